Background: an optimization exercise with open tools, aiming at a short achievable clock period and few clock cycles. Do not read the settings as production practice.
Where RTL was checked, it was by simulation tests only, not by an equivalence proof against the original.
Runs are listed by start time; runs that overlapped did not see each other's results, and the first one shown may already differ from the original design.
The series may have gaps, and a smaller design here may also do less where the tests do not look.
Function not checked in run 2: the RTL went through the layout flow alone.
In runs 3 to 15 the design's own scripts or RTL, not TritonCTS, make the clock network.
The clock input has no modelled driver; a real chip could not lean on it and would need a root buffer or a full tree.
Power figures rest on the tool's default switching activity, not on a simulated workload.

==> flow/run.sh <==
#!/bin/bash
# synth_recipe.tcl (not shown) runs the flow's synth.tcl, then flattens the netlist and writes it again
# the make line also repeats each setting of config.mk as NAME=value (left out here)
make -C /OpenROAD-flow-scripts/flow DESIGN_CONFIG=/design/flow/config.mk WORK_HOME=/design/flow/orfs CLKGATE_MAP_FILE= SYNTH_SCRIPT=/design/flow/synth_recipe.tcl finish
==> flow/config.mk <==
export PLATFORM = sky130hd
export DESIGN_NAME = zigzag_buffer
export DESIGN_NICKNAME = zigzag_buffer
export VERILOG_FILES = /design/flow/design.v
export SDC_FILE = /design/flow/constraint.sdc
export NUM_CORES = 4
export LEC_CHECK = 0
export CAP_MARGIN = 20
export CORE_MARGIN = 2
export CORE_UTILIZATION = 40
export SLEW_MARGIN = 20
==> flow/constraint.sdc <==
create_clock -name core_clock -period 6.0 [get_ports {clk}]
set_input_delay 1.2000 -clock core_clock [delete_from_list [all_inputs] [get_ports {clk}]]
set_output_delay 1.2000 -clock core_clock [all_outputs]
set_load 0.01 [all_outputs]
==> flow/design.v <==
module zigzag_buffer #(
    parameter int DW = 12
) (
    input  logic              clk,
    input  logic              rst,
    input  logic [DW-1:0]     dcti,
    input  logic              idv,
    input  logic              ordy,
    output logic [DW-1:0]     zzo,
    output logic              odv,
    output logic              osob,
    output logic              ovf
);
    function automatic logic [5:0] zz_addr(input logic [5:0] k);
        case (k)
            6'd0: zz_addr = 6'd0; 6'd1: zz_addr = 6'd1; 6'd2: zz_addr = 6'd8; 6'd3: zz_addr = 6'd16;
            6'd4: zz_addr = 6'd9; 6'd5: zz_addr = 6'd2; 6'd6: zz_addr = 6'd3; 6'd7: zz_addr = 6'd10;
            6'd8: zz_addr = 6'd17; 6'd9: zz_addr = 6'd24; 6'd10: zz_addr = 6'd32; 6'd11: zz_addr = 6'd25;
            6'd12: zz_addr = 6'd18; 6'd13: zz_addr = 6'd11; 6'd14: zz_addr = 6'd4; 6'd15: zz_addr = 6'd5;
            6'd16: zz_addr = 6'd12; 6'd17: zz_addr = 6'd19; 6'd18: zz_addr = 6'd26; 6'd19: zz_addr = 6'd33;
            6'd20: zz_addr = 6'd40; 6'd21: zz_addr = 6'd48; 6'd22: zz_addr = 6'd41; 6'd23: zz_addr = 6'd34;
            6'd24: zz_addr = 6'd27; 6'd25: zz_addr = 6'd20; 6'd26: zz_addr = 6'd13; 6'd27: zz_addr = 6'd6;
            6'd28: zz_addr = 6'd7; 6'd29: zz_addr = 6'd14; 6'd30: zz_addr = 6'd21; 6'd31: zz_addr = 6'd28;
            6'd32: zz_addr = 6'd35; 6'd33: zz_addr = 6'd42; 6'd34: zz_addr = 6'd49; 6'd35: zz_addr = 6'd56;
            6'd36: zz_addr = 6'd57; 6'd37: zz_addr = 6'd50; 6'd38: zz_addr = 6'd43; 6'd39: zz_addr = 6'd36;
            6'd40: zz_addr = 6'd29; 6'd41: zz_addr = 6'd22; 6'd42: zz_addr = 6'd15; 6'd43: zz_addr = 6'd23;
            6'd44: zz_addr = 6'd30; 6'd45: zz_addr = 6'd37; 6'd46: zz_addr = 6'd44; 6'd47: zz_addr = 6'd51;
            6'd48: zz_addr = 6'd58; 6'd49: zz_addr = 6'd59; 6'd50: zz_addr = 6'd52; 6'd51: zz_addr = 6'd45;
            6'd52: zz_addr = 6'd38; 6'd53: zz_addr = 6'd31; 6'd54: zz_addr = 6'd39; 6'd55: zz_addr = 6'd46;
            6'd56: zz_addr = 6'd53; 6'd57: zz_addr = 6'd60; 6'd58: zz_addr = 6'd61; 6'd59: zz_addr = 6'd54;
            6'd60: zz_addr = 6'd47; 6'd61: zz_addr = 6'd55; 6'd62: zz_addr = 6'd62; 6'd63: zz_addr = 6'd63;
            default: zz_addr = 6'd0;
        endcase
    endfunction
    logic [DW-1:0] r_mem [0:127];
    logic [1:0]    r_wblk;
    logic [5:0]    r_wcnt;
    logic          r_ovf;
    logic [DW-1:0] r_d1;
    logic          r_a1;
    logic [6:0]    r_wpos1;
    logic [1:0]    r_relblk;
    logic [1:0]    r_rblk;
    logic [5:0]    r_k;
    logic [5:0]    r_za0;       
    logic [5:0]    r_za1;       
    logic          r_av;        
    logic          r_md1;       
    logic [DW-1:0] r_q;         
    logic [DW-1:0] r_zzo;
    logic          r_odv;
    logic          r_osob;
    logic          r_olast;
    logic          w_room;
    logic          w_acc;
    logic          w_out_adv;
    logic          w_ld_ok;
    logic          w_load;
    logic [1:0]    w_rblk_n;
    logic          w_m0;
    logic          w_m1;
    logic          w_l0;
    logic [DW-1:0] w_rd0;
    logic [DW-1:0] w_rd1;
    assign w_room    = ((r_wblk - r_relblk) != 2'd2) | (r_odv & r_olast & ordy);
    assign w_acc     = idv & w_room;
    assign w_rblk_n  = r_rblk + {1'b0, (r_k == 6'd63)};
    assign w_m0      = ({r_rblk, r_za0} == {r_wblk, r_wcnt});
    assign w_m1      = ({w_rblk_n, r_za1} == {r_wblk, r_wcnt});
    assign w_l0      = (w_rblk_n != r_wblk) | (r_za1 < r_wcnt);
    assign w_out_adv = ~r_odv | ordy;
    assign w_ld_ok   = r_av | (w_acc & w_m0);
    assign w_load    = w_out_adv & w_ld_ok;
    assign w_rd0 = (r_a1 && r_wpos1 == {r_rblk[0], r_za0})  ? r_d1 : r_mem[{r_rblk[0], r_za0}];
    assign w_rd1 = (r_a1 && r_wpos1 == {w_rblk_n[0], r_za1}) ? r_d1 : r_mem[{w_rblk_n[0], r_za1}];
    always_ff @(posedge clk) begin
        if (r_a1) begin
            r_mem[r_wpos1] <= r_d1;
        end
        r_d1  <= dcti;
        r_q   <= w_load ? w_rd1 : w_rd0;
        if (w_out_adv) begin
            r_zzo <= w_m0 ? dcti : (r_md1 ? r_d1 : r_q);
        end
    end
    always_ff @(posedge clk or negedge rst) begin
        if (!rst) begin
            r_wblk   <= 2'd0;
            r_wcnt   <= 6'd0;
            r_ovf    <= 1'b0;
            r_a1     <= 1'b0;
            r_wpos1  <= 7'd0;
            r_relblk <= 2'd0;
            r_rblk   <= 2'd0;
            r_k      <= 6'd0;
            r_za0    <= 6'd0;
            r_za1    <= 6'd1;
            r_av     <= 1'b0;
            r_md1    <= 1'b0;
            r_odv    <= 1'b0;
            r_osob   <= 1'b0;
            r_olast  <= 1'b0;
        end else begin
            r_a1    <= w_acc;
            r_wpos1 <= {r_wblk[0], r_wcnt};
            if (w_acc) begin
                r_wcnt <= r_wcnt + 6'd1;
                if (r_wcnt == 6'd63) begin
                    r_wblk <= r_wblk + 2'd1;
                end
            end else if (idv) begin
                r_ovf <= 1'b1;
            end
            if (r_odv & ordy & r_olast) begin
                r_relblk <= r_relblk + 2'd1;
            end
            if (w_load) begin
                r_k    <= r_k + 6'd1;
                r_rblk <= w_rblk_n;
                r_za0  <= r_za1;
                r_za1  <= zz_addr(r_k + 6'd2);
                r_av   <= w_l0 | (w_acc & w_m1);
                r_md1  <= w_acc & w_m1;
            end else begin
                r_av   <= r_av | (w_acc & w_m0);
                r_md1  <= w_acc & w_m0;
            end
            if (w_out_adv) begin
                r_odv   <= w_ld_ok;
                r_osob  <= w_ld_ok & (r_k == 6'd0);
                r_olast <= w_ld_ok & (r_k == 6'd63);
            end
        end
    end
    assign zzo  = r_zzo;
    assign odv  = r_odv;
    assign osob = r_osob;
    assign ovf  = r_ovf;
endmodule
==> results of run 1 <==
worst paths after layout:
check | start | end | slack [ns] | cells after the start
min in group core_clock | r_ovf | r_ovf | 0.46 | 1
worst max register to register | r_k[0] | r_q[0] | 1.31 | 11
max in group asynchronous | rst | r_za0[2] | 5.20 | 1
worst max-delay path | r_k[0] | r_q[0] | 1.31 | 11
worst min-delay path | rst | r_ovf | 0.35 | 1
worst min register to register | r_ovf | r_ovf | 0.46 | 1
logic make-up after synthesis:
kind of cell,after synthesis,share of synthesized area
multiplexers,956,0.243
XOR/XNOR,45,0.00521
flip-flops,1616,0.635
AND/OR/NAND/NOR,603,0.0352
buffers and inverters,342,0.0224
adder cells (fa/ha/maj),22,0.00364
AO/OA/AOI/OAI,604,0.0554
placed cells by master, fill, tap and decap left out, drive strengths merged, types with 29 or more instances in the layout:
master / Yosys / routed
clkinv: 2 / 76
nor3: 56 / 56
o221ai: 39 / 39
mux2i: 242 / 242
edfxtp: 1548 / 1548
nand3: 56 / 56
clkdlybuf4s50: 0 / 29
nand2: 179 / 179
mux4: 705 / 705
a22oi: 178 / 178
a211oi: 36 / 36
o21ai: 70 / 70
a21oi: 95 / 95
dfrtp: 43 / 43
o22ai: 62 / 62
nor2: 217 / 217
buf: 176 / 145
clkbuf: 142 / 212
final cells by class:
type	count	area [sq um]	area share
flip-flops and latches	1616	48100	0.567
multi-input cells	2230	26300	0.310
clock buffers	212	4600	0.0542
well taps	2495	3120	0.0368
repair buffers	174	1620	0.0191
clock inverters	100	933	0.0110
inverters	24	91.3	0.00108
diodes	2	5.00	0.0000590
cell usage after synthesis, drive strengths merged, types with 24 or more instances:
cell type  number
dfxtp          24
nor2          217
mux2i         242
xor2           24
a22oi         178
nand2         179
o21ai          70
o22ai          62
edfxtp       1548
clkbuf        142
o221ai         39
mux4          705
nand3          56
a211oi         36
a21oi          95
nor2b          24
nor3           56
dfrtp          43
buf           176
power groups by stage:
stage	Sequential (mW)	Combinational [mW]	Clock, mW
3_5_place_dp	13.2	1.29	0
6_report	12.9	1.34	10.7
2_1_floorplan	13.0	0.666	0
5_1_grt	13.0	1.38	11.2
4_1_cts	12.9	1.30	10.7
3_3_place_gp	13.2	1.28	0
metal layers:
layer  GRT usage  routed length (microns)  up-vias
met5           0                       35        -
met1       0.379                   101000    24700
li1            -                        -    17800
met2       0.399                   116000     3291
met4       0.112                    12700        6
met3      0.0731                    32300      607
critical path: stages, from the launching register on:
cell,delay [ns]
dfrtp_1,0.70
ha_1,0.39
and4_1,0.26
ha_2,0.41
buf_4,0.29
nor2_1,0.91
nand2_1,0.51
o22ai_1,0.35
nor2_1,0.09
nand3_1,0.28
and3_1,0.21
o31ai_1,0.09
metrics by stage:
step / power (mW) / hold WS (ns) / setup WS, ns / utilization / cell area [sq um]
4_1_cts: 25.0 / 0.461 / 1.42 / 0.451 / 84800
3_3_place_gp: 14.4 / 0.445 / 1.55 / 0.422 / 79300
2_1_floorplan: 13.7 / 0.349 / 2.86 / - / 75700
6_report: 24.9 / 0.347 / 1.31 / 0.451 / 84900
5_1_grt: 25.5 / 0.372 / 1.32 / 0.451 / 84900
3_5_place_dp: 14.5 / 0.446 / 1.48 / 0.422 / 79300
flip-flops by register name, indices dropped and copies added (netlist names), 6 cells and up:
register / count
r_za0: 6
r_zzo: 12
r_k: 6
r_q: 12
r_mem: 1536
r_za1: 6
r_wcnt: 6
r_wpos1: 7
r_d1: 12
==> summary.txt, run 1 <==
Placement
  • Placed Cells incl. Taps: 6537
  • GP Congestion: 1.00
  • Placed wire-length estimate: 171 mm
  • Port-buffer cells: 30

Clocking
  • Post-CTS Repair Setup Buffers: 0
  • Cts hold-fix bufs: 0
  • Clock transition at path regs: ~0.060 ns
  • CTS H-tree lvls: 4
  • Worst-Skew Late Latency: 0.84 ns
  • Clk sink count: around 1600
  • PostCTS Resize Cnt: 0
  • Cts bufs inserted: around 170
  • TritonCTS clock tree: done
  • Clk buf depth: 3
  • Clk Tree Root Cell: clkbuf_16

Power
  • Cell leakage power: 24.9 nW
  • P_sw: between 5 and 6 mW
  • Combinational share of power: 0.054
  • Int Pwr: 19.1 mW
  • Power share of the clock group: 0.427
  • Sequential Power Share: 0.519
  • P per Cell Area: 294 mW/mm^2
  • Switch share: 0.234
  • Worst ir drop on vdd: 0.308 mV

Timing
  • Relative slew slack: 0.148
  • Final Hold Fails: 0
  • Slew Limit Fails: 0
  • Worst-margin pin slew: between 1 and 1.5 ns
  • Total negative slack: 0 ns
  • Clock Skews: ~0.042 ns
  • Final min period: ~4.7 ns
  • FMAX: 0.213 GHz
  • RSZ-0062 raised after global routing: no
  • Setup violations, final: 0
  • Period utilization: 0.782

Global routing
  • Total GRT Usage: 0.270
  • Grt ovf: 0
  • Largest net degree at the start of global routing: around 120
  • First-pass GRT wire length: about 360 mm
  • Antenna violations before repair: 8
  • Number of global-route vias before repair: 44700

Layout
  • Area Growth Syn to Fin: 12.1%
  • Post-Layout Cell Count: slightly below 7000
  • Share of layout cells above drive strength 1: 0.289
  • Nets: 4257
  • Fillers: 16100

Logic synthesis
  • Synth Flop Type: edfxtp_1
  • Netlist Area Pre-Place: approximately 0.076 sq mm
  • Synth cell types: 73
  • EDFF count, synth: about 1500
  • Async S/R FF share, synth: 0.0272
  • Mapped Avg Cell Area: 18.1 sq um
  • Yosys warns: 1
  • Register area share after synthesis: 0.635
  • Cells after Synth: 4188
  • Synth top area cells: edfxtp_1 (61%), mux4_2 (21%), mux2i_1 (3.2%), a22oi_1 (1.8%), dfrtp_1 (1.4%)
  • Share of the synthesized area in the top cell type: 0.614
  • Post-synth top area cell: edfxtp_1
  • Syn Nets: about 4200
  • Yosys reg bits: approximately 1600

Floorplanning
  • Initial core utilization: 0.403
  • Die H: ~440 microns
  • DIE WIDTH: 439 microns
  • Full die area: ~0.19 sq mm
  • Io pins: 31
  • Core Area: 0.188 sq mm
  • Std cell rows: around 160

Route
  • Iter 0 DRT Violations: roughly 7600
  • DRC: 0
  • DR WL/cell: ~38 microns
  • Via density: between 6 and 7
  • Routed wire length: 262 mm
  • Via count: 46500
  • Post-route ant nets: 0
  • Drt first pass iters: 6

Critical path
  • Critical Path Fanout Max: 25
  • CP Launch Type: register
  • CP required: about 6.7 ns
  • Kind of critical path: register to register
  • Crit path DAT: 5.37 ns
  • Endpoint type of the worst setup path: register

Job
  • Max_cap viols: 0

Outcome
  • Status: timing/DRC/antenna clean

Worst hold path
  • HP Class: input port to asynchronous set/reset pin
Testbench counts, summed over its fixed seeds: cycles 22,808.
==> run 2: changes to the inputs <==
--- a/flow/design.v
+++ b/flow/design.v
@@ -43,2 +43,3 @@
     logic [1:0]    r_rblk;
+    logic [1:0]    r_rblk1;     
     logic [5:0]    r_k;
@@ -58,3 +59,3 @@
     logic          w_load;
-    logic [1:0]    w_rblk_n;
+    logic [1:0]    w_rblk2;
     logic          w_m0;
@@ -66,6 +67,6 @@
     assign w_acc     = idv & w_room;
-    assign w_rblk_n  = r_rblk + {1'b0, (r_k == 6'd63)};
+    assign w_rblk2   = r_rblk1 + {1'b0, (r_k == 6'd62)};
     assign w_m0      = ({r_rblk, r_za0} == {r_wblk, r_wcnt});
-    assign w_m1      = ({w_rblk_n, r_za1} == {r_wblk, r_wcnt});
-    assign w_l0      = (w_rblk_n != r_wblk) | (r_za1 < r_wcnt);
+    assign w_m1      = ({r_rblk1, r_za1} == {r_wblk, r_wcnt});
+    assign w_l0      = (r_rblk1 != r_wblk) | (r_za1 < r_wcnt);
     assign w_out_adv = ~r_odv | ordy;
@@ -74,3 +75,3 @@
     assign w_rd0 = (r_a1 && r_wpos1 == {r_rblk[0], r_za0})  ? r_d1 : r_mem[{r_rblk[0], r_za0}];
-    assign w_rd1 = (r_a1 && r_wpos1 == {w_rblk_n[0], r_za1}) ? r_d1 : r_mem[{w_rblk_n[0], r_za1}];
+    assign w_rd1 = (r_a1 && r_wpos1 == {r_rblk1[0], r_za1}) ? r_d1 : r_mem[{r_rblk1[0], r_za1}];
     always_ff @(posedge clk) begin
@@ -94,2 +95,3 @@
             r_rblk   <= 2'd0;
+            r_rblk1  <= 2'd0;
             r_k      <= 6'd0;
@@ -118,3 +120,4 @@
                 r_k    <= r_k + 6'd1;
-                r_rblk <= w_rblk_n;
+                r_rblk  <= r_rblk1;
+                r_rblk1 <= w_rblk2;
                 r_za0  <= r_za1;
--- a/flow/config.mk
+++ b/flow/config.mk
@@ -7,2 +7,3 @@
 export LEC_CHECK = 0
+export ABC_CLOCK_PERIOD_IN_PS = 2000
 export CAP_MARGIN = 20
@@ -10,2 +11,4 @@
 export CORE_UTILIZATION = 40
+export SETUP_SLACK_MARGIN = 3.6
 export SLEW_MARGIN = 20
+export TNS_END_PERCENT = 100
==> run 2 against run 1 <==
Net effect: setup slack improved by 1.3 ns; synthesized cell count fell by 3.3%; clock-buffer cell count rose by 3; register-to-register slack improved by 1.3 ns; critical path depth unchanged; die area is 0.75% higher; global-route usage is 0.72 points higher; combinational power grew 71%; total power increased by 4.7%; flip-flop and latch count increased by 2; largest cell class unchanged; largest power group unchanged; highest routed layer unchanged.
==> summary.txt, run 2 <==
Power
  • P per Cell Area: 283 mW/mm^2 (-3.6%)
  • Cell leakage power: 27.8 nW (+12%)
  • Int Pwr: 19.5 mW (+2.2%)
  • P_sw: 6.59 mW (+13%)
  • Switch share: 0.252 (+0.0185)
  • Worst ir drop on vdd: 0.274 mV (-11%)
  • Combinational share of power: 0.088 (+0.034)
  • Power share of the clock group: 0.415 (-0.012)
  • Sequential Power Share: 0.497 (-0.022)
  • Pwr Total: 26.1 mW (+4.7%)

Logic synthesis
  • Syn Nets: 4088 (-3.3%)
  • Register area share after synthesis: 0.631 (-0.00414)
  • Most common library cells after synthesis: edfxtp_1 (1548), mux4_2 (756), mux2i_1 (257), nor2_1 (207), nand2_1 (123)
  • EDFF count, synth: 1548 (unchanged)
  • Synth cell types: 71 (-2.7%)
  • Async S/R FF share, synth: 0.0284 (+0.00120)
  • Yosys reg bits: 1618 (+0.12%)
  • Yosys warns: 1 (unchanged)
  • Synth top area cells: edfxtp_1 (61%), mux4_2 (22%), mux2i_1 (3.4%), dfrtp_1 (1.5%), o221ai_1 (1.0%)
  • Post-synth top area cell: edfxtp_1
  • Share of the synthesized area in the top cell type: 0.609 (-0.00463)
  • Mapped Avg Cell Area: 18.8 sq um (+4.2%)
  • Synth Flop Type: edfxtp_1
  • Netlist Area Pre-Place: 0.0763 sq mm (+0.76%)
  • Cells after Synth: 4050 (-3.3%)
  • Most frequently used cell type in the post-synthesis netlist: edfxtp_1

Route
  • Via density: 6.69 (-1.2%)
  • DRC: 0 (unchanged)
  • Routed wire length: 273 mm (+4.2%)
  • Drt first pass iters: 5 (-1)
  • Post-route ant nets: 0 (unchanged)
  • Via count: 47500 (+2.3%)
  • Iter 0 DRT Violations: 7844 (+3.4%)
  • DR WL/cell: 38.5 microns (+0.58%)

Timing
  • Clock Skews: 0.0363 ns (-0.00587 ns)
  • FMAX: 0.297 GHz (+39%)
  • Slew Limit Fails: 0 (unchanged)
  • Relative slew slack: 0.257 (+0.109)
  • Total negative slack: 0 ns (unchanged)
  • Final Hold Fails: 0 (unchanged)
  • Setup violations, final: 0 (unchanged)
  • RSZ-0062 raised after global routing: yes
  • Worst-margin pin slew: 1.11 ns (-0.159 ns)
  • Final min period: 3.37 ns (-1.33 ns)
  • Period utilization: 0.561 (-0.221)

Clocking
  • Clock transition at path regs: 0.06 ns (about the same)
  • Clk buf depth: 3 (unchanged)
  • TritonCTS clock tree: done
  • Worst-Skew Late Latency: 0.85 ns (about the same)
  • Clk sink count: 1618 (+0.12%)
  • Clk Tree Root Cell: clkbuf_16
  • CTS H-tree lvls: 4 (unchanged)
  • Cts hold-fix bufs: 0 (unchanged)
  • Cts bufs inserted: 176 (+1.7%)

Critical path
  • Critical-path cell list: buf_12, buf_16, buf_4, clkbuf_16, mux4_2, mux4_2, nand2_2, o21ai_2, o211ai_1, o221ai_1, a21o_1
  • Critical Path Fanout Max: 7 (-72%)
  • Slowest-stage cell, CP: mux4_2
  • Kind of critical path: register to register
  • Crit path DAT: 4.10 ns (-1.27 ns)
  • Slowest Stage Delay on Critical Path: 0.55 ns (-0.36 ns)
  • CP most frequent cell: mux4_2
  • Endpoint type of the worst setup path: register
  • CP Launch Type: register
  • CP required: 6.73 ns (+0.05 ns)

Global routing
  • Antenna violations before repair: 11 (+3)
  • First-pass GRT wire length: 372 mm (+2.8%)
  • Largest net degree at the start of global routing: 115 (-2.5%)
  • Number of global-route vias before repair: 45900 (+2.7%)
  • Grt ovf: 0 (unchanged)
  • Total GRT Usage: 0.278 (+0.00725)

Floorplanning
  • DIE WIDTH: 441 microns (+0.38%)
  • Full die area: 0.194 sq mm (+0.75%)
  • Std cell rows: 160 (+0.63%)
  • Io pins: 31 (unchanged)
  • Core Area: 0.190 sq mm (+0.95%)
  • Die H: 441 microns (+0.38%)
  • Initial core utilization: 0.402 (-0.000750)

Placement
  • Port-buffer cells: 30 (unchanged)
  • GP Congestion: 0.974 (-2.6%)
  • Placed wire-length estimate: 160 mm (-6.4%)

Layout
  • Nets: 4477 (+5.2%)
  • Fillers: 15400 (-4.3%)
  • Share of layout cells above drive strength 1: 0.399 (+0.110)
  • Area Growth Syn to Fin: 20.8%
  • Largest Register: r_mem
  • Commonest non-fill, non-tap cell in the layout: edfxtp_1
  • Largest register FFs: 1536 (unchanged)
  • Commonest cells after routing, fill and taps aside: edfxtp_1 (1548), mux4_2 (756), buf_4 (249), mux2i_1 (238), clkbuf_16 (189)

Job
  • Max_cap viols: 0 (unchanged)

Outcome
  • Status: timing/DRC/antenna clean

Worst hold path
  • HP Class: input port to asynchronous set/reset pin
-- run 2: cell types whose count changed in the layout (fill, tap and decap cells not counted), moves of 29 or more --
cell	before	now
o21ai_0	70	41
mux4_2	705	756
nor2_2	103	29
buf_4	124	249
buf_16	0	41
o221ai_1	39	88
nor3_1	52	13
nor2_4	6	77
buf_12	18	116
nand2_1	178	99
a22oi_1	178	31
buf_6	2	37
-- run 2: worst paths after layout --
path	startpoint	end	slack, ns	cells past startpoint
setup reg to reg	r_za0[0]	r_q[2]	2.63	11
setup / recovery	r_za0[0]	r_q[2]	2.63	11
max in group asynchronous	rst	r_rblk[0]	4.95	2
hold reg to reg	r_osob	r_osob	0.47	2
hold / removal	rst	r_k[5]	0.47	2
min in group core_clock	r_osob	r_osob	0.47	2
-- run 2: logic make-up (layout without fill, tap and decap cells) --
family                     count (synthesis)  count (layout)  share of synthesized area
buffers and inverters                    343             875                     0.0260
xor gates and xnor gates                  46              46                    0.00528
AOI/OAI and AO/OA                        495             495                     0.0452
DFF                                     1618            1618                      0.631
adders and majority gates                 22              22                    0.00361
and+or+nand+nor                          492             496                     0.0290
muxes                                   1034            1034                      0.260
other                                      0               4                          0
-- run 2: repair_timing --
action | CTS | global route
setup buffers | 190 | 76
resized for setup | 405 | 125
hold endpoints to repair | 0 | 0
pin swaps | 101 | 43
cloned | 38 | 13
setup endpoints to repair | 1402 | 353
-- run 2: cell type report --
cell class / instances / area, sq um / share of cell area
Sequential cell: 1618 / 48200 / 0.523
Clock buffer: 215 / 4580 / 0.0497
Clock inverter: 110 / 1100 / 0.0119
Multi-Input combinational cell: 2093 / 27900 / 0.303
Timing Repair Buffer: 516 / 7010 / 0.0761
Antenna cell: 4 / 10.0 / 0.000109
Tap cell: 2511 / 3140 / 0.0341
Inverter: 34 / 143 / 0.00155
-- run 2: critical path: cells and delay by family, from the launching register on --
kind	cells	cell delay, ns
AO/OA/AOI/OAI	4	0.83
AND/OR/NAND/NOR	1	0.15
multiplexers	2	1.04
flip-flops	1	0.48
buffers and inverters	4	0.69
-- run 2: routing by layer --
| metal | vias to the layer above | wire length [microns] | GRT usage |
|---|---|---|---|
| met2 | 3290 | 125000 | 0.420 |
| met5 | - | 43 | 0.000248 |
| met4 | 6 | 14600 | 0.130 |
| li1 | 18200 | - | - |
| met3 | 596 | 33800 | 0.0750 |
| met1 | 25500 | 100000 | 0.374 |
-- run 2: power groups by stage --
| stage | logic (mW) | registers, mW | clock network (mW) |
|---|---|---|---|
| floorplan | 0.990 | 13.1 | 0 |
| CTS | 2.12 | 13.0 | 10.9 |
| detailed placement | 1.85 | 13.2 | 0 |
| global placement | 1.82 | 13.2 | 0 |
| global route | 2.33 | 13.0 | 11.4 |
| finish | 2.29 | 13.0 | 10.8 |
-- run 2: per-stage QoR --
step	hold slack, ns	worst slack (ns)	instances	area [sq um]	util
after CTS	0.453	2.68	7007	90600	0.477
after global placement	0.464	1.93	6451	79800	0.420
after detailed placement	0.465	1.98	6454	79900	0.421
after floorplan	0.349	3.23	4050	76500	-
final	0.465	2.63	7101	92100	0.486
after global routing	0.505	2.67	7098	92100	0.485
==> run 3: changes to the inputs <==
--- a/flow/design.v
+++ b/flow/design.v
@@ -34,9 +34,34 @@
     endfunction
-    logic [DW-1:0] r_mem [0:127];
+    function automatic logic [5:0] zz_pos(input logic [5:0] r);
+        case (r)
+            6'd0: zz_pos = 6'd0; 6'd1: zz_pos = 6'd1; 6'd2: zz_pos = 6'd5; 6'd3: zz_pos = 6'd6;
+            6'd4: zz_pos = 6'd14; 6'd5: zz_pos = 6'd15; 6'd6: zz_pos = 6'd27; 6'd7: zz_pos = 6'd28;
+            6'd8: zz_pos = 6'd2; 6'd9: zz_pos = 6'd4; 6'd10: zz_pos = 6'd7; 6'd11: zz_pos = 6'd13;
+            6'd12: zz_pos = 6'd16; 6'd13: zz_pos = 6'd26; 6'd14: zz_pos = 6'd29; 6'd15: zz_pos = 6'd42;
+            6'd16: zz_pos = 6'd3; 6'd17: zz_pos = 6'd8; 6'd18: zz_pos = 6'd12; 6'd19: zz_pos = 6'd17;
+            6'd20: zz_pos = 6'd25; 6'd21: zz_pos = 6'd30; 6'd22: zz_pos = 6'd41; 6'd23: zz_pos = 6'd43;
+            6'd24: zz_pos = 6'd9; 6'd25: zz_pos = 6'd11; 6'd26: zz_pos = 6'd18; 6'd27: zz_pos = 6'd24;
+            6'd28: zz_pos = 6'd31; 6'd29: zz_pos = 6'd40; 6'd30: zz_pos = 6'd44; 6'd31: zz_pos = 6'd53;
+            6'd32: zz_pos = 6'd10; 6'd33: zz_pos = 6'd19; 6'd34: zz_pos = 6'd23; 6'd35: zz_pos = 6'd32;
+            6'd36: zz_pos = 6'd39; 6'd37: zz_pos = 6'd45; 6'd38: zz_pos = 6'd52; 6'd39: zz_pos = 6'd54;
+            6'd40: zz_pos = 6'd20; 6'd41: zz_pos = 6'd22; 6'd42: zz_pos = 6'd33; 6'd43: zz_pos = 6'd38;
+            6'd44: zz_pos = 6'd46; 6'd45: zz_pos = 6'd51; 6'd46: zz_pos = 6'd55; 6'd47: zz_pos = 6'd60;
+            6'd48: zz_pos = 6'd21; 6'd49: zz_pos = 6'd34; 6'd50: zz_pos = 6'd37; 6'd51: zz_pos = 6'd47;
+            6'd52: zz_pos = 6'd50; 6'd53: zz_pos = 6'd56; 6'd54: zz_pos = 6'd59; 6'd55: zz_pos = 6'd61;
+            6'd56: zz_pos = 6'd35; 6'd57: zz_pos = 6'd36; 6'd58: zz_pos = 6'd48; 6'd59: zz_pos = 6'd49;
+            6'd60: zz_pos = 6'd57; 6'd61: zz_pos = 6'd58; 6'd62: zz_pos = 6'd62; 6'd63: zz_pos = 6'd63;
+            default: zz_pos = 6'd0;
+        endcase
+    endfunction
+    logic [127:0][DW-1:0] r_mem;
     logic [1:0]    r_wblk;
     logic [5:0]    r_wcnt;
+    logic [7:0]    r_wel2;      
+    logic [7:0]    r_base;      
+    logic          r_acc1;
+    logic [129:0]  r_wr_a;
+    logic [129:0]  r_wr_n;
+    logic [129:0]  w_wr;
+    logic          r_pend;      
     logic          r_ovf;
-    logic [DW-1:0] r_d1;
-    logic          r_a1;
-    logic [6:0]    r_wpos1;
     logic [1:0]    r_relblk;
@@ -48,4 +73,2 @@
     logic          r_av;        
-    logic          r_md1;       
-    logic [DW-1:0] r_q;         
     logic [DW-1:0] r_zzo;
@@ -63,4 +86,8 @@
     logic          w_l0;
-    logic [DW-1:0] w_rd0;
-    logic [DW-1:0] w_rd1;
+    logic [7:0]    w_d1;
+    logic [5:0]    w_wcnt1;
+    logic [1:0]    w_wblk1;
+    logic [5:0]    w_wcnt3;
+    logic [1:0]    w_wblk3;
+    logic [128:0][DW-1:0] w_x;
     assign w_room    = ((r_wblk - r_relblk) != 2'd2) | (r_odv & r_olast & ordy);
@@ -70,3 +97,3 @@
     assign w_m1      = ({r_rblk1, r_za1} == {r_wblk, r_wcnt});
-    assign w_l0      = (r_rblk1 != r_wblk) | (r_za1 < r_wcnt);
+    assign w_l0      = (r_rblk1 == r_wblk) ? (r_za1 < r_wcnt) : (r_rblk1 != r_wblk + 2'd1);
     assign w_out_adv = ~r_odv | ordy;
@@ -74,12 +101,20 @@
     assign w_load    = w_out_adv & w_ld_ok;
-    assign w_rd0 = (r_a1 && r_wpos1 == {r_rblk[0], r_za0})  ? r_d1 : r_mem[{r_rblk[0], r_za0}];
-    assign w_rd1 = (r_a1 && r_wpos1 == {r_rblk1[0], r_za1}) ? r_d1 : r_mem[{r_rblk1[0], r_za1}];
+    assign w_wcnt1   = r_wcnt + 6'd1;
+    assign w_wblk1   = r_wblk + {1'b0, (r_wcnt == 6'd63)};
+    assign w_wcnt3   = r_wcnt + 6'd3;
+    assign w_wblk3   = r_wblk + {1'b0, (r_wcnt >= 6'd61)};
+    assign w_d1 = r_wel2 + ~{r_rblk, r_k};
+    assign w_wr = r_acc1 ? r_wr_a : r_wr_n;
+    always_comb begin
+        for (int i = 0; i < 128; i++) begin
+            w_x[i] = w_wr[i] ? dcti : r_mem[i];
+        end
+        w_x[128] = dcti;
+    end
     always_ff @(posedge clk) begin
-        if (r_a1) begin
-            r_mem[r_wpos1] <= r_d1;
+        for (int i = 0; i < 128; i++) begin
+            r_mem[i] <= r_pend ? w_x[i + 1] : w_x[i];
         end
-        r_d1  <= dcti;
-        r_q   <= w_load ? w_rd1 : w_rd0;
         if (w_out_adv) begin
-            r_zzo <= w_m0 ? dcti : (r_md1 ? r_d1 : r_q);
+            r_zzo <= w_m0 ? dcti : (r_pend ? r_mem[1] : r_mem[0]);
         end
@@ -90,5 +125,9 @@
             r_wcnt   <= 6'd0;
+            r_wel2   <= {2'd0, zz_pos(6'd2)};
+            r_base   <= {2'd0, zz_pos(6'd1)};
+            r_acc1   <= 1'b0;
+            r_wr_a   <= 130'd0;
+            r_wr_n   <= 130'd1;
+            r_pend   <= 1'b0;
             r_ovf    <= 1'b0;
-            r_a1     <= 1'b0;
-            r_wpos1  <= 7'd0;
             r_relblk <= 2'd0;
@@ -100,3 +139,2 @@
             r_av     <= 1'b0;
-            r_md1    <= 1'b0;
             r_odv    <= 1'b0;
@@ -105,9 +143,6 @@
         end else begin
-            r_a1    <= w_acc;
-            r_wpos1 <= {r_wblk[0], r_wcnt};
             if (w_acc) begin
-                r_wcnt <= r_wcnt + 6'd1;
-                if (r_wcnt == 6'd63) begin
-                    r_wblk <= r_wblk + 2'd1;
-                end
+                r_wcnt <= w_wcnt1;
+                r_wblk <= w_wblk1;
+                r_wel2 <= {w_wblk3, zz_pos(w_wcnt3)};
             end else if (idv) begin
@@ -118,13 +153,26 @@
             end
+            r_acc1 <= w_acc;
+            for (int i = 0; i < 130; i++) begin
+                r_wr_a[i] <= (r_base == 8'(i));
+                if (r_pend) begin
+                    r_wr_n[i] <= (i < 129) ? w_wr[(i + 1) % 130] : 1'b0;
+                end else begin
+                    r_wr_n[i] <= w_wr[i];
+                end
+            end
+            r_pend <= w_load;
+            if (w_acc) begin
+                r_base <= w_load ? w_d1 : w_d1 + 8'd1;
+            end else if (w_load) begin
+                r_base <= r_base - 8'd1;
+            end
             if (w_load) begin
-                r_k    <= r_k + 6'd1;
+                r_k     <= r_k + 6'd1;
                 r_rblk  <= r_rblk1;
                 r_rblk1 <= w_rblk2;
-                r_za0  <= r_za1;
-                r_za1  <= zz_addr(r_k + 6'd2);
-                r_av   <= w_l0 | (w_acc & w_m1);
-                r_md1  <= w_acc & w_m1;
+                r_za0   <= r_za1;
+                r_za1   <= zz_addr(r_k + 6'd2);
+                r_av    <= w_l0 | (w_acc & w_m1);
             end else begin
-                r_av   <= r_av | (w_acc & w_m0);
-                r_md1  <= w_acc & w_m0;
+                r_av    <= r_av | (w_acc & w_m0);
             end
==> flow/flow/run.sh (new file) <==
#!/bin/bash
# Standard ORFS layout, except that the clock tree is built by clock_tree.tcl
# (a balanced two-level tree: four root buffers on the clock port, each feeding
# leaf buffers that drive equal-sized groups of nearby flip-flops) instead of
# TritonCTS. Timing repair after CTS and global routing aims at a tighter
# period than the design's clock via SETUP_SLACK_MARGIN.
set -euo pipefail
here="$(pwd)"
# synthesis, floorplan and placement exactly as the standard flow
bash standard.sh synth > "$here/log_synth.log" 2>&1
bash standard.sh place > "$here/log_place.log" 2>&1
export SETUP_SLACK_MARGIN="${MARGIN:-3.9}"
export PRE_CTS_TCL="$here/flow/clock_tree.tcl"
bash standard.sh cts > "$here/log_cts.log" 2>&1
bash standard.sh finish > "$here/log_finish.log" 2>&1
==> flow/flow/clock_tree.tcl (new file) <==
# Sourced by ORFS's cts.tcl (PRE_CTS_TCL) in place of TritonCTS: builds a
# balanced two-level clock tree and turns the clock_tree_synthesis call that
# follows into a no-op. Every flip-flop sits two clkbuf_16 stages from the
# clock port; groups are equal in size, so the stages are equally loaded.
proc build_clock_tree {NR NC NW bufname} {
  set block [ord::get_db_block]
  set db [ord::get_db]
  set bufm [$db findMaster $bufname]
  set clknet [$block findNet clk]
  set sinks {}
  foreach it [$clknet getITerms] {
    set l [[$it getInst] getLocation]
    lappend sinks [list [lindex $l 0] [lindex $l 1] $it]
  }
  set n [llength $sinks]
  # leaves: NC columns of equal count by x, each cut into NW groups by y
  set sinks [lsort -integer -index 0 $sinks]
  set groups {}
  for {set c 0} {$c < $NC} {incr c} {
    set a [expr {$c * $n / $NC}]; set b [expr {($c + 1) * $n / $NC - 1}]
    set col [lsort -integer -index 1 [lrange $sinks $a $b]]
    set m [llength $col]
    for {set r 0} {$r < $NW} {incr r} {
      set a2 [expr {$r * $m / $NW}]; set b2 [expr {($r + 1) * $m / $NW - 1}]
      lappend groups [lrange $col $a2 $b2]
    }
  }
  set leaves {}
  set i 0
  foreach g $groups {
    set sx 0; set sy 0
    foreach s $g { incr sx [lindex $s 0]; incr sy [lindex $s 1] }
    set cx [expr {$sx / [llength $g]}]; set cy [expr {$sy / [llength $g]}]
    set b [odb::dbInst_create $block $bufm clkbuf_leaf_$i]
    $b setLocation $cx $cy
    $b setPlacementStatus PLACED
    set net [odb::dbNet_create $block clknet_leaf_$i]
    $net setSigType CLOCK
    [$b findITerm X] connect $net
    foreach s $g { set it [lindex $s 2]; $it disconnect; $it connect $net }
    lappend leaves [list $cx $cy $b]
    incr i
  }
  # roots: the leaves split into quadrants (NR 4), halves (NR 2) or one group
  set rgroups {}
  set sl [lsort -integer -index 0 $leaves]
  set h [expr {[llength $sl] / 2}]
  if {$NR == 1} {
    set rgroups [list $leaves]
  } elseif {$NR == 2} {
    set rgroups [list [lrange $sl 0 [expr {$h - 1}]] [lrange $sl $h end]]
  } else {
    foreach half [list [lrange $sl 0 [expr {$h - 1}]] [lrange $sl $h end]] {
      set hs [lsort -integer -index 1 $half]
      set q [expr {[llength $hs] / 2}]
      lappend rgroups [lrange $hs 0 [expr {$q - 1}]] [lrange $hs $q end]
    }
  }
  set i 0
  foreach g $rgroups {
    set sx 0; set sy 0
    foreach s $g { incr sx [lindex $s 0]; incr sy [lindex $s 1] }
    set cx [expr {$sx / [llength $g]}]; set cy [expr {$sy / [llength $g]}]
    set b [odb::dbInst_create $block $bufm clkbuf_root_$i]
    $b setLocation $cx $cy
    $b setPlacementStatus PLACED
    set net [odb::dbNet_create $block clknet_root_$i]
    $net setSigType CLOCK
    [$b findITerm A] connect $clknet
    [$b findITerm X] connect $net
    foreach s $g { [[lindex $s 2] findITerm A] connect $net }
    incr i
  }
  $clknet setSigType CLOCK
  puts "clock_tree.tcl: $n sinks, [llength $leaves] leaf buffers, [llength $rgroups] root buffers"
}

set nsinks [llength [[[ord::get_db_block] findNet clk] getITerms]]
set side [expr {int(ceil(sqrt($nsinks / 25.0)))}]
build_clock_tree 4 $side $side sky130_fd_sc_hd__clkbuf_16
set_propagated_clock [all_clocks]

proc clock_tree_synthesis {args} {
  puts "clock_tree.tcl: clock tree already built; clock_tree_synthesis skipped"
}
==> flow/standard.sh (new file) <==
#!/bin/bash
# synth_recipe.tcl (not shown) runs the flow's synth.tcl, then flattens the netlist and writes it again
# the make line also repeats each setting of config.mk as NAME=value (left out here)
make -C /OpenROAD-flow-scripts/flow DESIGN_CONFIG=/design/flow/config.mk WORK_HOME=/design/flow/orfs CLKGATE_MAP_FILE= SYNTH_SCRIPT=/design/flow/synth_recipe.tcl "${@:-finish}"
--- a/flow/config.mk
+++ b/flow/config.mk
@@ -11,3 +11,2 @@
 export CORE_UTILIZATION = 40
-export SETUP_SLACK_MARGIN = 3.6
 export SLEW_MARGIN = 20
removed: flow/run.sh
==> run 3 against run 2 <==
Net effect: combinational power rose to 6.9 times the previous value; global-route usage is 10 points lower; final cell count up 28%; via count is 0.27% lower; critical path type unchanged; area after synthesis rose by 3.2%; clock skew shrank 0.0061 ns; hold slack improved by 0.024 ns; final area down 0.20%; setup slack improved by 0.87 ns; sequential power rose by 54%; critical path depth unchanged.
==> summary.txt, run 3 <==
Outcome
  • Status: timing/DRC/antenna clean

Clocking
  • Worst-Skew Late Latency: 0.58 ns (-0.27 ns)
  • Clock transition at path regs: 0.11 ns (+0.05 ns)

Route
  • Via count: 47400 (-0.27%)
  • Routed wire length: 185 mm (-32%)
  • Post-route ant nets: 0 (unchanged)
  • Iter 0 DRT Violations: 2585 (-67%)
  • DR WL/cell: 20.4 microns (-47%)
  • DRC: 0 (unchanged)
  • Drt first pass iters: 7 (+2)
  • Via density: 5.23 (-22%)

Power
  • Pwr Total: 42.3 mW (+62%)
  • P per Cell Area: 460 mW/mm^2 (+62%)
  • Worst ir drop on vdd: 0.363 mV (+33%)
  • Cell leakage power: 41.0 nW (+48%)

Timing
  • Final Hold Fails: 0 (unchanged)
  • Clock Skews: 0.0303 ns (-0.00608 ns)
  • FMAX: 0.401 GHz (+35%)
  • Final min period: 2.49 ns (-0.873 ns)
  • Worst-margin pin slew: 1.05 ns (-0.0627 ns)
  • Worst Setup Slack, final: 3.51 ns (+0.873 ns)
  • Setup violations, final: 0 (unchanged)
  • Hold slack: 0.489 ns (+0.0244 ns)
  • Slew Limit Fails: 0 (unchanged)
  • RSZ-0062 raised after global routing: yes
  • Period utilization: 0.415 (-0.145)
  • Relative slew slack: 0.297 (+0.0401)
  • Total negative slack: 0 ns (unchanged)

Critical path
  • CP Launch Type: register
  • Endpoint type of the worst setup path: register
  • RR Endpoint: r_wel2[2]
  • Slowest Stage Delay on Critical Path: 0.51 ns (-0.04 ns)
  • Kind of critical path: register to register
  • Worst r2r src: r_wcnt[0]
  • Crit path DAT: 3.00 ns (-1.10 ns)
  • Crit path buffers/inverters: 4 (unchanged)
  • Reg2reg path depth: 11 (unchanged)
  • Cell family with the largest share of critical-path delay: compound AO/OA/AOI/OAI gates
  • CP required: 6.51 ns (-0.22 ns)
  • CP most frequent cell: ha_4
  • Slowest-stage cell, CP: dfrtp_4
  • Critical-path cell list: buf_12, inv_8, ha_4, inv_4, ha_4, buf_4, nor2_1, o311ai_2, o2111ai_2, a32oi_1, o21ai_1
  • Critical Path Fanout Max: 6 (-1)
  • R2R Setup Slk: 3.51 ns (+0.87 ns)

Floorplanning
  • Io pins: 31 (unchanged)
  • Core Area: 0.195 sq mm (+2.9%)
  • Full die area: 0.200 sq mm (+3.2%)
  • Initial core utilization: 0.403 (+0.00146)
  • Die H: 448 microns (+1.6%)
  • Std cell rows: 162 (+1.3%)
  • DIE WIDTH: 448 microns (+1.6%)

Placement
  • Placed Cells incl. Taps: 8671 (+34%)
  • GP Congestion: 0.772 (-21%)
  • Dpl cell area: 0.0820 sq mm (+2.7%)
  • Placed wire-length estimate: 104 mm (-35%)
  • Port-buffer cells: 30 (unchanged)
  • Dpl ws: 1.76 ns (-0.216 ns)

Logic synthesis
  • Synth top area cells: mux2i_1 (42%), dfxtp_1 (39%), dfrtp_1 (9.9%), clkbuf_1 (1.4%), buf_2 (0.95%)
  • Synth cell types: 68 (-4.2%)
  • Cells after Synth: 6411 (+58%)
  • Register area share after synthesis: 0.497 (-0.134)
  • Most common library cells after synthesis: mux2i_1 (3294), dfxtp_1 (1524), dfrtp_1 (310), clkbuf_1 (304), nor2_1 (194)
  • Mapped Avg Cell Area: 12.3 sq um (-35%)
  • Share of the synthesized area in the top cell type: 0.419 (-0.191)
  • Most frequently used cell type in the post-synthesis netlist: mux2i_1
  • Yosys warns: 1 (unchanged)
  • Netlist Area Pre-Place: 0.0787 sq mm (+3.2%)
  • Syn Nets: 6474 (+58%)
  • Async S/R FF share, synth: 0.169 (+0.141)
  • Post-synth top area cell: mux2i_1
  • EDFF count, synth: 24 (-98%)
  • Yosys reg bits: 1863 (+15%)
  • Synth Flop Type: dfxtp_1

Global routing
  • Total GRT Usage: 0.175 (-0.103)
  • First-pass GRT wire length: 285 mm (-23%)
  • Grt ovf: 0 (unchanged)
  • Largest net degree at the start of global routing: 139 (+21%)
  • Number of global-route vias before repair: 47300 (+3.1%)
  • Antenna violations before repair: 2 (-9)

Worst hold path
  • HP Class: register to register
  • Hold endpoint: r_mem[1531]
  • Hold path start: r_mem[1531]
  • Hold path depth: 1

Layout
  • Share of layout cells above drive strength 1: 0.172 (-0.227)
  • Largest Register: r_mem
  • Area Growth Syn to Fin: 16.8%
  • Top flop regs: r_mem: 1536 flops, r_wr_a: 130 flops, r_wr_n: 130 flops
  • Final instance area: 0.0920 sq mm (-0.20%)
  • Commonest cells after routing, fill and taps aside: mux2i_1 (2930), dfxtp_1 (1524), dfrtp_1 (297), buf_4 (215), mux2i_4 (196)
  • Nets: 6498 (+45%)
  • Fillers: 17300 (+13%)
  • Commonest non-fill, non-tap cell in the layout: mux2i_1
  • Post-Layout Cell Count: 9057 (+28%)
  • Largest register FFs: 1536 (unchanged)
  • # diodes: 0 (-4)
  • Fin util: 0.471 (-0.0144)

Job
  • Max_cap viols: 0 (unchanged)
==> run 3: timing repair <==
| item | 4_1_cts | 5_1_grt |
|---|---|---|
| pin swaps | 27 | 39 |
| endpoints found under the setup margin | 1771 | 1037 |
| cloned | 23 | 24 |
| resized for setup | 428 | 562 |
| setup buffers | 151 | 103 |
| hold buffers | 0 | 0 |
==> run 3: final cells by class <==
type / count / area (sq um) / share of cell area
tap: 2624 / 3280 / 0.0357
buffer: 85 / 2130 / 0.0231
sequential: 1863 / 39100 / 0.426
timing repair buffer: 483 / 6030 / 0.0656
timing repair inverter: 3 / 31.3 / 0.000340
multi-input combinational: 3966 / 41200 / 0.448
inverter: 33 / 174 / 0.00189
==> run 3: cell families after synthesis <==
group / after synthesis / share of synthesized area
AND/OR/NAND/NOR: 364 / 0.0205
flip-flops: 1863 / 0.497
adder cells (fa/ha/maj): 47 / 0.00756
multiplexers: 3330 / 0.425
buffers and inverters: 583 / 0.0303
AO/OA/AOI/OAI: 175 / 0.0145
XOR/XNOR: 49 / 0.00564
==> run 3: how the worst max path moves through the flow <==
stage / from / end / cells past startpoint
6_report: r_wcnt[0] / r_wel2[2] / 11
3_5_place_dp: ordy / r_za0[4] / 9
5_1_grt: r_wcnt[0] / r_wel2[2] / 11
2_1_floorplan: ordy / r_base[1] / 10
3_3_place_gp: ordy / r_base[1] / 9
4_1_cts: r_wel2[0] / r_base[7] / 9
==> run 3: power by group <==
| part | internal (mW) | total (mW) | switching [mW] | leakage [nW] |
|---|---|---|---|---|
| Clock | 2.50 | 6.30 | 3.81 | 1.05 |
| Sequential | 18.2 | 20.0 | 1.81 | 17.4 |
| Combinational | 7.59 | 15.9 | 8.35 | 22.6 |
==> run 3: metal layers <==
metal	wire, microns	up-vias	GRT usage
li1	-	22900	-
met1	92400	23800	0.259
met2	84200	525	0.283
met3	4800	182	0.0112
met4	3360	0	0.0266
met5	0	-	0
Testbench counts for the RTL of run 3, summed over its fixed seeds: cycles 22,808.
==> run 4: changes to the inputs <==
--- a/flow/flow/clock_tree.tcl
+++ b/flow/flow/clock_tree.tcl
@@ -78,3 +78,3 @@
 set nsinks [llength [[[ord::get_db_block] findNet clk] getITerms]]
-set side [expr {int(ceil(sqrt($nsinks / 25.0)))}]
+set side [expr {int(ceil(sqrt($nsinks / 18.0)))}]
 build_clock_tree 4 $side $side sky130_fd_sc_hd__clkbuf_16
==> run 4 against run 3 <==
Net effect: still clean; setup slack worse by 0.0018 ns; sequential power up 3%; register-to-register slack about the same; first-iteration DRC count down 4.6%; flip-flop and latch count unchanged; maximum frequency about the same; via count up 2.4%; clock power up 22%; area after synthesis unchanged; critical path type unchanged; critical endpoint unchanged; highest routed layer unchanged.
==> summary.txt, run 4 <==
Timing
  • Final Hold Fails: 0 (unchanged)
  • Slew Limit Fails: 0 (unchanged)
  • FMAX: 0.401 GHz (about the same)
  • Worst-margin pin slew: 1.09 ns (+0.0382 ns)
  • Total negative slack: 0 ns (unchanged)
  • Final min period: 2.49 ns (+0.00181 ns)
  • RSZ-0062 raised after global routing: yes
  • Period utilization: 0.416 (about the same)
  • Setup violations, final: 0 (unchanged)
  • Relative slew slack: 0.271 (-0.0256)
  • Clock Skews: 0.0350 ns (+0.00474 ns)

Route
  • Iter 0 DRT Violations: 2466 (-4.6%)
  • DRC: 0 (unchanged)
  • Routed wire length: 192 mm (+4.1%)
  • Via count: 48500 (+2.4%)
  • Post-route ant nets: 0 (unchanged)
  • DR WL/cell: 21.0 microns (+2.9%)
  • Via density: 5.29 (+1.1%)
  • Drt first pass iters: 5 (-2)

Layout
  • Area Growth Syn to Fin: 23.4%
  • Top flop regs: r_mem: 1536 flops, r_wr_a: 130 flops, r_wr_n: 130 flops
  • Largest register FFs: 1536 (unchanged)
  • Nets: 6608 (+1.7%)
  • Share of layout cells above drive strength 1: 0.233 (+0.0613)
  • Commonest non-fill, non-tap cell in the layout: mux2i_1
  • Commonest cells after routing, fill and taps aside: mux2i_1 (2640), dfxtp_1 (1524), mux2i_4 (414), dfrtp_1 (297), mux2i_2 (240)
  • Final instance area: 0.0972 sq mm (+5.7%)
  • Largest Register: r_mem
  • Post-Layout Cell Count: 9168 (+1.2%)

Floorplanning
  • DIE WIDTH: 448 microns (unchanged)
  • Initial core utilization: 0.403 (unchanged)
  • Std cell rows: 162 (unchanged)
  • Full die area: 0.200 sq mm (unchanged)
  • Core Area: 0.195 sq mm (unchanged)
  • Die H: 448 microns (unchanged)
  • Io pins: 31 (unchanged)

Logic synthesis
  • Post-synthesis adder-cell area fraction: 0.00756 (unchanged)
  • Compound-Gate Fraction of Synth Area: 0.0145 (unchanged)
  • Main combinational cell family by area after synthesis: multiplexers
  • Async S/R FF share, synth: 0.169 (unchanged)
  • Register area share after synthesis: 0.497 (unchanged)
  • Most frequently used cell type in the post-synthesis netlist: mux2i_1
  • Post-synth top area cell: mux2i_1
  • Cells after Synth: 6411 (unchanged)
  • Mapped Avg Cell Area: 12.3 sq um (unchanged)
  • Synth top area cells: mux2i_1 (42%), dfxtp_1 (39%), dfrtp_1 (9.9%), clkbuf_1 (1.4%), buf_2 (0.95%)
  • Netlist Area Pre-Place: 0.0787 sq mm (unchanged)
  • EDFF count, synth: 24 (unchanged)
  • Simple logic cell fraction of the synthesized area: 0.0205 (unchanged)
  • Xor/xnor share of the synthesized area: 0.00564 (unchanged)
  • Share of the synthesized area in the top cell type: 0.419 (unchanged)
  • Synth cell types: 68 (unchanged)
  • Syn Nets: 6474 (unchanged)
  • Most common library cells after synthesis: mux2i_1 (3294), dfxtp_1 (1524), dfrtp_1 (310), clkbuf_1 (304), nor2_1 (194)
  • Yosys warns: 1 (unchanged)
  • Yosys reg bits: 1863 (unchanged)
  • Multiplexer share of the synthesized area: 0.425 (unchanged)
  • Synth Flop Type: dfxtp_1

Global routing
  • Grt ovf: 0 (unchanged)
  • Antenna violations before repair: 3 (+1)
  • Number of global-route vias before repair: 48600 (+2.7%)
  • First-pass GRT wire length: 292 mm (+2.3%)
  • Total GRT Usage: 0.179 (+0.00452)
  • Largest net degree at the start of global routing: 139 (unchanged)

Critical path
  • Endpoint type of the worst setup path: register
  • CP Launch Type: register
  • Critical Path Fanout Max: 8 (+2)
  • CP required: 6.58 ns (+0.07 ns)
  • Worst r2r src: r_wcnt[0]
  • R2R Setup Slk: 3.51 ns (about the same)
  • End of the critical path: r_wel2[2]
  • Worst Setup SP: r_wcnt[0]
  • Kind of critical path: register to register
  • Crit path DAT: 3.07 ns (+0.07 ns)
  • Reg2reg path depth: 10 (-1)
  • RR Endpoint: r_wel2[2]

Clocking
  • Worst-Skew Late Latency: 0.65 ns (+0.07 ns)
  • Clock transition at path regs: 0.08 ns (-0.03 ns)
  • Cts hold-fix bufs: 0 (unchanged)

Power
  • Power share of the clock group: 0.169 (+0.020)
  • P per Cell Area: 467 mW/mm^2 (+1.5%)
  • Int Pwr: 30.3 mW (+7.2%)
  • Cell leakage power: 40.9 nW (-0.37%)
  • Sequential Power Share: 0.453 (-0.021)
  • P_sw: 15.0 mW (+7.4%)
  • Worst ir drop on vdd: 0.399 mV (+9.8%)
  • Combinational share of power: 0.378 (about the same)
  • Switch share: 0.331 (+0.000393)

Placement
  • Placed wire-length estimate: 104 mm (unchanged)
  • Placed Cells incl. Taps: 8671 (unchanged)
  • Dpl cell area: 0.0820 sq mm (unchanged)
  • Port-buffer cells: 30 (unchanged)
  • GP Congestion: 0.772 (unchanged)

Job
  • Max_cap viols: 0 (unchanged)

Outcome
  • Status: timing/DRC/antenna clean

Worst hold path
  • HP Class: register to register
==> run 4: cell count changes in the layout (fill, tap and decap cells not counted), sizes merged, moves of 3 or more <==
cell | before | now
clkbuf | 99 | 142
clkinv | 0 | 3
inv | 32 | 29
buf | 462 | 527
==> run 4: timing repair <==
action	4_1_cts	5_1_grt
endpoints found under the setup margin	1770	1169
pin swaps	44	44
setup buffers	203	100
resized for setup	604	1053
gates cloned	35	33
endpoints found under the hold margin	0	0
==> run 4: layer usage <==
| layer | up-vias | wire length [microns] | GRT usage |
|---|---|---|---|
| met3 | 233 | 5400 | 0.0126 |
| met4 | 0 | 3410 | 0.0282 |
| met1 | 24500 | 94200 | 0.264 |
| met5 | - | 0 | 0 |
| met2 | 678 | 89400 | 0.291 |
| li1 | 23200 | - | - |
==> run 4: layout make-up <==
type,instances,area (sq um)
timing repair inverter,3,31.3
antenna,1,2.50
buffer,125,3130
timing repair buffer,552,7100
inverter,33,191
tap,2624,3280
sequential,1863,39100
fill,16800,98000
multi-input combinational,3967,44300
==> run 4: worst min-delay path by stage <==
| stage | from | end | slack, ns | cells after the start |
|---|---|---|---|---|
| floorplan | r_olast | r_olast | 0.44 | 2 |
| global placement | r_mem[1533] | r_mem[1533] | 0.46 | 1 |
| detailed placement | r_mem[1531] | r_mem[1531] | 0.47 | 1 |
| CTS | r_mem[1531] | r_mem[1531] | 0.49 | 1 |
| global route | r_mem[1532] | r_mem[1532] | 0.50 | 1 |
| finish | r_mem[1531] | r_mem[1531] | 0.48 | 1 |
==> run 4: cell families after synthesis <==
| logic type | Yosys count |
|---|---|
| XOR/XNOR | 49 |
| multiplexers | 3330 |
| flip-flops | 1863 |
| adder cells (fa/ha/maj) | 47 |
| AND/OR/NAND/NOR | 364 |
| AO/OA/AOI/OAI | 175 |
| buffers and inverters | 583 |
==> run 4: power groups by stage <==
stage               sequential, mW  combinational (mW)  clock, mW
floorplan                     19.5                10.5          0
global route                  21.0                18.7       8.34
detailed placement            20.1                13.4          0
CTS                           19.9                15.1       7.89
global placement              19.9                13.0          0
finish                        20.5                17.1       7.67
==> run 4: through the flow <==
step	setup slack (ns)	hold slack, ns	total power, mW	utilization
3_5_place_dp	1.76	0.469	33.5	0.420
5_1_grt	3.49	0.499	48.1	0.498
2_1_floorplan	3.12	0.443	30.0	-
3_3_place_gp	1.77	0.463	32.9	0.419
6_report	3.51	0.485	45.3	0.498
4_1_cts	3.48	0.488	42.9	0.463
==> run 4: critical path, stage by stage (launching register included) <==
cell,delay [ns]
dfrtp_4,0.47
buf_12,0.13
buf_6,0.10
o21ai_4,0.06
buf_12,0.15
xnor2_4,0.39
buf_6,0.19
mux2i_1,0.30
o221ai_1,0.23
a21oi_1,0.28
o21ai_1,0.11
==> run 5: changes to the inputs <==
--- a/flow/design.v
+++ b/flow/design.v
@@ -59,2 +59,3 @@
     logic [7:0]    r_wel2;      
+    logic [5:0]    r_wc3;       
     logic [7:0]    r_base;      
@@ -87,2 +88,3 @@
     logic [7:0]    w_d1;
+    logic [7:0]    w_d0;
     logic [5:0]    w_wcnt1;
@@ -103,5 +105,6 @@
     assign w_wblk1   = r_wblk + {1'b0, (r_wcnt == 6'd63)};
-    assign w_wcnt3   = r_wcnt + 6'd3;
-    assign w_wblk3   = r_wblk + {1'b0, (r_wcnt >= 6'd61)};
+    assign w_wcnt3   = r_wc3;
+    assign w_wblk3   = r_wblk + {1'b0, (r_wc3 < 6'd3)};
     assign w_d1 = r_wel2 + ~{r_rblk, r_k};
+    assign w_d0 = r_wel2 - {r_rblk, r_k};
     assign w_wr = r_acc1 ? r_wr_a : r_wr_n;
@@ -126,2 +129,3 @@
             r_wel2   <= {2'd0, zz_pos(6'd2)};
+            r_wc3    <= 6'd3;
             r_base   <= {2'd0, zz_pos(6'd1)};
@@ -147,2 +151,3 @@
                 r_wel2 <= {w_wblk3, zz_pos(w_wcnt3)};
+                r_wc3  <= r_wc3 + 6'd1;
             end else if (idv) begin
@@ -164,3 +169,3 @@
             if (w_acc) begin
-                r_base <= w_load ? w_d1 : w_d1 + 8'd1;
+                r_base <= w_load ? w_d1 : w_d0;
             end else if (w_load) begin
--- a/flow/flow/clock_tree.tcl
+++ b/flow/flow/clock_tree.tcl
@@ -78,3 +78,3 @@
 set nsinks [llength [[[ord::get_db_block] findNet clk] getITerms]]
-set side [expr {int(ceil(sqrt($nsinks / 18.0)))}]
+set side [expr {int(ceil(sqrt($nsinks / 25.0)))}]
 build_clock_tree 4 $side $side sky130_fd_sc_hd__clkbuf_16
==> run 5 against run 4 <==
Net effect: still clean on timing, DRC and antenna; register-to-register slack got worse by 0.75 ns; combinational power rose by 29%; clock skew fell by 0.019 ns; wire length rose by 5.6%; critical path depth rose by 7; final cell count rose by 0.97%; hold slack improved by 0.012 ns; critical path type is now input port to register; highest routed layer unchanged.
==> summary.txt, run 5 <==
Outcome
  • Status: timing/DRC/antenna clean

Critical path
  • Worst Setup SP: ordy
  • Crit path buffers/inverters: 3 (-1)
  • CP Launch Type: input port
  • Slowest-stage cell, CP: o41a_1
  • CP required: 6.49 ns (-0.09 ns)
  • Cell family with the largest share of critical-path delay: compound AO/OA/AOI/OAI gates
  • End of the critical path: r_base[7]
  • R2R Setup Slk: 2.76 ns (-0.75 ns)
  • Worst r2r src: r_wblk[0]
  • Critical Path Fanout Max: 4 (-4)
  • Worst path depth: 17 (+7)
  • Reg2reg path depth: 16 (+6)
  • Critical-path cell list: buf_6, and3_4, nor3_4, nand2b_4, inv_2, a31o_4, nand2_8, inv_12, nor2_4, xnor2_2, ha_1, a21oi_2, a21boi_2, o21a_1, o41a_1, a21o_1, a31oi_1
  • Kind of critical path: input port to register
  • Endpoint type of the worst setup path: register
  • RR Endpoint: r_base[7]
  • Crit path DAT: 3.83 ns (+0.76 ns)
  • Slowest Stage Delay on Critical Path: 0.32 ns (-0.15 ns)

Floorplanning
  • Io pins: 31 (unchanged)
  • Std cell rows: 163 (+0.62%)
  • Full die area: 0.202 sq mm (+0.57%)
  • Core Area: 0.197 sq mm (+0.93%)
  • Initial core utilization: 0.402 (-0.00143)
  • DIE WIDTH: 449 microns (+0.28%)
  • Die H: 449 microns (+0.28%)

Logic synthesis
  • Share of the synthesized area in the top cell type: 0.415 (-0.00340)
  • Post-synthesis adder-cell area fraction: 0.00784 (+0.000273)
  • Synth cell types: 71 (+4.4%)
  • Cells after Synth: 6416 (+0.078%)
  • Synth top area cells: mux2i_1 (42%), dfxtp_1 (39%), dfrtp_1 (9.9%), clkbuf_1 (1.3%), buf_4 (1.2%)
  • Xor/xnor share of the synthesized area: 0.00564 (about the same)
  • Syn Nets: 6481 (+0.11%)
  • Yosys reg bits: 1869 (+0.32%)
  • Multiplexer share of the synthesized area: 0.421 (-0.00386)
  • Yosys warns: 1 (unchanged)
  • Most common library cells after synthesis: mux2i_1 (3286), dfxtp_1 (1524), dfrtp_1 (314), clkbuf_1 (283), nor2_1 (187)
  • Post-synth top area cell: mux2i_1
  • Async S/R FF share, synth: 0.172 (+0.00267)
  • Register area share after synthesis: 0.496 (-0.000906)
  • Main combinational cell family by area after synthesis: multiplexers
  • Most frequently used cell type in the post-synthesis netlist: mux2i_1
  • Simple logic cell fraction of the synthesized area: 0.0219 (+0.00134)
  • Synth Flop Type: dfxtp_1
  • Netlist Area Pre-Place: 0.0792 sq mm (+0.57%)
  • Mapped Avg Cell Area: 12.3 sq um (+0.50%)
  • EDFF count, synth: 24 (unchanged)
  • Compound-Gate Fraction of Synth Area: 0.0131 (-0.00144)

Timing
  • Worst Setup Slack, final: 2.66 ns (-0.850 ns)
  • Setup violations, final: 0 (unchanged)
  • Final min period: 3.34 ns (+0.850 ns)
  • Total negative slack: 0 ns (unchanged)
  • Hold slack: 0.497 ns (+0.0118 ns)
  • Slew Limit Fails: 0 (unchanged)
  • Clock Skews: 0.0160 ns (-0.0190 ns)
  • Relative slew slack: 0.362 (+0.0910)
  • Worst-margin pin slew: 0.956 ns (-0.134 ns)
  • Final Hold Fails: 0 (unchanged)
  • Period utilization: 0.557 (+0.142)
  • FMAX: 0.299 GHz (-25%)
  • RSZ-0062 raised after global routing: yes

Global routing
  • Total GRT Usage: 0.176 (-0.00315)
  • Number of global-route vias before repair: 50100 (+3.1%)
  • Antenna violations before repair: 3 (unchanged)
  • First-pass GRT wire length: 292 mm (+0.29%)
  • Grt ovf: 0 (unchanged)
  • Largest net degree at the start of global routing: 143 (+2.9%)

Placement
  • Placed Cells incl. Taps: 8662 (-0.10%)
  • Dpl ws: 0.927 ns (-0.835 ns)
  • GP Congestion: 0.754 (-2.3%)
  • Port-buffer cells: 30 (unchanged)
  • Placed wire-length estimate: 101 mm (-3.4%)

Layout
  • Area Growth Syn to Fin: 31.1%
  • Fillers: 16400 (-2.5%)
  • Fin util: 0.527 (+0.0290)
  • Nets: 6673 (+0.98%)
  • Commonest cells after routing, fill and taps aside: mux2i_1 (2193), dfxtp_1 (1524), mux2i_4 (854), dfrtp_1 (305), mux2i_2 (239)
  • Post-Layout Cell Count: 9257 (+0.97%)
  • Largest Register: r_mem
  • Commonest non-fill, non-tap cell in the layout: mux2i_1
  • Top flop regs: r_mem: 1536 flops, r_wr_a: 130 flops, r_wr_n: 130 flops
  • Share of layout cells above drive strength 1: 0.299 (+0.0651)
  • Largest register FFs: 1536 (unchanged)

Route
  • Drt first pass iters: 5 (unchanged)
  • Met2 WL: 98.1 mm (+9.8%)
  • Via count: 49300 (+1.7%)
  • Top sig layer: met4
  • Met1 WL: 94.0 mm (-0.27%)
  • DR WL/cell: 21.9 microns (+4.5%)
  • Post-route ant nets: 0 (unchanged)
  • Routed wire length: 203 mm (+5.6%)
  • Via density: 5.33 (+0.67%)
  • DRC: 0 (unchanged)
  • Met3 wire length: 5.33 mm (-1.2%)
  • Iter 0 DRT Violations: 2405 (-2.5%)

Power
  • P per Cell Area: 485 mW/mm^2 (+3.9%)
  • Worst ir drop on vdd: 0.407 mV (+2.1%)
  • Cell leakage power: 40.9 nW (about the same)

Worst hold path
  • HP Class: register to register

Clocking
  • Clock transition at path regs: 0.10 ns (+0.02 ns)
  • Cts hold-fix bufs: 0 (unchanged)
  • Worst-Skew Late Latency: 0.57 ns (-0.08 ns)

Job
  • Max_cap viols: 0 (unchanged)
-- run 5: logic make-up after synthesis --
group,count (synthesis)
mux,3318
flops,1869
simple gates,391
compound gates,165
fa+ha+maj,49
buf+inv,573
xor+xnor,51
-- run 5: report_power, final --
group	switching [mW]	internal, mW
combinational	10.3	11.8
clock	3.84	2.50
sequential	3.26	18.6
total	17.4	32.9
-- run 5: area by class of cell --
cell class | instances | area [sq um] | share of cell area
Tap cell | 2640 | 3300 | 0.0318
Buffer | 85 | 2130 | 0.0205
Inverter | 23 | 126 | 0.00122
Multi-Input combinational cell | 3975 | 49300 | 0.475
Sequential cell | 1869 | 39300 | 0.379
Timing Repair inverter | 1 | 8.76 | 0.0000844
Timing Repair Buffer | 653 | 9620 | 0.0927
Antenna cell | 11 | 27.5 | 0.000265
-- run 5: worst register-to-register path: stages, from the launching register on --
cell      delay [ns]
dfrtp_1         0.49
xor2_1          0.21
nor3_4          0.25
nand2b_4        0.17
inv_2           0.04
a31o_4          0.24
nand2_8         0.11
inv_12          0.04
nor2_4          0.09
xnor2_2         0.13
ha_1            0.28
a21oi_2         0.19
a21boi_2        0.08
o21a_1          0.19
o41a_1          0.32
a21o_1          0.16
a31oi_1         0.16
-- run 5: routing by layer --
metal	global-route usage	vias up
li1	-	23400
met1	0.248	25100
met2	0.297	582
met3	0.0120	215
met4	0.0354	0
met5	0	-
-- run 5: how the worst min path moves through the flow --
stage | startpoint | to | depth (start not counted)
2_1_floorplan | r_olast | r_olast | 2
3_3_place_gp | r_mem[1533] | r_mem[1533] | 1
3_5_place_dp | r_mem[1531] | r_mem[1531] | 1
4_1_cts | r_mem[1531] | r_mem[1531] | 1
5_1_grt | r_mem[1527] | r_mem[1527] | 1
6_report | r_mem[1528] | r_mem[1528] | 1
-- run 5: stage by stage --
step | area, sq um | total power [mW]
2_1_floorplan | 79200 | 33.6
3_3_place_gp | 81700 | 36.9
3_5_place_dp | 82000 | 37.6
4_1_cts | 93400 | 46.5
5_1_grt | 104000 | 53.3
6_report | 104000 | 50.3
-- run 5: timing repair --
item	in CTS	in global routing
resized for setup	1157	1517
gates cloned	69	42
setup endpoints to repair	1789	1550
setup buffers	275	113
pin swaps	39	31
Testbench counts for the RTL of run 5, summed over its fixed seeds: cycles 22,808.
==> run 6: changes to the inputs <==
--- a/flow/config.mk
+++ b/flow/config.mk
@@ -10,3 +10,3 @@
 export CORE_MARGIN = 2
-export CORE_UTILIZATION = 40
+export CORE_UTILIZATION = 55
 export SLEW_MARGIN = 20
==> run 6 against run 5 <==
Net effect: combinational power is 14% lower; area after synthesis stayed put; register-to-register slack better by 0.06 ns; still clean on timing, DRC and antenna; highest routed layer is now met5; first-iteration DRC count is 2.8% lower; hold slack worse by 0.011 ns.
==> summary.txt, run 6 <==
Outcome
  • Status: timing/DRC/antenna clean

Logic synthesis
  • Most frequently used cell type in the post-synthesis netlist: mux2i_1
  • Yosys reg bits: 1869 (unchanged)
  • Syn Nets: 6481 (unchanged)
  • Synth cell types: 71 (unchanged)
  • Xor/xnor share of the synthesized area: 0.00564 (unchanged)
  • Simple logic cell fraction of the synthesized area: 0.0219 (unchanged)
  • Yosys warns: 1 (unchanged)
  • Mapped Avg Cell Area: 12.3 sq um (unchanged)
  • Compound-Gate Fraction of Synth Area: 0.0131 (unchanged)
  • Post-synthesis adder-cell area fraction: 0.00784 (unchanged)
  • Register area share after synthesis: 0.496 (unchanged)
  • Async S/R FF share, synth: 0.172 (unchanged)
  • Most common library cells after synthesis: mux2i_1 (3286), dfxtp_1 (1524), dfrtp_1 (314), clkbuf_1 (283), nor2_1 (187)
  • Cells after Synth: 6416 (unchanged)
  • Synth top area cells: mux2i_1 (42%), dfxtp_1 (39%), dfrtp_1 (9.9%), clkbuf_1 (1.3%), buf_4 (1.2%)
  • Netlist Area Pre-Place: 0.0792 sq mm (unchanged)
  • Multiplexer share of the synthesized area: 0.421 (unchanged)
  • Main combinational cell family by area after synthesis: multiplexers
  • Synth Flop Type: dfxtp_1
  • Share of the synthesized area in the top cell type: 0.415 (unchanged)
  • Post-synth top area cell: mux2i_1
  • EDFF count, synth: 24 (unchanged)

Global routing
  • Met1 usage in global routing: 0.330 (+0.0819)
  • Met3 Use GR: 0.0159 (+0.00389)
  • Antenna violations before repair: 2 (-1)
  • Grt ovf: 0 (unchanged)
  • First-pass GRT wire length: 271 mm (-7.2%)
  • Busiest layer in global routing: met2
  • Met2 usage: 0.364 (+0.0670)
  • Number of global-route vias before repair: 46600 (-6.8%)
  • Total GRT Usage: 0.224 (+0.0478)
  • Largest net degree at the start of global routing: 128 (-10%)

Route
  • Via count: 46800 (-5.1%)
  • Via density: 5.63 (+5.6%)
  • DR WL/cell: 21.0 microns (-4.1%)
  • Post-route ant nets: 0 (unchanged)
  • DRC: 0 (unchanged)
  • Routed wire length: 175 mm (-14%)
  • Iter 0 DRT Violations: 2337 (-2.8%)
  • Drt first pass iters: 5 (unchanged)

Critical path
  • R2R Setup Slk: 2.82 ns (+0.06 ns)
  • CP required: 6.48 ns (about the same)
  • Slowest Stage Delay on Critical Path: 0.33 ns (about the same)
  • End of the critical path: r_base[7]
  • CP Launch Type: input port
  • Critical Path Fanout Max: 3 (-1)
  • Slowest-stage cell, CP: ha_1
  • Crit path DAT: 3.80 ns (-0.03 ns)
  • RR Endpoint: r_base[7]
  • Critical-path cell list: buf_6, and3_4, nor3_4, nand2b_4, inv_4, a31o_4, nand2_8, inv_8, nor2_4, xnor2_2, ha_1, a21oi_2, a21boi_2, o21a_1, o41a_1, a21o_1, a31oi_1
  • Worst r2r src: r_wblk[1]
  • Reg2reg path depth: 14 (-2)
  • Worst Setup SP: ordy
  • Kind of critical path: input port to register
  • Endpoint type of the worst setup path: register

Layout
  • Share of layout cells above drive strength 1: 0.171 (-0.128)
  • Largest Register: r_mem
  • Commonest cells after routing, fill and taps aside: mux2i_1 (2864), dfxtp_1 (1524), dfrtp_1 (304), mux2i_4 (219), mux2i_2 (203)
  • Multi-input logic area: 0.0410 sq mm (-17%)
  • Commonest non-fill, non-tap cell in the layout: mux2i_1
  • Fin util: 0.634 (+0.107)
  • Post-Layout Cell Count: 8324 (-10%)
  • Nets: 6487 (-2.8%)
  • Largest register FFs: 1536 (unchanged)
  • Area Growth Syn to Fin: 14.8%
  • Fillers: 11200 (-31%)
  • Register area: 0.0393 sq mm (about the same)
  • Top flop regs: r_mem: 1536 flops, r_wr_a: 130 flops, r_wr_n: 130 flops
  • Final instance area: 0.0909 sq mm (-12%)

Floorplanning
  • Core Area: 0.143 sq mm (-27%)
  • DIE WIDTH: 383 microns (-15%)
  • Std cell rows: 139 (-15%)
  • Initial core utilization: 0.553 (+0.151)
  • Die H: 383 microns (-15%)
  • Io pins: 31 (unchanged)
  • Full die area: 0.147 sq mm (-27%)

Power
  • Cell leakage power: 41.6 nW (+1.6%)
  • Pwr Total: 45.8 mW (-8.9%)
  • Worst ir drop on vdd: 0.404 mV (-0.71%)
  • P per Cell Area: 504 mW/mm^2 (+4.1%)

Placement
  • Dpl cell area: 0.0812 sq mm (-1.0%)
  • Placed wire-length estimate: 101 mm (+0.65%)
  • Dpl ws: 0.869 ns (-0.0577 ns)
  • Placed Cells incl. Taps: 7947 (-8.3%)
  • Port-buffer cells: 30 (unchanged)
  • GP Congestion: 0.772 (+2.4%)

Timing
  • Relative slew slack: 0.223 (-0.139)
  • Hold slack: 0.486 ns (-0.0107 ns)
  • Total negative slack: 0 ns (unchanged)
  • RSZ-0062 raised after global routing: yes
  • Setup violations, final: 0 (unchanged)
  • Worst Setup Slack, final: 2.69 ns (+0.0314 ns)
  • Slew Limit Fails: 0 (unchanged)
  • Worst-margin pin slew: 1.16 ns (+0.206 ns)
  • Final min period: 3.31 ns (-0.0314 ns)
  • FMAX: 0.302 GHz (+0.95%)
  • Final Hold Fails: 0 (unchanged)
  • Period utilization: 0.552 (-0.00523)
  • Clock Skews: 0.0237 ns (+0.00771 ns)

Worst hold path
  • HP Class: register to register

Job
  • Max_cap viols: 0 (unchanged)

Clocking
  • Clock transition at path regs: 0.10 ns (about the same)
  • Worst-Skew Late Latency: 0.57 ns (about the same)
  • Cts hold-fix bufs: 0 (unchanged)
run 6: per-layer routing:
metal / routed length (microns) / up-vias / part of all wire
li1: - / 22800 / -
met1: 87900 / 23500 / 0.50
met2: 79300 / 410 / 0.45
met3: 4230 / 147 / 0.024
met4: 3520 / 2 / 0.020
met5: 13 / - / 0.000074
run 6: critical path: cells and delay by family:
family                     cells  cell delay [ns]
AOI/OAI and AO/OA              7             1.34
adders and majority gates      1             0.33
xor gates and xnor gates       1             0.08
buffers and inverters          3             0.17
and+or+nand+nor                5             0.66
run 6: what timing repair did:
action	in CTS	in global routing
gates cloned	16	30
setup buffers	158	87
resized for setup	377	614
setup endpoints to repair	1769	892
pin swaps	38	33
run 6: final cells by class:
type | instances | share of cell area
Sequential cell | 1869 | 0.432
Antenna cell | 1 | 0.0000275
Buffer | 85 | 0.0234
Inverter | 23 | 0.00125
Timing Repair Buffer | 467 | 0.0651
Tap cell | 1903 | 0.0262
Multi-Input combinational cell | 3976 | 0.452
run 6: kinds of logic after synthesis:
family	Yosys count
AO/OA/AOI/OAI	165
XOR/XNOR	51
adder cells (fa/ha/maj)	49
buffers and inverters	573
flip-flops	1869
multiplexers	3318
AND/OR/NAND/NOR	391
run 6: how the worst min path moves through the flow:
stage,startpoint,end,slack (ns),cells past startpoint
2_1_floorplan,r_olast,r_olast,0.44,2
3_3_place_gp,r_mem[1535],r_mem[1535],0.46,1
3_5_place_dp,r_mem[1535],r_mem[1535],0.47,1
4_1_cts,r_za1[0],r_za1[0],0.48,2
5_1_grt,r_za1[0],r_za1[0],0.50,2
6_report,r_za1[0],r_za1[0],0.49,2
run 6: power breakdown:
group / internal [mW] / switching [mW]
clock: 2.50 / 3.78
sequential: 18.5 / 2.04
combinational: 9.18 / 9.79
==> run 7: changes to the inputs <==
--- a/flow/design.v
+++ b/flow/design.v
@@ -60,3 +60,4 @@
     logic [5:0]    r_wc3;       
-    logic [7:0]    r_base;      
+    logic [7:0]    r_wel1;      
+    logic [7:0]    w_base;      
     logic          r_acc1;
@@ -74,2 +75,3 @@
     logic          r_av;        
+    logic          r_m0;        
     logic [DW-1:0] r_zzo;
@@ -86,5 +88,5 @@
     logic          w_m1;
+    logic          w_m0p;
+    logic          w_m1p;
     logic          w_l0;
-    logic [7:0]    w_d1;
-    logic [7:0]    w_d0;
     logic [5:0]    w_wcnt1;
@@ -97,4 +99,6 @@
     assign w_rblk2   = r_rblk1 + {1'b0, (r_k == 6'd62)};
-    assign w_m0      = ({r_rblk, r_za0} == {r_wblk, r_wcnt});
+    assign w_m0      = r_m0;
     assign w_m1      = ({r_rblk1, r_za1} == {r_wblk, r_wcnt});
+    assign w_m0p     = ({r_rblk, r_za0} == {w_wblk1, w_wcnt1});
+    assign w_m1p     = ({r_rblk1, r_za1} == {w_wblk1, w_wcnt1});
     assign w_l0      = (r_rblk1 == r_wblk) ? (r_za1 < r_wcnt) : (r_rblk1 != r_wblk + 2'd1);
@@ -107,4 +111,3 @@
     assign w_wblk3   = r_wblk + {1'b0, (r_wc3 < 6'd3)};
-    assign w_d1 = r_wel2 + ~{r_rblk, r_k};
-    assign w_d0 = r_wel2 - {r_rblk, r_k};
+    assign w_base = r_wel1 - {r_rblk, r_k};
     assign w_wr = r_acc1 ? r_wr_a : r_wr_n;
@@ -130,3 +133,3 @@
             r_wc3    <= 6'd3;
-            r_base   <= {2'd0, zz_pos(6'd1)};
+            r_wel1   <= {2'd0, zz_pos(6'd1)};
             r_acc1   <= 1'b0;
@@ -143,2 +146,3 @@
             r_av     <= 1'b0;
+            r_m0     <= 1'b1;
             r_odv    <= 1'b0;
@@ -150,2 +154,3 @@
                 r_wblk <= w_wblk1;
+                r_wel1 <= r_wel2;
                 r_wel2 <= {w_wblk3, zz_pos(w_wcnt3)};
@@ -160,3 +165,3 @@
             for (int i = 0; i < 130; i++) begin
-                r_wr_a[i] <= (r_base == 8'(i));
+                r_wr_a[i] <= (w_base == 8'(i));
                 if (r_pend) begin
@@ -168,7 +173,2 @@
             r_pend <= w_load;
-            if (w_acc) begin
-                r_base <= w_load ? w_d1 : w_d0;
-            end else if (w_load) begin
-                r_base <= r_base - 8'd1;
-            end
             if (w_load) begin
@@ -180,4 +180,6 @@
                 r_av    <= w_l0 | (w_acc & w_m1);
+                r_m0    <= w_acc ? w_m1p : w_m1;
             end else begin
                 r_av    <= r_av | (w_acc & w_m0);
+                r_m0    <= w_acc ? w_m0p : w_m0;
             end
--- a/flow/config.mk
+++ b/flow/config.mk
@@ -10,3 +10,3 @@
 export CORE_MARGIN = 2
-export CORE_UTILIZATION = 55
+export CORE_UTILIZATION = 40
 export SLEW_MARGIN = 20
==> run 7 against run 6 <==
Net effect: clock power grew 1%; wire length grew 25%; final cell count grew 12%; die area grew 37%; combinational power shrank 58%; first-iteration DRC count grew 27%; flip-flop and latch count grew 1; utilization shrank 8.3 points; critical path depth shrank 4; area after synthesis grew 0.26%; sequential share of layout area shrank 7.1 points; clock skew grew 0.011 ns; critical path type is now register to register; largest power group unchanged.
==> summary.txt, run 7 <==
Power
  • Cell leakage power: 40.3 nW (-3.1%)
  • P per Cell Area: 258 mW/mm^2 (-49%)
  • Pwr Total: 28.1 mW (-39%)
  • Worst ir drop on vdd: 0.353 mV (-13%)

Placement
  • Dpl cell area: 0.0823 sq mm (+1.3%)
  • Port-buffer cells: 30 (unchanged)
  • Placed Cells incl. Taps: 8684 (+9.3%)
  • GP Congestion: 0.782 (+1.2%)
  • Placed wire-length estimate: 106 mm (+4.4%)

Layout
  • Top flop regs: r_mem: 1536 flops, r_wr_a: 130 flops, r_wr_n: 130 flops
  • Final instance area: 0.109 sq mm (+20%)
  • Area Growth Syn to Fin: 36.9%
  • Largest register FFs: 1536 (unchanged)
  • Commonest cells after routing, fill and taps aside: mux2i_1 (2034), dfxtp_1 (1524), mux2i_4 (949), mux2i_2 (304), dfrtp_1 (299)
  • Largest Register: r_mem
  • Fillers: 15600 (+39%)
  • Share of layout cells above drive strength 1: 0.354 (+0.183)
  • Post-Layout Cell Count: 9354 (+12%)
  • Commonest non-fill, non-tap cell in the layout: mux2i_1
  • Nets: 6774 (+4.4%)

Global routing
  • Total GRT Usage: 0.191 (-0.0332)
  • Number of global-route vias before repair: 51300 (+10%)
  • Busiest layer in global routing: met2
  • Met3 Use GR: 0.0173 (+0.00139)
  • Antenna violations before repair: 4 (+2)
  • Met1 usage in global routing: 0.266 (-0.0645)
  • Grt ovf: 0 (unchanged)
  • Met2 usage: 0.321 (-0.0424)
  • Largest net degree at the start of global routing: 112 (-13%)
  • First-pass GRT wire length: 312 mm (+15%)

Timing
  • FMAX: 0.369 GHz (+22%)
  • Setup violations, final: 0 (unchanged)
  • Total negative slack: 0 ns (unchanged)
  • Worst-margin pin slew: 0.994 ns (-0.168 ns)
  • RSZ-0062 raised after global routing: yes
  • Final min period: 2.71 ns (-0.602 ns)
  • Period utilization: 0.452 (-0.100)
  • Slew Limit Fails: 0 (unchanged)
  • Relative slew slack: 0.337 (+0.114)
  • Final Hold Fails: 0 (unchanged)
  • Clock Skews: 0.0344 ns (+0.0107 ns)

Critical path
  • Critical Path Fanout Max: 32 (+29)
  • Reg2reg path depth: 13 (-1)
  • Worst r2r src: r_wel1[0]
  • Kind of critical path: register to register
  • CP required: 6.47 ns (about the same)
  • CP Launch Type: register
  • Crit path DAT: 3.18 ns (-0.62 ns)
  • Endpoint type of the worst setup path: register
  • R2R Setup Slk: 3.29 ns (+0.47 ns)
  • RR Endpoint: r_wr_a[59]

Logic synthesis
  • Mapped Avg Cell Area: 12.3 sq um (-0.25%)
  • Post-synth top area cell: mux2i_1
  • Most common library cells after synthesis: mux2i_1 (3287), dfxtp_1 (1524), clkbuf_1 (335), dfrtp_1 (314), nand2_1 (117)
  • Most frequently used cell type in the post-synthesis netlist: mux2i_1
  • Netlist Area Pre-Place: 0.0794 sq mm (+0.26%)
  • Cells after Synth: 6449 (+0.51%)
  • Yosys warns: 1 (unchanged)
  • Share of the synthesized area in the top cell type: 0.414 (-0.000947)
  • Yosys reg bits: 1870 (+0.054%)
  • Synth cell types: 69 (-2.8%)
  • Syn Nets: 6508 (+0.42%)
  • Synth top area cells: mux2i_1 (41%), dfxtp_1 (38%), dfrtp_1 (9.9%), clkbuf_1 (1.6%), buf_4 (1.0%)
  • Register area share after synthesis: 0.495 (-0.000951)
  • Async S/R FF share, synth: 0.172 (+0.000443)
  • Synth Flop Type: dfxtp_1
  • EDFF count, synth: 24 (unchanged)

Job
  • Max_cap viols: 0 (unchanged)

Floorplanning
  • Std cell rows: 163 (+17%)
  • Full die area: 0.202 sq mm (+37%)
  • Core Area: 0.197 sq mm (+38%)
  • Initial core utilization: 0.403 (-0.150)
  • DIE WIDTH: 450 microns (+17%)
  • Io pins: 31 (unchanged)
  • Die H: 450 microns (+17%)

Route
  • DRC: 0 (unchanged)
  • Post-route ant nets: 0 (unchanged)
  • Via count: 51200 (+9.3%)
  • Routed wire length: 218 mm (+25%)
  • Via density: 5.47 (-2.7%)
  • Drt first pass iters: 5 (unchanged)
  • Iter 0 DRT Violations: 2974 (+27%)
  • DR WL/cell: 23.3 microns (+11%)

Worst hold path
  • Hold path start: r_za1[0]
  • Hold endpoint: r_za1[0]
  • HP Class: register to register
  • Hold path depth: 2 (unchanged)

Clocking
  • Worst-Skew Late Latency: 0.59 ns (+0.02 ns)
  • Clock transition at path regs: 0.10 ns (about the same)
  • Cts hold-fix bufs: 0 (unchanged)

Outcome
  • Status: timing/DRC/antenna clean
run 7: cell types whose count changed in the layout (fill, tap and decap cells not counted), moves of 54 or more:
cell and change:
buf_6 +54, buf_12 +108, mux2i_2 +101, mux2i_4 +730
nor4_4 +67, nor2_1 -153, mux2i_1 -830
run 7: stage by stage:
| step | utilization | hold slack [ns] | worst slack (ns) |
|---|---|---|---|
| floorplan | - | 0.439 | 3.22 |
| global placement | 0.416 | 0.453 | 1.86 |
| detailed placement | 0.417 | 0.454 | 1.78 |
| CTS | 0.482 | 0.477 | 3.47 |
| global route | 0.551 | 0.491 | 3.20 |
| finish | 0.551 | 0.473 | 3.29 |
run 7: final cells by class:
class / count / area, sq um / share of cell area
multi-input combinational: 3978 / 52600 / 0.484
sequential: 1870 / 39300 / 0.362
timing repair buffer: 743 / 11100 / 0.102
tap: 2640 / 3300 / 0.0304
buffer: 85 / 2130 / 0.0196
inverter: 34 / 180 / 0.00166
timing repair inverter: 3 / 27.5 / 0.000253
antenna: 1 / 2.50 / 0.0000230
run 7: power by group:
part | switching (mW) | total (mW) | leakage [nW] | internal, mW
clock | 3.87 | 6.37 | 1.05 | 2.50
sequential | 0.502 | 13.7 | 17.5 | 13.2
combinational | 4.80 | 8.05 | 21.7 | 3.25
run 7: timing repair:
item                       in CTS  in global routing
resized for setup            1268               2019
setup endpoints to repair    1879               1764
pin swaps                      58                 60
gates cloned                   98                 41
setup buffers                 307                138
run 7: worst max-delay path by stage:
| stage | startpoint | end | slack (ns) | cells after the start |
|---|---|---|---|---|
| floorplan | ordy | r_k[5] | 3.22 | 9 |
| finish | r_wel1[0] | r_wr_a[59] | 3.29 | 13 |
| CTS | r_wel1[0] | r_wr_a[43] | 3.47 | 13 |
| detailed placement | ordy | r_k[5] | 1.78 | 11 |
| global placement | ordy | r_k[5] | 1.86 | 11 |
| global route | r_wel1[0] | r_wr_a[59] | 3.20 | 13 |
run 7: cell families (layout without fill, tap and decap cells):
family / Yosys count / after routing / share of synthesized area
buf+inv: 608 / 865 / 0.0346
simple gates: 382 / 388 / 0.0243
fa+ha+maj: 44 / 44 / 0.00700
other cells: 0 / 1 / 0
mux: 3317 / 3317 / 0.419
flops: 1870 / 1870 / 0.495
xor+xnor: 52 / 52 / 0.00583
compound gates: 176 / 177 / 0.0141
run 7: metal layers:
layer	up-vias	wire length, microns	part of all wire
met1	26100	100000	0.46
met3	288	6560	0.030
met5	-	7	0.000032
met2	814	105000	0.48
met4	2	6190	0.028
li1	24000	-	-
run 7: worst max-delay path, stage by stage, from the launching register on:
cell,delay [ns]
dfstp_2,0.39
inv_4,0.07
ha_4,0.13
inv_2,0.04
fa_2,0.38
a21oi_2,0.19
o211ai_1,0.11
a21oi_2,0.15
buf_6,0.15
xor2_4,0.18
buf_12,0.13
nand3_1,0.15
buf_12,0.22
nor3_1,0.25
Testbench counts for the RTL of run 7, summed over its fixed seeds: cycles 22,808.
==> run 8: changes to the inputs <==
--- a/flow/config.mk
+++ b/flow/config.mk
@@ -10,3 +10,3 @@
 export CORE_MARGIN = 2
-export CORE_UTILIZATION = 40
+export CORE_UTILIZATION = 55
 export SLEW_MARGIN = 20
==> run 8 against run 7 <==
Net effect: final area up 1.9%; wire length up 4.6%; sequential power about the same; critical endpoint is now r_wr_a[111]; largest cell class unchanged.
==> summary.txt, run 8 <==
Layout
  • Area Growth Syn to Fin: 39.5%
  • Largest Register: r_mem
  • Nets: 6838 (+0.94%)
  • Share of layout cells above drive strength 1: 0.383 (+0.0290)
  • Largest register FFs: 1536 (unchanged)
  • Fin util: 0.772 (+0.221)
  • Top flop regs: r_mem: 1536 flops, r_wr_a: 130 flops, r_wr_n: 130 flops
  • Commonest non-fill, non-tap cell in the layout: mux2i_1
  • # diodes: 0 (-1)
  • Final instance area: 0.111 sq mm (+1.9%)
  • Commonest cells after routing, fill and taps aside: mux2i_1 (1907), dfxtp_1 (1524), mux2i_4 (1095), dfrtp_1 (299), mux2i_2 (285)

Critical path
  • Slowest Stage Delay on Critical Path: 0.51 ns (+0.12 ns)
  • Cell family with the largest share of critical-path delay: simple AND/OR/NAND/NOR gates
  • CP required: 6.46 ns (about the same)
  • Crit path buffers/inverters: 3 (-2)
  • Critical Path Fanout Max: 8 (-75%)
  • Kind of critical path: register to register
  • CP Launch Type: register
  • Endpoint type of the worst setup path: register
  • Crit path DAT: 3.20 ns (+0.02 ns)
  • Critical-path cell list: ha_4, inv_2, fa_2, a21oi_4, buf_4, o21bai_4, xor2_2, or3_4, buf_16, nor4_4
  • Slowest-stage cell, CP: or3_4

Floorplanning
  • Std cell rows: 139 (-15%)
  • Full die area: 0.147 sq mm (-27%)
  • Die H: 384 microns (-15%)
  • Initial core utilization: 0.553 (+0.151)
  • Core Area: 0.143 sq mm (-27%)
  • Io pins: 31 (unchanged)
  • DIE WIDTH: 384 microns (-15%)

Route
  • DR WL/cell: 26.3 microns (+13%)
  • Post-route ant nets: 0 (unchanged)
  • Routed wire length: 228 mm (+4.6%)
  • Via density: 6.03 (+10%)
  • Iter 0 DRT Violations: 2890 (-2.8%)
  • Via count: 52400 (+2.3%)
  • DRC: 0 (unchanged)
  • Drt first pass iters: 5 (unchanged)

Global routing
  • Number of global-route vias before repair: 50300 (-1.9%)
  • First-pass GRT wire length: 305 mm (-2.2%)
  • Antenna violations before repair: 0 (-4)
  • Grt ovf: 0 (unchanged)
  • Largest net degree at the start of global routing: 141 (+26%)
  • Met1 usage in global routing: 0.364 (+0.0981)
  • Busiest layer in global routing: met2
  • Met3 Use GR: 0.0187 (+0.00142)
  • Met2 usage: 0.431 (+0.110)
  • Total GRT Usage: 0.258 (+0.0671)

Worst hold path
  • HP Class: register to register

Timing
  • Final min period: 2.74 ns (+0.0258 ns)
  • Total negative slack: 0 ns (unchanged)
  • Slew Limit Fails: 0 (unchanged)
  • FMAX: 0.366 GHz (-0.94%)
  • Period utilization: 0.456 (+0.00430)
  • Worst-margin pin slew: 1.09 ns (+0.0938 ns)
  • Clock Skews: 0.0338 ns (-0.000612 ns)
  • Relative slew slack: 0.275 (-0.0626)
  • Setup violations, final: 0 (unchanged)
  • Final Hold Fails: 0 (unchanged)
  • RSZ-0062 raised after global routing: yes

Clocking
  • Clock transition at path regs: 0.10 ns (about the same)
  • Worst-Skew Late Latency: 0.58 ns (about the same)
  • Cts hold-fix bufs: 0 (unchanged)

Logic synthesis
  • Netlist Area Pre-Place: 0.0794 sq mm (unchanged)
  • Yosys reg bits: 1870 (unchanged)
  • Share of the synthesized area in the top cell type: 0.414 (unchanged)
  • EDFF count, synth: 24 (unchanged)
  • Most common library cells after synthesis: mux2i_1 (3287), dfxtp_1 (1524), clkbuf_1 (335), dfrtp_1 (314), nand2_1 (117)
  • Post-synth top area cell: mux2i_1
  • Async S/R FF share, synth: 0.172 (unchanged)
  • Mapped Avg Cell Area: 12.3 sq um (unchanged)
  • Synth top area cells: mux2i_1 (41%), dfxtp_1 (38%), dfrtp_1 (9.9%), clkbuf_1 (1.6%), buf_4 (1.0%)
  • Cells after Synth: 6449 (unchanged)
  • Yosys warns: 1 (unchanged)
  • Register area share after synthesis: 0.495 (unchanged)
  • Most frequently used cell type in the post-synthesis netlist: mux2i_1
  • Syn Nets: 6508 (unchanged)
  • Synth Flop Type: dfxtp_1
  • Synth cell types: 69 (unchanged)

Placement
  • Port-buffer cells: 30 (unchanged)
  • GP Congestion: 0.819 (+4.8%)
  • Dpl cell area: 0.0814 sq mm (-1.1%)
  • Placed wire-length estimate: 102 mm (-3.5%)

Power
  • P per Cell Area: 254 mW/mm^2 (-1.8%)
  • Worst ir drop on vdd: 0.411 mV (+16%)
  • Sequential Power Share: 0.489 (+0.002)
  • Switch share: 0.327 (+0.000942)
  • P_sw: 9.21 mW (+0.40%)
  • Int Pwr: 18.9 mW (about the same)
  • Power share of the clock group: 0.227 (about the same)
  • Cell leakage power: 40.7 nW (+1.2%)
  • Pwr Total: 28.1 mW (+0.11%)
  • Combinational share of power: 0.284 (-0.003)

Job
  • Max_cap viols: 0 (unchanged)

Outcome
  • Status: timing/DRC/antenna clean
-- run 8: per-stage QoR --
stage	instances	setup slack (ns)	hold WS [ns]
2_1_floorplan	6449	3.22	0.439
3_3_place_gp	7939	1.90	0.447
3_5_place_dp	7940	1.79	0.452
4_1_cts	8409	3.51	0.475
5_1_grt	8680	3.24	0.505
6_report	8680	3.26	0.473
-- run 8: cell type report --
cell class	instances	area, sq um
timing repair buffer	810	12300
buffer	85	2130
tap	1903	2380
multi-input combinational	3976	54400
sequential	1870	39300
fill	8427	32700
inverter	34	181
timing repair inverter	2	25.0
-- run 8: worst paths after layout --
check	from	to	slack (ns)	cells after the start
max	r_k[0]	r_wr_a[111]	3.26	10
max reg2reg	r_k[0]	r_wr_a[111]	3.26	10
min in group asynchronous	rst	r_wc3[3]	0.55	1
min	r_za1[0]	r_za1[0]	0.47	2
min reg2reg	r_za1[0]	r_za1[0]	0.47	2
max in group asynchronous	rst	r_wr_n[35]	4.31	2
-- run 8: layer usage --
metal | vias up | part of all wire
li1 | 24100 | -
met1 | 26900 | 0.44
met2 | 1022 | 0.49
met3 | 372 | 0.038
met4 | 0 | 0.035
met5 | - | 0
-- run 8: cell families after synthesis --
group                    synth area share
multiplexers                        0.419
AO/OA/AOI/OAI                      0.0141
AND/OR/NAND/NOR                    0.0243
buffers and inverters              0.0346
flip-flops                          0.495
XOR/XNOR                          0.00583
adder cells (fa/ha/maj)           0.00700
-- run 8: repair_timing --
action,CTS,global route
endpoints found under the hold margin,0,0
resized for setup,1215,2489
setup buffers,303,188
pin swaps,78,52
setup endpoints to repair,1905,1856
gates cloned,81,83
-- run 8: power groups by stage --
| stage | clock network, mW | logic, mW | registers (mW) |
|---|---|---|---|
| after floorplan | 0 | 2.75 | 13.6 |
| after global placement | 0 | 3.88 | 13.8 |
| after detailed placement | 0 | 3.96 | 13.8 |
| after CTS | 6.50 | 6.12 | 13.6 |
| after global routing | 6.92 | 8.25 | 13.8 |
| final | 6.39 | 7.98 | 13.8 |
-- run 8: worst min-delay path, stage by stage, from the launching register on --
cell and delay [ns]:
dfstp_2 0.38, nand2_1 0.04, o21ai_1 0.05
==> run 9: changes to the inputs <==
--- a/flow/design.v
+++ b/flow/design.v
@@ -62,2 +62,6 @@
     logic [7:0]    w_base;      
+    logic [7:0]    r_c00;
+    logic [7:0]    r_c01;
+    logic [7:0]    r_c10;
+    logic [7:0]    r_c11;
     logic          r_acc1;
@@ -111,3 +115,3 @@
     assign w_wblk3   = r_wblk + {1'b0, (r_wc3 < 6'd3)};
-    assign w_base = r_wel1 - {r_rblk, r_k};
+    assign w_base = r_acc1 ? (r_pend ? r_c11 : r_c10) : (r_pend ? r_c01 : r_c00);
     assign w_wr = r_acc1 ? r_wr_a : r_wr_n;
@@ -134,2 +138,6 @@
             r_wel1   <= {2'd0, zz_pos(6'd1)};
+            r_c00    <= {2'd0, zz_pos(6'd1)};
+            r_c01    <= 8'd0;
+            r_c10    <= 8'd0;
+            r_c11    <= 8'd0;
             r_acc1   <= 1'b0;
@@ -164,2 +172,6 @@
             r_acc1 <= w_acc;
+            r_c00  <= r_wel1 - {r_rblk, r_k};
+            r_c01  <= r_wel1 + ~{r_rblk, r_k};
+            r_c10  <= r_wel2 - {r_rblk, r_k};
+            r_c11  <= r_wel2 + ~{r_rblk, r_k};
             for (int i = 0; i < 130; i++) begin
--- a/flow/config.mk
+++ b/flow/config.mk
@@ -10,3 +10,3 @@
 export CORE_MARGIN = 2
-export CORE_UTILIZATION = 55
+export CORE_UTILIZATION = 40
 export SLEW_MARGIN = 20
==> run 9 against run 8 <==
Net effect: area after synthesis grew 2.4%; clock power hardly changed; still clean; global-route usage is 10 points lower; combinational power up 98%; critical path depth decreased by 1; setup slack better by 0.37 ns; die area rose by 40%; first-iteration DRC count is 14% lower; wire length decreased by 14%; synthesized cell count rose by 1.1%; largest cell class unchanged; sequential power rose by 54%; final cell count up 7.5%; critical endpoint is now r_m0.
==> summary.txt, run 9 <==
Logic synthesis
  • Most common library cells after synthesis: mux2i_1 (3164), dfxtp_1 (1524), dfrtp_1 (345), clkbuf_1 (264), nor2_1 (160)
  • Cells after Synth: 6523 (+1.1%)
  • EDFF count, synth: 24 (unchanged)
  • Netlist Area Pre-Place: 0.0813 sq mm (+2.4%)
  • Syn Nets: 6594 (+1.3%)
  • Share of the synthesized area in the top cell type: 0.390 (-0.0248)
  • Post-synth top area cell: mux2i_1
  • Async S/R FF share, synth: 0.186 (+0.0139)
  • Mapped Avg Cell Area: 12.5 sq um (+1.2%)
  • Synth Flop Type: dfxtp_1
  • Yosys reg bits: 1902 (+1.7%)
  • Synth top area cells: mux2i_1 (39%), dfxtp_1 (38%), dfrtp_1 (11%), mux2i_2 (2.0%), buf_4 (1.2%)
  • Synth cell types: 71 (+2.9%)
  • Yosys warns: 1 (unchanged)
  • Register area share after synthesis: 0.493 (-0.00162)
  • Most frequently used cell type in the post-synthesis netlist: mux2i_1

Clocking
  • Worst-Skew Late Latency: 0.57 ns (about the same)
  • Cts hold-fix bufs: 0 (unchanged)
  • Clock transition at path regs: 0.10 ns (about the same)

Critical path
  • Cell family with the largest share of critical-path delay: compound AO/OA/AOI/OAI gates
  • Crit path buffers/inverters: 0 (-3)
  • Critical Path Fanout Max: 3 (-5)
  • CP required: 6.47 ns (about the same)
  • Slowest Stage Delay on Critical Path: 0.43 ns (-0.08 ns)
  • Crit path DAT: 2.84 ns (-0.36 ns)
  • Endpoint type of the worst setup path: register
  • Kind of critical path: register to register
  • CP Launch Type: register
  • R2R Setup Slk: 3.63 ns (+0.37 ns)
  • Slowest-stage cell, CP: dfrtp_2
  • Critical-path cell list: ha_4, and3_4, and3_4, ha_4, xor2_1, a2111o_1, nor4_2, o2111ai_1, o311ai_1

Global routing
  • Antenna violations before repair: 0 (unchanged)
  • First-pass GRT wire length: 272 mm (-11%)
  • Total GRT Usage: 0.158 (-0.0995)
  • Grt ovf: 0 (unchanged)
  • Met3 Use GR: 0.0110 (-0.00769)
  • Number of global-route vias before repair: 48100 (-4.4%)
  • Met2 usage: 0.266 (-0.165)
  • Busiest layer in global routing: met2
  • Met1 usage in global routing: 0.224 (-0.140)
  • Largest net degree at the start of global routing: 147 (+4.3%)

Layout
  • Top flop regs: r_mem: 1536 flops, r_wr_a: 130 flops, r_wr_n: 130 flops
  • Commonest cells after routing, fill and taps aside: mux2i_1 (2402), dfxtp_1 (1524), mux2i_4 (609), dfrtp_1 (332), mux2i_2 (273)
  • Post-Layout Cell Count: 9331 (+7.5%)
  • Largest Register: r_mem
  • # diodes: 0 (unchanged)
  • Commonest non-fill, non-tap cell in the layout: mux2i_1
  • Area Growth Syn to Fin: 25.9%
  • Nets: 6732 (-1.6%)
  • Largest register FFs: 1536 (unchanged)
  • Share of layout cells above drive strength 1: 0.273 (-0.110)

Timing
  • Relative slew slack: 0.192 (-0.0830)
  • Period utilization: 0.395 (-0.0612)
  • Worst-margin pin slew: 1.21 ns (+0.125 ns)
  • Worst Setup Slack, final: 3.63 ns (+0.367 ns)
  • Setup violations, final: 0 (unchanged)
  • Final Hold Fails: 0 (unchanged)
  • Final min period: 2.37 ns (-0.367 ns)
  • Clock Skews: 0.0201 ns (-0.0137 ns)
  • FMAX: 0.422 GHz (+16%)
  • Total negative slack: 0 ns (unchanged)
  • Slew Limit Fails: 0 (unchanged)
  • RSZ-0062 raised after global routing: yes

Floorplanning
  • Io pins: 31 (unchanged)
  • DIE WIDTH: 455 microns (+18%)
  • Initial core utilization: 0.402 (-0.151)
  • Core Area: 0.202 sq mm (+41%)
  • Std cell rows: 165 (+19%)
  • Full die area: 0.207 sq mm (+40%)
  • Die H: 455 microns (+18%)

Route
  • DR WL/cell: 21.0 microns (-20%)
  • DRC: 0 (unchanged)
  • Iter 0 DRT Violations: 2496 (-14%)
  • Via density: 5.30 (-12%)
  • Via count: 49400 (-5.6%)
  • Routed wire length: 196 mm (-14%)
  • Post-route ant nets: 0 (unchanged)
  • Drt first pass iters: 5 (unchanged)

Placement
  • Placed Cells incl. Taps: 8812 (+11%)
  • GP Congestion: 0.791 (-3.5%)
  • Dpl ws: 2.53 ns (+0.734 ns)
  • Placed wire-length estimate: 99.7 mm (-2.3%)
  • Port-buffer cells: 30 (unchanged)

Power
  • Worst ir drop on vdd: 0.317 mV (-23%)
  • P per Cell Area: 424 mW/mm^2 (+67%)
  • Cell leakage power: 40.7 nW (about the same)

Worst hold path
  • HP Class: register to register

Job
  • Max_cap viols: 0 (unchanged)

Outcome
  • Status: timing/DRC/antenna clean
-- run 9: worst reg2reg max path: cells and delay by family, from the launching register on --
kind	cells	cell delay, ns
xor gates and xnor gates	1	0.16
adders and majority gates	2	0.41
AOI/OAI and AO/OA	3	0.77
DFF	1	0.43
and+or+nand+nor	3	0.50
-- run 9: timing repair --
item / CTS / global route
gates resized for setup: 371 / 2046
setup endpoints to repair: 1923 / 1441
pin swaps: 17 / 77
gates cloned: 19 / 99
setup buffers: 106 / 209
-- run 9: final timing paths --
kind | from | end | cells past startpoint
min | r_mem[1532] | r_mem[1532] | 1
max reg2reg | r_wcnt[0] | r_m0 | 9
max in group asynchronous | rst | r_acc1 | 2
min in group asynchronous | rst | r_wel1[7] | 1
max | r_wcnt[0] | r_m0 | 9
min reg2reg | r_mem[1532] | r_mem[1532] | 1
-- run 9: area by class of cell --
| cell class | count | area [sq um] |
|---|---|---|
| fill | 16900 | 99700 |
| tap | 2672 | 3340 |
| sequential | 1902 | 40100 |
| timing repair buffer | 590 | 8530 |
| buffer | 85 | 2130 |
| multi-input combinational | 4040 | 48000 |
| inverter | 42 | 186 |
-- run 9: metrics by stage --
stage,total power [mW],hold slack (ns),util,instance area (sq um)
6_report,43.4,0.475,0.506,102000
4_1_cts,39.0,0.479,0.439,88700
3_3_place_gp,31.3,0.446,0.413,83600
3_5_place_dp,31.9,0.456,0.414,83700
2_1_floorplan,29.0,0.440,-,81300
5_1_grt,46.1,0.490,0.506,102000
-- run 9: routing by layer --
| metal | share of wire | routed length [microns] | up-vias |
|---|---|---|---|
| met2 | 0.48 | 93200 | 481 |
| li1 | - | - | 23700 |
| met5 | 0 | 0 | - |
| met3 | 0.022 | 4260 | 157 |
| met4 | 0.020 | 3860 | 0 |
| met1 | 0.48 | 94300 | 25100 |
-- run 9: power breakdown --
part | switching [mW] | internal, mW
Combinational | 7.50 | 8.31
Sequential | 2.68 | 18.6
Clock | 3.87 | 2.50
-- run 9: kinds of logic (layout without fill, tap and decap cells) --
kind of cell    count (synthesis)  after routing  synth area share
compound gates                185            185            0.0150
xor+xnor                       72             72           0.00830
fa+ha+maj                      55             55           0.00884
buf+inv                       590            717            0.0353
flops                        1902           1902             0.493
mux                          3328           3328             0.418
simple gates                  391            400            0.0212
Testbench counts for the RTL of run 9, summed over its fixed seeds: cycles 22,808.
==> run 10: changes to the inputs <==
--- a/flow/design.v
+++ b/flow/design.v
@@ -78,2 +78,4 @@
     logic [5:0]    r_za1;       
+    logic [5:0]    r_za2;       
+    logic [5:0]    r_k3;        
     logic          r_av;        
@@ -99,3 +101,4 @@
     logic [1:0]    w_wblk3;
-    logic [128:0][DW-1:0] w_x;
+    logic [127:0]  w_wsel;
+    logic [127:0][DW-1:0] w_sh;
     assign w_room    = ((r_wblk - r_relblk) != 2'd2) | (r_odv & r_olast & ordy);
@@ -119,5 +122,5 @@
         for (int i = 0; i < 128; i++) begin
-            w_x[i] = w_wr[i] ? dcti : r_mem[i];
-        end
-        w_x[128] = dcti;
+            w_wsel[i] = r_pend ? w_wr[i + 1] : w_wr[i];
+            w_sh[i]   = r_pend ? r_mem[(i + 1) % 128] : r_mem[i];
+        end
     end
@@ -125,3 +128,3 @@
         for (int i = 0; i < 128; i++) begin
-            r_mem[i] <= r_pend ? w_x[i + 1] : w_x[i];
+            r_mem[i] <= w_wsel[i] ? dcti : w_sh[i];
         end
@@ -153,2 +156,4 @@
             r_za1    <= 6'd1;
+            r_za2    <= 6'd8;
+            r_k3     <= 6'd3;
             r_av     <= 1'b0;
@@ -190,3 +195,5 @@
                 r_za0   <= r_za1;
-                r_za1   <= zz_addr(r_k + 6'd2);
+                r_za1   <= r_za2;
+                r_za2   <= zz_addr(r_k3);
+                r_k3    <= r_k3 + 6'd1;
                 r_av    <= w_l0 | (w_acc & w_m1);
==> run 10 against run 9 <==
Net effect: final cell count shrank 8.6%; combinational power shrank 58%; total power shrank 35%; sequential share of layout area grew 10 points; still clean on timing, DRC and antenna; clock power grew 1%; sequential power shrank 27%; via count shrank 6.6%.
==> summary.txt, run 10 <==
Floorplanning
  • Full die area: 0.212 sq mm (+2.7%)
  • DIE WIDTH: 461 microns (+1.4%)
  • Die H: 461 microns (+1.4%)
  • Std cell rows: 167 (+1.2%)
  • Core Area: 0.207 sq mm (+2.6%)
  • Initial core utilization: 0.403 (+0.000836)
  • Io pins: 31 (unchanged)

Logic synthesis
  • Syn Nets: 5074 (-23%)
  • Most frequently used cell type in the post-synthesis netlist: edfxtp_1
  • Share of the synthesized area in the top cell type: 0.552 (+0.163)
  • EDFF count, synth: 1536 (+6300%)
  • Mapped Avg Cell Area: 16.7 sq um (+34%)
  • Synth Flop Type: edfxtp_1
  • Netlist Area Pre-Place: 0.0835 sq mm (+2.8%)
  • Async S/R FF share, synth: 0.191 (+0.00510)
  • Yosys reg bits: 1914 (+0.63%)
  • Yosys warns: 1 (unchanged)
  • Register area share after synthesis: 0.665 (+0.172)
  • Cells after Synth: 4999 (-23%)
  • Most common library cells after synthesis: edfxtp_1 (1536), mux2_2 (955), mux2_1 (608), dfrtp_1 (354), clkbuf_1 (202)
  • Synth cell types: 78 (+9.9%)
  • Post-synth top area cell: edfxtp_1
  • Synth top area cells: edfxtp_1 (55%), mux2_2 (13%), dfrtp_1 (11%), mux2_1 (8.2%), a21boi_2 (1.5%)

Job
  • Max_cap viols: 0 (unchanged)

Critical path
  • Critical-path cell list: buf_12, buf_12, buf_8, buf_8, buf_12, buf_6, buf_16, mux2i_4, nand2b_4, a21boi_4, clkbuf_16, mux2_4
  • Slowest-stage cell, CP: dfrtp_4
  • CP required: 6.33 ns (-0.14 ns)
  • Endpoint type of the worst setup path: register
  • CP Launch Type: register
  • Crit path buffers/inverters: 8 (+8)
  • Cell family with the largest share of critical-path delay: buffers and inverters
  • Kind of critical path: register to register
  • CP most frequent cell: buf_12
  • Crit path DAT: 3.19 ns (+0.35 ns)
  • Slowest Stage Delay on Critical Path: 0.51 ns (+0.08 ns)
  • Critical Path Fanout Max: 6 (+3)

Layout
  • Largest register FFs: 1536 (unchanged)
  • Final instance area: 0.112 sq mm (+9.7%)
  • Commonest non-fill, non-tap cell in the layout: edfxtp_1
  • Top flop regs: r_mem: 1536 flops, r_wr_a: 130 flops, r_wr_n: 130 flops
  • Nets: 5819 (-14%)
  • Area Growth Syn to Fin: 34.4%
  • Share of layout cells above drive strength 1: 0.558 (+0.285)
  • Commonest cells after routing, fill and taps aside: edfxtp_1 (1536), mux2_4 (1228), dfrtp_1 (340), buf_6 (273), buf_4 (273)
  • # diodes: 0 (unchanged)
  • Largest Register: r_mem

Timing
  • Clock Skews: 0.0204 ns (+0.000320 ns)
  • RSZ-0062 raised after global routing: yes
  • Setup violations, final: 0 (unchanged)
  • Slew Limit Fails: 0 (unchanged)
  • FMAX: 0.349 GHz (-17%)
  • Relative slew slack: 0.397 (+0.206)
  • Period utilization: 0.477 (+0.0827)
  • Total negative slack: 0 ns (unchanged)
  • Final min period: 2.86 ns (+0.496 ns)
  • Final Hold Fails: 0 (unchanged)
  • Worst-margin pin slew: 0.904 ns (-0.309 ns)

Clocking
  • Worst-Skew Late Latency: 0.58 ns (about the same)
  • Clock transition at path regs: 0.10 ns (about the same)
  • Cts hold-fix bufs: 0 (unchanged)

Route
  • Post-route ant nets: 0 (unchanged)
  • Via density: 5.41 (+2.2%)
  • Iter 0 DRT Violations: 3907 (+57%)
  • DR WL/cell: 25.9 microns (+23%)
  • Drt first pass iters: 5 (unchanged)
  • DRC: 0 (unchanged)
  • Routed wire length: 221 mm (+13%)
  • Via count: 46200 (-6.6%)

Global routing
  • Grt ovf: 0 (unchanged)
  • Number of global-route vias before repair: 46200 (-3.9%)
  • Total GRT Usage: 0.182 (+0.0240)
  • Antenna violations before repair: 1 (+1)
  • Largest net degree at the start of global routing: 135 (-8.2%)
  • First-pass GRT wire length: 300 mm (+10%)

Worst hold path
  • HP Class: register to register

Placement
  • Dpl cell area: 0.0856 sq mm (+2.3%)
  • GP Congestion: 0.769 (-2.8%)
  • Placed wire-length estimate: 98.1 mm (-1.6%)
  • Port-buffer cells: 30 (unchanged)

Power
  • Worst ir drop on vdd: 0.276 mV (-13%)
  • P per Cell Area: 253 mW/mm^2 (-40%)
  • Cell leakage power: 41.1 nW (+0.88%)

Outcome
  • Status: timing/DRC/antenna clean
==> run 10: per-layer routing <==
metal / vias up / GRT usage / routed length (microns)
li1: 20100 / - / -
met1: 24800 / 0.256 / 99400
met2: 1058 / 0.301 / 106000
met3: 239 / 0.0209 / 8910
met4: 0 / 0.0448 / 6450
met5: - / 0 / 0
==> run 10: cell type report <==
cell class                 count  area, sq um
timing repair buffer        1038        15600
tap                         2788         3490
sequential                  1914        55600
inverter                      45          213
multi-input combinational   2660        35300
fill                       15500        95000
buffer                        85         2130
==> run 10: path summary, 6_finish.rpt <==
kind,start,endpoint,slack (ns),depth (start not counted)
setup / recovery,r_acc1,r_mem[1405],3.14,12
hold / removal,r_ovf,r_ovf,0.48,1
setup reg to reg,r_acc1,r_mem[1405],3.14,12
min in group asynchronous,rst,r_za2[2],0.61,1
max in group asynchronous,rst,r_wr_a[80],4.12,2
hold reg to reg,r_ovf,r_ovf,0.48,1
==> run 10: timing repair <==
item | in CTS | in global routing
endpoints found under the setup margin | 3349 | 2572
gates cloned | 101 | 86
resized for setup | 1396 | 1605
pin swaps | 74 | 114
setup buffers | 553 | 238
hold endpoints to repair | 0 | 0
==> run 10: power breakdown <==
group | switching (mW) | internal [mW]
Combinational | 3.36 | 3.22
Sequential | 0.408 | 15.0
Clock | 3.93 | 2.50
==> run 10: cell families (layout without fill, tap and decap cells) <==
logic type,count (synthesis),count (layout),share of synthesized area
flip-flops,1914,1914,0.665
multiplexers,1711,1711,0.232
AND/OR/NAND/NOR,511,520,0.0295
buffers and inverters,440,1168,0.0280
AO/OA/AOI/OAI,294,300,0.0293
XOR/XNOR,69,69,0.00723
adder cells (fa/ha/maj),60,60,0.00932
==> run 10: stage by stage <==
stage / setup slack [ns] / hold slack (ns) / utilization / power (mW) / instances
CTS: 3.12 / 0.477 / 0.494 / 27.3 / 8206
detailed placement: 2.20 / 0.458 / 0.413 / 19.3 / 7467
global placement: 2.19 / 0.450 / 0.413 / 19.2 / 7467
finish: 3.14 / 0.479 / 0.542 / 28.4 / 8530
global route: 3.12 / 0.497 / 0.542 / 29.3 / 8530
floorplan: 3.44 / 0.439 / - / 18.1 / 4999
==> run 10: worst register-to-register path: cells and delay by family (launching register included) <==
| family | cells | cell delay (ns) |
|---|---|---|
| AOI/OAI and AO/OA | 1 | 0.32 |
| muxes | 2 | 0.52 |
| DFF | 1 | 0.51 |
| and+or+nand+nor | 1 | 0.12 |
| buffers and inverters | 8 | 1.16 |
Testbench counts for the RTL of run 10, summed over its fixed seeds: cycles 22,808.
==> run 11: changes to the inputs <==
--- a/flow/design.v
+++ b/flow/design.v
@@ -97,8 +97,9 @@
     logic          w_l0;
-    logic [5:0]    w_wcnt1;
+    logic [5:0]    w_wcnt1;     
     logic [1:0]    w_wblk1;
+    logic [5:0]    r_wcnt1;
+    logic [1:0]    r_wblk1;
     logic [5:0]    w_wcnt3;
     logic [1:0]    w_wblk3;
-    logic [127:0]  w_wsel;
-    logic [127:0][DW-1:0] w_sh;
+    logic [128:0][DW-1:0] w_x;
     assign w_room    = ((r_wblk - r_relblk) != 2'd2) | (r_odv & r_olast & ordy);
@@ -114,4 +115,4 @@
     assign w_load    = w_out_adv & w_ld_ok;
-    assign w_wcnt1   = r_wcnt + 6'd1;
-    assign w_wblk1   = r_wblk + {1'b0, (r_wcnt == 6'd63)};
+    assign w_wcnt1   = r_wcnt1;
+    assign w_wblk1   = r_wblk1;
     assign w_wcnt3   = r_wc3;
@@ -122,5 +123,5 @@
         for (int i = 0; i < 128; i++) begin
-            w_wsel[i] = r_pend ? w_wr[i + 1] : w_wr[i];
-            w_sh[i]   = r_pend ? r_mem[(i + 1) % 128] : r_mem[i];
-        end
+            w_x[i] = w_wr[i] ? dcti : r_mem[i];
+        end
+        w_x[128] = dcti;
     end
@@ -128,3 +129,3 @@
         for (int i = 0; i < 128; i++) begin
-            r_mem[i] <= w_wsel[i] ? dcti : w_sh[i];
+            r_mem[i] <= r_pend ? w_x[i + 1] : w_x[i];
         end
@@ -138,2 +139,4 @@
             r_wcnt   <= 6'd0;
+            r_wcnt1  <= 6'd1;
+            r_wblk1  <= 2'd0;
             r_wel2   <= {2'd0, zz_pos(6'd2)};
@@ -165,4 +168,6 @@
             if (w_acc) begin
-                r_wcnt <= w_wcnt1;
-                r_wblk <= w_wblk1;
+                r_wcnt  <= w_wcnt1;
+                r_wblk  <= w_wblk1;
+                r_wcnt1 <= r_wcnt1 + 6'd1;
+                r_wblk1 <= r_wblk1 + {1'b0, (r_wcnt1 == 6'd63)};
                 r_wel1 <= r_wel2;
==> run 11 against run 10 <==
Net effect: sequential power increased by 35%; die area increased by 0.42%; utilization decreased by 7.7 points; total power increased by 48%; register-to-register slack improved by 0.63 ns; setup slack improved by 0.47 ns; wire length decreased by 13%; first-iteration DRC count decreased by 28%; sequential share of layout area decreased by 7.7 points; hold slack got worse by 0.0024 ns; synthesized cell count increased by 32%; final area decreased by 13%; critical endpoint is now osob; highest routed layer is now met5.
==> summary.txt, run 11 <==
Critical path
  • Worst r2r src: r_acc1
  • Crit path DAT: 1.19 ns (-2.00 ns)
  • Worst Setup SP: r_osob
  • Kind of critical path: register to primary output
  • Crit path buffers/inverters: 1 (-7)
  • R2R Setup Slk: 3.77 ns (+0.63 ns)
  • CP required: 4.80 ns (-1.53 ns)
  • CP Launch Type: register
  • Worst path depth: 1 (-11)
  • Cell family with the largest share of critical-path delay: flip-flops
  • Slowest Stage Delay on Critical Path: 0.47 ns (-0.04 ns)
  • End of the critical path: osob
  • Critical-path cell list: buf_6
  • RR Endpoint: r_mem[926]
  • Endpoint type of the worst setup path: primary output
  • Slowest-stage cell, CP: dfrtp_2
  • Critical Path Fanout Max: 2 (-4)
  • Reg2reg path depth: 8 (-4)

Logic synthesis
  • Post-synth top area cell: mux2i_1
  • Yosys reg bits: 1922 (+0.42%)
  • Share of the synthesized area in the top cell type: 0.378 (-0.174)
  • Mapped Avg Cell Area: 12.7 sq um (-24%)
  • Netlist Area Pre-Place: 0.0839 sq mm (+0.42%)
  • Register area share after synthesis: 0.484 (-0.181)
  • Cells after Synth: 6589 (+32%)
  • Most common library cells after synthesis: mux2i_1 (3166), dfxtp_1 (1524), dfrtp_1 (361), buf_2 (234), clkbuf_1 (162)
  • Yosys warns: 1 (unchanged)
  • EDFF count, synth: 24 (-98%)
  • Most frequently used cell type in the post-synthesis netlist: mux2i_1
  • Async S/R FF share, synth: 0.195 (+0.00337)
  • Synth top area cells: mux2i_1 (38%), dfxtp_1 (36%), dfrtp_1 (11%), mux2i_4 (3.2%), buf_6 (1.7%)
  • Syn Nets: 6664 (+31%)
  • Synth Flop Type: dfxtp_1
  • Synth cell types: 71 (-9.0%)

Timing
  • Final min period: 2.39 ns (-0.473 ns)
  • Slew Limit Fails: 0 (unchanged)
  • FMAX: 0.418 GHz (+20%)
  • Worst-margin pin slew: 0.988 ns (+0.0839 ns)
  • Setup violations, final: 0 (unchanged)
  • Relative slew slack: 0.341 (-0.0559)
  • Total negative slack: 0 ns (unchanged)
  • Worst Setup Slack, final: 3.61 ns (+0.473 ns)
  • Period utilization: 0.399 (-0.0788)
  • Hold slack: 0.476 ns (-0.00243 ns)
  • Final Hold Fails: 0 (unchanged)
  • RSZ-0062 raised after global routing: yes
  • Clock Skews: 0.0367 ns (+0.0163 ns)

Layout
  • Area Growth Syn to Fin: 15.8%
  • Fin util: 0.465 (-0.0767)
  • Top flop regs: r_mem: 1536 flops, r_wr_a: 130 flops, r_wr_n: 130 flops
  • Largest Register: r_mem
  • Largest register FFs: 1536 (unchanged)
  • Multi-input logic area: 0.0429 sq mm (+22%)
  • Share of layout cells above drive strength 1: 0.190 (-0.368)
  • Commonest cells after routing, fill and taps aside: mux2i_1 (2850), dfxtp_1 (1524), dfrtp_1 (352), mux2i_4 (263), buf_12 (201)
  • Fillers: 18700 (+21%)
  • Nets: 6734 (+16%)
  • Commonest non-fill, non-tap cell in the layout: mux2i_1
  • Register area: 0.0406 sq mm (-27%)

Floorplanning
  • Initial core utilization: 0.401 (-0.00152)
  • Io pins: 31 (unchanged)
  • Core Area: 0.209 sq mm (+0.80%)
  • DIE WIDTH: 462 microns (+0.21%)
  • Die H: 462 microns (+0.21%)
  • Full die area: 0.213 sq mm (+0.42%)
  • Std cell rows: 168 (+0.60%)

Route
  • Via density: 5.17 (-4.5%)
  • DRC: 0 (unchanged)
  • Routed wire length: 193 mm (-13%)
  • Drt first pass iters: 5 (unchanged)
  • Iter 0 DRT Violations: 2818 (-28%)
  • Via count: 48900 (+5.9%)
  • Post-route ant nets: 0 (unchanged)
  • DR WL/cell: 20.4 microns (-21%)

Global routing
  • Total GRT Usage: 0.169 (-0.0128)
  • Largest net degree at the start of global routing: 150 (+11%)
  • First-pass GRT wire length: 294 mm (-1.9%)
  • Grt ovf: 0 (unchanged)
  • Antenna violations before repair: 4 (+3)
  • Number of global-route vias before repair: 49300 (+6.6%)

Clocking
  • Cts hold-fix bufs: 0 (unchanged)
  • Clock transition at path regs: 0.09 ns (about the same)
  • Worst-Skew Late Latency: 0.58 ns (about the same)

Power
  • P per Cell Area: 434 mW/mm^2 (+71%)
  • Worst ir drop on vdd: 0.358 mV (+30%)
  • Pwr Total: 42.1 mW (+48%)
  • Cell leakage power: 42.6 nW (+3.8%)

Placement
  • Port-buffer cells: 30 (unchanged)
  • Dpl ws: 2.06 ns (-0.143 ns)
  • GP Congestion: 0.748 (-2.7%)
  • Placed wire-length estimate: 104 mm (+6.2%)

Worst hold path
  • HP Class: register to register

Job
  • Max_cap viols: 0 (unchanged)

Outcome
  • Status: timing/DRC/antenna clean
-- run 11: cell types whose count changed in the layout (fill, tap and decap cells not counted), moves of 128 or more --
| cell | before | now |
|---|---|---|
| mux2i_4 | 119 | 263 |
| mux2i_1 | 7 | 2850 |
| mux2i_2 | 7 | 181 |
| edfxtp_1 | 1536 | 24 |
| a21boi_4 | 131 | 0 |
| dfxtp_1 | 12 | 1524 |
| mux2_2 | 208 | 23 |
| mux2_1 | 128 | 0 |
| buf_6 | 273 | 58 |
| mux2_4 | 1228 | 3 |
-- run 11: cell families after synthesis --
kind of cell / synth area share
muxes: 0.418
AOI/OAI and AO/OA: 0.0140
xor gates and xnor gates: 0.00741
and+or+nand+nor: 0.0233
DFF: 0.484
buffers and inverters: 0.0439
adders and majority gates: 0.00916
-- run 11: worst min-delay path by stage --
| stage | startpoint | end | depth (start not counted) |
|---|---|---|---|
| after floorplan | r_za2[1] | r_za1[1] | 2 |
| after global placement | r_mem[1526] | r_mem[1526] | 1 |
| after detailed placement | r_za2[1] | r_za1[1] | 2 |
| after CTS | r_za2[3] | r_za2[3] | 2 |
| after global routing | r_mem[1529] | r_mem[1529] | 1 |
| final | r_za2[3] | r_za2[3] | 2 |
-- run 11: what timing repair did --
action,in CTS,in global routing
gates cloned,18,27
pin swaps,13,57
setup buffers,291,120
resized for setup,258,644
setup endpoints to repair,1926,764
-- run 11: area by class of cell --
class | count | share of cell area
Multi-Input combinational cell | 4077 | 0.442
Sequential cell | 1922 | 0.418
Inverter | 43 | 0.00218
Antenna cell | 2 | 0.0000515
Buffer | 85 | 0.0219
Timing Repair inverter | 1 | 0.0000902
Timing Repair Buffer | 529 | 0.0796
Tap cell | 2805 | 0.0361
-- run 11: metrics by stage --
| step | cells | cell area, sq um |
|---|---|---|
| global placement | 8921 | 84700 |
| detailed placement | 8921 | 84800 |
| CTS | 9315 | 92100 |
| global route | 9463 | 97100 |
| floorplan | 6589 | 83900 |
| finish | 9464 | 97100 |
-- run 11: routing by layer --
metal  vias up  global-route usage  share of wire
li1      23500                   -              -
met1     24700               0.248           0.50
met2       536               0.278           0.46
met3       157              0.0103          0.026
met4         2              0.0259          0.018
met5         -                   0       0.000067
-- run 11: report_power, final --
| group | internal (mW) | total (mW) | switching, mW | leakage (nW) |
|---|---|---|---|---|
| Clock | 2.50 | 6.37 | 3.87 | 1.05 |
| Sequential | 18.7 | 20.8 | 2.04 | 18.1 |
| Combinational | 7.07 | 15.0 | 7.89 | 23.5 |
Testbench counts for the RTL of run 11, summed over its fixed seeds: cycles 22,808.
==> run 12: changes to the inputs <==
--- a/flow/config.mk
+++ b/flow/config.mk
@@ -11,2 +11,3 @@
 export CORE_UTILIZATION = 40
+export PLACE_DENSITY = 0.85
 export SLEW_MARGIN = 20
==> run 12 against run 11 <==
Net effect: final area is 0.72% higher; die area unchanged; setup slack improved by 0.055 ns; critical path type unchanged; largest cell class unchanged; utilization increased by 0.34 points; critical endpoint unchanged; flip-flop and latch count did not move; register-to-register slack got worse by 0.08 ns.
==> summary.txt, run 12 <==
Clocking
  • Clock transition at path regs: 0.10 ns (about the same)
  • Cts hold-fix bufs: 0 (unchanged)
  • Worst-Skew Late Latency: 0.58 ns (about the same)

Layout
  • Top flop regs: r_mem: 1536 flops, r_wr_a: 130 flops, r_wr_n: 130 flops
  • Register area: 0.0406 sq mm (about the same)
  • Largest register FFs: 1536 (unchanged)
  • Multi-input logic area: 0.0440 sq mm (+2.6%)
  • Area Growth Syn to Fin: 16.6%
  • Post-Layout Cell Count: 9411 (-0.56%)
  • Largest Register: r_mem
  • Fillers: 17000 (-8.7%)
  • Commonest cells after routing, fill and taps aside: mux2i_1 (2783), dfxtp_1 (1524), dfrtp_1 (353), mux2i_4 (296), mux2i_2 (215)
  • Nets: 6682 (-0.77%)
  • Commonest non-fill, non-tap cell in the layout: mux2i_1
  • Share of layout cells above drive strength 1: 0.202 (+0.0125)

Outcome
  • Status: timing/DRC/antenna clean

Logic synthesis
  • Synth top area cells: mux2i_1 (38%), dfxtp_1 (36%), dfrtp_1 (11%), mux2i_4 (3.2%), buf_6 (1.7%)
  • Async S/R FF share, synth: 0.195 (unchanged)
  • Cells after Synth: 6589 (unchanged)
  • Most common library cells after synthesis: mux2i_1 (3166), dfxtp_1 (1524), dfrtp_1 (361), buf_2 (234), clkbuf_1 (162)
  • Main combinational cell family by area after synthesis: multiplexers
  • Multiplexer share of the synthesized area: 0.418 (unchanged)
  • Share of the synthesized area in the top cell type: 0.378 (unchanged)
  • Yosys reg bits: 1922 (unchanged)
  • Register area share after synthesis: 0.484 (unchanged)
  • Syn Nets: 6664 (unchanged)
  • Compound-Gate Fraction of Synth Area: 0.0140 (unchanged)
  • Post-synthesis adder-cell area fraction: 0.00916 (unchanged)
  • Xor/xnor share of the synthesized area: 0.00741 (unchanged)
  • Yosys warns: 1 (unchanged)
  • Synth cell types: 71 (unchanged)
  • EDFF count, synth: 24 (unchanged)
  • Post-synth top area cell: mux2i_1
  • Synth Flop Type: dfxtp_1
  • Simple logic cell fraction of the synthesized area: 0.0233 (unchanged)
  • Most frequently used cell type in the post-synthesis netlist: mux2i_1
  • Mapped Avg Cell Area: 12.7 sq um (unchanged)
  • Netlist Area Pre-Place: 0.0839 sq mm (unchanged)

Floorplanning
  • Die H: 462 microns (unchanged)
  • Std cell rows: 168 (unchanged)
  • Initial core utilization: 0.401 (unchanged)
  • Core Area: 0.209 sq mm (unchanged)
  • Io pins: 31 (unchanged)
  • DIE WIDTH: 462 microns (unchanged)
  • Full die area: 0.213 sq mm (unchanged)

Timing
  • Setup violations, final: 0 (unchanged)
  • Worst Setup Slack, final: 3.66 ns (+0.0547 ns)
  • Period utilization: 0.390 (-0.00911)
  • RSZ-0062 raised after global routing: yes
  • Final Hold Fails: 0 (unchanged)
  • Slew Limit Fails: 0 (unchanged)
  • Hold slack: 0.478 ns (+0.00151 ns)
  • Clock Skews: 0.0289 ns (-0.00776 ns)
  • FMAX: 0.428 GHz (+2.3%)
  • Final min period: 2.34 ns (-0.0547 ns)
  • Worst-margin pin slew: 0.955 ns (-0.0331 ns)
  • Total negative slack: 0 ns (unchanged)
  • Relative slew slack: 0.363 (+0.0221)

Route
  • Via count: 52500 (+7.3%)
  • DRC: 0 (unchanged)
  • Via density: 5.58 (+7.9%)
  • Routed wire length: 220 mm (+14%)
  • DR WL/cell: 23.4 microns (+15%)
  • Drt first pass iters: 6 (+1)
  • Post-route ant nets: 0 (unchanged)
  • Iter 0 DRT Violations: 4530 (+61%)

Global routing
  • Largest net degree at the start of global routing: 121 (-19%)
  • First-pass GRT wire length: 289 mm (-1.7%)
  • Total GRT Usage: 0.163 (-0.00658)
  • Met1 usage in global routing: 0.222 (-0.0262)
  • Busiest layer in global routing: met2
  • Antenna violations before repair: 3 (-1)
  • Met3 Use GR: 0.0167 (+0.00637)
  • Grt ovf: 0 (unchanged)
  • Number of global-route vias before repair: 51200 (+3.9%)
  • Met2 usage: 0.276 (-0.00256)

Placement
  • Placed Cells incl. Taps: 8908 (-0.15%)
  • Placed wire-length estimate: 100 mm (-3.6%)
  • Dpl ws: 2.17 ns (+0.120 ns)
  • GP Congestion: 0.779 (+4.1%)
  • Port-buffer cells: 30 (unchanged)

Critical path
  • CP Launch Type: register
  • Cell family with the largest share of critical-path delay: flip-flops
  • Crit path DAT: 1.14 ns (-0.05 ns)
  • Critical-path cell list: buf_2
  • Critical Path Fanout Max: 2 (unchanged)
  • Kind of critical path: register to primary output
  • Endpoint type of the worst setup path: primary output
  • Crit path buffers/inverters: 1 (unchanged)
  • Slowest-stage cell, CP: dfrtp_1
  • Slowest Stage Delay on Critical Path: 0.42 ns (-0.05 ns)
  • CP required: 4.80 ns (about the same)

Worst hold path
  • HP Class: register to register

Power
  • Cell leakage power: 42.0 nW (-1.4%)
  • Pwr Total: 44.1 mW (+4.6%)
  • P per Cell Area: 450 mW/mm^2 (+3.8%)
  • Worst ir drop on vdd: 0.355 mV (-0.86%)

Job
  • Max_cap viols: 0 (unchanged)
## run 12: cell counts after synthesis
No cell type changed its count.
## run 12: cells by family (layout without fill, tap and decap cells)
| group | count (synthesis) | after routing |
|---|---|---|
| other | 0 | 1 |
| buffers and inverters | 599 | 603 |
| multiplexers | 3331 | 3332 |
| AND/OR/NAND/NOR | 419 | 428 |
| adder cells (fa/ha/maj) | 59 | 59 |
| flip-flops | 1922 | 1922 |
| AO/OA/AOI/OAI | 188 | 190 |
| XOR/XNOR | 71 | 71 |
## run 12: area by class of cell
class / instances / share of cell area
plain buffers: 85 / 0.0217
multi-input cells: 4080 / 0.450
diodes: 1 / 0.0000256
well taps: 2805 / 0.0359
flip-flops and latches: 1922 / 0.415
repair inverters: 1 / 0.0000895
repair buffers: 474 / 0.0751
inverters: 43 / 0.00205
## run 12: power breakdown
group	internal [mW]	total [mW]	switching (mW)
Combinational	7.28	16.3	9.06
Clock	2.50	6.42	3.91
Sequential	18.8	21.3	2.52
Total	28.6	44.1	15.5
## run 12: timing repair
action                                   CTS  global route
gates cloned                              20            42
resized for setup                        233           903
setup buffers                            262            93
endpoints found under the setup margin  1924          1362
pin swaps                                  3            53
## run 12: path summary, 6_finish.rpt
kind	from	endpoint	slack, ns	cells past startpoint
setup / recovery	r_osob	osob	3.66	1
hold / removal	r_za2[5]	r_za1[5]	0.48	2
setup reg to reg	r_acc1	r_mem[1039]	3.69	8
hold reg to reg	r_za2[5]	r_za1[5]	0.48	2
max in group asynchronous	rst	r_wr_n[110]	4.17	2
min in group asynchronous	rst	r_wr_a[32]	0.62	1
## run 12: stage by stage
step | instance area, sq um | utilization
6_report | 97800 | 0.468
5_1_grt | 97800 | 0.468
4_1_cts | 91600 | 0.438
3_5_place_dp | 84700 | 0.405
3_3_place_gp | 84600 | 0.405
2_1_floorplan | 83900 | -
## run 12: layer usage
metal	vias up	share of wire
met1	26800	0.42
met5	-	0.00015
li1	23400	-
met3	529	0.057
met2	1786	0.48
met4	4	0.042
==> run 13: changes to the inputs <==
--- a/flow/flow/run.sh
+++ b/flow/flow/run.sh
@@ -1,3 +1,5 @@
 #!/bin/bash
-# Standard ORFS layout, except that the clock tree is built by clock_tree.tcl
+# Standard ORFS layout, except that after placement the flip-flops driving
+# output ports are moved next to their output buffers, and the clock tree is
+# built by clock_tree.tcl
 # (a balanced two-level tree: four root buffers on the clock port, each feeding
--- a/flow/flow/clock_tree.tcl
+++ b/flow/flow/clock_tree.tcl
@@ -1,3 +1,5 @@
-# Sourced by ORFS's cts.tcl (PRE_CTS_TCL) in place of TritonCTS: builds a
-# balanced two-level clock tree and turns the clock_tree_synthesis call that
+# Sourced by ORFS's cts.tcl (PRE_CTS_TCL) in place of TritonCTS. First moves
+# each flip-flop that drives an output port next to that port's output buffer
+# (the detailed placement that follows in cts.tcl legalizes them). Then builds
+# a balanced two-level clock tree and turns the clock_tree_synthesis call that
 # follows into a no-op. Every flip-flop sits two clkbuf_16 stages from the
@@ -77,2 +79,30 @@
 
+proc pull_output_flops {} {
+  set block [ord::get_db_block]
+  set moved 0
+  foreach bt [$block getBTerms] {
+    if {[$bt getIoType] ne "OUTPUT"} continue
+    set net [$bt getNet]
+    foreach it [$net getITerms] {
+      if {![$it isOutputSignal]} continue
+      set buf [$it getInst]
+      foreach bi [$buf getITerms] {
+        if {![$bi isInputSignal]} continue
+        set n2 [$bi getNet]
+        if {$n2 eq "NULL"} continue
+        foreach di [$n2 getITerms] {
+          if {![$di isOutputSignal]} continue
+          set ff [$di getInst]
+          if {![string match "*__df*" [[$ff getMaster] getName]] && ![string match "*__edf*" [[$ff getMaster] getName]]} continue
+          set l [$buf getLocation]
+          $ff setLocation [lindex $l 0] [lindex $l 1]
+          incr moved
+        }
+      }
+    }
+  }
+  puts "pulled $moved output flip-flops next to their output buffers"
+}
+
+pull_output_flops
 set nsinks [llength [[[ord::get_db_block] findNet clk] getITerms]]
--- a/flow/config.mk
+++ b/flow/config.mk
@@ -11,3 +11,2 @@
 export CORE_UTILIZATION = 40
-export PLACE_DENSITY = 0.85
 export SLEW_MARGIN = 20
==> run 13 against run 12 <==
Net effect: still clean on timing, DRC and antenna; area after synthesis unchanged; die area unchanged; register-to-register slack better by 0.06 ns; final cell count up 0.61%.
==> summary.txt, run 13 <==
Outcome
  • Status: timing/DRC/antenna clean

Placement
  • Port-buffer cells: 30 (unchanged)
  • Placed Cells incl. Taps: 8921 (+0.15%)
  • GP Congestion: 0.748 (-3.9%)
  • Placed wire-length estimate: 104 mm (+3.8%)

Route
  • Drt first pass iters: 5 (-1)
  • Iter 0 DRT Violations: 2759 (-39%)
  • DRC: 0 (unchanged)
  • Via density: 5.18 (-7.1%)
  • Post-route ant nets: 0 (unchanged)
  • DR WL/cell: 20.6 microns (-12%)
  • Routed wire length: 195 mm (-11%)
  • Via count: 49100 (-6.5%)

Timing
  • FMAX: 0.428 GHz (about the same)
  • RSZ-0062 raised after global routing: yes
  • Relative slew slack: 0.383 (+0.0197)
  • Worst-margin pin slew: 0.925 ns (-0.0296 ns)
  • Slew Limit Fails: 0 (unchanged)
  • Final Hold Fails: 0 (unchanged)
  • Final min period: 2.34 ns (-0.00190 ns)
  • Clock Skews: 0.0327 ns (+0.00378 ns)
  • Setup violations, final: 0 (unchanged)
  • Period utilization: 0.389 (about the same)
  • Total negative slack: 0 ns (unchanged)

Critical path
  • Cell family with the largest share of critical-path delay: flip-flops
  • Critical-path cell list: buf_2
  • Endpoint type of the worst setup path: primary output
  • Worst r2r src: r_acc1
  • Critical Path Fanout Max: 1 (-1)
  • R2R Setup Slk: 3.75 ns (+0.06 ns)
  • Slowest Stage Delay on Critical Path: 0.41 ns (about the same)
  • Kind of critical path: register to primary output
  • CP Launch Type: register
  • Crit path DAT: 1.14 ns (about the same)
  • Reg2reg path depth: 10 (+2)
  • CP required: 4.80 ns (about the same)
  • Worst path depth: 1 (unchanged)
  • Crit path buffers/inverters: 1 (unchanged)
  • RR Endpoint: r_mem[1068]
  • Slowest-stage cell, CP: edfxtp_1

Global routing
  • Largest net degree at the start of global routing: 150 (+24%)
  • Grt ovf: 0 (unchanged)
  • Antenna violations before repair: 4 (+1)
  • Total GRT Usage: 0.171 (+0.00780)
  • First-pass GRT wire length: 296 mm (+2.4%)
  • Number of global-route vias before repair: 49400 (-3.5%)

Worst hold path
  • Hold path start: r_za2[3]
  • HP Class: register to register
  • Hold endpoint: r_za2[3]
  • Hold path depth: 2 (unchanged)

Logic synthesis
  • Post-synth top area cell: mux2i_1
  • Synth Flop Type: dfxtp_1
  • Xor/xnor share of the synthesized area: 0.00741 (unchanged)
  • Share of the synthesized area in the top cell type: 0.378 (unchanged)
  • Register area share after synthesis: 0.484 (unchanged)
  • Mapped Avg Cell Area: 12.7 sq um (unchanged)
  • Post-synthesis adder-cell area fraction: 0.00916 (unchanged)
  • Most common library cells after synthesis: mux2i_1 (3166), dfxtp_1 (1524), dfrtp_1 (361), buf_2 (234), clkbuf_1 (162)
  • Cells after Synth: 6589 (unchanged)
  • Compound-Gate Fraction of Synth Area: 0.0140 (unchanged)
  • Netlist Area Pre-Place: 0.0839 sq mm (unchanged)
  • Yosys warns: 1 (unchanged)
  • Main combinational cell family by area after synthesis: multiplexers
  • Syn Nets: 6664 (unchanged)
  • Synth cell types: 71 (unchanged)
  • Most frequently used cell type in the post-synthesis netlist: mux2i_1
  • Async S/R FF share, synth: 0.195 (unchanged)
  • Multiplexer share of the synthesized area: 0.418 (unchanged)
  • Synth top area cells: mux2i_1 (38%), dfxtp_1 (36%), dfrtp_1 (11%), mux2i_4 (3.2%), buf_6 (1.7%)
  • EDFF count, synth: 24 (unchanged)
  • Yosys reg bits: 1922 (unchanged)
  • Simple logic cell fraction of the synthesized area: 0.0233 (unchanged)

Power
  • Pwr Total: 43.1 mW (-2.2%)
  • Cell leakage power: 41.6 nW (-0.94%)
  • Worst ir drop on vdd: 0.374 mV (+5.5%)
  • P per Cell Area: 431 mW/mm^2 (-4.2%)

Floorplanning
  • Full die area: 0.213 sq mm (unchanged)
  • Std cell rows: 168 (unchanged)
  • Core Area: 0.209 sq mm (unchanged)
  • Initial core utilization: 0.401 (unchanged)
  • Io pins: 31 (unchanged)
  • Die H: 462 microns (unchanged)
  • DIE WIDTH: 462 microns (unchanged)

Layout
  • Area Growth Syn to Fin: 19.1%
  • Commonest cells after routing, fill and taps aside: mux2i_1 (2598), dfxtp_1 (1524), mux2i_4 (444), dfrtp_1 (353), mux2i_2 (252)
  • Post-Layout Cell Count: 9468 (+0.61%)
  • Largest Register: r_mem
  • Fillers: 18300 (+7.4%)
  • Commonest non-fill, non-tap cell in the layout: mux2i_1
  • Largest register FFs: 1536 (unchanged)
  • Share of layout cells above drive strength 1: 0.229 (+0.0265)
  • Nets: 6738 (+0.84%)
  • Top flop regs: r_mem: 1536 flops, r_wr_a: 130 flops, r_wr_n: 130 flops

Clocking
  • Clock transition at path regs: 0.10 ns (about the same)
  • Cts hold-fix bufs: 0 (unchanged)
  • Worst-Skew Late Latency: 0.58 ns (about the same)

Job
  • Max_cap viols: 0 (unchanged)
[run 13: cell counts after synthesis]
Identical to the previous run, type by type.
[run 13: cell type report]
| class | instances | area [sq um] | area share |
|---|---|---|---|
| Multi-Input combinational cell | 4075 | 45500 | 0.455 |
| Sequential cell | 1922 | 40600 | 0.407 |
| Timing Repair Buffer | 536 | 7970 | 0.0797 |
| Tap cell | 2805 | 3510 | 0.0351 |
| Buffer | 85 | 2130 | 0.0213 |
| Inverter | 43 | 203 | 0.00203 |
| Antenna cell | 2 | 5.00 | 0.0000501 |
[run 13: kinds of logic after synthesis]
kind of cell,count (synthesis)
mux,3331
flops,1922
buf+inv,599
simple gates,419
compound gates,188
xor+xnor,71
fa+ha+maj,59
[run 13: per-layer routing]
metal	global-route usage	vias up	wire, microns
li1	-	23600	-
met1	0.251	24800	95800
met2	0.281	488	90300
met3	0.0102	160	5280
met4	0.0245	4	3670
met5	0	-	22
[run 13: worst max-delay path by stage]
stage              from        to  slack [ns]
2_1_floorplan   r_k3[0]  r_za2[3]        3.56
3_3_place_gp       ordy    r_osob        2.13
3_5_place_dp       ordy    r_osob        2.06
4_1_cts        r_zzo[6]    zzo[6]        3.62
5_1_grt        r_zzo[6]    zzo[6]        3.63
6_report       r_zzo[6]    zzo[6]        3.66
[run 13: metrics by stage]
step / util / area (sq um) / setup slack (ns) / hold slack (ns)
CTS: 0.443 / 92500 / 3.62 / 0.477
detailed placement: 0.406 / 84800 / 2.06 / 0.465
floorplan: - / 83900 / 3.56 / 0.439
global placement: 0.406 / 84700 / 2.13 / 0.462
global route: 0.478 / 99900 / 3.63 / 0.506
finish: 0.478 / 99900 / 3.66 / 0.477
[run 13: power by group]
group	switching, mW	internal (mW)
combinational	7.88	7.66
sequential	2.39	18.8
clock	3.88	2.50
[run 13: timing repair]
action | 4_1_cts | 5_1_grt
resized for setup | 316 | 1077
setup endpoints to repair | 1926 | 1100
setup buffers | 297 | 112
pin swaps | 12 | 29
gates cloned | 23 | 28
==> run 14: changes to the inputs <==
--- a/flow/config.mk
+++ b/flow/config.mk
@@ -11,2 +11,3 @@
 export CORE_UTILIZATION = 40
+export PLACE_DENSITY = 0.85
 export SLEW_MARGIN = 20
==> run 14 against run 13 <==
Net effect: combinational power increased by about 20%; global-route usage decreased by 0.81 points; synthesized cell count unchanged.
==> summary.txt, run 14 <==
Logic synthesis
  • Synth top area cells: mux2i_1 (38%), dfxtp_1 (36%), dfrtp_1 (11%), mux2i_4 (3.2%), buf_6 (1.7%)
  • Yosys warns: 1 (unchanged)
  • Synth cell types: 71 (unchanged)
  • Most frequently used cell type in the post-synthesis netlist: mux2i_1
  • Synth Flop Type: dfxtp_1
  • Async S/R FF share, synth: 0.195 (unchanged)
  • EDFF count, synth: 24 (unchanged)
  • Syn Nets: 6664 (unchanged)
  • Share of the synthesized area in the top cell type: 0.378 (unchanged)
  • Cells after Synth: 6589 (unchanged)
  • Netlist Area Pre-Place: 0.0839 sq mm (unchanged)
  • Mapped Avg Cell Area: 12.7 sq um (unchanged)
  • Register area share after synthesis: 0.484 (unchanged)
  • Post-synth top area cell: mux2i_1
  • Most common library cells after synthesis: mux2i_1 (3166), dfxtp_1 (1524), dfrtp_1 (361), buf_2 (234), clkbuf_1 (162)
  • Yosys reg bits: 1922 (unchanged)

Placement
  • Dpl cell area: 0.0847 sq mm (-0.16%)
  • Port-buffer cells: 30 (unchanged)
  • Placed wire-length estimate: 100 mm (-3.6%)
  • GP Congestion: 0.779 (+4.1%)

Timing
  • RSZ-0062 raised after global routing: yes
  • Worst-margin pin slew: 0.950 ns (+0.0250 ns)
  • Total negative slack: 0 ns (unchanged)
  • Slew Limit Fails: 0 (unchanged)
  • Final Hold Fails: 0 (unchanged)
  • Final min period: 2.89 ns (+0.550 ns)
  • FMAX: 0.346 GHz (-19%)
  • Hold slack: 0.477 ns (+0.000584 ns)
  • Relative slew slack: 0.366 (-0.0167)
  • Setup violations, final: 0 (unchanged)
  • Period utilization: 0.481 (+0.0917)
  • Clock Skews: 0.0228 ns (-0.00991 ns)

Job
  • Max_cap viols: 0 (unchanged)

Floorplanning
  • Core Area: 0.209 sq mm (unchanged)
  • Std cell rows: 168 (unchanged)
  • Initial core utilization: 0.401 (unchanged)
  • Full die area: 0.213 sq mm (unchanged)
  • DIE WIDTH: 462 microns (unchanged)
  • Io pins: 31 (unchanged)
  • Die H: 462 microns (unchanged)

Clocking
  • Clock transition at path regs: 0.11 ns (about the same)
  • Worst-Skew Late Latency: 0.58 ns (about the same)

Global routing
  • Total GRT Usage: 0.162 (-0.00808)
  • Grt ovf: 0 (unchanged)
  • First-pass GRT wire length: 288 mm (-2.5%)
  • Largest net degree at the start of global routing: 121 (-19%)
  • Antenna violations before repair: 4 (unchanged)
  • Number of global-route vias before repair: 51200 (+3.6%)

Critical path
  • Critical-path cell list: buf_6, clkbuf_16, buf_16, buf_12, buf_12, mux2i_4, buf_12, mux2i_1, mux2i_1
  • Reg2reg path depth: 9 (-1)
  • Crit path DAT: 3.31 ns (+2.17 ns)
  • Endpoint type of the worst setup path: register
  • Slowest-stage cell, CP: mux2i_1
  • CP most frequent cell: buf_12
  • CP required: 6.42 ns (+1.62 ns)
  • Kind of critical path: register to register
  • Slowest Stage Delay on Critical Path: 0.71 ns (+0.30 ns)
  • CP Launch Type: register
  • Critical Path Fanout Max: 6 (+5)

Layout
  • Nets: 6817 (+1.2%)
  • Share of layout cells above drive strength 1: 0.268 (+0.0387)
  • Largest Register: r_mem
  • Largest register FFs: 1536 (unchanged)
  • Final instance area: 0.105 sq mm (+4.6%)
  • Commonest non-fill, non-tap cell in the layout: mux2i_1
  • Area Growth Syn to Fin: 24.6%
  • Top flop regs: r_mem: 1536 flops, r_wr_a: 130 flops, r_wr_n: 130 flops
  • Commonest cells after routing, fill and taps aside: mux2i_1 (2428), dfxtp_1 (1524), mux2i_4 (666), dfrtp_1 (353), buf_12 (203)

Route
  • Post-route ant nets: 0 (unchanged)
  • Via count: 56600 (+15%)
  • DRC: 0 (unchanged)
  • Via density: 5.93 (+14%)
  • DR WL/cell: 27.7 microns (+34%)
  • Routed wire length: 264 mm (+35%)
  • Iter 0 DRT Violations: 5665 (+110%)
  • Drt first pass iters: 5 (unchanged)

Worst hold path
  • HP Class: register to register
  • Hold path depth: 2 (unchanged)

Outcome
  • Status: timing/DRC/antenna clean

Power
  • P per Cell Area: 455 mW/mm^2 (+5.5%)
  • Worst ir drop on vdd: 0.416 mV (+11%)
  • Cell leakage power: 41.9 nW (+0.76%)
==> run 14: cell counts after synthesis <==
No cell type changed its count.
==> run 14: what timing repair did <==
action / in CTS / in global routing
pin swaps: 2 / 59
setup buffers: 255 / 202
resized for setup: 209 / 1705
setup endpoints to repair: 1924 / 1346
gates cloned: 20 / 75
hold buffers: 0 / 0
==> run 14: path summary, 6_finish.rpt <==
kind | from | end | slack [ns]
setup / recovery | r_acc1 | r_mem[955] | 3.11
hold / removal | r_za2[5] | r_za1[5] | 0.48
setup reg to reg | r_acc1 | r_mem[955] | 3.11
hold reg to reg | r_za2[5] | r_za1[5] | 0.48
max in group asynchronous | rst | r_wblk[1] | 4.16
min in group asynchronous | rst | r_wr_a[32] | 0.61
==> run 14: worst max-delay path, delay by kind of cell, from the launching register on <==
family                 cells  cell delay [ns]
DFF                        1             0.51
muxes                      3             1.26
buffers and inverters      6             0.95
==> run 14: layer usage <==
metal / part of all wire / vias to the layer above / track usage
li1: - / 23700 / -
met1: 0.37 / 28600 / 0.221
met2: 0.47 / 3197 / 0.279
met3: 0.080 / 1180 / 0.0173
met4: 0.075 / 2 / 0.0332
met5: 0.000042 / - / 0
==> run 14: kinds of logic (layout without fill, tap and decap cells) <==
| kind of cell | count (synthesis) | in the layout | share of synthesized area |
|---|---|---|---|
| multiplexers | 3331 | 3332 | 0.418 |
| flip-flops | 1922 | 1922 | 0.484 |
| buffers and inverters | 599 | 737 | 0.0439 |
| AND/OR/NAND/NOR | 419 | 429 | 0.0233 |
| AO/OA/AOI/OAI | 188 | 190 | 0.0140 |
| XOR/XNOR | 71 | 71 | 0.00741 |
| adder cells (fa/ha/maj) | 59 | 59 | 0.00916 |
| other | 0 | 1 | 0 |
==> run 14: final cells by class <==
type | instances | area, sq um
diodes | 1 | 2.50
plain buffers | 85 | 2130
fillers | 15700 | 104000
inverters | 43 | 200
multi-input cells | 4081 | 48400
flip-flops and latches | 1922 | 40600
well taps | 2805 | 3510
repair buffers | 608 | 9620
repair inverters | 1 | 8.76
==> run 14: report_power, final <==
group / total, mW / internal (mW) / switching, mW / leakage, nW
Combinational: 18.6 / 8.56 / 10.1 / 22.8
Sequential: 22.4 / 18.8 / 3.54 / 18.1
Clock: 6.58 / 2.51 / 4.07 / 1.05
Total: 47.6 / 29.9 / 17.7 / 41.9
==> run 14: stage by stage <==
stage	utilization	power (mW)	worst slack (ns)	std cells
5_1_grt	0.500	49.0	3.13	9545
3_5_place_dp	0.405	33.7	2.17	8908
6_report	0.500	47.6	3.11	9546
4_1_cts	0.437	40.4	3.64	9268
2_1_floorplan	-	30.3	3.56	6589
3_3_place_gp	0.405	32.7	1.85	8907
==> run 15: changes to the inputs <==
--- a/flow/flow/run.sh
+++ b/flow/flow/run.sh
@@ -1,4 +1,5 @@
 #!/bin/bash
-# Standard ORFS layout, except that after placement the flip-flops driving
-# output ports are moved next to their output buffers, and the clock tree is
+# Standard ORFS layout, except that after placement the output buffers are
+# sized to buf_4 and the flip-flops driving output ports are moved next to
+# them, and the clock tree is
 # built by clock_tree.tcl
--- a/flow/flow/clock_tree.tcl
+++ b/flow/flow/clock_tree.tcl
@@ -1,4 +1,4 @@
-# Sourced by ORFS's cts.tcl (PRE_CTS_TCL) in place of TritonCTS. First moves
-# each flip-flop that drives an output port next to that port's output buffer
-# (the detailed placement that follows in cts.tcl legalizes them). Then builds
+# Sourced by ORFS's cts.tcl (PRE_CTS_TCL) in place of TritonCTS. First sizes
+# each output port's buffer to buf_4 and moves the flip-flop that drives it
+# next to it (the detailed placement that follows in cts.tcl legalizes them). Then builds
 # a balanced two-level clock tree and turns the clock_tree_synthesis call that
@@ -88,2 +88,3 @@
       set buf [$it getInst]
+      replace_cell [$buf getName] sky130_fd_sc_hd__buf_4
       foreach bi [$buf getITerms] {
@@ -103,3 +104,3 @@
   }
-  puts "pulled $moved output flip-flops next to their output buffers"
+  puts "pulled $moved output flip-flops next to their output buffers (now buf_4)"
 }
--- a/flow/config.mk
+++ b/flow/config.mk
@@ -11,3 +11,2 @@
 export CORE_UTILIZATION = 40
-export PLACE_DENSITY = 0.85
 export SLEW_MARGIN = 20
==> run 15 against run 14 <==
Net effect: still clean on timing, DRC and antenna; final area is 4.9% lower; sequential share of layout area grew 2.0 points; utilization down 2.5 points; die area did not move; clock power shrank 3%; hold slack improved by 0.0030 ns; highest routed layer unchanged.
==> summary.txt, run 15 <==
Power
  • Worst ir drop on vdd: 0.390 mV (-6.3%)
  • P per Cell Area: 433 mW/mm^2 (-4.9%)
  • Cell leakage power: 42.0 nW (+0.27%)

Logic synthesis
  • Post-synthesis adder-cell area fraction: 0.00916 (unchanged)
  • Multiplexer share of the synthesized area: 0.418 (unchanged)
  • Post-synth top area cell: mux2i_1
  • Compound-Gate Fraction of Synth Area: 0.0140 (unchanged)
  • Cells after Synth: 6589 (unchanged)
  • Synth Flop Type: dfxtp_1
  • Yosys reg bits: 1922 (unchanged)
  • Xor/xnor share of the synthesized area: 0.00741 (unchanged)
  • Yosys warns: 1 (unchanged)
  • EDFF count, synth: 24 (unchanged)
  • Register area share after synthesis: 0.484 (unchanged)
  • Main combinational cell family by area after synthesis: multiplexers
  • Most frequently used cell type in the post-synthesis netlist: mux2i_1
  • Mapped Avg Cell Area: 12.7 sq um (unchanged)
  • Synth top area cells: mux2i_1 (38%), dfxtp_1 (36%), dfrtp_1 (11%), mux2i_4 (3.2%), buf_6 (1.7%)
  • Syn Nets: 6664 (unchanged)
  • Share of the synthesized area in the top cell type: 0.378 (unchanged)
  • Netlist Area Pre-Place: 0.0839 sq mm (unchanged)
  • Simple logic cell fraction of the synthesized area: 0.0233 (unchanged)
  • Most common library cells after synthesis: mux2i_1 (3166), dfxtp_1 (1524), dfrtp_1 (361), buf_2 (234), clkbuf_1 (162)
  • Async S/R FF share, synth: 0.195 (unchanged)
  • Synth cell types: 71 (unchanged)

Clocking
  • Worst-Skew Late Latency: 0.58 ns (about the same)
  • Clock transition at path regs: 0.10 ns (about the same)

Floorplanning
  • Initial core utilization: 0.401 (unchanged)
  • Full die area: 0.213 sq mm (unchanged)
  • Io pins: 31 (unchanged)
  • Die H: 462 microns (unchanged)
  • Core Area: 0.209 sq mm (unchanged)
  • DIE WIDTH: 462 microns (unchanged)
  • Std cell rows: 168 (unchanged)

Layout
  • Fillers: 18400 (+18%)
  • Largest register FFs: 1536 (unchanged)
  • Nets: 6733 (-1.2%)
  • Top flop regs: r_mem: 1536 flops, r_wr_a: 130 flops, r_wr_n: 130 flops
  • Post-Layout Cell Count: 9462 (-0.88%)
  • Final instance area: 0.0994 sq mm (-4.9%)
  • Commonest non-fill, non-tap cell in the layout: mux2i_1
  • Share of layout cells above drive strength 1: 0.215 (-0.0525)
  • Largest Register: r_mem
  • Commonest cells after routing, fill and taps aside: mux2i_1 (2680), dfxtp_1 (1524), mux2i_4 (422), dfrtp_1 (352)
  • Fin util: 0.476 (-0.0247)
  • Area Growth Syn to Fin: 18.5%

Worst hold path
  • Hold path depth: 2 (unchanged)
  • HP Class: register to register

Critical path
  • Endpoint type of the worst setup path: primary output
  • Reg2reg path depth: 9 (unchanged)
  • Slowest-stage cell, CP: edfxtp_1
  • Crit path buffers/inverters: 1 (-5)
  • Slowest Stage Delay on Critical Path: 0.42 ns (-0.29 ns)
  • R2R Setup Slk: 3.77 ns (+0.66 ns)
  • Cell family with the largest share of critical-path delay: flip-flops
  • CP Launch Type: register
  • Critical-path cell list: buf_6
  • Worst path depth: 1 (-8)
  • CP required: 4.80 ns (-1.62 ns)
  • Crit path DAT: 1.14 ns (-2.17 ns)
  • Critical Path Fanout Max: 1 (-5)
  • Kind of critical path: register to primary output

Route
  • Via count: 49100 (-13%)
  • Routed wire length: 195 mm (-26%)
  • Via density: 5.19 (-13%)
  • DR WL/cell: 20.6 microns (-26%)
  • Iter 0 DRT Violations: 2817 (-50%)
  • Drt first pass iters: 6 (+1)
  • Post-route ant nets: 0 (unchanged)
  • DRC: 0 (unchanged)

Placement
  • Port-buffer cells: 30 (unchanged)
  • Placed Cells incl. Taps: 8921 (+0.15%)
  • Placed wire-length estimate: 104 mm (+3.8%)
  • Dpl cell area: 0.0848 sq mm (+0.16%)
  • GP Congestion: 0.748 (-3.9%)

Timing
  • Hold slack: 0.480 ns (+0.00300 ns)
  • Slew Limit Fails: 0 (unchanged)
  • Relative slew slack: 0.375 (+0.00894)
  • Setup violations, final: 0 (unchanged)
  • Worst-margin pin slew: 0.937 ns (-0.0134 ns)
  • Total negative slack: 0 ns (unchanged)
  • RSZ-0062 raised after global routing: yes
  • Period utilization: 0.390 (-0.0912)
  • FMAX: 0.428 GHz (+23%)
  • Final min period: 2.34 ns (-0.547 ns)
  • Clock Skews: 0.0357 ns (+0.0129 ns)
  • Final Hold Fails: 0 (unchanged)

Global routing
  • Total GRT Usage: 0.171 (+0.00821)
  • First-pass GRT wire length: 296 mm (+2.6%)
  • Grt ovf: 0 (unchanged)
  • Number of global-route vias before repair: 49500 (-3.4%)
  • Largest net degree at the start of global routing: 150 (+24%)
  • Antenna violations before repair: 4 (unchanged)

Outcome
  • Status: timing/DRC/antenna clean

Job
  • Max_cap viols: 0 (unchanged)
==> run 15: cell counts after synthesis <==
No cell type changed its count.
==> run 15: final cells by class <==
type                    instances  area, sq um  share of cell area
flip-flops and latches       1922        40600               0.409
plain buffers                  85         2130              0.0214
repair buffers                530         7980              0.0803
multi-input cells            4076        44900               0.452
inverters                      43          199             0.00200
well taps                    2805         3510              0.0353
diodes                          1         2.50           0.0000252
==> run 15: final timing paths <==
path,start,to
min reg2reg,r_za2[3],r_za2[3]
max,r_zzo[6],zzo[6]
max in group asynchronous,rst,r_wc3[3]
max reg2reg,r_acc1,r_mem[604]
min in group asynchronous,rst,r_wr_a[63]
min,r_za2[3],r_za2[3]
==> run 15: logic make-up after synthesis <==
logic type,count (synthesis)
AO/OA/AOI/OAI,188
adder cells (fa/ha/maj),59
AND/OR/NAND/NOR,419
buffers and inverters,599
multiplexers,3331
XOR/XNOR,71
flip-flops,1922
==> run 15: through the flow <==
step / total power, mW / setup slack, ns
final: 43.0 / 3.66
after global routing: 45.7 / 3.62
after CTS: 40.9 / 3.62
after detailed placement: 33.7 / 2.06
after global placement: 33.1 / 2.13
after floorplan: 30.3 / 3.56
==> run 15: report_power, final <==
group | total, mW | internal, mW | switching [mW] | leakage (nW)
clock | 6.40 | 2.50 | 3.90 | 1.05
sequential | 21.1 | 18.8 | 2.32 | 18.1
combinational | 15.5 | 7.60 | 7.93 | 22.9
total | 43.0 | 28.9 | 14.1 | 42.0
==> run 15: what timing repair did <==
action | CTS | global route
pin swaps | 13 | 50
resized for setup | 279 | 955
setup endpoints to repair | 1926 | 1006
gates cloned | 23 | 29
hold buffers | 0 | 0
setup buffers | 301 | 102
==> run 15: routing by layer <==
| metal | share of wire | vias up | track usage | wire length, microns |
|---|---|---|---|---|
| li1 | - | 23500 | - | - |
| met1 | 0.50 | 24800 | 0.251 | 96500 |
| met2 | 0.46 | 518 | 0.280 | 89300 |
| met3 | 0.026 | 165 | 0.00973 | 5160 |
| met4 | 0.020 | 2 | 0.0248 | 3880 |
| met5 | 0.000067 | - | 0 | 13 |

## what the ideal ports hide
In the flow no input, the clock included, has a driving cell. The finished layouts below were timed again as built, in two steps. Step 1 (the two cells are an assumption about what drives the block):
set clk [get_ports {clk}]
set_driving_cell -lib_cell sky130_fd_sc_hd__clkbuf_16 $clk
set_driving_cell -lib_cell sky130_fd_sc_hd__buf_2 [delete_from_list [all_inputs] $clk]
Step 2 times the ports against the registers' clock, not the clock port: input delays grow and output delays shrink by t, the midpoint of the rising clock arrivals with the driver on. Slacks: ideal ports / drivers / drivers and shift; pairs: ideal ports / drivers.
| run | t (ns) | slack for setup (ns) | clock arrival spread, ns | cell pins on the clock port's net |
|---|---|---|---|---|
| run 1 | 0.918 | 1.307 / 1.307 / 1.307 | 0.043 / 0.044 | 1 |
| run 2 | 0.925 | 2.635 / 2.635 / 2.247 | 0.039 / 0.039 | 1 |
| run 3 | 0.738 | 3.508 / 3.453 / 3.110 | 0.033 / 0.033 | 4 |
| run 4 | 0.809 | 3.506 / 3.377 / 3.064 | 0.043 / 0.043 | 4 |
| run 5 | 0.741 | 2.656 / 2.758 / 2.062 | 0.021 / 0.022 | 4 |
| run 6 | 0.730 | 2.687 / 2.817 / 2.095 | 0.029 / 0.028 | 4 |
| run 7 | 0.757 | 3.290 / 3.290 / 3.099 | 0.036 / 0.036 | 4 |
| run 8 | 0.739 | 3.264 / 3.264 / 2.899 | 0.035 / 0.034 | 4 |
| run 9 | 0.732 | 3.631 / 3.482 / 3.155 | 0.024 / 0.023 | 4 |
| run 10 | 0.753 | 3.135 / 3.034 / 3.112 | 0.024 / 0.024 | 4 |
| run 11 | 0.748 | 3.608 / 3.423 / 3.207 | 0.039 / 0.039 | 4 |
| run 12 | 0.746 | 3.662 / 3.478 / 3.106 | 0.030 / 0.031 | 4 |
| run 13 | 0.740 | 3.664 / 3.485 / 3.190 | 0.033 / 0.034 | 4 |
| run 14 | 0.753 | 3.114 / 3.114 / 2.812 | 0.030 / 0.030 | 4 |
| run 15 | 0.748 | 3.661 / 3.478 / 3.142 | 0.037 / 0.036 | 4 |
After both steps every run listed still meets setup and hold. The setup slack of run 5, which loses most, moves by +0.102 ns with the drivers and by -0.594 ns with both steps.
